This design comes from an exercise in tuning for small area on the open sky130 flow, not from production work. At most, simulation tests tie the RTL to the original design; equivalence was not proved. Runs are listed by start time; runs that overlapped did not see each other's results, and the first one shown may already differ from the original design. The series may have gaps, and a smaller design here may also do less where the tests do not look. The RTL of runs 2, 5 to 10, 13 and 16 was laid out without a check of its function.

`design.v`:
```
package sprite_pkg;
    localparam int unsigned COORD_W = 10;
    localparam int unsigned MAX_SPR = 16;
    localparam int unsigned MAX_AW  = 16;
    localparam logic [7:0] TRANSPARENT = 8'hFF;
    localparam logic [7:0] BG_COLOR    = 8'h00;
    typedef logic [$clog2(MAX_SPR)-1:0] spr_idx_t;
endpackage
import sprite_pkg::*;
module sprite_hit_unit
#(
    parameter int unsigned ADDR_W = 13
) (
    input  logic               en,
    input  logic               pix_valid,
    input  logic [sprite_pkg::COORD_W-1:0] x_ptr,
    input  logic [sprite_pkg::COORD_W-1:0] y_ptr,
    input  logic [sprite_pkg::COORD_W-1:0] spr_x,
    input  logic [sprite_pkg::COORD_W-1:0] spr_y,
    input  logic [sprite_pkg::COORD_W-1:0] spr_w,
    input  logic [sprite_pkg::COORD_W-1:0] spr_h,
    input  logic [ADDR_W-1:0]  base,
    output logic               hit,
    output logic [ADDR_W-1:0]  addr
);
    logic [COORD_W:0]   x_end;
    logic [COORD_W:0]   y_end;
    logic [COORD_W-1:0] dx;
    logic [COORD_W-1:0] dy;
    assign x_end = {1'b0, spr_x} + {1'b0, spr_w};
    assign y_end = {1'b0, spr_y} + {1'b0, spr_h};
    assign hit = en && pix_valid
              && (x_ptr >= spr_x) && ({1'b0, x_ptr} < x_end)
              && (y_ptr >= spr_y) && ({1'b0, y_ptr} < y_end);
    assign dx   = x_ptr - spr_x;
    assign dy   = y_ptr - spr_y;
    assign addr = base + ADDR_W'(dy) * ADDR_W'(spr_w) + ADDR_W'(dx);
endmodule
module sprite_compositor
#(
    parameter int unsigned N_SPR   = 8,
    parameter int unsigned ADDR_W  = 13,
    parameter int unsigned ROM_LAT = 1
) (
    input  logic                       clk_vga,
    input  logic                       rst_n,
    input  logic [sprite_pkg::COORD_W-1:0]         x_ptr,
    input  logic [sprite_pkg::COORD_W-1:0]         y_ptr,
    input  logic                       pix_valid,
    input  logic                       frame_start,
    output logic [ADDR_W-1:0]          rom_addr,
    input  logic [7:0]                 rom_data,
    output logic [7:0]                 RGB,
    output logic                       rgb_valid,
    input  logic [N_SPR-1:0]           spr_en,
    input  logic [N_SPR*sprite_pkg::COORD_W-1:0]   spr_x,
    input  logic [N_SPR*sprite_pkg::COORD_W-1:0]   spr_y,
    input  logic [N_SPR*sprite_pkg::COORD_W-1:0]   spr_w,
    input  logic [N_SPR*sprite_pkg::COORD_W-1:0]   spr_h,
    input  logic [N_SPR*ADDR_W-1:0]    spr_base,
    output logic [N_SPR-1:0]           collide
);
    localparam int unsigned CW = sprite_pkg::COORD_W;
    logic [N_SPR-1:0]  hit;
    logic [ADDR_W-1:0] slot_addr [N_SPR];
    for (genvar i = 0; i < N_SPR; i++) begin : g_slot
        sprite_hit_unit #(
            .ADDR_W(ADDR_W)
        ) u_hit (
            .en        (spr_en[i]),
            .pix_valid (pix_valid),
            .x_ptr     (x_ptr),
            .y_ptr     (y_ptr),
            .spr_x     (spr_x[i*CW +: CW]),
            .spr_y     (spr_y[i*CW +: CW]),
            .spr_w     (spr_w[i*CW +: CW]),
            .spr_h     (spr_h[i*CW +: CW]),
            .base      (spr_base[i*ADDR_W +: ADDR_W]),
            .hit       (hit[i]),
            .addr      (slot_addr[i])
        );
    end
    sprite_pkg::spr_idx_t          win;
    logic [ADDR_W-1:0] win_addr;
    logic              any_hit;
    assign any_hit = |hit;
    always_comb begin
        win      = '0;
        win_addr = '0;
        for (int i = N_SPR - 1; i >= 0; i--) begin
            if (hit[i]) begin
                win      = sprite_pkg::spr_idx_t'(i);
                win_addr = slot_addr[i];
            end
        end
    end
    localparam int unsigned CTL_W = 1 + 4 + N_SPR + 1 + 1;
    logic [ADDR_W-1:0]              rom_addr_q;
    logic [(ROM_LAT+1)*CTL_W-1:0]   pipe_q;
    always_ff @(posedge clk_vga or negedge rst_n) begin
        if (!rst_n) begin
            rom_addr_q <= '0;
            pipe_q     <= '0;
        end else begin
            if (any_hit) rom_addr_q <= win_addr;
            pipe_q <= {pipe_q[ROM_LAT*CTL_W-1:0], any_hit, win, hit, pix_valid, frame_start};
        end
    end
    logic [CTL_W-1:0]       o;
    logic                   o_any;
    sprite_pkg::spr_idx_t   o_win;
    logic [N_SPR-1:0]       o_mask;
    logic                   o_valid;
    logic                   o_fs;
    logic                   opaque;
    logic [N_SPR-1:0]       coll_bits;
    logic [7:0]       rgb_q;
    logic             rgb_valid_q;
    logic [N_SPR-1:0] acc_q;
    logic [N_SPR-1:0] collide_q;
    assign o      = pipe_q[ROM_LAT*CTL_W +: CTL_W];
    assign {o_any, o_win, o_mask, o_valid, o_fs} = o;
    assign opaque = rom_data != sprite_pkg::TRANSPARENT;
    assign coll_bits = (o_any && o_win == '0 && opaque) ? {o_mask[N_SPR-1:1], 1'b0} : '0;
    always_ff @(posedge clk_vga or negedge rst_n) begin
        if (!rst_n) begin
            rgb_q       <= 8'h00;
            rgb_valid_q <= 1'b0;
            acc_q       <= '0;
            collide_q   <= '0;
        end else begin
            rgb_valid_q <= o_valid;
            if (!o_valid)              rgb_q <= 8'h00;
            else if (o_any && opaque)  rgb_q <= rom_data;
            else                       rgb_q <= sprite_pkg::BG_COLOR;
            if (o_fs) begin
                collide_q <= acc_q;
                acc_q     <= coll_bits;
            end else begin
                acc_q <= acc_q | coll_bits;
            end
        end
    end
    assign rom_addr  = rom_addr_q;
    assign RGB       = rgb_q;
    assign rgb_valid = rgb_valid_q;
    assign collide   = collide_q;
endmodule
```
`run.sh`:
```
#!/bin/bash
# synth_recipe.tcl (not shown) runs the flow's synth.tcl, then flattens the netlist and writes it again
# the make line also repeats each setting of config.mk as NAME=value (left out here)
make -C /OpenROAD-flow-scripts/flow DESIGN_CONFIG=/design/flow/config.mk WORK_HOME=/design/flow/orfs CLKGATE_MAP_FILE= SYNTH_SCRIPT=/design/flow/synth_recipe.tcl finish
```
`config.mk`:
```
export PLATFORM = sky130hd
export DESIGN_NAME = sprite_compositor
export DESIGN_NICKNAME = sprite_compositor
export VERILOG_FILES = /design/flow/design.v
export SDC_FILE = /design/flow/constraint.sdc
export NUM_CORES = 4
export LEC_CHECK = 0
export CAP_MARGIN = 20
export CORE_MARGIN = 2
export CORE_UTILIZATION = 40
export SLEW_MARGIN = 20
```
`constraint.sdc`:
```
create_clock -name core_clock -period 11.0 [get_ports {clk_vga}]
set_input_delay 2.2000 -clock core_clock [delete_from_list [all_inputs] [get_ports {clk_vga}]]
set_output_delay 2.2000 -clock core_clock [all_outputs]
set_load 0.01 [all_outputs]
```
==> metrics.cfg, run 1 <==
[sta]
rsz0062_at_grt = no
max_freq_mhz = 97.8
setup_viol = 0
maxSlewViolCount = 0
slew_headroom = 0.319
final.setup.worst_slack_ps = 774
final.setup.tns_ps = 0
finClkSkew_ps = 16.0
hold_viol = 0
finalCriticalPeriod_ps = 10230
fin_crit_sh = 0.930
tightest_slew_ps = 1020

[route]
routed_wl_um = 136000
vias_per_cell = 5.21
wl_per_cell_um = 20.8
drt-initial-drc-count = 2092
antenna_left = 0
dr.pass1.iters = 5
num_vias = 34200
drc = 0

[logic_synthesis]
synth_edf_count = 0
ys.warnings.count = 2
synth_top_area_cell = fa_1
synth_top_area_frac = 0.274
ys_seq_elements = 62
synth_area_um2 = 40400
synthDistinctLibCells = 82
ys_dominant_reg_cell = dfrtp_1
synth.area.top_cells = fa_1 27%, ha_1 22%, inv_1 9.1%, xnor2_1 6.1%, nand2_1 4.3%
synthArstFlopShare = 1.00
syn_inst = 4768
synth_area_per_cell_um2 = 8.47
seq_area_frac_synth = 0.0384

[clocking]
path_clk_slew_ps = 70
cts_hold_buf = 0
cts_tree = done
cts_setup_buffers = 0
clock_latency_ps = 340
clockRootBuffer = clkbuf_16
cts_buffer_depth = 2
cts_resized = 0
numCtsBuffers = 9
ctsHtreeMaxLevel = 3
clkSinkCount = 62

[worst_setup_path]
crit_path_frequent_cell = fa_1
cp.required_ps = 11230
worstSetupPathType = in -> reg
endpoint_kind = register
cpPeakStageDelay_ps = 590
arrival_ps = 10460
timing.critical_path.fanout_max = 6
slowest_stage = inv_1
start_kind = primary input

[floorplanning]
start_util = 0.403
die_h_um = 322
io_pins = 494
die_width_um = 322
dieArea_um2 = 104000
num_rows = 116
core_um2 = 100000

[place]
place_ws_ps = 367
dpl.hpwl_um = 118000
portBuffers = 492
routabilityCongestion = 0.938

[run]
maxCapViolCount = 0

[status]
outcome = complete, no violations

[cells_and_area]
most-common-layout-cells = 979 x inv_1, 704 x ha_1, 552 x fa_1
drive_gt1_frac = 0.0240
postLayoutCoreUtil = 0.473
final_common_cell = inv_1
n_fill_cell = 9890
areaGrowthSynthToFinish_pct = 17.2
nets = 6975

[global_routing]
antenna_found_initial = 13
grtUsageTotal = 0.265
grt_pass1_vias = 35500
grt_max_degree = 63
grt-ovfl-total = 0
grt_pass1_wl_um = 207000

[hold_path]
min_path_type = reg -> reg

[Yosys cell counts, types with 8 or more instances]
| cell | instances |
|---|---|
| a2111oi_0 | 8 |
| dfrtp_1 | 62 |
| nor3_1 | 39 |
| inv_1 | 979 |
| clkbuf_1 | 63 |
| o2111ai_1 | 11 |
| a31oi_1 | 16 |
| mux2i_1 | 9 |
| nand3b_1 | 9 |
| and2_1 | 210 |
| nand2b_1 | 68 |
| nor2b_1 | 85 |
| nand4_1 | 27 |
| a311oi_1 | 9 |
| a21boi_0 | 8 |
| a211oi_1 | 19 |
| xnor2_1 | 280 |
| nand2_1 | 462 |
| a21oi_1 | 294 |
| xnor3_1 | 10 |
| o21bai_1 | 72 |
| nand3_1 | 22 |
| xor2_1 | 123 |
| o211ai_1 | 19 |
| nor4_1 | 11 |
| and3_1 | 21 |
| mux2_2 | 9 |
| o21a_1 | 24 |
| a211o_1 | 8 |
| nor2_1 | 98 |
| fa_1 | 552 |
| or3_1 | 11 |
| a21o_1 | 171 |
| ha_1 | 704 |
| o22ai_1 | 12 |
| o21ai_0 | 134 |
[through the flow]
stage                     instances  area, um^2  hold WS [ps]
after floorplan                4768       40400           331
after global placement         6542       47000           332
after detailed placement       6542       47000           336
after CTS                      6558       47300           348
after global routing           6561       47300           355
final                          6563       47400           346
[registers in the layout (all words and copies together) (netlist names)]
register     flops
acc_q            7
rgb_q            8
pipe_q          26
rom_addr_q      13
rgb_valid_q      1
collide_q        7
[cell families (layout without fill, tap and decap cells)]
logic type                 after synthesis  after routing  synth area share
adders and majority gates             1256           1256             0.492
and+or+nand+nor                       1090           1090             0.134
buffers and inverters                 1052           1544            0.0980
AOI/OAI and AO/OA                      873            873             0.139
xor gates and xnor gates               416            416            0.0943
DFF                                     62             62            0.0384
muxes                                   18             18           0.00474
other                                    1              6         0.0000928
[layer usage]
layer  part of all wire  wire, um  GRT usage  up-vias
li1                   -         -          -    16400
met1               0.43     57900      0.342    16700
met2               0.48     65400      0.457      945
met3              0.063      8620     0.0374      168
met4              0.032      4320     0.0763        4
met5            0.00021        29          0        -
[worst max-delay path: cells and delay by family]
kind	cells	cell delay (ps)
xor+xnor	9	2320
compound gates	6	1210
buf+inv	4	1180
simple gates	3	700
fa+ha+maj	7	2860
[cell type report]
| cell class | count | area [um^2] | area share |
|---|---|---|---|
| clock inverters | 6 | 70.1 | 0.00148 |
| diodes | 5 | 12.5 | 0.000264 |
| flip-flops and latches | 62 | 1550 | 0.0328 |
| well taps | 1298 | 1620 | 0.0343 |
| multi-input cells | 3654 | 34900 | 0.738 |
| repair buffers | 547 | 5250 | 0.111 |
| inverters | 981 | 3680 | 0.0778 |
| clock buffers | 10 | 239 | 0.00505 |
[path summary, 6_finish.rpt]
check                      startpoint        endpoint  slack [ps]  cells after the start
setup / recovery             y_ptr[0]  rom_addr_q[12]         770                     29
hold / removal              pipe_q[1]      pipe_q[16]         350                      0
setup reg to reg           pipe_q[26]        acc_q[1]        9730                      3
hold reg to reg             pipe_q[1]      pipe_q[16]         350                      0
max in group asynchronous       rst_n       pipe_q[8]        8470                      1
min in group asynchronous       rst_n    collide_q[6]        1960                      1
Power of run 1 is not shown: the default activity estimate is doubtful for this run.
==> run 2: changes to the inputs <==
==> design.v (replaced) <==
package sprite_pkg;
    localparam int unsigned COORD_W = 10;
    localparam int unsigned MAX_SPR = 16;
    localparam int unsigned MAX_AW  = 16;
    localparam logic [7:0] TRANSPARENT = 8'hFF;
    localparam logic [7:0] BG_COLOR    = 8'h00;
    typedef logic [$clog2(MAX_SPR)-1:0] spr_idx_t;
endpackage
module sprite_hit_unit (
    input  logic                           en,
    input  logic [sprite_pkg::COORD_W-1:0] nx_ptr,    
    input  logic [sprite_pkg::COORD_W-1:0] ny_ptr,    
    input  logic [sprite_pkg::COORD_W-1:0] spr_x,
    input  logic [sprite_pkg::COORD_W-1:0] spr_y,
    input  logic [sprite_pkg::COORD_W-1:0] spr_w,
    input  logic [sprite_pkg::COORD_W-1:0] spr_h,
    output logic                           hit,
    output logic [sprite_pkg::COORD_W-1:0] ndx,       
    output logic [sprite_pkg::COORD_W-1:0] ndy        
);
    localparam int unsigned CW = sprite_pkg::COORD_W;
    logic [CW:0] cx, cy;    
    logic [CW:0] kx, ky;    
    always_comb begin
        cx[0] = 1'b0;
        cy[0] = 1'b0;
        kx[0] = 1'b0;
        ky[0] = 1'b0;
        for (int i = 0; i < CW; i++) begin
            ndx[i]  = nx_ptr[i] ^ spr_x[i] ^ cx[i];
            ndy[i]  = ny_ptr[i] ^ spr_y[i] ^ cy[i];
            cx[i+1] = (nx_ptr[i] & spr_x[i]) | (nx_ptr[i] & cx[i]) | (spr_x[i] & cx[i]);
            cy[i+1] = (ny_ptr[i] & spr_y[i]) | (ny_ptr[i] & cy[i]) | (spr_y[i] & cy[i]);
            kx[i+1] = (ndx[i] & spr_w[i]) | (ndx[i] & kx[i]) | (spr_w[i] & kx[i]);
            ky[i+1] = (ndy[i] & spr_h[i]) | (ndy[i] & ky[i]) | (spr_h[i] & ky[i]);
        end
    end
    assign hit = en & !cx[CW] & !cy[CW] & kx[CW] & ky[CW];
endmodule
module sprite_sel_mux (
    input  logic [7:0] sel,
    input  logic       hold,
    input  logic [7:0] d,
    input  logic       q,
    output logic       y
);
    logic [2:0] n;    
    sprite_aoi222 u_a (.a1(sel[0]), .a2(d[0]), .b1(sel[1]), .b2(d[1]), .c1(sel[2]), .c2(d[2]), .y(n[0]));
    sprite_aoi222 u_b (.a1(sel[3]), .a2(d[3]), .b1(sel[4]), .b2(d[4]), .c1(sel[5]), .c2(d[5]), .y(n[1]));
    sprite_aoi222 u_c (.a1(sel[6]), .a2(d[6]), .b1(sel[7]), .b2(d[7]), .c1(hold),   .c2(q),    .y(n[2]));
    assign y = !(&n);
endmodule
module sprite_aoi222 (
    input  logic a1, a2, b1, b2, c1, c2,
    output logic y
);
    assign y = !((a1 & a2) | (b1 & b2) | (c1 & c2));
endmodule
module sprite_compositor
#(
    parameter int unsigned N_SPR   = 8,
    parameter int unsigned ADDR_W  = 13,
    parameter int unsigned ROM_LAT = 1
) (
    input  logic                       clk_vga,
    input  logic                       rst_n,
    input  logic [sprite_pkg::COORD_W-1:0]         x_ptr,
    input  logic [sprite_pkg::COORD_W-1:0]         y_ptr,
    input  logic                       pix_valid,
    input  logic                       frame_start,
    output logic [ADDR_W-1:0]          rom_addr,
    input  logic [7:0]                 rom_data,
    output logic [7:0]                 RGB,
    output logic                       rgb_valid,
    input  logic [N_SPR-1:0]           spr_en,
    input  logic [N_SPR*sprite_pkg::COORD_W-1:0]   spr_x,
    input  logic [N_SPR*sprite_pkg::COORD_W-1:0]   spr_y,
    input  logic [N_SPR*sprite_pkg::COORD_W-1:0]   spr_w,
    input  logic [N_SPR*sprite_pkg::COORD_W-1:0]   spr_h,
    input  logic [N_SPR*ADDR_W-1:0]    spr_base,
    output logic [N_SPR-1:0]           collide
);
    localparam int unsigned CW = sprite_pkg::COORD_W;
    logic [N_SPR-1:0]  box;      
    logic [CW-1:0]     ndx [N_SPR];
    logic [CW-1:0]     ndy [N_SPR];
    logic [CW-1:0]     nx_ptr, ny_ptr;
    assign nx_ptr = ~x_ptr;
    assign ny_ptr = ~y_ptr;
    for (genvar i = 0; i < N_SPR; i++) begin : g_slot
        sprite_hit_unit u_hit (
            .en    (spr_en[i]),
            .nx_ptr(nx_ptr),
            .ny_ptr(ny_ptr),
            .spr_x (spr_x[i*CW +: CW]),
            .spr_y (spr_y[i*CW +: CW]),
            .spr_w (spr_w[i*CW +: CW]),
            .spr_h (spr_h[i*CW +: CW]),
            .hit   (box[i]),
            .ndx   (ndx[i]),
            .ndy   (ndy[i])
        );
    end
    logic [N_SPR-1:0] hit;
    logic             any_hit;
    logic [N_SPR-1:0] sel;       
    logic             hold;      
    assign hit     = box & {N_SPR{pix_valid}};
    assign any_hit = |hit;
    assign hold    = !any_hit;
    always_comb begin
        for (int i = 0; i < N_SPR; i++) begin
            sel[i] = hit[i];
            for (int j = 0; j < i; j++) sel[i] = sel[i] & !hit[j];
        end
    end
    logic [CW-1:0]     dx_q, dy_q, w_q;
    logic [ADDR_W-1:0] base_q;
    logic [CW-1:0]     dx_d, dy_d, w_d;
    logic [ADDR_W-1:0] base_d;
    localparam int unsigned OW = 3 * CW + ADDR_W;
    logic [N_SPR*OW-1:0] op_all;
    for (genvar i = 0; i < N_SPR; i++) begin : g_op
        assign op_all[i*OW +: OW] = {~ndx[i], ~ndy[i], spr_w[i*CW +: CW],
                                     spr_base[i*ADDR_W +: ADDR_W]};
    end
    logic [OW-1:0] op_q, op_d;
    assign op_q = {dx_q, dy_q, w_q, base_q};
    assign {dx_d, dy_d, w_d, base_d} = op_d;
    for (genvar b = 0; b < OW; b++) begin : g_mux
        logic [N_SPR-1:0] d;
        for (genvar i = 0; i < N_SPR; i++) begin : g_in
            assign d[i] = op_all[i*OW + b];
        end
        sprite_sel_mux u_mux (
            .sel  (sel),
            .hold (hold),
            .d    (d),
            .q    (op_q[b]),
            .y    (op_d[b])
        );
    end
    logic [N_SPR-2:0]  m1_q, m2_q;
    logic              any1_q, any2_q, v1_q, v2_q, fs1_q, fs2_q;
    always_ff @(posedge clk_vga or negedge rst_n) begin
        if (!rst_n) begin
            dx_q   <= '0;
            dy_q   <= '0;
            w_q    <= '0;
            base_q <= '0;
            m1_q   <= '0;
            m2_q   <= '0;
            any1_q <= 1'b0;
            any2_q <= 1'b0;
            v1_q   <= 1'b0;
            v2_q   <= 1'b0;
            fs1_q  <= 1'b0;
            fs2_q  <= 1'b0;
        end else begin
            dx_q   <= dx_d;
            dy_q   <= dy_d;
            w_q    <= w_d;
            base_q <= base_d;
            m1_q   <= hit[0] ? hit[N_SPR-1:1] : '0;
            m2_q   <= m1_q;
            any1_q <= any_hit;
            any2_q <= any1_q;
            v1_q   <= pix_valid;
            v2_q   <= v1_q;
            fs1_q  <= frame_start;
            fs2_q  <= fs1_q;
        end
    end
    sprite_addr_tree u_addr (
        .dx   (dx_q),
        .dy   (dy_q),
        .w    (w_q),
        .base (base_q),
        .addr (rom_addr)
    );
    logic             opaque;
    logic [N_SPR-2:0] coll_bits;
    logic [N_SPR-2:0] acc_q;
    assign opaque    = rom_data != sprite_pkg::TRANSPARENT;
    assign coll_bits = opaque ? m2_q : '0;
    assign collide[0] = 1'b0;
    always_ff @(posedge clk_vga or negedge rst_n) begin
        if (!rst_n) begin
            RGB              <= 8'h00;
            rgb_valid        <= 1'b0;
            acc_q            <= '0;
            collide[N_SPR-1:1] <= '0;
        end else begin
            rgb_valid <= v2_q;
            RGB       <= (any2_q && opaque) ? rom_data : sprite_pkg::BG_COLOR;
            if (fs2_q) begin
                collide[N_SPR-1:1] <= acc_q;
                acc_q              <= coll_bits;
            end else begin
                acc_q <= acc_q | coll_bits;
            end
        end
    end
endmodule
module sprite_addr_tree (
    input  logic [9:0]  dx,
    input  logic [9:0]  dy,
    input  logic [9:0]  w,
    input  logic [12:0] base,
    output logic [12:0] addr
);
    logic [9:0] pp [10];
    always_comb begin
        for (int j = 0; j < 10; j++) pp[j] = dy & {10{w[j]}};
    end
    logic t2, t3, t4, t6, t7, t8, t9, t10, t12, t13, t14, t15;
    logic t16, t17, t18, t20, t21, t22, t23, t24, t25, t26, t27, t28;
    logic t30, t31, t32, t33, t34, t35, t36, t37, t38, t39, t40, t42;
    logic t43, t44, t45, t46, t47, t48, t49, t50, t51, t52, t53, t54;
    logic t56, t57, t58, t59, t60, t61, t62, t63, t64, t65, t66, t67;
    logic t68, t69, t70, t72, t73, t74, t75, t76, t77, t78, t79, t80;
    logic t81, t82, t83, t84, t85, t86, t87, t88, t90, t91, t92, t93;
    logic t94, t95, t96, t97, t98, t99, t100, t101, t102, t103, t104, t105;
    logic t106, t107, t108, t110, t111, t112, t113, t114, t115, t116, t117, t118;
    logic t119, t120, t121, t122, t123, t124, t125, t126, t127, t128, t130, t131;
    logic t132, t133, t134, t135, t136, t137, t138, t139, t140, t141, t142, t143;
    logic t144, t145, t146, t148, t149, t150, t151, t152, t153, t154, t155, t156;
    logic t157, t158, t159, t160, t161, t162, t163;
    assign addr[0] = base[0] ^ dx[0] ^ pp[0][0];
    assign t2 = (base[0] & dx[0]) | (base[0] & pp[0][0]) | (dx[0] & pp[0][0]);
    assign t3 = base[1] ^ dx[1] ^ pp[0][1];
    assign t4 = (base[1] & dx[1]) | (base[1] & pp[0][1]) | (dx[1] & pp[0][1]);
    assign addr[1] = pp[1][0] ^ t2 ^ t3;
    assign t6 = (pp[1][0] & t2) | (pp[1][0] & t3) | (t2 & t3);
    assign t7 = base[2] ^ dx[2] ^ pp[0][2];
    assign t8 = (base[2] & dx[2]) | (base[2] & pp[0][2]) | (dx[2] & pp[0][2]);
    assign t9 = pp[1][1] ^ pp[2][0] ^ t4;
    assign t10 = (pp[1][1] & pp[2][0]) | (pp[1][1] & t4) | (pp[2][0] & t4);
    assign addr[2] = t7 ^ t6 ^ t9;
    assign t12 = (t7 & t6) | (t7 & t9) | (t6 & t9);
    assign t13 = base[3] ^ dx[3] ^ pp[0][3];
    assign t14 = (base[3] & dx[3]) | (base[3] & pp[0][3]) | (dx[3] & pp[0][3]);
    assign t15 = pp[1][2] ^ pp[2][1] ^ pp[3][0];
    assign t16 = (pp[1][2] & pp[2][1]) | (pp[1][2] & pp[3][0]) | (pp[2][1] & pp[3][0]);
    assign t17 = t8 ^ t15 ^ t13;
    assign t18 = (t8 & t15) | (t8 & t13) | (t15 & t13);
    assign addr[3] = t10 ^ t17 ^ t12;
    assign t20 = (t10 & t17) | (t10 & t12) | (t17 & t12);
    assign t21 = base[4] ^ dx[4] ^ pp[0][4];
    assign t22 = (base[4] & dx[4]) | (base[4] & pp[0][4]) | (dx[4] & pp[0][4]);
    assign t23 = pp[1][3] ^ pp[2][2] ^ pp[3][1];
    assign t24 = (pp[1][3] & pp[2][2]) | (pp[1][3] & pp[3][1]) | (pp[2][2] & pp[3][1]);
    assign t25 = pp[4][0] ^ t14 ^ t16;
    assign t26 = (pp[4][0] & t14) | (pp[4][0] & t16) | (t14 & t16);
    assign t27 = t23 ^ t21 ^ t18;
    assign t28 = (t23 & t21) | (t23 & t18) | (t21 & t18);
    assign addr[4] = t25 ^ t27 ^ t20;
    assign t30 = (t25 & t27) | (t25 & t20) | (t27 & t20);
    assign t31 = base[5] ^ dx[5] ^ pp[0][5];
    assign t32 = (base[5] & dx[5]) | (base[5] & pp[0][5]) | (dx[5] & pp[0][5]);
    assign t33 = pp[1][4] ^ pp[2][3] ^ pp[3][2];
    assign t34 = (pp[1][4] & pp[2][3]) | (pp[1][4] & pp[3][2]) | (pp[2][3] & pp[3][2]);
    assign t35 = pp[4][1] ^ pp[5][0] ^ t22;
    assign t36 = (pp[4][1] & pp[5][0]) | (pp[4][1] & t22) | (pp[5][0] & t22);
    assign t37 = t24 ^ t33 ^ t31;
    assign t38 = (t24 & t33) | (t24 & t31) | (t33 & t31);
    assign t39 = t26 ^ t35 ^ t37;
    assign t40 = (t26 & t35) | (t26 & t37) | (t35 & t37);
    assign addr[5] = t28 ^ t39 ^ t30;
    assign t42 = (t28 & t39) | (t28 & t30) | (t39 & t30);
    assign t43 = base[6] ^ dx[6] ^ pp[0][6];
    assign t44 = (base[6] & dx[6]) | (base[6] & pp[0][6]) | (dx[6] & pp[0][6]);
    assign t45 = pp[1][5] ^ pp[2][4] ^ pp[3][3];
    assign t46 = (pp[1][5] & pp[2][4]) | (pp[1][5] & pp[3][3]) | (pp[2][4] & pp[3][3]);
    assign t47 = pp[4][2] ^ pp[5][1] ^ pp[6][0];
    assign t48 = (pp[4][2] & pp[5][1]) | (pp[4][2] & pp[6][0]) | (pp[5][1] & pp[6][0]);
    assign t49 = t32 ^ t34 ^ t47;
    assign t50 = (t32 & t34) | (t32 & t47) | (t34 & t47);
    assign t51 = t45 ^ t43 ^ t36;
    assign t52 = (t45 & t43) | (t45 & t36) | (t43 & t36);
    assign t53 = t38 ^ t49 ^ t51;
    assign t54 = (t38 & t49) | (t38 & t51) | (t49 & t51);
    assign addr[6] = t40 ^ t53 ^ t42;
    assign t56 = (t40 & t53) | (t40 & t42) | (t53 & t42);
    assign t57 = base[7] ^ dx[7] ^ pp[0][7];
    assign t58 = (base[7] & dx[7]) | (base[7] & pp[0][7]) | (dx[7] & pp[0][7]);
    assign t59 = pp[1][6] ^ pp[2][5] ^ pp[3][4];
    assign t60 = (pp[1][6] & pp[2][5]) | (pp[1][6] & pp[3][4]) | (pp[2][5] & pp[3][4]);
    assign t61 = pp[4][3] ^ pp[5][2] ^ pp[6][1];
    assign t62 = (pp[4][3] & pp[5][2]) | (pp[4][3] & pp[6][1]) | (pp[5][2] & pp[6][1]);
    assign t63 = pp[7][0] ^ t44 ^ t46;
    assign t64 = (pp[7][0] & t44) | (pp[7][0] & t46) | (t44 & t46);
    assign t65 = t48 ^ t61 ^ t59;
    assign t66 = (t48 & t61) | (t48 & t59) | (t61 & t59);
    assign t67 = t57 ^ t50 ^ t63;
    assign t68 = (t57 & t50) | (t57 & t63) | (t50 & t63);
    assign t69 = t65 ^ t52 ^ t67;
    assign t70 = (t65 & t52) | (t65 & t67) | (t52 & t67);
    assign addr[7] = t54 ^ t69 ^ t56;
    assign t72 = (t54 & t69) | (t54 & t56) | (t69 & t56);
    assign t73 = base[8] ^ dx[8] ^ pp[0][8];
    assign t74 = (base[8] & dx[8]) | (base[8] & pp[0][8]) | (dx[8] & pp[0][8]);
    assign t75 = pp[1][7] ^ pp[2][6] ^ pp[3][5];
    assign t76 = (pp[1][7] & pp[2][6]) | (pp[1][7] & pp[3][5]) | (pp[2][6] & pp[3][5]);
    assign t77 = pp[4][4] ^ pp[5][3] ^ pp[6][2];
    assign t78 = (pp[4][4] & pp[5][3]) | (pp[4][4] & pp[6][2]) | (pp[5][3] & pp[6][2]);
    assign t79 = pp[7][1] ^ pp[8][0] ^ t58;
    assign t80 = (pp[7][1] & pp[8][0]) | (pp[7][1] & t58) | (pp[8][0] & t58);
    assign t81 = t60 ^ t62 ^ t77;
    assign t82 = (t60 & t62) | (t60 & t77) | (t62 & t77);
    assign t83 = t75 ^ t73 ^ t64;
    assign t84 = (t75 & t73) | (t75 & t64) | (t73 & t64);
    assign t85 = t66 ^ t79 ^ t81;
    assign t86 = (t66 & t79) | (t66 & t81) | (t79 & t81);
    assign t87 = t83 ^ t68 ^ t85;
    assign t88 = (t83 & t68) | (t83 & t85) | (t68 & t85);
    assign addr[8] = t70 ^ t87 ^ t72;
    assign t90 = (t70 & t87) | (t70 & t72) | (t87 & t72);
    assign t91 = base[9] ^ dx[9] ^ pp[0][9];
    assign t92 = (base[9] & dx[9]) | (base[9] & pp[0][9]) | (dx[9] & pp[0][9]);
    assign t93 = pp[1][8] ^ pp[2][7] ^ pp[3][6];
    assign t94 = (pp[1][8] & pp[2][7]) | (pp[1][8] & pp[3][6]) | (pp[2][7] & pp[3][6]);
    assign t95 = pp[4][5] ^ pp[5][4] ^ pp[6][3];
    assign t96 = (pp[4][5] & pp[5][4]) | (pp[4][5] & pp[6][3]) | (pp[5][4] & pp[6][3]);
    assign t97 = pp[7][2] ^ pp[8][1] ^ pp[9][0];
    assign t98 = (pp[7][2] & pp[8][1]) | (pp[7][2] & pp[9][0]) | (pp[8][1] & pp[9][0]);
    assign t99 = t74 ^ t76 ^ t78;
    assign t100 = (t74 & t76) | (t74 & t78) | (t76 & t78);
    assign t101 = t97 ^ t95 ^ t93;
    assign t102 = (t97 & t95) | (t97 & t93) | (t95 & t93);
    assign t103 = t91 ^ t80 ^ t82;
    assign t104 = (t91 & t80) | (t91 & t82) | (t80 & t82);
    assign t105 = t99 ^ t101 ^ t84;
    assign t106 = (t99 & t101) | (t99 & t84) | (t101 & t84);
    assign t107 = t103 ^ t86 ^ t105;
    assign t108 = (t103 & t86) | (t103 & t105) | (t86 & t105);
    assign addr[9] = t88 ^ t107 ^ t90;
    assign t110 = (t88 & t107) | (t88 & t90) | (t107 & t90);
    assign t111 = base[10] ^ pp[1][9] ^ pp[2][8];
    assign t112 = (base[10] & pp[1][9]) | (base[10] & pp[2][8]) | (pp[1][9] & pp[2][8]);
    assign t113 = pp[3][7] ^ pp[4][6] ^ pp[5][5];
    assign t114 = (pp[3][7] & pp[4][6]) | (pp[3][7] & pp[5][5]) | (pp[4][6] & pp[5][5]);
    assign t115 = pp[6][4] ^ pp[7][3] ^ pp[8][2];
    assign t116 = (pp[6][4] & pp[7][3]) | (pp[6][4] & pp[8][2]) | (pp[7][3] & pp[8][2]);
    assign t117 = pp[9][1] ^ t92 ^ t94;
    assign t118 = (pp[9][1] & t92) | (pp[9][1] & t94) | (t92 & t94);
    assign t119 = t96 ^ t98 ^ t115;
    assign t120 = (t96 & t98) | (t96 & t115) | (t98 & t115);
    assign t121 = t113 ^ t111 ^ t100;
    assign t122 = (t113 & t111) | (t113 & t100) | (t111 & t100);
    assign t123 = t102 ^ t117 ^ t119;
    assign t124 = (t102 & t117) | (t102 & t119) | (t117 & t119);
    assign t125 = t104 ^ t121 ^ t123;
    assign t126 = (t104 & t121) | (t104 & t123) | (t121 & t123);
    assign t127 = t106 ^ t125 ^ t108;
    assign t128 = (t106 & t125) | (t106 & t108) | (t125 & t108);
    assign addr[10] = t127 ^ t110;
    assign t130 = t127 & t110;
    assign t131 = base[11] ^ pp[2][9] ^ pp[3][8];
    assign t132 = (base[11] & pp[2][9]) | (base[11] & pp[3][8]) | (pp[2][9] & pp[3][8]);
    assign t133 = pp[4][7] ^ pp[5][6] ^ pp[6][5];
    assign t134 = (pp[4][7] & pp[5][6]) | (pp[4][7] & pp[6][5]) | (pp[5][6] & pp[6][5]);
    assign t135 = pp[7][4] ^ pp[8][3] ^ pp[9][2];
    assign t136 = (pp[7][4] & pp[8][3]) | (pp[7][4] & pp[9][2]) | (pp[8][3] & pp[9][2]);
    assign t137 = t112 ^ t114 ^ t116;
    assign t138 = (t112 & t114) | (t112 & t116) | (t114 & t116);
    assign t139 = t135 ^ t133 ^ t131;
    assign t140 = (t135 & t133) | (t135 & t131) | (t133 & t131);
    assign t141 = t118 ^ t120 ^ t137;
    assign t142 = (t118 & t120) | (t118 & t137) | (t120 & t137);
    assign t143 = t139 ^ t122 ^ t141;
    assign t144 = (t139 & t122) | (t139 & t141) | (t122 & t141);
    assign t145 = t124 ^ t126 ^ t143;
    assign t146 = (t124 & t126) | (t124 & t143) | (t126 & t143);
    assign addr[11] = t145 ^ t128 ^ t130;
    assign t148 = (t145 & t128) | (t145 & t130) | (t128 & t130);
    assign t149 = base[12] ^ pp[3][9];
    assign t150 = pp[4][8] ^ pp[5][7];
    assign t151 = pp[6][6] ^ pp[7][5];
    assign t152 = pp[8][4] ^ pp[9][3];
    assign t153 = t152 ^ t151;
    assign t154 = t150 ^ t149;
    assign t155 = t154 ^ t153;
    assign t156 = t132 ^ t134;
    assign t157 = t136 ^ t155;
    assign t158 = t156 ^ t157;
    assign t159 = t138 ^ t140;
    assign t160 = t158 ^ t159;
    assign t161 = t160 ^ t142;
    assign t162 = t161 ^ t144;
    assign t163 = t162 ^ t146;
    assign addr[12] = t163 ^ t148;
endmodule
==> flow/run.sh (new file) <==
#!/bin/bash
# Own flow: the standard layout (standard.sh) with two changes:
#  - Yosys's synth skips its early "abc -fast" pass (SYNTH_ARGS=-noabc), so the
#    full-adder extraction sees the adders as written; the final ABC mapping is unchanged.
#  - every input and output port still gets a buffer, but a small one (buf_1).
# Each tool's output goes to a log file in this folder.
set -euo pipefail
bash standard.sh \
    SYNTH_ARGS=-noabc \
    "BUFFER_PORTS_ARGS=-buffer_cell sky130_fd_sc_hd__buf_1" \
    finish > standard_flow.log 2>&1
==> standard.sh (new file) <==
#!/bin/bash
# synth_recipe.tcl (not shown) runs the flow's synth.tcl, then flattens the netlist and writes it again
# the make line also repeats each setting of config.mk as NAME=value (left out here)
make -C /OpenROAD-flow-scripts/flow DESIGN_CONFIG=/design/flow/config.mk WORK_HOME=/design/flow/orfs CLKGATE_MAP_FILE= SYNTH_SCRIPT=/design/flow/synth_recipe.tcl "${@:-finish}"
--- a/config.mk
+++ b/config.mk
@@ -8,4 +8,7 @@
 export CAP_MARGIN = 20
 export CORE_MARGIN = 2
 export CORE_UTILIZATION = 40
+export GPL_TIMING_DRIVEN = 0
 export SLEW_MARGIN = 20
+export SYNTH_HIERARCHICAL = 1
+export SYNTH_MINIMUM_KEEP_SIZE = 0
removed: run.sh
==> metrics.cfg, run 2 <==
[sta]
slew_headroom = 0.296
fin_crit_sh = 0.867
rsz0062_at_grt = no
finClkSkew_ps = 8.66
tightest_slew_ps = 1050
finalCriticalPeriod_ps = 9540
max_freq_mhz = 105
maxSlewViolCount = 0
hold_viol = 0
setup_viol = 0

[clocking]
numCtsBuffers = 9
clock_latency_ps = 350
cts_buffer_depth = 2
cts_resized = 0
clockRootBuffer = clkbuf_16
path_clk_slew_ps = 70
cts_setup_buffers = 0
cts_tree = done
cts_hold_buf = 0
clkSinkCount = 86
ctsHtreeMaxLevel = 3

[floorplanning]
die_h_um = 176
num_rows = 62
die_width_um = 176
io_pins = 494
dieArea_um2 = 31000
start_util = 0.409
core_um2 = 28900

[cells_and_area]
nets = 2325
postLayoutCoreUtil = 0.513
instances_no_fill = 2032
areaGrowthSynthToFinish_pct = 25.4
drive_gt1_frac = 0.0515
most-common-layout-cells = 491 x buf_1, 217 x fa_1, 183 x inv_1
final_common_cell = buf_1
largest_reg_flops = 13
top_register = base_q

[logic_synthesis]
synthDistinctLibCells = 44
ys_dominant_reg_cell = dfrtp_1
synth.area.top_cells = fa_1 37%, dfrtp_1 18%, a222oi_1 12%, inv_1 5.8%, and2_1 3.5%
ys_seq_elements = 86
synth_edf_count = 0
yosysMostFrequentCell = fa_1
synthArstFlopShare = 1.00
synth_top_area_frac = 0.367
ys.warnings.count = 12
ys_top_cells_by_count = 217 x fa_1, 183 x inv_1, 145 x a222oi_1
syn_inst = 1103
synth_top_area_cell = fa_1
synth_area_um2 = 11800
seq_area_frac_synth = 0.182
synth_area_per_cell_um2 = 10.7

[place]
dp.cells = 1999
routabilityCongestion = 0.948
portBuffers = 492
dpl.hpwl_um = 44200

[global_routing]
grt_max_degree = 38
grt_pass1_vias = 12500
grt_pass1_wl_um = 74100
antenna_found_initial = 16
grt-ovfl-total = 0
grtUsageTotal = 0.323

[route]
num_vias = 12100
drc = 0
vias_per_cell = 5.95
wl_per_cell_um = 24.9
dr.pass1.iters = 13
drt-initial-drc-count = 1725
antenna_left = 0
routed_wl_um = 50700

[worst_setup_path]
endpoint_kind = output port
start_kind = register
worstSetupPathType = reg -> out
cp.required_ps = 8800
timing.critical_path.fanout_max = 11
arrival_ps = 7340

[run]
maxCapViolCount = 0

[hold_path]
min_path_type = reg -> reg

[status]
outcome = complete, no violations

==> run 2: cell count changes after synthesis, sizes merged, moves of 85 or more <==
cell and change:
a21o -171, a222oi +145, xnor2 -270, fa -335
and2 -135, o21ai -111, ha -687, a21oi -287
nand2 -436, xor2 -121, inv -798, nor2b -85
==> run 2: final timing paths <==
kind | start | endpoint | slack, ps | cells after the start
setup / recovery | dy_q[1] | rom_addr[12] | 1460 | 18
hold / removal | v1_q | v2_q | 350 | 0
setup reg to reg | dy_q[3] | dy_q[3] | 9630 | 2
hold reg to reg | v1_q | v2_q | 350 | 0
max in group asynchronous | rst_n | dy_q[0] | 8310 | 3
min in group asynchronous | rst_n | RGB[0] | 1860 | 1
==> run 2: area by class of cell <==
type                    count  area (um^2)
clock buffers               9          225
clock inverters             7         73.8
fillers                  2805        14100
well taps                 384          480
repair buffers            513         2150
diodes                     16         40.0
flip-flops and latches     86         2150
inverters                 183          687
plain buffers               4         27.5
multi-input cells         830         9010
==> run 2: logic make-up after synthesis <==
group / synth area share
AO/OA/AOI/OAI: 0.248
adder cells (fa/ha/maj): 0.385
AND/OR/NAND/NOR: 0.106
buffers and inverters: 0.0603
flip-flops: 0.182
XOR/XNOR: 0.0123
multiplexers: 0.00666
other: 0.000317
==> run 2: metrics by stage <==
stage / TNS (ps) / hold WS, ps / area, um^2 / setup WS, ps
floorplan: 0 / 331 / 11800 / 232
global placement: -218500 / 333 / 14200 / -5330
detailed placement: 0 / 337 / 14500 / 1040
CTS: 0 / 352 / 14800 / 1370
global route: 0 / 360 / 14800 / 1160
finish: 0 / 350 / 14800 / 1460
==> run 2: metal layers <==
| layer | track usage | vias to the layer above | part of all wire |
|---|---|---|---|
| met5 | 0 | - | 0.00099 |
| met4 | 0.0999 | 8 | 0.027 |
| met3 | 0.0764 | 83 | 0.091 |
| met2 | 0.551 | 675 | 0.50 |
| met1 | 0.407 | 6013 | 0.39 |
| li1 | - | 5312 | - |
==> run 2: critical path: stages (launching register included) <==
cell and delay, ps:
dfrtp_1 610, and2_1 210, fa_1 440, fa_1 480
fa_1 460, fa_1 440, fa_1 460, fa_1 450
fa_1 430, fa_1 440, fa_1 430, fa_1 410
ha_1 230, fa_1 420, xnor2_1 190, xnor2_1 150
xnor2_1 150, xnor3_1 410, buf_1 160
==> run 2: per-module statistics from Yosys (local to each module, per instance) <==
module | times used | cells | flip-flops and latches | area [um^2]
sprite_hit_unit | 8 | 55 | 0 | 621
sprite_compositor | 1 | 323 | 86 | 3250
sprite_addr_tree | 1 | 168 | 0 | 2120
sprite_aoi222 | 129 | 1 | 0 | 10.0
sprite_sel_mux | 43 | 1 | 0 | 5.00
Power of run 2 is not shown: the default activity estimate is doubtful for this run.
==> run 3: changes to the inputs <==
--- a/design.v
+++ b/design.v
@@ -21,20 +21,22 @@
     localparam int unsigned CW = sprite_pkg::COORD_W;
     logic [CW:0] cx, cy;    
     logic [CW:0] kx, ky;    
+    assign cx[0] = 1'b0;
+    assign cy[0] = 1'b0;
     always_comb begin
-        cx[0] = 1'b0;
-        cy[0] = 1'b0;
-        kx[0] = 1'b0;
-        ky[0] = 1'b0;
         for (int i = 0; i < CW; i++) begin
             ndx[i]  = nx_ptr[i] ^ spr_x[i] ^ cx[i];
             ndy[i]  = ny_ptr[i] ^ spr_y[i] ^ cy[i];
             cx[i+1] = (nx_ptr[i] & spr_x[i]) | (nx_ptr[i] & cx[i]) | (spr_x[i] & cx[i]);
             cy[i+1] = (ny_ptr[i] & spr_y[i]) | (ny_ptr[i] & cy[i]) | (spr_y[i] & cy[i]);
-            kx[i+1] = (ndx[i] & spr_w[i]) | (ndx[i] & kx[i]) | (spr_w[i] & kx[i]);
-            ky[i+1] = (ndy[i] & spr_h[i]) | (ndy[i] & ky[i]) | (spr_h[i] & ky[i]);
         end
     end
+    assign kx[1] = ndx[0] & spr_w[0];
+    assign ky[1] = ndy[0] & spr_h[0];
+    for (genvar i = 1; i < CW; i++) begin : g_cmp
+        sprite_maj3 u_kx (.a(ndx[i]), .b(spr_w[i]), .c(kx[i]), .y(kx[i+1]));
+        sprite_maj3 u_ky (.a(ndy[i]), .b(spr_h[i]), .c(ky[i]), .y(ky[i+1]));
+    end
     assign hit = en & !cx[CW] & !cy[CW] & kx[CW] & ky[CW];
 endmodule
 module sprite_sel_mux (
@@ -56,6 +58,12 @@
 );
     assign y = !((a1 & a2) | (b1 & b2) | (c1 & c2));
 endmodule
+module sprite_maj3 (
+    input  logic a, b, c,
+    output logic y
+);
+    assign y = (a & b) | (a & c) | (b & c);
+endmodule
 module sprite_compositor
 #(
     parameter int unsigned N_SPR   = 8,
@@ -114,19 +122,19 @@
             for (int j = 0; j < i; j++) sel[i] = sel[i] & !hit[j];
         end
     end
-    logic [CW-1:0]     dx_q, dy_q, w_q;
+    logic [CW-1:0]     ndx_q, ndy_q, w_q;
     logic [ADDR_W-1:0] base_q;
-    logic [CW-1:0]     dx_d, dy_d, w_d;
+    logic [CW-1:0]     ndx_d, ndy_d, w_d;
     logic [ADDR_W-1:0] base_d;
     localparam int unsigned OW = 3 * CW + ADDR_W;
     logic [N_SPR*OW-1:0] op_all;
     for (genvar i = 0; i < N_SPR; i++) begin : g_op
-        assign op_all[i*OW +: OW] = {~ndx[i], ~ndy[i], spr_w[i*CW +: CW],
+        assign op_all[i*OW +: OW] = {ndx[i], ndy[i], spr_w[i*CW +: CW],
                                      spr_base[i*ADDR_W +: ADDR_W]};
     end
     logic [OW-1:0] op_q, op_d;
-    assign op_q = {dx_q, dy_q, w_q, base_q};
-    assign {dx_d, dy_d, w_d, base_d} = op_d;
+    assign op_q = {ndx_q, ndy_q, w_q, base_q};
+    assign {ndx_d, ndy_d, w_d, base_d} = op_d;
     for (genvar b = 0; b < OW; b++) begin : g_mux
         logic [N_SPR-1:0] d;
         for (genvar i = 0; i < N_SPR; i++) begin : g_in
@@ -144,12 +152,9 @@
     logic              any1_q, any2_q, v1_q, v2_q, fs1_q, fs2_q;
     always_ff @(posedge clk_vga or negedge rst_n) begin
         if (!rst_n) begin
-            dx_q   <= '0;
-            dy_q   <= '0;
+            ndx_q  <= '1;            
             w_q    <= '0;
             base_q <= '0;
-            m1_q   <= '0;
-            m2_q   <= '0;
             any1_q <= 1'b0;
             any2_q <= 1'b0;
             v1_q   <= 1'b0;
@@ -157,12 +162,9 @@
             fs1_q  <= 1'b0;
             fs2_q  <= 1'b0;
         end else begin
-            dx_q   <= dx_d;
-            dy_q   <= dy_d;
+            ndx_q  <= ndx_d;
             w_q    <= w_d;
             base_q <= base_d;
-            m1_q   <= hit[0] ? hit[N_SPR-1:1] : '0;
-            m2_q   <= m1_q;
             any1_q <= any_hit;
             any2_q <= any1_q;
             v1_q   <= pix_valid;
@@ -171,9 +173,14 @@
             fs2_q  <= fs1_q;
         end
     end
+    always_ff @(posedge clk_vga) begin
+        ndy_q <= ndy_d;
+        m1_q  <= hit[0] ? hit[N_SPR-1:1] : '0;
+        m2_q  <= m1_q;
+    end
     sprite_addr_tree u_addr (
-        .dx   (dx_q),
-        .dy   (dy_q),
+        .ndx  (ndx_q),
+        .ndy  (ndy_q),
         .w    (w_q),
         .base (base_q),
         .addr (rom_addr)
@@ -182,7 +189,7 @@
     logic [N_SPR-2:0] coll_bits;
     logic [N_SPR-2:0] acc_q;
     assign opaque    = rom_data != sprite_pkg::TRANSPARENT;
-    assign coll_bits = opaque ? m2_q : '0;
+    assign coll_bits = (opaque && any2_q) ? m2_q : '0;
     assign collide[0] = 1'b0;
     always_ff @(posedge clk_vga or negedge rst_n) begin
         if (!rst_n) begin
@@ -203,15 +210,17 @@
     end
 endmodule
 module sprite_addr_tree (
-    input  logic [9:0]  dx,
-    input  logic [9:0]  dy,
+    input  logic [9:0]  ndx,
+    input  logic [9:0]  ndy,
     input  logic [9:0]  w,
     input  logic [12:0] base,
     output logic [12:0] addr
 );
+    logic [9:0] dx;
     logic [9:0] pp [10];
+    assign dx = ~ndx;
     always_comb begin
-        for (int j = 0; j < 10; j++) pp[j] = dy & {10{w[j]}};
+        for (int j = 0; j < 10; j++) pp[j] = ~ndy & {10{w[j]}};
     end
     logic t2, t3, t4, t6, t7, t8, t9, t10, t12, t13, t14, t15;
     logic t16, t17, t18, t20, t21, t22, t23, t24, t25, t26, t27, t28;
==> metrics.cfg, run 3 <==
[status]
outcome = complete, no violations

[logic_synthesis]
synth_edf_count = 0
synth_area_um2 = 11200
synth.area.top_cells = fa_1 39%, maj3_2 14%, dfrtp_1 12%, a222oi_1 12%, dfxtp_1 4.3%
synthArstFlopShare = 0.721
seq_area_frac_synth = 0.183
synthDistinctLibCells = 38
ys_seq_elements = 86
ys_dominant_reg_cell = dfrtp_1
syn_inst = 869
synth_top_area_cell = fa_1
synth_top_area_frac = 0.388
yosysMostFrequentCell = fa_1
ys.warnings.count = 12
ys_top_cells_by_count = 217 x fa_1, 144 x maj3_2, 129 x a222oi_1
synth_area_per_cell_um2 = 12.9

[clocking]
ctsHtreeMaxLevel = 3
cts_hold_buf = 0
path_clk_slew_ps = 80
cts_buffer_depth = 2
numCtsBuffers = 9
cts_tree = done
cts_setup_buffers = 0
clockRootBuffer = clkbuf_16
clock_latency_ps = 360
cts_resized = 0
clkSinkCount = 86

[floorplanning]
start_util = 0.405
die_width_um = 171
io_pins = 494
num_rows = 61
core_um2 = 27600
die_h_um = 171
dieArea_um2 = 29300

[worst_setup_path]
rr_startpoint = w_q[0]
reg2reg_depth = 2
startpoint = w_q[0]
start_kind = register
endpoint_kind = output port
arrival_ps = 7470
cp.required_ps = 8800
timing.critical_path.fanout_max = 11
worstSetupPathType = reg -> out

[cells_and_area]
design_area_um2 = 14200
final_common_cell = buf_1
largest_reg_flops = 13
instances_no_fill = 1797
top_register = base_q
areaGrowthSynthToFinish_pct = 26.9
most-common-layout-cells = 491 x buf_1, 217 x fa_1, 144 x maj3_2
drive_gt1_frac = 0.153
nets = 2090

[route]
vias_per_cell = 5.69
dr.pass1.iters = 10
routed_wl_um = 46100
num_vias = 10200
drt-initial-drc-count = 1026
drc = 0
antenna_left = 0
wl_per_cell_um = 25.7

[place]
portBuffers = 492
dpl.hpwl_um = 40800
dp.cells = 1759
dpl_cell_area_um2 = 13800
routabilityCongestion = 0.958

[sta]
maxSlewViolCount = 0
hold_viol = 0
setup_viol = 0
finalCriticalPeriod_ps = 9670
slew_headroom = 0.585
rsz0062_at_grt = no
tightest_slew_ps = 622
max_freq_mhz = 103
fin_crit_sh = 0.880
finClkSkew_ps = 11.3
final.setup.tns_ps = 0

[hold_path]
min_from = m1_q[1]
whs_path_depth = 0
min_path_type = reg -> reg

[global_routing]
grtUsageTotal = 0.314
grt-ovfl-total = 0
grt_max_degree = 29
antenna_found_initial = 22
grt_pass1_vias = 11100
grt_pass1_wl_um = 66200

[run]
maxCapViolCount = 0

[run 3: cell count changes after synthesis, moves of 24 or more]
cell	previous run	this run
and2_1	66	27
a22oi_1	32	0
dfrtp_1	86	52
o211ai_1	24	0
o21ai_0	24	0
inv_1	183	53
o22ai_1	40	0
maj3_2	0	144
nor2b_1	0	58
dfxtp_1	0	24
a211oi_1	24	0
nor2_1	43	11
[run 3: worst paths after layout]
kind	end	slack, ps
worst max-delay path	rom_addr[12]	1330
worst min-delay path	m2_q[1]	330
worst max register to register	w_q[0]	9720
worst min register to register	m2_q[1]	330
max in group asynchronous	ndx_q[5]	8530
min in group asynchronous	RGB[0]	1840
[run 3: worst max-delay path, stage by stage (launching register included)]
cell and delay (ps):
dfrtp_1 740, nand2b_1 140, fa_1 500, inv_1 50, fa_1 410, fa_1 470, fa_1 450, fa_1 460
fa_1 420, fa_1 420, fa_1 420, fa_1 420, fa_1 400, ha_1 230, fa_1 450, xnor2_1 160
xnor2_1 210, xnor2_1 140, xnor3_1 460, buf_1 150
[run 3: cell type report]
class | instances | area, um^2
fillers | 2651 | 13400
clock buffers | 9 | 225
clock inverters | 7 | 72.6
flip-flops and latches | 86 | 2040
well taps | 378 | 473
inverters | 53 | 199
plain buffers | 4 | 27.5
diodes | 22 | 55.1
multi-input cells | 726 | 8960
repair buffers | 512 | 2150
[run 3: cells by family after synthesis]
| kind of cell | share of synthesized area |
|---|---|
| multiplexers | 0.00705 |
| adder cells (fa/ha/maj) | 0.552 |
| AO/OA/AOI/OAI | 0.124 |
| buffers and inverters | 0.0202 |
| flip-flops | 0.183 |
| other | 0.000335 |
| AND/OR/NAND/NOR | 0.101 |
| XOR/XNOR | 0.0130 |
[run 3: routing by layer]
metal	part of all wire	vias to the layer above	track usage
li1	-	4446	-
met1	0.34	5135	0.339
met2	0.53	536	0.572
met3	0.074	107	0.0647
met4	0.055	6	0.177
met5	0.00091	-	0
[run 3: metrics by stage]
stage               utilization  hold slack [ps]  setup WS [ps]
finish                    0.514              331           1330
global route              0.513              335            923
CTS                       0.512              333           1260
detailed placement        0.501              314           1670
global placement          0.489              312          -4160
floorplan                     -              310            501
[run 3: per-module statistics from Yosys, one instance, submodules excluded]
| module | flip-flops and latches | area, um^2 |
|---|---|---|
| sprite_sel_mux | 0 | 5.00 |
| sprite_hit_unit | 0 | 410 |
| sprite_maj3 | 0 | 11.3 |
| sprite_addr_tree | 0 | 2240 |
| sprite_compositor | 86 | 2540 |
| sprite_aoi222 | 0 | 10.0 |
Power of run 3 is not shown: the default activity estimate is doubtful for this run.
==> run 4: changes to the inputs <==
==> flow/run.sh (replaced) <==
#!/bin/bash
# Own flow: the standard layout (standard.sh), with these changes:
#  - Yosys's synth skips its early "abc -fast" pass (SYNTH_ARGS=-noabc), so the
#    full-adder extraction sees the adders as written; the final ABC mapping is unchanged.
#  - after synthesis every combinational cell is set to its smallest drive strength
#    (downsize.py); the repair steps of the layout upsize where timing or slew needs it.
#  - every input and output port still gets a buffer, but a small one (buf_1).
#  - clock tree: small clock buffers and no dummy loads.
# Each tool's output goes to a log file in this folder.
set -euo pipefail
RES=orfs/results/sky130hd/sprite_compositor/base
LIB=$FLOW_HOME/platforms/sky130hd/lib/sky130_fd_sc_hd__tt_025C_1v80.lib
ARGS=(
    SYNTH_ARGS=-noabc
    "BUFFER_PORTS_ARGS=-buffer_cell sky130_fd_sc_hd__buf_1"
    "CTS_ARGS=-sink_clustering_enable -repair_clock_nets -dont_use_dummy_load -buf_list sky130_fd_sc_hd__clkbuf_8"
)
bash standard.sh "${ARGS[@]}" synth > flow_synth.log 2>&1
cp $RES/1_2_yosys.v flow_1_2_yosys_orig.v
python3 flow/downsize.py $LIB $RES/1_2_yosys.v > flow_downsize.log 2>&1
rm -f $RES/1_synth.odb $RES/1_synth.sdc
bash standard.sh "${ARGS[@]}" finish > flow_finish.log 2>&1
==> flow/downsize.py (new file) <==
#!/usr/bin/env python3
"""Replace each combinational cell in a Yosys netlist with the smallest-area cell of the
same function (same name but the drive-strength suffix), e.g. maj3_2 -> maj3_1.
Flip-flops are left as they are. The layout's repair steps upsize again where timing
or slew needs it. Usage: downsize.py LIBERTY NETLIST (rewritten in place)."""
import re
import sys

lib_path, net_path = sys.argv[1], sys.argv[2]
lib = open(lib_path).read()
areas = {m.group(1): float(m.group(2)) for m in re.finditer(
    r'cell \("(sky130_fd_sc_hd__\w+)"\)\s*\{.*?area\s*:\s*([\d.]+)', lib, re.S)}
dont_use = set(sys.argv[3:])

def family(c):
    return re.sub(r'_\d+$', '', c)

smallest = {}
for c, a in areas.items():
    if c in dont_use:
        continue
    f = family(c)
    if f not in smallest or a < areas[smallest[f]]:
        smallest[f] = c

net = open(net_path).read()
count = 0
def swap(m):
    global count
    c = m.group(2)
    f = family(c)
    if re.match(r'sky130_fd_sc_hd__(df|ed|sdf|dl|conb)', c) or f not in smallest:
        return m.group(0)
    s = smallest[f]
    if s != c and areas[s] < areas[c]:
        count += 1
        return m.group(1) + s + m.group(3)
    return m.group(0)

net = re.sub(r'^(\s*)(sky130_fd_sc_hd__\w+)(\s)', swap, net, flags=re.M)
open(net_path, 'w').write(net)
print(f"downsize: {count} cells replaced")
--- a/config.mk
+++ b/config.mk
@@ -7,7 +7,7 @@
 export LEC_CHECK = 0
 export CAP_MARGIN = 20
 export CORE_MARGIN = 2
-export CORE_UTILIZATION = 40
+export CORE_UTILIZATION = 60
 export GPL_TIMING_DRIVEN = 0
 export SLEW_MARGIN = 20
 export SYNTH_HIERARCHICAL = 1
==> metrics.cfg, run 4 <==
[logic_synthesis]
syn_inst = 869
synth_area_per_cell_um2 = 12.6
synth_area_um2 = 11000
ys.warnings.count = 12

[cells_and_area]
nets = 2089
most-common-layout-cells = 494 x buf_1, 217 x fa_1, 144 x maj3_1
final_common_cell = buf_1
top_register = base_q
instances_no_fill = 1648
largest_reg_flops = 13
areaGrowthSynthToFinish_pct = 24.2
drive_gt1_frac = 0.0396

[place]
dp.cells = 1609
dpl.hpwl_um = 40300
routabilityCongestion = 0.979
portBuffers = 492

[worst_setup_path]
regToRegEndpoint = RGB[1]
timing.critical_path.fanout_max = 11
r2r_setup_slack_ps = 9700
worstSetupPathType = reg -> out
cpPeakStageDelay_ps = 640
arrival_ps = 7380
endpoint_kind = output port
startpoint = w_q[0]
crit_path_end = rom_addr[12]
rr_startpoint = any2_q
reg2reg_depth = 3
crit_path_frequent_cell = fa_1
cp.required_ps = 8800
path_cells = nand2b_1 -> fa_1 -> inv_1 -> fa_1 -> fa_1 -> fa_1 -> fa_1 -> fa_1 -> fa_1 -> fa_1 -> fa_1 -> fa_1 -> ha_1 -> fa_1 -> xnor2_1 -> xnor2_1 -> xnor2_1 -> xnor3_1 -> buf_1
slowest_stage = dfrtp_1
start_kind = register

[global_routing]
grt-ovfl-total = 0
grt_pass1_wl_um = 67800
grtUsageTotal = 0.475
antenna_found_initial = 29
grt_max_degree = 31
grt_pass1_vias = 11500

[status]
outcome = complete, no violations

[clocking]
clkSinkCount = 86
clockRootBuffer = clkbuf_8
cts_buffer_depth = 2
cts_hold_buf = 0
cts_tree = done
path_clk_slew_ps = 110
ctsHtreeMaxLevel = 3
cts_setup_buffers = 0
numCtsBuffers = 9
clock_latency_ps = 390
cts_resized = 0

[sta]
finClkSkew_ps = 41.6
final.setup.tns_ps = 0
rsz0062_at_grt = no
maxSlewViolCount = 0
fin_crit_sh = 0.871
setup_viol = 0
tightest_slew_ps = 1050
finalCriticalPeriod_ps = 9580
slew_headroom = 0.300
hold_viol = 0
max_freq_mhz = 104

[floorplanning]
die_h_um = 139
core_um2 = 18000
dieArea_um2 = 19400
num_rows = 49
start_util = 0.611
io_pins = 494
die_width_um = 139

[route]
drt-initial-drc-count = 1499
drc = 0
vias_per_cell = 6.67
num_vias = 11000
dr.pass1.iters = 14
wl_per_cell_um = 28.2
antenna_left = 0
routed_wl_um = 46400

[hold_path]
min_path_type = reg -> reg
min_from = m1_q[2]

[run]
maxCapViolCount = 0

==> run 4: cell types whose count changed in the layout (fill, tap and decap cells not counted), sizes merged <==
cell      before  now
diode         22   30
clkinvlp       1    0
clkinv         1    0
buf          515  514
inv           58   53
==> run 4: critical path, delay by kind of cell, from the launching register on <==
kind / cells / cell delay (ps)
simple gates: 1 / 130
flops: 1 / 640
xor+xnor: 4 / 900
buf+inv: 2 / 220
fa+ha+maj: 12 / 5110
==> run 4: worst min path at each step <==
stage	cells past startpoint	end
6_report	0	m2_q[2]
5_1_grt	0	m2_q[2]
4_1_cts	0	m2_q[2]
3_5_place_dp	0	m2_q[4]
3_3_place_gp	0	m2_q[4]
2_1_floorplan	0	m2_q[0]
==> run 4: cell type report <==
class | instances | area (um^2)
Multi-Input combinational cell | 726 | 8750
Fill cell | 1288 | 4340
Timing Repair Buffer | 511 | 2130
Sequential cell | 86 | 2040
Tap cell | 229 | 287
Inverter | 53 | 199
Clock buffer | 9 | 124
Antenna cell | 30 | 75.1
Buffer | 4 | 15.0
==> run 4: per-layer routing <==
layer,up-vias,part of all wire,GRT usage
li1,4438,-,-
met1,5385,0.34,0.570
met2,939,0.48,0.746
met3,224,0.11,0.141
met4,10,0.072,0.320
met5,-,0.0015,0
==> run 4: stage by stage <==
stage / utilization / setup WS (ps) / instance area, um^2 / hold slack [ps]
after detailed placement: 0.748 / 1830 / 13400 / 315
after global routing: 0.757 / 1160 / 13600 / 346
final: 0.759 / 1420 / 13600 / 342
after floorplan: - / 423 / 11000 / 310
after CTS: 0.754 / 1440 / 13600 / 343
after global placement: 0.730 / -3330 / 13100 / 311
Power of run 4 is not shown: the default activity estimate is doubtful for this run.
==> run 5: changes to the inputs <==
--- a/design.v
+++ b/design.v
@@ -39,19 +39,54 @@
     end
     assign hit = en & !cx[CW] & !cy[CW] & kx[CW] & ky[CW];
 endmodule
-module sprite_sel_mux (
+module sprite_mux8 (
+    input  logic [7:0] sel,
+    input  logic [7:0] d,
+    output logic       y
+);
+    logic [2:0] n;
+    sprite_aoi222 u_a (.a1(sel[0]), .a2(d[0]), .b1(sel[1]), .b2(d[1]), .c1(sel[2]), .c2(d[2]), .y(n[0]));
+    sprite_aoi222 u_b (.a1(sel[3]), .a2(d[3]), .b1(sel[4]), .b2(d[4]), .c1(sel[5]), .c2(d[5]), .y(n[1]));
+    sprite_aoi22  u_c (.a1(sel[6]), .a2(d[6]), .b1(sel[7]), .b2(d[7]), .y(n[2]));
+    assign y = !(&n);
+endmodule
+module sprite_mux8h (
     input  logic [7:0] sel,
     input  logic       hold,
     input  logic [7:0] d,
     input  logic       q,
     output logic       y
 );
-    logic [2:0] n;    
+    logic [2:0] n;
     sprite_aoi222 u_a (.a1(sel[0]), .a2(d[0]), .b1(sel[1]), .b2(d[1]), .c1(sel[2]), .c2(d[2]), .y(n[0]));
     sprite_aoi222 u_b (.a1(sel[3]), .a2(d[3]), .b1(sel[4]), .b2(d[4]), .c1(sel[5]), .c2(d[5]), .y(n[1]));
     sprite_aoi222 u_c (.a1(sel[6]), .a2(d[6]), .b1(sel[7]), .b2(d[7]), .c1(hold),   .c2(q),    .y(n[2]));
     assign y = !(&n);
 endmodule
+module sprite_mux8hn (
+    input  logic [7:0] sel,
+    input  logic       hold,
+    input  logic [7:0] d,
+    output logic       y
+);
+    logic [2:0] n;
+    sprite_aoi222 u_a (.a1(sel[0]), .a2(d[0]), .b1(sel[1]), .b2(d[1]), .c1(sel[2]), .c2(d[2]), .y(n[0]));
+    sprite_aoi222 u_b (.a1(sel[3]), .a2(d[3]), .b1(sel[4]), .b2(d[4]), .c1(sel[5]), .c2(d[5]), .y(n[1]));
+    sprite_aoi221 u_c (.a1(sel[6]), .a2(d[6]), .b1(sel[7]), .b2(d[7]), .c1(hold),   .y(n[2]));
+    assign y = &n;
+endmodule
+module sprite_aoi22 (
+    input  logic a1, a2, b1, b2,
+    output logic y
+);
+    assign y = !((a1 & a2) | (b1 & b2));
+endmodule
+module sprite_aoi221 (
+    input  logic a1, a2, b1, b2, c1,
+    output logic y
+);
+    assign y = !((a1 & a2) | (b1 & b2) | c1);
+endmodule
 module sprite_aoi222 (
     input  logic a1, a2, b1, b2, c1, c2,
     output logic y
@@ -122,37 +157,33 @@
             for (int j = 0; j < i; j++) sel[i] = sel[i] & !hit[j];
         end
     end
-    logic [CW-1:0]     ndx_q, ndy_q, w_q;
+    logic [CW-1:0]     dx_q, ndy_q, w_q;
     logic [ADDR_W-1:0] base_q;
-    logic [CW-1:0]     ndx_d, ndy_d, w_d;
+    logic [CW-1:0]     dx_d, ndy_d, w_d;
     logic [ADDR_W-1:0] base_d;
-    localparam int unsigned OW = 3 * CW + ADDR_W;
-    logic [N_SPR*OW-1:0] op_all;
-    for (genvar i = 0; i < N_SPR; i++) begin : g_op
-        assign op_all[i*OW +: OW] = {ndx[i], ndy[i], spr_w[i*CW +: CW],
-                                     spr_base[i*ADDR_W +: ADDR_W]};
-    end
-    logic [OW-1:0] op_q, op_d;
-    assign op_q = {ndx_q, ndy_q, w_q, base_q};
-    assign {ndx_d, ndy_d, w_d, base_d} = op_d;
-    for (genvar b = 0; b < OW; b++) begin : g_mux
-        logic [N_SPR-1:0] d;
+    for (genvar b = 0; b < CW; b++) begin : g_mux_c
+        logic [N_SPR-1:0] dxn, dyn, ww;
         for (genvar i = 0; i < N_SPR; i++) begin : g_in
-            assign d[i] = op_all[i*OW + b];
+            assign dxn[i] = ndx[i][b];
+            assign dyn[i] = ndy[i][b];
+            assign ww[i]  = spr_w[i*CW + b];
         end
-        sprite_sel_mux u_mux (
-            .sel  (sel),
-            .hold (hold),
-            .d    (d),
-            .q    (op_q[b]),
-            .y    (op_d[b])
-        );
+        sprite_mux8hn u_dx (.sel(sel), .hold(hold), .d(dxn), .y(dx_d[b]));
+        sprite_mux8   u_dy (.sel(sel), .d(dyn), .y(ndy_d[b]));
+        sprite_mux8   u_w  (.sel(sel), .d(ww),  .y(w_d[b]));
+    end
+    for (genvar b = 0; b < ADDR_W; b++) begin : g_mux_b
+        logic [N_SPR-1:0] bb;
+        for (genvar i = 0; i < N_SPR; i++) begin : g_in
+            assign bb[i] = spr_base[i*ADDR_W + b];
+        end
+        sprite_mux8h u_base (.sel(sel), .hold(hold), .d(bb), .q(rom_addr[b]), .y(base_d[b]));
     end
     logic [N_SPR-2:0]  m1_q, m2_q;
     logic              any1_q, any2_q, v1_q, v2_q, fs1_q, fs2_q;
     always_ff @(posedge clk_vga or negedge rst_n) begin
         if (!rst_n) begin
-            ndx_q  <= '1;            
+            dx_q   <= '0;
             w_q    <= '0;
             base_q <= '0;
             any1_q <= 1'b0;
@@ -162,7 +193,7 @@
             fs1_q  <= 1'b0;
             fs2_q  <= 1'b0;
         end else begin
-            ndx_q  <= ndx_d;
+            dx_q   <= dx_d;
             w_q    <= w_d;
             base_q <= base_d;
             any1_q <= any_hit;
@@ -179,7 +210,7 @@
         m2_q  <= m1_q;
     end
     sprite_addr_tree u_addr (
-        .ndx  (ndx_q),
+        .dx   (dx_q),
         .ndy  (ndy_q),
         .w    (w_q),
         .base (base_q),
@@ -210,15 +241,13 @@
     end
 endmodule
 module sprite_addr_tree (
-    input  logic [9:0]  ndx,
+    input  logic [9:0]  dx,
     input  logic [9:0]  ndy,
     input  logic [9:0]  w,
     input  logic [12:0] base,
     output logic [12:0] addr
 );
-    logic [9:0] dx;
     logic [9:0] pp [10];
-    assign dx = ~ndx;
     always_comb begin
         for (int j = 0; j < 10; j++) pp[j] = ~ndy & {10{w[j]}};
     end
--- a/flow/run.sh
+++ b/flow/run.sh
@@ -6,12 +6,14 @@
 #    (downsize.py); the repair steps of the layout upsize where timing or slew needs it.
 #  - every input and output port still gets a buffer, but a small one (buf_1).
 #  - clock tree: small clock buffers and no dummy loads.
+#  - after global routing, cells off the critical paths are downsized (RECOVER_POWER).
 # Each tool's output goes to a log file in this folder.
 set -euo pipefail
 RES=orfs/results/sky130hd/sprite_compositor/base
 LIB=$FLOW_HOME/platforms/sky130hd/lib/sky130_fd_sc_hd__tt_025C_1v80.lib
 ARGS=(
     SYNTH_ARGS=-noabc
+    RECOVER_POWER=100
     "BUFFER_PORTS_ARGS=-buffer_cell sky130_fd_sc_hd__buf_1"
     "CTS_ARGS=-sink_clustering_enable -repair_clock_nets -dont_use_dummy_load -buf_list sky130_fd_sc_hd__clkbuf_8"
 )
--- a/config.mk
+++ b/config.mk
@@ -5,10 +5,10 @@
 export SDC_FILE = /design/flow/constraint.sdc
 export NUM_CORES = 4
 export LEC_CHECK = 0
-export CAP_MARGIN = 20
+export CAP_MARGIN = 10
 export CORE_MARGIN = 2
-export CORE_UTILIZATION = 60
+export CORE_UTILIZATION = 45
 export GPL_TIMING_DRIVEN = 0
-export SLEW_MARGIN = 20
+export SLEW_MARGIN = 10
 export SYNTH_HIERARCHICAL = 1
 export SYNTH_MINIMUM_KEEP_SIZE = 0
==> metrics.cfg, run 5 <==
[sta]
slew_headroom = -0.268
fin_crit_sh = 0.877
final.setup.tns_ps = 0
hold_viol = 0
finalCriticalPeriod_ps = 9640
rsz0062_at_grt = no
finClkSkew_ps = 20.5
setup_viol = 0
tightest_slew_ps = 1900
whs_ps = 328
max_freq_mhz = 104
maxSlewViolCount = 87

[floorplanning]
die_width_um = 159
io_pins = 494
core_um2 = 23500
num_rows = 56
start_util = 0.460
die_h_um = 159
dieArea_um2 = 25200

[worst_setup_path]
start_kind = primary input
endpoint_kind = register
arrival_ps = 9920
cp.required_ps = 11280
timing.critical_path.fanout_max = 12
worstSetupPathType = in -> reg

[logic_synthesis]
synth_area_per_cell_um2 = 12.9
syn_inst = 839
ys.warnings.count = 12
synth_area_um2 = 10800

[cells_and_area]
design_area_um2 = 13400
top_register = base_q
final_common_cell = buf_1
largest_reg_flops = 13
drive_gt1_frac = 0.0272
areaGrowthSynthToFinish_pct = 24.4
postLayoutCoreUtil = 0.572
nets = 2058
most-common-layout-cells = 489 x buf_1, 217 x fa_1, 144 x maj3_1

[clocking]
clkSinkCount = 86
cts_setup_buffers = 0
cts_hold_buf = 0
clock_latency_ps = 360
cts_buffer_depth = 2
clockRootBuffer = clkbuf_8
ctsHtreeMaxLevel = 3
path_clk_slew_ps = 70
numCtsBuffers = 9
cts_resized = 0
cts_tree = done

[global_routing]
grtUsageTotal = 0.331
grt-ovfl-total = 0
grt_pass1_vias = 10800
grt_pass1_wl_um = 62600
grt_max_degree = 32
antenna_found_initial = 5

[route]
dr.pass1.iters = 10
routed_wl_um = 41500
antenna_left = 0
wl_per_cell_um = 24.7
num_vias = 9801
drc = 0
drt-initial-drc-count = 1285
vias_per_cell = 5.83

[status]
outcome = complete, but fails checks
check-failures = capacitance limit, slew limit

[place]
routabilityCongestion = 1.01
dpl_cell_area_um2 = 13300
dpl.hpwl_um = 36700
portBuffers = 492

[run]
maxCapViolCount = 3

[hold_path]
min_path_type = reg -> reg

run 5: cell type report:
cell class	count	area, um^2
Fill cell	2172	10100
Multi-Input combinational cell	726	8680
Timing Repair Buffer	510	2070
Sequential cell	86	2030
Tap cell	319	399
Clock buffer	9	124
Inverter	23	86.3
Buffer	4	15.0
Antenna cell	5	12.5
run 5: path summary, 6_finish.rpt:
| path | end | depth (start not counted) | slack (ps) | start |
|---|---|---|---|---|
| worst max-delay path | base_q[11] | 22 | 1360 | y_ptr[0] |
| worst min-delay path | m2_q[4] | 0 | 330 | m1_q[4] |
| worst max register to register | base_q[12] | 19 | 3540 | w_q[0] |
| worst min register to register | m2_q[4] | 0 | 330 | m1_q[4] |
| max in group asynchronous | w_q[7] | 3 | 6160 | rst_n |
| min in group asynchronous | v2_q | 1 | 1630 | rst_n |
run 5: worst max-delay path, cell delays in order:
cell	delay, ps
buf_1	60
inv_1	150
ha_1	270
fa_1	400
fa_1	400
fa_1	410
fa_1	400
fa_1	400
fa_1	430
fa_1	410
fa_1	390
fa_1	480
maj3_1	360
nand4b_1	100
nor2_1	130
o41ai_1	430
nand2_1	170
nor3_1	1090
clkbuf_1	530
buf_4	310
a222oi_1	160
nand3_1	200
run 5: through the flow:
step,std cells,setup WS (ps)
floorplan,839,346
global placement,1650,-4260
detailed placement,1668,1770
CTS,1677,1380
global route,1681,969
finish,1682,1360
run 5: per-layer routing:
layer  share of wire  wire length (um)  GRT usage  vias to the layer above
li1                -                 -          -                     4283
met4           0.031              1280      0.108                        0
met5               0                 0          0                        -
met1            0.40             16700      0.432                     4912
met2            0.48             19800      0.546                      524
met3           0.089              3690     0.0763                       82
Power of run 5 is not shown: the default activity estimate is doubtful for this run.
==> run 6: changes to the inputs <==
--- a/config.mk
+++ b/config.mk
@@ -5,10 +5,10 @@
 export SDC_FILE = /design/flow/constraint.sdc
 export NUM_CORES = 4
 export LEC_CHECK = 0
-export CAP_MARGIN = 10
+export CAP_MARGIN = 20
 export CORE_MARGIN = 2
 export CORE_UTILIZATION = 45
 export GPL_TIMING_DRIVEN = 0
-export SLEW_MARGIN = 10
+export SLEW_MARGIN = 20
 export SYNTH_HIERARCHICAL = 1
 export SYNTH_MINIMUM_KEEP_SIZE = 0
==> metrics.cfg, run 6 <==
[sta]
hold_viol = 0
max_freq_mhz = 101
fin_crit_sh = 0.902
finClkSkew_ps = 19.7
rsz0062_at_grt = no
setup_viol = 0
slew_headroom = -0.106
final.setup.tns_ps = 0
tightest_slew_ps = 1650
finalCriticalPeriod_ps = 9930
maxSlewViolCount = 70

[clocking]
cts_setup_buffers = 0
clockRootBuffer = clkbuf_8
clock_latency_ps = 370
cts_buffer_depth = 2
ctsHtreeMaxLevel = 3
path_clk_slew_ps = 90
cts_resized = 0
cts_tree = done
cts_hold_buf = 0
numCtsBuffers = 9
clkSinkCount = 86

[worst_setup_path]
crit_buf_inv = 4
regToRegEndpoint = base_q[12]
rr_startpoint = w_q[0]
crit_path_frequent_cell = fa_1
start_kind = primary input
worstSetupPathType = in -> reg
cp.required_ps = 11260
cpLargestDelayFamily = adder cells
endpoint_kind = register
timing.critical_path.fanout_max = 12
reg2reg_depth = 19
r2r_setup_slack_ps = 3550
path_cells = buf_1 -> inv_1 -> ha_1 -> fa_1 -> fa_1 -> fa_1 -> fa_1 -> fa_1 -> fa_1 -> fa_1 -> fa_1 -> fa_1 -> maj3_1 -> nand4b_1 -> nor2_1 -> o41ai_1 -> nand2_1 -> nor3_1 -> clkbuf_1 -> buf_4 -> a221oi_1 -> and3_1
cpPeakStageDelay_ps = 1310
arrival_ps = 10190
startpoint = y_ptr[0]
slowest_stage = nor3_1

[floorplanning]
io_pins = 494
num_rows = 56
core_um2 = 23500
die_h_um = 159
start_util = 0.460
dieArea_um2 = 25200
die_width_um = 159

[place]
portBuffers = 492
routabilityCongestion = 1.01
dpl.hpwl_um = 36700
dpl_cell_area_um2 = 13300

[global_routing]
grt_pass1_wl_um = 62500
grtUsageTotal = 0.329
grt_pass1_vias = 10700
antenna_found_initial = 3
grt_max_degree = 32
grt-ovfl-total = 0

[route]
vias_per_cell = 5.80
drt-initial-drc-count = 1056
drc = 0
dr.pass1.iters = 14
num_vias = 9756
wl_per_cell_um = 24.6
routed_wl_um = 41300
antenna_left = 0

[logic_synthesis]
synth_area_per_cell_um2 = 12.9
synth_area_um2 = 10800
syn_inst = 839
ys.warnings.count = 12

[cells_and_area]
largest_reg_flops = 13
design_area_um2 = 13400
most-common-layout-cells = 489 x buf_1, 217 x fa_1, 144 x maj3_1
final_common_cell = buf_1
multi_input_area_um2 = 8680
regArea_um2 = 2030
areaGrowthSynthToFinish_pct = 24.4
n_fill_cell = 2179
top_register = base_q
nets = 2060
drive_gt1_frac = 0.0287

[hold_path]
min_path_type = reg -> reg
min_to = m2_q[5]
whs_path_depth = 0
min_from = m1_q[5]

[status]
check-failures = capacitance limit, slew limit
outcome = complete, but fails checks

[run]
maxCapViolCount = 3

run 6: layout make-up:
type / count / share of cell area
repair buffers: 512 / 0.154
well taps: 319 / 0.0298
clock buffers: 9 / 0.00923
diodes: 3 / 0.000560
multi-input cells: 726 / 0.647
flip-flops and latches: 86 / 0.151
inverters: 23 / 0.00644
plain buffers: 4 / 0.00112
run 6: worst max path at each step:
stage                   endpoint  depth (start not counted)
finish                   dx_q[1]                         22
global route             dx_q[0]                         21
CTS                 rom_addr[12]                         18
detailed placement       dx_q[0]                         22
global placement          w_q[0]                         19
floorplan                dx_q[0]                         18
run 6: layer usage:
metal	share of wire	vias to the layer above	global-route usage	routed length, um
met5	0	-	0	0
met4	0.023	0	0.0813	963
met3	0.084	68	0.0713	3470
met2	0.49	524	0.552	20100
met1	0.41	4875	0.437	16800
li1	-	4289	-	-
run 6: metrics by stage:
stage | hold slack [ps] | util | setup slack [ps] | std cells
2_1_floorplan | 310 | - | 346 | 839
3_3_place_gp | 310 | 0.555 | -4260 | 1650
3_5_place_dp | 314 | 0.568 | 1610 | 1670
4_1_cts | 332 | 0.573 | 1360 | 1679
5_1_grt | 335 | 0.572 | 832 | 1682
6_report | 330 | 0.572 | 1070 | 1682
Power of run 6 is not shown: the default activity estimate is doubtful for this run.
==> run 7: changes to the inputs <==
--- a/flow/run.sh
+++ b/flow/run.sh
@@ -6,14 +6,12 @@
 #    (downsize.py); the repair steps of the layout upsize where timing or slew needs it.
 #  - every input and output port still gets a buffer, but a small one (buf_1).
 #  - clock tree: small clock buffers and no dummy loads.
-#  - after global routing, cells off the critical paths are downsized (RECOVER_POWER).
 # Each tool's output goes to a log file in this folder.
 set -euo pipefail
 RES=orfs/results/sky130hd/sprite_compositor/base
 LIB=$FLOW_HOME/platforms/sky130hd/lib/sky130_fd_sc_hd__tt_025C_1v80.lib
 ARGS=(
     SYNTH_ARGS=-noabc
-    RECOVER_POWER=100
     "BUFFER_PORTS_ARGS=-buffer_cell sky130_fd_sc_hd__buf_1"
     "CTS_ARGS=-sink_clustering_enable -repair_clock_nets -dont_use_dummy_load -buf_list sky130_fd_sc_hd__clkbuf_8"
 )
==> metrics.cfg, run 7 <==
[place]
routabilityCongestion = 1.01
portBuffers = 492
dp.cells = 1670
dpl_cell_area_um2 = 13300
place_ws_ps = 1610
dpl.hpwl_um = 36700

[cells_and_area]
instances_no_fill = 1682
areaGrowthSynthToFinish_pct = 24.8
nets = 2060
largest_reg_flops = 13
final_common_cell = buf_1
design_area_um2 = 13500
most-common-layout-cells = 494 x buf_1, 217 x fa_1, 144 x maj3_1
drive_gt1_frac = 0.0331
top_register = base_q

[sta]
hold_viol = 0
finalCriticalPeriod_ps = 9590
slew_headroom = 0.288
fin_crit_sh = 0.871
maxSlewViolCount = 0
max_freq_mhz = 104
rsz0062_at_grt = no
finClkSkew_ps = 20.4
final.setup.tns_ps = 0
setup_viol = 0
final.setup.worst_slack_ps = 1410
tightest_slew_ps = 1070

[worst_setup_path]
regToRegEndpoint = base_q[12]
arrival_ps = 7390
cp.required_ps = 8800
cpPeakStageDelay_ps = 550
slowest_stage = dfrtp_1
endpoint_kind = output port
path_cells = nor2b_1 -> fa_1 -> fa_1 -> fa_1 -> fa_1 -> fa_1 -> fa_1 -> fa_1 -> fa_1 -> fa_1 -> fa_1 -> ha_1 -> fa_1 -> xnor2_1 -> xnor2_1 -> xnor2_1 -> xnor3_1 -> buf_1
worstSetupPathType = reg -> out
reg2reg_depth = 19
crit_path_frequent_cell = fa_1
r2r_setup_slack_ps = 3550
timing.critical_path.fanout_max = 10
start_kind = register
rr_startpoint = w_q[0]

[route]
wl_per_cell_um = 24.6
num_vias = 9850
routed_wl_um = 41400
vias_per_cell = 5.86
dr.pass1.iters = 12
antenna_left = 0
drt-initial-drc-count = 1064
drc = 0

[logic_synthesis]
syn_inst = 839
synth_area_um2 = 10800
synth_area_per_cell_um2 = 12.9
ys.warnings.count = 12

[hold_path]
min_from = m1_q[5]
min_path_type = reg -> reg
whs_path_depth = 0
min_to = m2_q[5]

[floorplanning]
die_h_um = 159
num_rows = 56
dieArea_um2 = 25200
start_util = 0.460
die_width_um = 159
io_pins = 494
core_um2 = 23500

[global_routing]
grt_pass1_wl_um = 62500
grtUsageTotal = 0.329
grt-ovfl-total = 0
grt_max_degree = 32
antenna_found_initial = 3
grt_pass1_vias = 10700

[clocking]
clockRootBuffer = clkbuf_8
clkSinkCount = 86
cts_hold_buf = 0
clock_latency_ps = 370
path_clk_slew_ps = 90
cts_tree = done
cts_setup_buffers = 0
numCtsBuffers = 9
cts_resized = 0
ctsHtreeMaxLevel = 3
cts_buffer_depth = 2

[run]
maxCapViolCount = 0

[status]
outcome = complete, no violations

run 7: routing by layer:
layer,track usage,wire (um),share of wire,vias up
met1,0.437,16900,0.41,4971
met2,0.552,20200,0.49,542
li1,-,-,-,4282
met4,0.0813,855,0.021,0
met5,0,0,0,-
met3,0.0713,3410,0.082,55
run 7: through the flow:
stage	util	hold slack, ps
2_1_floorplan	-	310
4_1_cts	0.573	332
6_report	0.574	330
5_1_grt	0.574	335
3_5_place_dp	0.568	314
3_3_place_gp	0.555	310
run 7: area by class of cell:
| cell class | instances | area (um^2) |
|---|---|---|
| timing repair buffer | 512 | 2110 |
| inverter | 23 | 86.3 |
| tap | 319 | 399 |
| sequential | 86 | 2030 |
| buffer | 4 | 15.0 |
| multi-input combinational | 726 | 8690 |
| clock buffer | 9 | 124 |
| antenna | 3 | 7.51 |
| fill | 2170 | 10000 |
run 7: worst max path at each step:
stage          startpoint            to  slack [ps]  depth (start not counted)
3_3_place_gp     x_ptr[0]        w_q[0]       -4260                         19
6_report           w_q[0]  rom_addr[12]        1410                         18
5_1_grt            w_q[0]  rom_addr[12]        1140                         18
2_1_floorplan    y_ptr[0]       dx_q[0]         350                         18
4_1_cts            w_q[0]  rom_addr[12]        1360                         18
3_5_place_dp     y_ptr[0]       dx_q[0]        1610                         22
run 7: worst max-delay path, delay by kind of cell (launching register included):
family,cells,cell delay [ps]
buffers and inverters,1,160
and+or+nand+nor,1,210
xor gates and xnor gates,4,1010
adders and majority gates,12,5070
DFF,1,550
Power of run 7 is not shown: the default activity estimate is doubtful for this run.
==> run 8: changes to the inputs <==
--- a/design.v
+++ b/design.v
@@ -39,6 +39,20 @@
     end
     assign hit = en & !cx[CW] & !cy[CW] & kx[CW] & ky[CW];
 endmodule
+module sprite_prio (
+    input  logic [7:0] box,
+    input  logic       pix_valid,
+    output logic [7:0] sel,
+    output logic       hold
+);
+    always_comb begin
+        for (int i = 0; i < 8; i++) begin
+            sel[i] = pix_valid & box[i];
+            for (int j = 0; j < i; j++) sel[i] = sel[i] & !box[j];
+        end
+    end
+    assign hold = !(pix_valid & (|box));
+endmodule
 module sprite_mux8 (
     input  logic [7:0] sel,
     input  logic [7:0] d,
@@ -146,16 +160,17 @@
     end
     logic [N_SPR-1:0] hit;
     logic             any_hit;
-    logic [N_SPR-1:0] sel;       
-    logic             hold;      
     assign hit     = box & {N_SPR{pix_valid}};
     assign any_hit = |hit;
-    assign hold    = !any_hit;
-    always_comb begin
-        for (int i = 0; i < N_SPR; i++) begin
-            sel[i] = hit[i];
-            for (int j = 0; j < i; j++) sel[i] = sel[i] & !hit[j];
-        end
+    logic [N_SPR-1:0] sel [4];
+    logic             hold [4];
+    for (genvar g = 0; g < 4; g++) begin : g_prio
+        sprite_prio u_prio (
+            .box       (box),
+            .pix_valid (pix_valid),
+            .sel       (sel[g]),
+            .hold      (hold[g])
+        );
     end
     logic [CW-1:0]     dx_q, ndy_q, w_q;
     logic [ADDR_W-1:0] base_q;
@@ -168,16 +183,17 @@
             assign dyn[i] = ndy[i][b];
             assign ww[i]  = spr_w[i*CW + b];
         end
-        sprite_mux8hn u_dx (.sel(sel), .hold(hold), .d(dxn), .y(dx_d[b]));
-        sprite_mux8   u_dy (.sel(sel), .d(dyn), .y(ndy_d[b]));
-        sprite_mux8   u_w  (.sel(sel), .d(ww),  .y(w_d[b]));
+        sprite_mux8hn u_dx (.sel(sel[0]), .hold(hold[0]), .d(dxn), .y(dx_d[b]));
+        sprite_mux8   u_dy (.sel(sel[1]), .d(dyn), .y(ndy_d[b]));
+        sprite_mux8   u_w  (.sel(sel[2]), .d(ww),  .y(w_d[b]));
     end
     for (genvar b = 0; b < ADDR_W; b++) begin : g_mux_b
         logic [N_SPR-1:0] bb;
         for (genvar i = 0; i < N_SPR; i++) begin : g_in
             assign bb[i] = spr_base[i*ADDR_W + b];
         end
-        sprite_mux8h u_base (.sel(sel), .hold(hold), .d(bb), .q(rom_addr[b]), .y(base_d[b]));
+        sprite_mux8h u_base (.sel(sel[3]), .hold(hold[3]), .d(bb), .q(rom_addr[b]),
+                             .y(base_d[b]));
     end
     logic [N_SPR-2:0]  m1_q, m2_q;
     logic              any1_q, any2_q, v1_q, v2_q, fs1_q, fs2_q;
==> metrics.cfg, run 8 <==
[status]
outcome = complete, no violations

[route]
num_vias = 10100
vias_per_cell = 5.87
dr.pass1.iters = 11
drc = 0
drt-initial-drc-count = 957
routed_wl_um = 41800
wl_per_cell_um = 24.3
antenna_left = 0

[sta]
rsz0062_at_grt = no
finalCriticalPeriod_ps = 9420
setup_viol = 0
hold_viol = 0
tightest_slew_ps = 1070
final.setup.tns_ps = 0
max_freq_mhz = 106
maxSlewViolCount = 0
finClkSkew_ps = 43.1
slew_headroom = 0.283
fin_crit_sh = 0.857

[global_routing]
met3_usage = 0.0682
grtUsageTotal = 0.324
grt_use_met2 = 0.540
top_usage_layer = met2
antenna_found_initial = 11
grt-ovfl-total = 0
grt_max_degree = 33
grt_pass1_vias = 11000
grt_pass1_wl_um = 62800
use_met1 = 0.417

[cells_and_area]
drive_gt1_frac = 0.0166
nets = 2082
largest_reg_flops = 13
areaGrowthSynthToFinish_pct = 22.1
final_common_cell = buf_1
most-common-layout-cells = 494 x buf_1, 217 x fa_1, 144 x maj3_1
instances_no_fill = 1721
top_register = base_q
postLayoutCoreUtil = 0.557
n_fill_cell = 2283

[worst_setup_path]
cpLargestDelayFamily = adder cells
crit_path_frequent_cell = fa_1
worstSetupPathType = reg -> out
start_kind = register
timing.critical_path.fanout_max = 10
crit_buf_inv = 1
arrival_ps = 7220
cpPeakStageDelay_ps = 580
cp.required_ps = 8800
path_cells = nor2b_1 -> fa_1 -> fa_1 -> fa_1 -> fa_1 -> fa_1 -> fa_1 -> fa_1 -> fa_1 -> fa_1 -> fa_1 -> ha_1 -> fa_1 -> xnor2_1 -> xnor2_1 -> xnor2_1 -> xnor3_1 -> buf_1
slowest_stage = dfxtp_1
endpoint_kind = output port

[place]
portBuffers = 492
routabilityCongestion = 0.968
dpl.hpwl_um = 37300
dp.cells = 1697

[floorplanning]
start_util = 0.456
num_rows = 57
core_um2 = 24200
io_pins = 494
dieArea_um2 = 25900
die_width_um = 161
die_h_um = 161

[clocking]
clock_latency_ps = 380
cts_resized = 0
cts_tree = done
cts_hold_buf = 0
numCtsBuffers = 9
ctsHtreeMaxLevel = 3
clockRootBuffer = clkbuf_8
clkSinkCount = 86
cts_setup_buffers = 0
path_clk_slew_ps = 110
cts_buffer_depth = 2

[hold_path]
min_path_type = reg -> reg

[run]
maxCapViolCount = 0

[logic_synthesis]
syn_inst = 880
synth_area_per_cell_um2 = 12.6
ys.warnings.count = 15
synth_area_um2 = 11100

## run 8: changes by cell type in the layout (fill, tap and decap cells not counted), moves of 5 or more
cell / change
and2_0: +8
and4_1: +8
buf_16: -5
buf_2: -6
buf_4: -6
diode_2: +12
nor2_1: +8
## run 8: area by class of cell
cell class | count | area [um^2] | share of cell area
multi-input combinational | 768 | 8940 | 0.662
tap | 324 | 405 | 0.0300
buffer | 3 | 11.3 | 0.000834
inverter | 23 | 86.3 | 0.00639
timing repair buffer | 493 | 1870 | 0.138
antenna | 15 | 37.5 | 0.00278
sequential | 86 | 2030 | 0.150
clock buffer | 9 | 124 | 0.00917
## run 8: worst register-to-register path, stage by stage (launching register included)
cell	delay [ps]
dfxtp_1	580
nor2b_1	120
fa_1	470
fa_1	450
fa_1	470
fa_1	440
fa_1	460
fa_1	430
fa_1	430
fa_1	430
fa_1	430
fa_1	410
ha_1	230
fa_1	420
xnor2_1	190
xnor2_1	160
xnor2_1	140
xnor3_1	480
a222oi_1	340
nand3_1	140
## run 8: routing by layer
| metal | up-vias | share of wire |
|---|---|---|
| met5 | - | 0 |
| met4 | 0 | 0.032 |
| met3 | 59 | 0.082 |
| met2 | 496 | 0.49 |
| met1 | 5101 | 0.40 |
| li1 | 4440 | - |
## run 8: path summary, 6_finish.rpt
kind,from,endpoint,slack [ps],cells after the start
setup / recovery,ndy_q[1],rom_addr[12],1580,18
hold / removal,m1_q[5],m2_q[5],300,0
setup reg to reg,ndy_q[1],base_q[12],3710,19
hold reg to reg,m1_q[5],m2_q[5],300,0
max in group asynchronous,rst_n,dx_q[5],8460,2
min in group asynchronous,rst_n,collide[6],1850,1
## run 8: metrics by stage
stage               cell area, um^2  hold slack (ps)  worst slack, ps
floorplan                     11100              310             2450
finish                        13500              304             1580
CTS                           13500              309             1490
detailed placement            13300              313             1900
global route                  13500              313             1200
global placement              13300              313             1700
Power of run 8 is not shown: the default activity estimate is doubtful for this run.
==> run 9: changes to the inputs <==
--- a/design.v
+++ b/design.v
@@ -39,20 +39,6 @@
     end
     assign hit = en & !cx[CW] & !cy[CW] & kx[CW] & ky[CW];
 endmodule
-module sprite_prio (
-    input  logic [7:0] box,
-    input  logic       pix_valid,
-    output logic [7:0] sel,
-    output logic       hold
-);
-    always_comb begin
-        for (int i = 0; i < 8; i++) begin
-            sel[i] = pix_valid & box[i];
-            for (int j = 0; j < i; j++) sel[i] = sel[i] & !box[j];
-        end
-    end
-    assign hold = !(pix_valid & (|box));
-endmodule
 module sprite_mux8 (
     input  logic [7:0] sel,
     input  logic [7:0] d,
@@ -77,6 +63,17 @@
     sprite_aoi222 u_c (.a1(sel[6]), .a2(d[6]), .b1(sel[7]), .b2(d[7]), .c1(hold),   .c2(q),    .y(n[2]));
     assign y = !(&n);
 endmodule
+module sprite_mux8n (
+    input  logic [7:0] sel,
+    input  logic [7:0] d,
+    output logic       y
+);
+    logic [2:0] n;
+    sprite_aoi222 u_a (.a1(sel[0]), .a2(d[0]), .b1(sel[1]), .b2(d[1]), .c1(sel[2]), .c2(d[2]), .y(n[0]));
+    sprite_aoi222 u_b (.a1(sel[3]), .a2(d[3]), .b1(sel[4]), .b2(d[4]), .c1(sel[5]), .c2(d[5]), .y(n[1]));
+    sprite_aoi22  u_c (.a1(sel[6]), .a2(d[6]), .b1(sel[7]), .b2(d[7]), .y(n[2]));
+    assign y = &n;
+endmodule
 module sprite_mux8hn (
     input  logic [7:0] sel,
     input  logic       hold,
@@ -160,21 +157,20 @@
     end
     logic [N_SPR-1:0] hit;
     logic             any_hit;
+    logic [N_SPR-1:0] sel;       
+    logic             hold;      
     assign hit     = box & {N_SPR{pix_valid}};
     assign any_hit = |hit;
-    logic [N_SPR-1:0] sel [4];
-    logic             hold [4];
-    for (genvar g = 0; g < 4; g++) begin : g_prio
-        sprite_prio u_prio (
-            .box       (box),
-            .pix_valid (pix_valid),
-            .sel       (sel[g]),
-            .hold      (hold[g])
-        );
+    assign hold    = !any_hit;
+    always_comb begin
+        for (int i = 0; i < N_SPR; i++) begin
+            sel[i] = hit[i];
+            for (int j = 0; j < i; j++) sel[i] = sel[i] & !hit[j];
+        end
     end
-    logic [CW-1:0]     dx_q, ndy_q, w_q;
+    logic [CW-1:0]     dx_q, ndy_q, nw_q;
     logic [ADDR_W-1:0] base_q;
-    logic [CW-1:0]     dx_d, ndy_d, w_d;
+    logic [CW-1:0]     dx_d, ndy_d, nw_d;
     logic [ADDR_W-1:0] base_d;
     for (genvar b = 0; b < CW; b++) begin : g_mux_c
         logic [N_SPR-1:0] dxn, dyn, ww;
@@ -183,24 +179,23 @@
             assign dyn[i] = ndy[i][b];
             assign ww[i]  = spr_w[i*CW + b];
         end
-        sprite_mux8hn u_dx (.sel(sel[0]), .hold(hold[0]), .d(dxn), .y(dx_d[b]));
-        sprite_mux8   u_dy (.sel(sel[1]), .d(dyn), .y(ndy_d[b]));
-        sprite_mux8   u_w  (.sel(sel[2]), .d(ww),  .y(w_d[b]));
+        sprite_mux8hn u_dx (.sel(sel), .hold(hold), .d(dxn), .y(dx_d[b]));
+        sprite_mux8   u_dy (.sel(sel), .d(dyn), .y(ndy_d[b]));
+        sprite_mux8n  u_w  (.sel(sel), .d(ww),  .y(nw_d[b]));
     end
     for (genvar b = 0; b < ADDR_W; b++) begin : g_mux_b
         logic [N_SPR-1:0] bb;
         for (genvar i = 0; i < N_SPR; i++) begin : g_in
             assign bb[i] = spr_base[i*ADDR_W + b];
         end
-        sprite_mux8h u_base (.sel(sel[3]), .hold(hold[3]), .d(bb), .q(rom_addr[b]),
-                             .y(base_d[b]));
+        sprite_mux8h u_base (.sel(sel), .hold(hold), .d(bb), .q(rom_addr[b]), .y(base_d[b]));
     end
     logic [N_SPR-2:0]  m1_q, m2_q;
     logic              any1_q, any2_q, v1_q, v2_q, fs1_q, fs2_q;
     always_ff @(posedge clk_vga or negedge rst_n) begin
         if (!rst_n) begin
             dx_q   <= '0;
-            w_q    <= '0;
+            nw_q   <= '1;            
             base_q <= '0;
             any1_q <= 1'b0;
             any2_q <= 1'b0;
@@ -210,7 +205,7 @@
             fs2_q  <= 1'b0;
         end else begin
             dx_q   <= dx_d;
-            w_q    <= w_d;
+            nw_q   <= nw_d;
             base_q <= base_d;
             any1_q <= any_hit;
             any2_q <= any1_q;
@@ -225,11 +220,16 @@
         m1_q  <= hit[0] ? hit[N_SPR-1:1] : '0;
         m2_q  <= m1_q;
     end
+    logic [78:0] pp;
+    sprite_pp u_pp (
+        .ndy (ndy_q),
+        .nw  (nw_q),
+        .pp  (pp)
+    );
     sprite_addr_tree u_addr (
         .dx   (dx_q),
-        .ndy  (ndy_q),
-        .w    (w_q),
         .base (base_q),
+        .pp   (pp),
         .addr (rom_addr)
     );
     logic             opaque;
@@ -256,17 +256,97 @@
         end
     end
 endmodule
+module sprite_pp (
+    input  logic [9:0]  ndy,
+    input  logic [9:0]  nw,
+    output logic [78:0] pp
+);
+    assign pp[0] = ~(ndy[0] | nw[0]);
+    assign pp[1] = ~(ndy[1] | nw[0]);
+    assign pp[2] = ~(ndy[2] | nw[0]);
+    assign pp[3] = ~(ndy[3] | nw[0]);
+    assign pp[4] = ~(ndy[4] | nw[0]);
+    assign pp[5] = ~(ndy[5] | nw[0]);
+    assign pp[6] = ~(ndy[6] | nw[0]);
+    assign pp[7] = ~(ndy[7] | nw[0]);
+    assign pp[8] = ~(ndy[8] | nw[0]);
+    assign pp[9] = ~(ndy[9] | nw[0]);
+    assign pp[10] = ~(ndy[0] | nw[1]);
+    assign pp[11] = ~(ndy[1] | nw[1]);
+    assign pp[12] = ~(ndy[2] | nw[1]);
+    assign pp[13] = ~(ndy[3] | nw[1]);
+    assign pp[14] = ~(ndy[4] | nw[1]);
+    assign pp[15] = ~(ndy[5] | nw[1]);
+    assign pp[16] = ~(ndy[6] | nw[1]);
+    assign pp[17] = ~(ndy[7] | nw[1]);
+    assign pp[18] = ~(ndy[8] | nw[1]);
+    assign pp[19] = ~(ndy[9] | nw[1]);
+    assign pp[20] = ~(ndy[0] | nw[2]);
+    assign pp[21] = ~(ndy[1] | nw[2]);
+    assign pp[22] = ~(ndy[2] | nw[2]);
+    assign pp[23] = ~(ndy[3] | nw[2]);
+    assign pp[24] = ~(ndy[4] | nw[2]);
+    assign pp[25] = ~(ndy[5] | nw[2]);
+    assign pp[26] = ~(ndy[6] | nw[2]);
+    assign pp[27] = ~(ndy[7] | nw[2]);
+    assign pp[28] = ~(ndy[8] | nw[2]);
+    assign pp[29] = ~(ndy[9] | nw[2]);
+    assign pp[30] = ~(ndy[0] | nw[3]);
+    assign pp[31] = ~(ndy[1] | nw[3]);
+    assign pp[32] = ~(ndy[2] | nw[3]);
+    assign pp[33] = ~(ndy[3] | nw[3]);
+    assign pp[34] = ~(ndy[4] | nw[3]);
+    assign pp[35] = ~(ndy[5] | nw[3]);
+    assign pp[36] = ~(ndy[6] | nw[3]);
+    assign pp[37] = ~(ndy[7] | nw[3]);
+    assign pp[38] = ~(ndy[8] | nw[3]);
+    assign pp[39] = ~(ndy[9] | nw[3]);
+    assign pp[40] = ~(ndy[0] | nw[4]);
+    assign pp[41] = ~(ndy[1] | nw[4]);
+    assign pp[42] = ~(ndy[2] | nw[4]);
+    assign pp[43] = ~(ndy[3] | nw[4]);
+    assign pp[44] = ~(ndy[4] | nw[4]);
+    assign pp[45] = ~(ndy[5] | nw[4]);
+    assign pp[46] = ~(ndy[6] | nw[4]);
+    assign pp[47] = ~(ndy[7] | nw[4]);
+    assign pp[48] = ~(ndy[8] | nw[4]);
+    assign pp[49] = ~(ndy[0] | nw[5]);
+    assign pp[50] = ~(ndy[1] | nw[5]);
+    assign pp[51] = ~(ndy[2] | nw[5]);
+    assign pp[52] = ~(ndy[3] | nw[5]);
+    assign pp[53] = ~(ndy[4] | nw[5]);
+    assign pp[54] = ~(ndy[5] | nw[5]);
+    assign pp[55] = ~(ndy[6] | nw[5]);
+    assign pp[56] = ~(ndy[7] | nw[5]);
+    assign pp[57] = ~(ndy[0] | nw[6]);
+    assign pp[58] = ~(ndy[1] | nw[6]);
+    assign pp[59] = ~(ndy[2] | nw[6]);
+    assign pp[60] = ~(ndy[3] | nw[6]);
+    assign pp[61] = ~(ndy[4] | nw[6]);
+    assign pp[62] = ~(ndy[5] | nw[6]);
+    assign pp[63] = ~(ndy[6] | nw[6]);
+    assign pp[64] = ~(ndy[0] | nw[7]);
+    assign pp[65] = ~(ndy[1] | nw[7]);
+    assign pp[66] = ~(ndy[2] | nw[7]);
+    assign pp[67] = ~(ndy[3] | nw[7]);
+    assign pp[68] = ~(ndy[4] | nw[7]);
+    assign pp[69] = ~(ndy[5] | nw[7]);
+    assign pp[70] = ~(ndy[0] | nw[8]);
+    assign pp[71] = ~(ndy[1] | nw[8]);
+    assign pp[72] = ~(ndy[2] | nw[8]);
+    assign pp[73] = ~(ndy[3] | nw[8]);
+    assign pp[74] = ~(ndy[4] | nw[8]);
+    assign pp[75] = ~(ndy[0] | nw[9]);
+    assign pp[76] = ~(ndy[1] | nw[9]);
+    assign pp[77] = ~(ndy[2] | nw[9]);
+    assign pp[78] = ~(ndy[3] | nw[9]);
+endmodule
 module sprite_addr_tree (
     input  logic [9:0]  dx,
-    input  logic [9:0]  ndy,
-    input  logic [9:0]  w,
     input  logic [12:0] base,
+    input  logic [78:0] pp,
     output logic [12:0] addr
 );
-    logic [9:0] pp [10];
-    always_comb begin
-        for (int j = 0; j < 10; j++) pp[j] = ~ndy & {10{w[j]}};
-    end
     logic t2, t3, t4, t6, t7, t8, t9, t10, t12, t13, t14, t15;
     logic t16, t17, t18, t20, t21, t22, t23, t24, t25, t26, t27, t28;
     logic t30, t31, t32, t33, t34, t35, t36, t37, t38, t39, t40, t42;
@@ -280,54 +360,54 @@
     logic t132, t133, t134, t135, t136, t137, t138, t139, t140, t141, t142, t143;
     logic t144, t145, t146, t148, t149, t150, t151, t152, t153, t154, t155, t156;
     logic t157, t158, t159, t160, t161, t162, t163;
-    assign addr[0] = base[0] ^ dx[0] ^ pp[0][0];
-    assign t2 = (base[0] & dx[0]) | (base[0] & pp[0][0]) | (dx[0] & pp[0][0]);
-    assign t3 = base[1] ^ dx[1] ^ pp[0][1];
-    assign t4 = (base[1] & dx[1]) | (base[1] & pp[0][1]) | (dx[1] & pp[0][1]);
-    assign addr[1] = pp[1][0] ^ t2 ^ t3;
-    assign t6 = (pp[1][0] & t2) | (pp[1][0] & t3) | (t2 & t3);
-    assign t7 = base[2] ^ dx[2] ^ pp[0][2];
-    assign t8 = (base[2] & dx[2]) | (base[2] & pp[0][2]) | (dx[2] & pp[0][2]);
-    assign t9 = pp[1][1] ^ pp[2][0] ^ t4;
-    assign t10 = (pp[1][1] & pp[2][0]) | (pp[1][1] & t4) | (pp[2][0] & t4);
+    assign addr[0] = base[0] ^ dx[0] ^ pp[0];
+    assign t2 = (base[0] & dx[0]) | (base[0] & pp[0]) | (dx[0] & pp[0]);
+    assign t3 = base[1] ^ dx[1] ^ pp[1];
+    assign t4 = (base[1] & dx[1]) | (base[1] & pp[1]) | (dx[1] & pp[1]);
+    assign addr[1] = pp[10] ^ t2 ^ t3;
+    assign t6 = (pp[10] & t2) | (pp[10] & t3) | (t2 & t3);
+    assign t7 = base[2] ^ dx[2] ^ pp[2];
+    assign t8 = (base[2] & dx[2]) | (base[2] & pp[2]) | (dx[2] & pp[2]);
+    assign t9 = pp[11] ^ pp[20] ^ t4;
+    assign t10 = (pp[11] & pp[20]) | (pp[11] & t4) | (pp[20] & t4);
     assign addr[2] = t7 ^ t6 ^ t9;
     assign t12 = (t7 & t6) | (t7 & t9) | (t6 & t9);
-    assign t13 = base[3] ^ dx[3] ^ pp[0][3];
-    assign t14 = (base[3] & dx[3]) | (base[3] & pp[0][3]) | (dx[3] & pp[0][3]);
-    assign t15 = pp[1][2] ^ pp[2][1] ^ pp[3][0];
-    assign t16 = (pp[1][2] & pp[2][1]) | (pp[1][2] & pp[3][0]) | (pp[2][1] & pp[3][0]);
+    assign t13 = base[3] ^ dx[3] ^ pp[3];
+    assign t14 = (base[3] & dx[3]) | (base[3] & pp[3]) | (dx[3] & pp[3]);
+    assign t15 = pp[12] ^ pp[21] ^ pp[30];
+    assign t16 = (pp[12] & pp[21]) | (pp[12] & pp[30]) | (pp[21] & pp[30]);
     assign t17 = t8 ^ t15 ^ t13;
     assign t18 = (t8 & t15) | (t8 & t13) | (t15 & t13);
     assign addr[3] = t10 ^ t17 ^ t12;
     assign t20 = (t10 & t17) | (t10 & t12) | (t17 & t12);
-    assign t21 = base[4] ^ dx[4] ^ pp[0][4];
-    assign t22 = (base[4] & dx[4]) | (base[4] & pp[0][4]) | (dx[4] & pp[0][4]);
-    assign t23 = pp[1][3] ^ pp[2][2] ^ pp[3][1];
-    assign t24 = (pp[1][3] & pp[2][2]) | (pp[1][3] & pp[3][1]) | (pp[2][2] & pp[3][1]);
-    assign t25 = pp[4][0] ^ t14 ^ t16;
-    assign t26 = (pp[4][0] & t14) | (pp[4][0] & t16) | (t14 & t16);
+    assign t21 = base[4] ^ dx[4] ^ pp[4];
+    assign t22 = (base[4] & dx[4]) | (base[4] & pp[4]) | (dx[4] & pp[4]);
+    assign t23 = pp[13] ^ pp[22] ^ pp[31];
+    assign t24 = (pp[13] & pp[22]) | (pp[13] & pp[31]) | (pp[22] & pp[31]);
+    assign t25 = pp[40] ^ t14 ^ t16;
+    assign t26 = (pp[40] & t14) | (pp[40] & t16) | (t14 & t16);
     assign t27 = t23 ^ t21 ^ t18;
     assign t28 = (t23 & t21) | (t23 & t18) | (t21 & t18);
     assign addr[4] = t25 ^ t27 ^ t20;
     assign t30 = (t25 & t27) | (t25 & t20) | (t27 & t20);
-    assign t31 = base[5] ^ dx[5] ^ pp[0][5];
-    assign t32 = (base[5] & dx[5]) | (base[5] & pp[0][5]) | (dx[5] & pp[0][5]);
-    assign t33 = pp[1][4] ^ pp[2][3] ^ pp[3][2];
-    assign t34 = (pp[1][4] & pp[2][3]) | (pp[1][4] & pp[3][2]) | (pp[2][3] & pp[3][2]);
-    assign t35 = pp[4][1] ^ pp[5][0] ^ t22;
-    assign t36 = (pp[4][1] & pp[5][0]) | (pp[4][1] & t22) | (pp[5][0] & t22);
+    assign t31 = base[5] ^ dx[5] ^ pp[5];
+    assign t32 = (base[5] & dx[5]) | (base[5] & pp[5]) | (dx[5] & pp[5]);
+    assign t33 = pp[14] ^ pp[23] ^ pp[32];
+    assign t34 = (pp[14] & pp[23]) | (pp[14] & pp[32]) | (pp[23] & pp[32]);
+    assign t35 = pp[41] ^ pp[49] ^ t22;
+    assign t36 = (pp[41] & pp[49]) | (pp[41] & t22) | (pp[49] & t22);
     assign t37 = t24 ^ t33 ^ t31;
     assign t38 = (t24 & t33) | (t24 & t31) | (t33 & t31);
     assign t39 = t26 ^ t35 ^ t37;
     assign t40 = (t26 & t35) | (t26 & t37) | (t35 & t37);
     assign addr[5] = t28 ^ t39 ^ t30;
     assign t42 = (t28 & t39) | (t28 & t30) | (t39 & t30);
-    assign t43 = base[6] ^ dx[6] ^ pp[0][6];
-    assign t44 = (base[6] & dx[6]) | (base[6] & pp[0][6]) | (dx[6] & pp[0][6]);
-    assign t45 = pp[1][5] ^ pp[2][4] ^ pp[3][3];
-    assign t46 = (pp[1][5] & pp[2][4]) | (pp[1][5] & pp[3][3]) | (pp[2][4] & pp[3][3]);
-    assign t47 = pp[4][2] ^ pp[5][1] ^ pp[6][0];
-    assign t48 = (pp[4][2] & pp[5][1]) | (pp[4][2] & pp[6][0]) | (pp[5][1] & pp[6][0]);
+    assign t43 = base[6] ^ dx[6] ^ pp[6];
+    assign t44 = (base[6] & dx[6]) | (base[6] & pp[6]) | (dx[6] & pp[6]);
+    assign t45 = pp[15] ^ pp[24] ^ pp[33];
+    assign t46 = (pp[15] & pp[24]) | (pp[15] & pp[33]) | (pp[24] & pp[33]);
+    assign t47 = pp[42] ^ pp[50] ^ pp[57];
+    assign t48 = (pp[42] & pp[50]) | (pp[42] & pp[57]) | (pp[50] & pp[57]);
     assign t49 = t32 ^ t34 ^ t47;
     assign t50 = (t32 & t34) | (t32 & t47) | (t34 & t47);
     assign t51 = t45 ^ t43 ^ t36;
@@ -336,14 +416,14 @@
     assign t54 = (t38 & t49) | (t38 & t51) | (t49 & t51);
     assign addr[6] = t40 ^ t53 ^ t42;
     assign t56 = (t40 & t53) | (t40 & t42) | (t53 & t42);
-    assign t57 = base[7] ^ dx[7] ^ pp[0][7];
-    assign t58 = (base[7] & dx[7]) | (base[7] & pp[0][7]) | (dx[7] & pp[0][7]);
-    assign t59 = pp[1][6] ^ pp[2][5] ^ pp[3][4];
-    assign t60 = (pp[1][6] & pp[2][5]) | (pp[1][6] & pp[3][4]) | (pp[2][5] & pp[3][4]);
-    assign t61 = pp[4][3] ^ pp[5][2] ^ pp[6][1];
-    assign t62 = (pp[4][3] & pp[5][2]) | (pp[4][3] & pp[6][1]) | (pp[5][2] & pp[6][1]);
-    assign t63 = pp[7][0] ^ t44 ^ t46;
-    assign t64 = (pp[7][0] & t44) | (pp[7][0] & t46) | (t44 & t46);
+    assign t57 = base[7] ^ dx[7] ^ pp[7];
+    assign t58 = (base[7] & dx[7]) | (base[7] & pp[7]) | (dx[7] & pp[7]);
+    assign t59 = pp[16] ^ pp[25] ^ pp[34];
+    assign t60 = (pp[16] & pp[25]) | (pp[16] & pp[34]) | (pp[25] & pp[34]);
+    assign t61 = pp[43] ^ pp[51] ^ pp[58];
+    assign t62 = (pp[43] & pp[51]) | (pp[43] & pp[58]) | (pp[51] & pp[58]);
+    assign t63 = pp[64] ^ t44 ^ t46;
+    assign t64 = (pp[64] & t44) | (pp[64] & t46) | (t44 & t46);
     assign t65 = t48 ^ t61 ^ t59;
     assign t66 = (t48 & t61) | (t48 & t59) | (t61 & t59);
     assign t67 = t57 ^ t50 ^ t63;
@@ -352,14 +432,14 @@
     assign t70 = (t65 & t52) | (t65 & t67) | (t52 & t67);
     assign addr[7] = t54 ^ t69 ^ t56;
     assign t72 = (t54 & t69) | (t54 & t56) | (t69 & t56);
-    assign t73 = base[8] ^ dx[8] ^ pp[0][8];
-    assign t74 = (base[8] & dx[8]) | (base[8] & pp[0][8]) | (dx[8] & pp[0][8]);
-    assign t75 = pp[1][7] ^ pp[2][6] ^ pp[3][5];
-    assign t76 = (pp[1][7] & pp[2][6]) | (pp[1][7] & pp[3][5]) | (pp[2][6] & pp[3][5]);
-    assign t77 = pp[4][4] ^ pp[5][3] ^ pp[6][2];
-    assign t78 = (pp[4][4] & pp[5][3]) | (pp[4][4] & pp[6][2]) | (pp[5][3] & pp[6][2]);
-    assign t79 = pp[7][1] ^ pp[8][0] ^ t58;
-    assign t80 = (pp[7][1] & pp[8][0]) | (pp[7][1] & t58) | (pp[8][0] & t58);
+    assign t73 = base[8] ^ dx[8] ^ pp[8];
+    assign t74 = (base[8] & dx[8]) | (base[8] & pp[8]) | (dx[8] & pp[8]);
+    assign t75 = pp[17] ^ pp[26] ^ pp[35];
+    assign t76 = (pp[17] & pp[26]) | (pp[17] & pp[35]) | (pp[26] & pp[35]);
+    assign t77 = pp[44] ^ pp[52] ^ pp[59];
+    assign t78 = (pp[44] & pp[52]) | (pp[44] & pp[59]) | (pp[52] & pp[59]);
+    assign t79 = pp[65] ^ pp[70] ^ t58;
+    assign t80 = (pp[65] & pp[70]) | (pp[65] & t58) | (pp[70] & t58);
     assign t81 = t60 ^ t62 ^ t77;
     assign t82 = (t60 & t62) | (t60 & t77) | (t62 & t77);
     assign t83 = t75 ^ t73 ^ t64;
@@ -370,14 +450,14 @@
     assign t88 = (t83 & t68) | (t83 & t85) | (t68 & t85);
     assign addr[8] = t70 ^ t87 ^ t72;
     assign t90 = (t70 & t87) | (t70 & t72) | (t87 & t72);
-    assign t91 = base[9] ^ dx[9] ^ pp[0][9];
-    assign t92 = (base[9] & dx[9]) | (base[9] & pp[0][9]) | (dx[9] & pp[0][9]);
-    assign t93 = pp[1][8] ^ pp[2][7] ^ pp[3][6];
-    assign t94 = (pp[1][8] & pp[2][7]) | (pp[1][8] & pp[3][6]) | (pp[2][7] & pp[3][6]);
-    assign t95 = pp[4][5] ^ pp[5][4] ^ pp[6][3];
-    assign t96 = (pp[4][5] & pp[5][4]) | (pp[4][5] & pp[6][3]) | (pp[5][4] & pp[6][3]);
-    assign t97 = pp[7][2] ^ pp[8][1] ^ pp[9][0];
-    assign t98 = (pp[7][2] & pp[8][1]) | (pp[7][2] & pp[9][0]) | (pp[8][1] & pp[9][0]);
+    assign t91 = base[9] ^ dx[9] ^ pp[9];
+    assign t92 = (base[9] & dx[9]) | (base[9] & pp[9]) | (dx[9] & pp[9]);
+    assign t93 = pp[18] ^ pp[27] ^ pp[36];
+    assign t94 = (pp[18] & pp[27]) | (pp[18] & pp[36]) | (pp[27] & pp[36]);
+    assign t95 = pp[45] ^ pp[53] ^ pp[60];
+    assign t96 = (pp[45] & pp[53]) | (pp[45] & pp[60]) | (pp[53] & pp[60]);
+    assign t97 = pp[66] ^ pp[71] ^ pp[75];
+    assign t98 = (pp[66] & pp[71]) | (pp[66] & pp[75]) | (pp[71] & pp[75]);
     assign t99 = t74 ^ t76 ^ t78;
     assign t100 = (t74 & t76) | (t74 & t78) | (t76 & t78);
     assign t101 = t97 ^ t95 ^ t93;
@@ -390,14 +470,14 @@
     assign t108 = (t103 & t86) | (t103 & t105) | (t86 & t105);
     assign addr[9] = t88 ^ t107 ^ t90;
     assign t110 = (t88 & t107) | (t88 & t90) | (t107 & t90);
-    assign t111 = base[10] ^ pp[1][9] ^ pp[2][8];
-    assign t112 = (base[10] & pp[1][9]) | (base[10] & pp[2][8]) | (pp[1][9] & pp[2][8]);
-    assign t113 = pp[3][7] ^ pp[4][6] ^ pp[5][5];
-    assign t114 = (pp[3][7] & pp[4][6]) | (pp[3][7] & pp[5][5]) | (pp[4][6] & pp[5][5]);
-    assign t115 = pp[6][4] ^ pp[7][3] ^ pp[8][2];
-    assign t116 = (pp[6][4] & pp[7][3]) | (pp[6][4] & pp[8][2]) | (pp[7][3] & pp[8][2]);
-    assign t117 = pp[9][1] ^ t92 ^ t94;
-    assign t118 = (pp[9][1] & t92) | (pp[9][1] & t94) | (t92 & t94);
+    assign t111 = base[10] ^ pp[19] ^ pp[28];
+    assign t112 = (base[10] & pp[19]) | (base[10] & pp[28]) | (pp[19] & pp[28]);
+    assign t113 = pp[37] ^ pp[46] ^ pp[54];
+    assign t114 = (pp[37] & pp[46]) | (pp[37] & pp[54]) | (pp[46] & pp[54]);
+    assign t115 = pp[61] ^ pp[67] ^ pp[72];
+    assign t116 = (pp[61] & pp[67]) | (pp[61] & pp[72]) | (pp[67] & pp[72]);
+    assign t117 = pp[76] ^ t92 ^ t94;
+    assign t118 = (pp[76] & t92) | (pp[76] & t94) | (t92 & t94);
     assign t119 = t96 ^ t98 ^ t115;
     assign t120 = (t96 & t98) | (t96 & t115) | (t98 & t115);
     assign t121 = t113 ^ t111 ^ t100;
@@ -410,12 +490,12 @@
     assign t128 = (t106 & t125) | (t106 & t108) | (t125 & t108);
     assign addr[10] = t127 ^ t110;
     assign t130 = t127 & t110;
-    assign t131 = base[11] ^ pp[2][9] ^ pp[3][8];
-    assign t132 = (base[11] & pp[2][9]) | (base[11] & pp[3][8]) | (pp[2][9] & pp[3][8]);
-    assign t133 = pp[4][7] ^ pp[5][6] ^ pp[6][5];
-    assign t134 = (pp[4][7] & pp[5][6]) | (pp[4][7] & pp[6][5]) | (pp[5][6] & pp[6][5]);
-    assign t135 = pp[7][4] ^ pp[8][3] ^ pp[9][2];
-    assign t136 = (pp[7][4] & pp[8][3]) | (pp[7][4] & pp[9][2]) | (pp[8][3] & pp[9][2]);
+    assign t131 = base[11] ^ pp[29] ^ pp[38];
+    assign t132 = (base[11] & pp[29]) | (base[11] & pp[38]) | (pp[29] & pp[38]);
+    assign t133 = pp[47] ^ pp[55] ^ pp[62];
+    assign t134 = (pp[47] & pp[55]) | (pp[47] & pp[62]) | (pp[55] & pp[62]);
+    assign t135 = pp[68] ^ pp[73] ^ pp[77];
+    assign t136 = (pp[68] & pp[73]) | (pp[68] & pp[77]) | (pp[73] & pp[77]);
     assign t137 = t112 ^ t114 ^ t116;
     assign t138 = (t112 & t114) | (t112 & t116) | (t114 & t116);
     assign t139 = t135 ^ t133 ^ t131;
@@ -428,10 +508,10 @@
     assign t146 = (t124 & t126) | (t124 & t143) | (t126 & t143);
     assign addr[11] = t145 ^ t128 ^ t130;
     assign t148 = (t145 & t128) | (t145 & t130) | (t128 & t130);
-    assign t149 = base[12] ^ pp[3][9];
-    assign t150 = pp[4][8] ^ pp[5][7];
-    assign t151 = pp[6][6] ^ pp[7][5];
-    assign t152 = pp[8][4] ^ pp[9][3];
+    assign t149 = base[12] ^ pp[39];
+    assign t150 = pp[48] ^ pp[56];
+    assign t151 = pp[63] ^ pp[69];
+    assign t152 = pp[74] ^ pp[78];
     assign t153 = t152 ^ t151;
     assign t154 = t150 ^ t149;
     assign t155 = t154 ^ t153;
==> metrics.cfg, run 9 <==
[status]
outcome = complete, no violations

[sta]
fin_crit_sh = 0.908
hold_viol = 0
setup_viol = 0
tightest_slew_ps = 685
maxSlewViolCount = 0
max_freq_mhz = 100
finalCriticalPeriod_ps = 9990
rsz0062_at_grt = no
finClkSkew_ps = 31.3
slew_headroom = 0.542

[cells_and_area]
largest_reg_flops = 13
regArea_um2 = 2040
final_common_cell = buf_1
instances_no_fill = 1706
most-common-layout-cells = 506 x buf_1, 217 x fa_1, 144 x maj3_1
areaGrowthSynthToFinish_pct = 25.5
top_register = base_q
drive_gt1_frac = 0.0415
multi_input_area_um2 = 8500
nets = 2073
n_fill_cell = 2149

[global_routing]
grt_max_degree = 31
grtUsageTotal = 0.331
grt_pass1_vias = 10800
grt_pass1_wl_um = 60300
grt-ovfl-total = 0
antenna_found_initial = 13

[floorplanning]
core_um2 = 23300
die_h_um = 158
num_rows = 56
io_pins = 494
die_width_um = 158
dieArea_um2 = 24900
start_util = 0.457

[worst_setup_path]
endpoint_kind = output port
timing.critical_path.fanout_max = 10
reg2reg_depth = 20
cp.required_ps = 8800
start_kind = register
worstSetupPathType = reg -> out
arrival_ps = 7790

[run]
maxCapViolCount = 0

[route]
num_vias = 10000
drt-initial-drc-count = 1188
antenna_left = 0
vias_per_cell = 5.87
routed_wl_um = 41000
dr.pass1.iters = 12
drc = 0
wl_per_cell_um = 24.0

[hold_path]
min_path_type = reg -> reg
whs_path_depth = 0

[clocking]
path_clk_slew_ps = 100
cts_setup_buffers = 0
clkSinkCount = 86
clockRootBuffer = clkbuf_8
cts_buffer_depth = 2
ctsHtreeMaxLevel = 3
cts_hold_buf = 0
cts_resized = 0
clock_latency_ps = 380
numCtsBuffers = 9
cts_tree = done

[logic_synthesis]
synth_area_per_cell_um2 = 12.5
ys.warnings.count = 10
syn_inst = 851
synth_area_um2 = 10700

[place]
dp.cells = 1683
dpl.hpwl_um = 35900
portBuffers = 492
routabilityCongestion = 0.937

## run 9: cell types whose count changed in the layout (fill, tap and decap cells not counted), moves of 8 or more
cell,previous run,this run
and2_0,8,0
and4_1,8,0
buf_1,494,506
buf_4,0,8
dfrtp_1,62,52
dfstp_2,0,10
nand3_1,33,23
nor2_1,17,88
nor2b_1,77,0
## run 9: layout make-up
| cell class | instances | share of cell area |
|---|---|---|
| well taps | 319 | 0.0298 |
| clock buffers | 9 | 0.00926 |
| plain buffers | 16 | 0.00449 |
| diodes | 14 | 0.00262 |
| inverters | 23 | 0.00645 |
| repair buffers | 513 | 0.159 |
| multi-input cells | 726 | 0.636 |
| flip-flops and latches | 86 | 0.153 |
## run 9: layer usage
metal	vias up	GRT usage	part of all wire
met3	107	0.0602	0.077
met2	548	0.584	0.52
li1	4339	-	-
met1	5018	0.380	0.35
met5	-	0	0
met4	0	0.182	0.049
## run 9: critical path, stage by stage (launching register included)
cell     delay [ps]
dfstp_2         520
buf_1           460
nor2_1          150
fa_1            520
fa_1            410
fa_1            460
fa_1            430
fa_1            460
fa_1            430
fa_1            420
fa_1            420
fa_1            420
fa_1            400
ha_1            220
fa_1            410
xnor2_1         210
xnor2_1         170
xnor3_1         350
xnor2_1         300
buf_1           250
## run 9: per-stage QoR
stage	worst slack (ps)	hold WS, ps	TNS (ps)	instance area [um^2]	util
after detailed placement	1360	312	0	13200	0.566
final	1010	302	0	13400	0.573
after global placement	-4180	310	-164500	12900	0.553
after CTS	918	305	0	13300	0.572
after floorplan	346	310	0	10700	-
after global routing	622	308	0	13400	0.573
## run 9: final timing paths
check                      startpoint            to  slack (ps)
min in group asynchronous       rst_n        RGB[0]        1640
max in group asynchronous       rst_n       nw_q[7]        8620
max reg2reg                   nw_q[0]    base_q[12]        3250
min                           m1_q[3]       m2_q[3]         300
max                           nw_q[0]  rom_addr[12]        1010
min reg2reg                   m1_q[3]       m2_q[3]         300
Power of run 9 is not shown: the default activity estimate is doubtful for this run.
==> run 10: changes to the inputs <==
--- a/flow/run.sh
+++ b/flow/run.sh
@@ -12,8 +12,9 @@
 LIB=$FLOW_HOME/platforms/sky130hd/lib/sky130_fd_sc_hd__tt_025C_1v80.lib
 ARGS=(
     SYNTH_ARGS=-noabc
+    REMOVE_ABC_BUFFERS=1
     "BUFFER_PORTS_ARGS=-buffer_cell sky130_fd_sc_hd__buf_1"
-    "CTS_ARGS=-sink_clustering_enable -repair_clock_nets -dont_use_dummy_load -buf_list sky130_fd_sc_hd__clkbuf_8"
+    "CTS_ARGS=-sink_clustering_enable -repair_clock_nets -dont_use_dummy_load -buf_list sky130_fd_sc_hd__clkbuf_8 -sink_clustering_size 30"
 )
 bash standard.sh "${ARGS[@]}" synth > flow_synth.log 2>&1
 cp $RES/1_2_yosys.v flow_1_2_yosys_orig.v
==> metrics.cfg, run 10 <==
[sta]
fin_crit_sh = 0.880
slew_headroom = 0.519
finalCriticalPeriod_ps = 9680
maxSlewViolCount = 0
final.setup.tns_ps = 0
setup_viol = 0
hold_viol = 0
finClkSkew_ps = 32.2
rsz0062_at_grt = no
max_freq_mhz = 103
tightest_slew_ps = 720

[global_routing]
grt_pass1_wl_um = 58400
grt_max_degree = 31
grt-ovfl-total = 0
antenna_found_initial = 7
grtUsageTotal = 0.322
grt_pass1_vias = 10600

[route]
drc = 0
vias_per_cell = 5.86
routed_wl_um = 40700
dr.pass1.iters = 12
drt-initial-drc-count = 972
antenna_left = 0
num_vias = 9874
wl_per_cell_um = 24.2

[cells_and_area]
nets = 2057
final_common_cell = buf_1
areaGrowthSynthToFinish_pct = 24.7
regArea_um2 = 2040
most-common-layout-cells = 491 x buf_1, 217 x fa_1, 144 x maj3_1
n_fill_cell = 2182
top_register = base_q
largest_reg_flops = 13
drive_gt1_frac = 0.0420
multi_input_area_um2 = 8500

[status]
outcome = complete, no violations

[place]
routabilityCongestion = 0.946
dpl.hpwl_um = 35800
portBuffers = 492

[logic_synthesis]
synth_area_um2 = 10700
ys.warnings.count = 10
syn_inst = 851
synth_area_per_cell_um2 = 12.5

[worst_setup_path]
cp.required_ps = 8800
endpoint_kind = output port
timing.critical_path.fanout_max = 10
arrival_ps = 7480
r2r_setup_slack_ps = 3640
worstSetupPathType = reg -> out
start_kind = register

[run]
maxCapViolCount = 0

[clocking]
clkSinkCount = 86
clockRootBuffer = clkbuf_8
cts_buffer_depth = 2
cts_resized = 0
clock_latency_ps = 380
cts_setup_buffers = 0
cts_tree = done
path_clk_slew_ps = 100
cts_hold_buf = 0
ctsHtreeMaxLevel = 3
numCtsBuffers = 9

[hold_path]
min_path_type = reg -> reg

[floorplanning]
num_rows = 56
die_width_um = 158
die_h_um = 158
io_pins = 494
start_util = 0.457
core_um2 = 23300
dieArea_um2 = 24900

run 10: cell count changes in the layout (fill, tap and decap cells not counted), sizes merged:
cell,before,now
buf,528,513
clkbuf,10,9
diode,14,8
run 10: path summary, 6_finish.rpt:
kind	startpoint	to	depth (start not counted)
max reg2reg	nw_q[0]	base_q[12]	19
max	nw_q[0]	rom_addr[12]	18
max in group asynchronous	rst_n	nw_q[1]	3
min	m1_q[6]	m2_q[6]	0
min in group asynchronous	rst_n	RGB[0]	1
min reg2reg	m1_q[6]	m2_q[6]	0
run 10: layout make-up:
| type | instances | area share |
|---|---|---|
| Multi-Input combinational cell | 726 | 0.640 |
| Timing Repair Buffer | 513 | 0.159 |
| Sequential cell | 86 | 0.154 |
| Tap cell | 319 | 0.0300 |
| Clock buffer | 9 | 0.00932 |
| Inverter | 23 | 0.00649 |
| Antenna cell | 8 | 0.00151 |
run 10: critical path, cell delays in order (launching register included):
cell	delay, ps
dfstp_2	680
nor2_1	110
fa_1	510
fa_1	420
fa_1	460
fa_1	430
fa_1	460
fa_1	430
fa_1	430
fa_1	420
fa_1	420
fa_1	400
ha_1	230
fa_1	410
xnor2_1	190
xnor2_1	160
xnor3_1	360
xnor2_1	350
buf_1	250
run 10: through the flow:
stage                     std cells  hold WS (ps)  setup WS, ps  utilization  cell area [um^2]
after detailed placement       1667           312          1650        0.564             13200
final                          1684           316          1320        0.570             13300
after global routing           1683           315           974        0.570             13300
after floorplan                 835           310           346            -             10600
after global placement         1646           310         -4140        0.551             12800
after CTS                      1676           316          1220        0.569             13300
run 10: routing by layer:
layer	up-vias	global-route usage	wire length [um]	share of wire
met4	0	0.148	1820	0.045
li1	4293	-	-	-
met3	92	0.0671	3310	0.081
met2	543	0.583	21300	0.52
met1	4946	0.364	14300	0.35
met5	-	0	0	0
Power of run 10 is not shown: the default activity estimate is doubtful for this run.
==> run 11: changes to the inputs <==
--- a/design.v
+++ b/design.v
@@ -86,6 +86,12 @@
     sprite_aoi221 u_c (.a1(sel[6]), .a2(d[6]), .b1(sel[7]), .b2(d[7]), .c1(hold),   .y(n[2]));
     assign y = &n;
 endmodule
+module sprite_ao22 (
+    input  logic a1, a2, b1, b2,
+    output logic y
+);
+    assign y = (a1 & a2) | (b1 & b2);
+endmodule
 module sprite_aoi22 (
     input  logic a1, a2, b1, b2,
     output logic y
@@ -192,11 +198,10 @@
     end
     logic [N_SPR-2:0]  m1_q, m2_q;
     logic              any1_q, any2_q, v1_q, v2_q, fs1_q, fs2_q;
+    logic              live_q;   
     always_ff @(posedge clk_vga or negedge rst_n) begin
         if (!rst_n) begin
-            dx_q   <= '0;
-            nw_q   <= '1;            
-            base_q <= '0;
+            live_q <= 1'b0;
             any1_q <= 1'b0;
             any2_q <= 1'b0;
             v1_q   <= 1'b0;
@@ -204,9 +209,7 @@
             fs1_q  <= 1'b0;
             fs2_q  <= 1'b0;
         end else begin
-            dx_q   <= dx_d;
-            nw_q   <= nw_d;
-            base_q <= base_d;
+            live_q <= 1'b1;
             any1_q <= any_hit;
             any2_q <= any1_q;
             v1_q   <= pix_valid;
@@ -216,7 +219,10 @@
         end
     end
     always_ff @(posedge clk_vga) begin
-        ndy_q <= ndy_d;
+        dx_q   <= dx_d;
+        ndy_q  <= ndy_d;
+        nw_q   <= nw_d;
+        base_q <= base_d;
         m1_q  <= hit[0] ? hit[N_SPR-1:1] : '0;
         m2_q  <= m1_q;
     end
@@ -226,33 +232,37 @@
         .nw  (nw_q),
         .pp  (pp)
     );
+    logic [ADDR_W-1:0] addr;
     sprite_addr_tree u_addr (
         .dx   (dx_q),
         .base (base_q),
         .pp   (pp),
-        .addr (rom_addr)
+        .addr (addr)
     );
+    assign rom_addr = addr & {ADDR_W{live_q}};
     logic             opaque;
-    logic [N_SPR-2:0] coll_bits;
-    logic [N_SPR-2:0] acc_q;
-    assign opaque    = rom_data != sprite_pkg::TRANSPARENT;
-    assign coll_bits = (opaque && any2_q) ? m2_q : '0;
+    logic             hit_op;    
+    logic             nfs2;
+    logic [N_SPR-2:0] acc_q, acc_d, col_d;
+    assign opaque     = rom_data != sprite_pkg::TRANSPARENT;
+    assign hit_op     = opaque && any2_q;
+    assign nfs2       = !fs2_q;
     assign collide[0] = 1'b0;
+    for (genvar j = 0; j < N_SPR - 1; j++) begin : g_coll
+        sprite_ao22 u_acc (.a1(m2_q[j]), .a2(hit_op), .b1(acc_q[j]), .b2(nfs2), .y(acc_d[j]));
+        sprite_ao22 u_col (.a1(acc_q[j]), .a2(fs2_q), .b1(collide[j+1]), .b2(nfs2), .y(col_d[j]));
+    end
     always_ff @(posedge clk_vga or negedge rst_n) begin
         if (!rst_n) begin
-            RGB              <= 8'h00;
-            rgb_valid        <= 1'b0;
-            acc_q            <= '0;
+            RGB                <= 8'h00;
+            rgb_valid          <= 1'b0;
+            acc_q              <= '0;
             collide[N_SPR-1:1] <= '0;
         end else begin
-            rgb_valid <= v2_q;
-            RGB       <= (any2_q && opaque) ? rom_data : sprite_pkg::BG_COLOR;
-            if (fs2_q) begin
-                collide[N_SPR-1:1] <= acc_q;
-                acc_q              <= coll_bits;
-            end else begin
-                acc_q <= acc_q | coll_bits;
-            end
+            rgb_valid          <= v2_q;
+            RGB                <= hit_op ? rom_data : sprite_pkg::BG_COLOR;
+            acc_q              <= acc_d;
+            collide[N_SPR-1:1] <= col_d;
         end
     end
 endmodule
==> metrics.cfg, run 11 <==
[sta]
slew_headroom = 0.415
finClkSkew_ps = 38.5
hold_viol = 0
fin_crit_sh = 0.873
final.setup.tns_ps = 0
setup_viol = 0
max_freq_mhz = 104
maxSlewViolCount = 0
finalCriticalPeriod_ps = 9600
rsz0062_at_grt = no
tightest_slew_ps = 872

[floorplanning]
die_h_um = 158
core_um2 = 23300
io_pins = 494
die_width_um = 158
num_rows = 56
start_util = 0.455
dieArea_um2 = 24800

[status]
outcome = complete, no violations

[route]
drc = 0
dr.pass1.iters = 10
num_vias = 9987
vias_per_cell = 5.77
wl_per_cell_um = 23.9
routed_wl_um = 41300
antenna_left = 0
drt-initial-drc-count = 1047

[global_routing]
grt-ovfl-total = 0
grt_pass1_wl_um = 60300
grt_max_degree = 31
antenna_found_initial = 21
grtUsageTotal = 0.333
grt_pass1_vias = 10800

[worst_setup_path]
regToRegEndpoint = base_q[12]
rr_startpoint = ndy_q[1]
crit_cells = 19
timing.critical_path.fanout_max = 10
crit_path_frequent_cell = fa_1
slowest_stage = dfxtp_1
arrival_ps = 7400
cp.required_ps = 8800
path_cells = nor2_1 -> fa_1 -> fa_1 -> fa_1 -> fa_1 -> fa_1 -> fa_1 -> fa_1 -> fa_1 -> fa_1 -> fa_1 -> ha_1 -> fa_1 -> xnor2_1 -> xnor2_1 -> xnor3_1 -> xnor2_1 -> and2_1 -> buf_1
crit_buf_inv = 1
r2r_setup_slack_ps = 3580
crit_path_end = rom_addr[12]
startpoint = ndy_q[1]
cpPeakStageDelay_ps = 630
reg2reg_depth = 20
endpoint_kind = output port
cpLargestDelayFamily = adder cells
start_kind = register
worstSetupPathType = reg -> out

[cells_and_area]
regArea_um2 = 1890
n_fill_cell = 2202
top_register = base_q
final_common_cell = buf_1
drive_gt1_frac = 0.0360
most-common-layout-cells = 491 x buf_1, 217 x fa_1, 144 x maj3_1
areaGrowthSynthToFinish_pct = 24.9
nets = 2089
largest_reg_flops = 13
multi_input_area_um2 = 8620

[place]
routabilityCongestion = 0.942
dpl.hpwl_um = 36700
portBuffers = 492

[logic_synthesis]
synth_area_per_cell_um2 = 12.1
syn_inst = 879
synth_area_um2 = 10600
ys.warnings.count = 10

[clocking]
cts_buffer_depth = 2
clkSinkCount = 87
numCtsBuffers = 9
path_clk_slew_ps = 80
ctsHtreeMaxLevel = 3
cts_tree = done
clock_latency_ps = 390
cts_hold_buf = 0
cts_setup_buffers = 0
cts_resized = 0
clockRootBuffer = clkbuf_8

[hold_path]
min_path_type = reg -> reg

[run]
maxCapViolCount = 0

run 11: per-stage QoR:
| stage | instance area (um^2) | hold slack (ps) | util | setup WS [ps] | std cells |
|---|---|---|---|---|---|
| floorplan | 10500 | 310 | - | -30.9 | 859 |
| global placement | 12800 | 311 | 0.548 | -3970 | 1670 |
| detailed placement | 13100 | 312 | 0.561 | 1530 | 1699 |
| CTS | 13200 | 333 | 0.566 | 1300 | 1708 |
| global route | 13300 | 341 | 0.568 | 997 | 1729 |
| finish | 13300 | 334 | 0.569 | 1400 | 1730 |
run 11: metal layers:
layer / up-vias / GRT usage / share of wire
li1: 4417 / - / -
met1: 4975 / 0.378 / 0.36
met2: 511 / 0.592 / 0.53
met3: 84 / 0.0613 / 0.070
met4: 0 / 0.181 / 0.042
met5: - / 0 / 0
run 11: final cells by class:
class                   instances  share of cell area
multi-input cells             749               0.650
repair buffers                521               0.158
flip-flops and latches         87               0.143
well taps                     319              0.0301
clock buffers                   9             0.00934
inverters                      23             0.00651
diodes                         22             0.00415
run 11: how the worst min path moves through the flow:
stage / from / endpoint / slack, ps / cells past startpoint
detailed placement: m1_q[1] / m2_q[1] / 310 / 0
CTS: m1_q[6] / m2_q[6] / 330 / 0
global placement: m1_q[2] / m2_q[2] / 310 / 0
finish: m1_q[2] / m2_q[2] / 330 / 0
floorplan: m1_q[0] / m2_q[0] / 310 / 0
global route: m1_q[6] / m2_q[6] / 340 / 0
Power of run 11 is not shown: the default activity estimate is doubtful for this run.
==> run 12: changes to the inputs <==
--- a/design.v
+++ b/design.v
@@ -86,6 +86,19 @@
     sprite_aoi221 u_c (.a1(sel[6]), .a2(d[6]), .b1(sel[7]), .b2(d[7]), .c1(hold),   .y(n[2]));
     assign y = &n;
 endmodule
+module sprite_and2x8 (
+    input  logic [7:0] a,
+    input  logic [7:0] b,
+    output logic [7:0] y
+);
+    assign y = a & b;
+endmodule
+module sprite_nand2 (
+    input  logic a, b,
+    output logic y
+);
+    assign y = !(a & b);
+endmodule
 module sprite_ao22 (
     input  logic a1, a2, b1, b2,
     output logic y
@@ -163,17 +176,25 @@
     end
     logic [N_SPR-1:0] hit;
     logic             any_hit;
-    logic [N_SPR-1:0] sel;       
-    logic             hold;      
+    logic [N_SPR-1:0] first;     
+    logic             any_box;
     assign hit     = box & {N_SPR{pix_valid}};
     assign any_hit = |hit;
-    assign hold    = !any_hit;
+    assign any_box = |box;
     always_comb begin
         for (int i = 0; i < N_SPR; i++) begin
-            sel[i] = hit[i];
-            for (int j = 0; j < i; j++) sel[i] = sel[i] & !hit[j];
+            first[i] = pix_valid;
+            for (int j = 0; j < i; j++) first[i] = first[i] & !box[j];
         end
     end
+    logic [N_SPR-1:0] sel [4];
+    logic             hold [2];
+    for (genvar g = 0; g < 4; g++) begin : g_sel
+        sprite_and2x8 u_sel (.a(first), .b(box), .y(sel[g]));
+    end
+    for (genvar g = 0; g < 2; g++) begin : g_hold
+        sprite_nand2 u_hold (.a(pix_valid), .b(any_box), .y(hold[g]));
+    end
     logic [CW-1:0]     dx_q, ndy_q, nw_q;
     logic [ADDR_W-1:0] base_q;
     logic [CW-1:0]     dx_d, ndy_d, nw_d;
@@ -185,16 +206,17 @@
             assign dyn[i] = ndy[i][b];
             assign ww[i]  = spr_w[i*CW + b];
         end
-        sprite_mux8hn u_dx (.sel(sel), .hold(hold), .d(dxn), .y(dx_d[b]));
-        sprite_mux8   u_dy (.sel(sel), .d(dyn), .y(ndy_d[b]));
-        sprite_mux8n  u_w  (.sel(sel), .d(ww),  .y(nw_d[b]));
+        sprite_mux8hn u_dx (.sel(sel[0]), .hold(hold[0]), .d(dxn), .y(dx_d[b]));
+        sprite_mux8   u_dy (.sel(sel[1]), .d(dyn), .y(ndy_d[b]));
+        sprite_mux8n  u_w  (.sel(sel[2]), .d(ww),  .y(nw_d[b]));
     end
     for (genvar b = 0; b < ADDR_W; b++) begin : g_mux_b
         logic [N_SPR-1:0] bb;
         for (genvar i = 0; i < N_SPR; i++) begin : g_in
             assign bb[i] = spr_base[i*ADDR_W + b];
         end
-        sprite_mux8h u_base (.sel(sel), .hold(hold), .d(bb), .q(rom_addr[b]), .y(base_d[b]));
+        sprite_mux8h u_base (.sel(sel[3]), .hold(hold[1]), .d(bb), .q(rom_addr[b]),
+                             .y(base_d[b]));
     end
     logic [N_SPR-2:0]  m1_q, m2_q;
     logic              any1_q, any2_q, v1_q, v2_q, fs1_q, fs2_q;
==> metrics.cfg, run 12 <==
[logic_synthesis]
synth_area_um2 = 10800
synth_area_per_cell_um2 = 11.9
syn_inst = 903
ys.warnings.count = 12

[sta]
setup_viol = 0
tightest_slew_ps = 803
final.setup.tns_ps = 0
hold_viol = 0
maxSlewViolCount = 0
rsz0062_at_grt = no
finalCriticalPeriod_ps = 9580
fin_crit_sh = 0.871
finClkSkew_ps = 24.8
max_freq_mhz = 104
slew_headroom = 0.460
final.setup.worst_slack_ps = 1420

[global_routing]
antenna_found_initial = 6
grt_max_degree = 31
grt_pass1_vias = 11000
grt_pass1_wl_um = 64000
grt-ovfl-total = 0
grtUsageTotal = 0.336

[place]
dpl.hpwl_um = 37600
place_ws_ps = 1780
portBuffers = 492
routabilityCongestion = 0.972

[floorplanning]
die_width_um = 159
core_um2 = 23500
die_h_um = 159
io_pins = 494
num_rows = 56
start_util = 0.459
dieArea_um2 = 25200

[worst_setup_path]
slowest_stage = dfxtp_1
rr_startpoint = ndy_q[1]
crit_cells = 19
cpLargestDelayFamily = adder cells
start_kind = register
cpPeakStageDelay_ps = 600
regToRegEndpoint = base_q[12]
endpoint_kind = output port
startpoint = ndy_q[1]
cp.required_ps = 8800
reg2reg_depth = 20
crit_path_frequent_cell = fa_1
r2r_setup_slack_ps = 3630
worstSetupPathType = reg -> out
path_cells = nor2_1 -> fa_1 -> fa_1 -> fa_1 -> fa_1 -> fa_1 -> fa_1 -> fa_1 -> fa_1 -> fa_1 -> fa_1 -> ha_1 -> fa_1 -> xnor2_1 -> xnor2_1 -> xnor3_1 -> xnor2_1 -> and2_1 -> buf_1
timing.critical_path.fanout_max = 10
arrival_ps = 7380
crit_buf_inv = 1

[cells_and_area]
n_fill_cell = 2199
areaGrowthSynthToFinish_pct = 21.5
drive_gt1_frac = 0.00721
regArea_um2 = 1890
most-common-layout-cells = 491 x buf_1, 217 x fa_1, 144 x maj3_1
nets = 2087
final_common_cell = buf_1
multi_input_area_um2 = 8740
top_register = base_q
largest_reg_flops = 13

[status]
outcome = complete, no violations

[clocking]
cts_buffer_depth = 2
clock_latency_ps = 380
clkSinkCount = 87
path_clk_slew_ps = 70
numCtsBuffers = 9
cts_setup_buffers = 0
cts_hold_buf = 0
cts_resized = 0
ctsHtreeMaxLevel = 3
clockRootBuffer = clkbuf_8
cts_tree = done

[route]
m1WireLength_um = 16800
maxUsedRoutingLayer = met4
routed_wl_um = 42300
num_vias = 10100
vias_per_cell = 5.88
wl_met2_um = 20500
dr.pass1.iters = 10
wl_met3_um = 3700
drc = 0
antenna_left = 0
drt-initial-drc-count = 1206
wl_per_cell_um = 24.7

[run]
maxCapViolCount = 0

[hold_path]
min_path_type = reg -> reg
whs_path_depth = 0
min_to = m2_q[0]
min_from = m1_q[0]

run 12: worst reg2reg max path, delay by kind of cell, from the launching register on:
family                   cells  cell delay, ps
flip-flops                   1             600
AO/OA/AOI/OAI                1             310
XOR/XNOR                     4             850
adder cells (fa/ha/maj)     12            5090
AND/OR/NAND/NOR              3             430
run 12: worst max path at each step:
stage	to	slack (ps)
floorplan	rom_addr[12]	2390
global placement	rom_addr[12]	1800
detailed placement	rom_addr[12]	1780
CTS	rom_addr[12]	1370
global route	rom_addr[12]	1070
finish	rom_addr[12]	1420
run 12: final cells by class:
| class | count | area share |
|---|---|---|
| antenna | 6 | 0.00115 |
| clock buffer | 9 | 0.00946 |
| inverter | 22 | 0.00630 |
| multi-input combinational | 777 | 0.667 |
| sequential | 87 | 0.144 |
| tap | 319 | 0.0305 |
| timing repair buffer | 492 | 0.141 |
run 12: per-stage QoR:
| step | utilization | hold WS (ps) | std cells | area (um^2) |
|---|---|---|---|---|
| finish | 0.558 | 330 | 1712 | 13100 |
| global route | 0.558 | 337 | 1712 | 13100 |
| CTS | 0.557 | 327 | 1706 | 13100 |
| detailed placement | 0.552 | 314 | 1697 | 13000 |
| global placement | 0.552 | 313 | 1697 | 13000 |
| floorplan | - | 310 | 886 | 10700 |
run 12: metal layers:
layer  GRT usage  up-vias
li1            -     4421
met1       0.434     5040
met2       0.574      552
met3      0.0700       58
met4      0.0897        0
met5           0        -
Power of run 12 is not shown: the default activity estimate is doubtful for this run.
==> run 13: changes to the inputs <==
--- a/design.v
+++ b/design.v
@@ -187,12 +187,12 @@
             for (int j = 0; j < i; j++) first[i] = first[i] & !box[j];
         end
     end
-    logic [N_SPR-1:0] sel [4];
-    logic             hold [2];
-    for (genvar g = 0; g < 4; g++) begin : g_sel
+    logic [N_SPR-1:0] sel [1];
+    logic             hold [1];
+    for (genvar g = 0; g < 1; g++) begin : g_sel
         sprite_and2x8 u_sel (.a(first), .b(box), .y(sel[g]));
     end
-    for (genvar g = 0; g < 2; g++) begin : g_hold
+    for (genvar g = 0; g < 1; g++) begin : g_hold
         sprite_nand2 u_hold (.a(pix_valid), .b(any_box), .y(hold[g]));
     end
     logic [CW-1:0]     dx_q, ndy_q, nw_q;
@@ -207,15 +207,15 @@
             assign ww[i]  = spr_w[i*CW + b];
         end
         sprite_mux8hn u_dx (.sel(sel[0]), .hold(hold[0]), .d(dxn), .y(dx_d[b]));
-        sprite_mux8   u_dy (.sel(sel[1]), .d(dyn), .y(ndy_d[b]));
-        sprite_mux8n  u_w  (.sel(sel[2]), .d(ww),  .y(nw_d[b]));
+        sprite_mux8   u_dy (.sel(sel[0]), .d(dyn), .y(ndy_d[b]));
+        sprite_mux8n  u_w  (.sel(sel[0]), .d(ww),  .y(nw_d[b]));
     end
     for (genvar b = 0; b < ADDR_W; b++) begin : g_mux_b
         logic [N_SPR-1:0] bb;
         for (genvar i = 0; i < N_SPR; i++) begin : g_in
             assign bb[i] = spr_base[i*ADDR_W + b];
         end
-        sprite_mux8h u_base (.sel(sel[3]), .hold(hold[1]), .d(bb), .q(rom_addr[b]),
+        sprite_mux8h u_base (.sel(sel[0]), .hold(hold[0]), .d(bb), .q(rom_addr[b]),
                              .y(base_d[b]));
     end
     logic [N_SPR-2:0]  m1_q, m2_q;
==> metrics.cfg, run 13 <==
[status]
outcome = complete, no violations

[worst_setup_path]
reg2reg_depth = 20
startpoint = ndy_q[1]
arrival_ps = 7440
timing.critical_path.fanout_max = 10
r2r_setup_slack_ps = 3570
cp.required_ps = 8800
rr_startpoint = ndy_q[1]
crit_buf_inv = 1
worstSetupPathType = reg -> out
start_kind = register
cpLargestDelayFamily = adder cells
crit_cells = 19
cpPeakStageDelay_ps = 630
path_cells = nor2_1 -> fa_1 -> fa_1 -> fa_1 -> fa_1 -> fa_1 -> fa_1 -> fa_1 -> fa_1 -> fa_1 -> fa_1 -> ha_1 -> fa_1 -> xnor2_1 -> xnor2_1 -> xnor3_1 -> xnor2_1 -> and2_1 -> buf_1
endpoint_kind = output port
crit_path_frequent_cell = fa_1
slowest_stage = dfxtp_1

[sta]
fin_crit_sh = 0.877
tightest_slew_ps = 1110
setup_viol = 0
hold_viol = 0
slew_headroom = 0.257
finalCriticalPeriod_ps = 9640
final.setup.tns_ps = 0
rsz0062_at_grt = no
max_freq_mhz = 104
whs_ps = 332
finClkSkew_ps = 36.8
maxSlewViolCount = 0

[cells_and_area]
regArea_um2 = 1890
n_fill_cell = 2206
final_common_cell = buf_1
top_register = base_q
nets = 2071
areaGrowthSynthToFinish_pct = 24.2
drive_gt1_frac = 0.0197
most-common-layout-cells = 491 x buf_1, 217 x fa_1, 144 x maj3_1
multi_input_area_um2 = 8600
largest_reg_flops = 13
instances_no_fill = 1700

[global_routing]
grt_pass1_vias = 10500
antenna_found_initial = 10
grtUsageTotal = 0.329
grt-ovfl-total = 0
grt_max_degree = 31
grt_pass1_wl_um = 59500

[floorplanning]
start_util = 0.455
io_pins = 494
core_um2 = 23300
dieArea_um2 = 24900
die_width_um = 158
num_rows = 56
die_h_um = 158

[logic_synthesis]
synth_area_um2 = 10600
ys.warnings.count = 12
syn_inst = 878
synth_area_per_cell_um2 = 12.1

[place]
dp.cells = 1680
routabilityCongestion = 0.925
portBuffers = 492
dpl.hpwl_um = 36300

[clocking]
cts_setup_buffers = 0
clock_latency_ps = 380
cts_buffer_depth = 2
cts_resized = 0
cts_hold_buf = 0
clkSinkCount = 87
numCtsBuffers = 9
ctsHtreeMaxLevel = 3
clockRootBuffer = clkbuf_8
path_clk_slew_ps = 90
cts_tree = done

[route]
wl_per_cell_um = 24.3
dr.pass1.iters = 13
vias_per_cell = 5.78
num_vias = 9834
drt-initial-drc-count = 1123
drc = 0
antenna_left = 0
routed_wl_um = 41300

[hold_path]
min_from = m1_q[0]
min_path_type = reg -> reg
whs_path_depth = 0

[run]
maxCapViolCount = 0

run 13: layout make-up:
cell class,count,share of cell area
multi-input cells,752,0.652
repair buffers,501,0.157
inverters,22,0.00626
clock buffers,9,0.00939
flip-flops and latches,87,0.143
diodes,10,0.00190
well taps,319,0.0303
run 13: per-stage QoR:
stage | util | worst slack, ps | area [um^2]
5_1_grt | 0.565 | 964 | 13200
2_1_floorplan | - | 2390 | 10600
6_report | 0.565 | 1360 | 13200
3_5_place_dp | 0.559 | 1720 | 13000
3_3_place_gp | 0.549 | 935 | 12800
4_1_cts | 0.564 | 1280 | 13200
run 13: layer usage:
metal  GRT usage  share of wire  wire length, um  vias up
met1       0.366           0.35            14600     4881
met4       0.127          0.037             1550        2
li1            -              -                -     4366
met3      0.0788          0.079             3250       87
met5           0        0.00027               11        -
met2       0.605           0.53            21900      498
run 13: final timing paths:
kind                           endpoint
max in group asynchronous      acc_q[6]
max                        rom_addr[12]
min in group asynchronous          v1_q
min reg2reg                     m2_q[0]
min                             m2_q[0]
max reg2reg                  base_q[12]
Power of run 13 is not shown: the default activity estimate is doubtful for this run.
==> run 14: changes to the inputs <==
--- a/design.v
+++ b/design.v
@@ -187,12 +187,12 @@
             for (int j = 0; j < i; j++) first[i] = first[i] & !box[j];
         end
     end
-    logic [N_SPR-1:0] sel [1];
-    logic             hold [1];
-    for (genvar g = 0; g < 1; g++) begin : g_sel
+    logic [N_SPR-1:0] sel [2];
+    logic             hold [2];
+    for (genvar g = 0; g < 2; g++) begin : g_sel
         sprite_and2x8 u_sel (.a(first), .b(box), .y(sel[g]));
     end
-    for (genvar g = 0; g < 1; g++) begin : g_hold
+    for (genvar g = 0; g < 2; g++) begin : g_hold
         sprite_nand2 u_hold (.a(pix_valid), .b(any_box), .y(hold[g]));
     end
     logic [CW-1:0]     dx_q, ndy_q, nw_q;
@@ -208,14 +208,14 @@
         end
         sprite_mux8hn u_dx (.sel(sel[0]), .hold(hold[0]), .d(dxn), .y(dx_d[b]));
         sprite_mux8   u_dy (.sel(sel[0]), .d(dyn), .y(ndy_d[b]));
-        sprite_mux8n  u_w  (.sel(sel[0]), .d(ww),  .y(nw_d[b]));
+        sprite_mux8n  u_w  (.sel(sel[1]), .d(ww),  .y(nw_d[b]));
     end
     for (genvar b = 0; b < ADDR_W; b++) begin : g_mux_b
         logic [N_SPR-1:0] bb;
         for (genvar i = 0; i < N_SPR; i++) begin : g_in
             assign bb[i] = spr_base[i*ADDR_W + b];
         end
-        sprite_mux8h u_base (.sel(sel[0]), .hold(hold[0]), .d(bb), .q(rom_addr[b]),
+        sprite_mux8h u_base (.sel(sel[1]), .hold(hold[1]), .d(bb), .q(rom_addr[b]),
                              .y(base_d[b]));
     end
     logic [N_SPR-2:0]  m1_q, m2_q;
==> metrics.cfg, run 14 <==
[status]
outcome = complete, no violations

[place]
routabilityCongestion = 0.986
dpl_cell_area_um2 = 12900
dpl.hpwl_um = 35000
dp.cells = 1681
place_ws_ps = 1550
portBuffers = 492

[cells_and_area]
n_fill_cell = 2222
final_common_cell = buf_1
areaGrowthSynthToFinish_pct = 21.7
regArea_um2 = 1890
drive_gt1_frac = 0.00875
instances_no_fill = 1692
nets = 2071
largest_reg_flops = 13
top_register = base_q
multi_input_area_um2 = 8640
most-common-layout-cells = 491 x buf_1, 217 x fa_1, 144 x maj3_1
design_area_um2 = 13000

[sta]
maxSlewViolCount = 0
finClkSkew_ps = 34.8
hold_viol = 0
max_freq_mhz = 103
setup_viol = 0
final.setup.tns_ps = 0
finalCriticalPeriod_ps = 9720
fin_crit_sh = 0.883
tightest_slew_ps = 1150
slew_headroom = 0.233
final.setup.worst_slack_ps = 1280
rsz0062_at_grt = no

[hold_path]
min_path_type = reg -> reg

[clocking]
clockRootBuffer = clkbuf_8
cts_hold_buf = 0
clock_latency_ps = 390
cts_buffer_depth = 2
path_clk_slew_ps = 80
cts_resized = 0
numCtsBuffers = 9
clkSinkCount = 87
cts_tree = done
cts_setup_buffers = 0
ctsHtreeMaxLevel = 3

[logic_synthesis]
ys.warnings.count = 12
syn_inst = 887
synth_area_per_cell_um2 = 12.0
synth_area_um2 = 10700

[global_routing]
grt_pass1_wl_um = 59000
grtUsageTotal = 0.323
grt-ovfl-total = 0
grt_max_degree = 31
grt_pass1_vias = 10400
antenna_found_initial = 2

[run]
maxCapViolCount = 0

[floorplanning]
core_um2 = 23400
num_rows = 56
dieArea_um2 = 25000
io_pins = 494
die_width_um = 158
start_util = 0.456
die_h_um = 158

[route]
num_vias = 10000
dr.pass1.iters = 10
wl_per_cell_um = 24.2
drc = 0
vias_per_cell = 5.93
routed_wl_um = 40900
drt-initial-drc-count = 1093
antenna_left = 0

[worst_setup_path]
timing.critical_path.fanout_max = 10
start_kind = register
cp.required_ps = 8800
endpoint_kind = output port
arrival_ps = 7520
cpPeakStageDelay_ps = 620
worstSetupPathType = reg -> out
path_cells = nor2_1 -> fa_1 -> fa_1 -> fa_1 -> fa_1 -> fa_1 -> fa_1 -> fa_1 -> fa_1 -> fa_1 -> fa_1 -> ha_1 -> fa_1 -> xnor2_1 -> xnor2_1 -> xnor3_1 -> xnor2_1 -> and2_1 -> buf_1
crit_path_frequent_cell = fa_1
slowest_stage = dfxtp_1

run 14: path summary, 6_finish.rpt:
kind	to	from	slack [ps]	depth (start not counted)
hold / removal	m2_q[5]	m1_q[5]	320	0
hold reg to reg	m2_q[5]	m1_q[5]	320	0
setup / recovery	rom_addr[12]	ndy_q[1]	1280	19
max in group asynchronous	acc_q[4]	rst_n	8700	1
setup reg to reg	base_q[12]	ndy_q[1]	3450	20
min in group asynchronous	RGB[7]	rst_n	1830	1
run 14: final cells by class:
type                            instances  area share
Antenna cell                            2    0.000385
Clock buffer                            9     0.00953
Inverter                               22     0.00636
Multi-Input combinational cell        761       0.665
Sequential cell                        87       0.146
Tap cell                              319      0.0307
Timing Repair Buffer                  492       0.142
run 14: stage by stage:
| stage | utilization | hold slack, ps |
|---|---|---|
| 5_1_grt | 0.555 | 329 |
| 2_1_floorplan | - | 310 |
| 3_5_place_dp | 0.550 | 314 |
| 4_1_cts | 0.555 | 321 |
| 3_3_place_gp | 0.550 | 313 |
| 6_report | 0.555 | 319 |
run 14: metal layers:
metal / part of all wire / GRT usage
met1: 0.40 / 0.422
met2: 0.48 / 0.549
met3: 0.081 / 0.0575
met4: 0.034 / 0.103
met5: 0 / 0
run 14: critical path: cells and delay by family, from the launching register on:
family	cells	cell delay, ps
XOR/XNOR	4	960
buffers and inverters	1	170
flip-flops	1	620
adder cells (fa/ha/maj)	12	5040
AND/OR/NAND/NOR	2	360
Power of run 14 is not shown: the default activity estimate is doubtful for this run.
==> run 15: changes to the inputs <==
--- a/config.mk
+++ b/config.mk
@@ -7,7 +7,7 @@
 export LEC_CHECK = 0
 export CAP_MARGIN = 20
 export CORE_MARGIN = 2
-export CORE_UTILIZATION = 45
+export CORE_UTILIZATION = 52
 export GPL_TIMING_DRIVEN = 0
 export SLEW_MARGIN = 20
 export SYNTH_HIERARCHICAL = 1
==> metrics.cfg, run 15 <==
[status]
outcome = complete, no violations

[clocking]
cts_resized = 0
cts_hold_buf = 0
ctsHtreeMaxLevel = 3
cts_tree = done
path_clk_slew_ps = 90
clkSinkCount = 87
cts_buffer_depth = 2
clockRootBuffer = clkbuf_8
clock_latency_ps = 380
numCtsBuffers = 9
cts_setup_buffers = 0

[route]
drt-initial-drc-count = 1124
antenna_left = 0
wl_per_cell_um = 27.3
drc = 0
routed_wl_um = 45300
vias_per_cell = 6.27
num_vias = 10400
dr.pass1.iters = 9

[worst_setup_path]
slowest_stage = dfxtp_1
crit_path_frequent_cell = fa_1
cpPeakStageDelay_ps = 640
path_cells = nor2_1 -> fa_1 -> fa_1 -> fa_1 -> fa_1 -> fa_1 -> fa_1 -> fa_1 -> fa_1 -> fa_1 -> fa_1 -> ha_1 -> fa_1 -> xnor2_1 -> xnor2_1 -> xnor3_1 -> xnor2_1 -> and2_1 -> buf_1
cpLargestDelayFamily = adder cells
start_kind = register
crit_buf_inv = 1
timing.critical_path.fanout_max = 10
arrival_ps = 7330
endpoint_kind = output port
rr_startpoint = ndy_q[1]
startpoint = ndy_q[1]
cp.required_ps = 8800
worstSetupPathType = reg -> out

[place]
routabilityCongestion = 1.04
portBuffers = 492
dpl.hpwl_um = 38000
dp.cells = 1633

[cells_and_area]
nets = 2072
instances_no_fill = 1660
final_common_cell = buf_1
drive_gt1_frac = 0.0117
areaGrowthSynthToFinish_pct = 21.7
largest_reg_flops = 13
regArea_um2 = 1890
top_register = base_q
multi_input_area_um2 = 8650
most-common-layout-cells = 491 x buf_1, 217 x fa_1, 144 x maj3_1
n_fill_cell = 1741
postLayoutCoreUtil = 0.644

[logic_synthesis]
synth_area_um2 = 10700
syn_inst = 887
ys.warnings.count = 12
synth_area_per_cell_um2 = 12.0

[floorplanning]
die_h_um = 147
io_pins = 494
num_rows = 52
die_width_um = 147
core_um2 = 20200
dieArea_um2 = 21700
start_util = 0.529

[sta]
finalCriticalPeriod_ps = 9530
final.setup.tns_ps = 0
slew_headroom = 0.203
tightest_slew_ps = 1200
fin_crit_sh = 0.866
setup_viol = 0
maxSlewViolCount = 0
max_freq_mhz = 105
hold_viol = 0
rsz0062_at_grt = no
finClkSkew_ps = 41.7

[run]
maxCapViolCount = 0

[global_routing]
grt-ovfl-total = 0
grt_pass1_vias = 11200
grt_pass1_wl_um = 65400
grtUsageTotal = 0.416
antenna_found_initial = 19
grt_max_degree = 31

[hold_path]
min_from = m1_q[3]
min_path_type = reg -> reg

## run 15: path summary, 6_finish.rpt
path                            cells after the start           end  slack, ps
worst min register to register                      0       m2_q[3]        330
worst min-delay path                                0       m2_q[3]        330
min in group asynchronous                           1        RGB[2]       1820
worst max-delay path                               19  rom_addr[12]       1470
max in group asynchronous                           1        live_q       8710
worst max register to register                     20    base_q[12]       3650
## run 15: worst reg2reg max path: stages (launching register included)
cell	delay (ps)
dfxtp_1	640
nor2_1	130
fa_1	510
fa_1	410
fa_1	450
fa_1	430
fa_1	470
fa_1	430
fa_1	420
fa_1	420
fa_1	430
fa_1	400
ha_1	230
fa_1	420
xnor2_1	150
xnor2_1	210
xnor3_1	350
xnor2_1	130
and2_1	190
a222oi_1	310
nand3_1	120
## run 15: cell type report
class	count	area share
flip-flops and latches	87	0.146
well taps	270	0.0260
repair buffers	493	0.143
diodes	18	0.00347
inverters	22	0.00636
multi-input cells	761	0.666
clock buffers	9	0.00954
## run 15: stage by stage
stage	worst slack [ps]	cell area [um^2]	hold slack, ps
after floorplan	2390	10600	310
after global placement	1430	12800	311
after detailed placement	1360	12800	312
after CTS	1440	12900	328
after global routing	1100	13000	344
final	1470	13000	335
## run 15: layer usage
layer  share of wire  vias up  wire length, um  track usage
met1            0.35     5215            15900        0.483
met5          0.0028        -              126            0
met3           0.098      151             4430        0.114
met2            0.49      662            22000        0.705
li1                -     4382                -            -
met4           0.063        6             2860        0.219
Power of run 15 is not shown: the default activity estimate is doubtful for this run.
==> run 16: changes to the inputs <==
--- a/design.v
+++ b/design.v
@@ -187,9 +187,9 @@
             for (int j = 0; j < i; j++) first[i] = first[i] & !box[j];
         end
     end
-    logic [N_SPR-1:0] sel [2];
+    logic [N_SPR-1:0] sel [3];
     logic             hold [2];
-    for (genvar g = 0; g < 2; g++) begin : g_sel
+    for (genvar g = 0; g < 3; g++) begin : g_sel
         sprite_and2x8 u_sel (.a(first), .b(box), .y(sel[g]));
     end
     for (genvar g = 0; g < 2; g++) begin : g_hold
@@ -207,7 +207,7 @@
             assign ww[i]  = spr_w[i*CW + b];
         end
         sprite_mux8hn u_dx (.sel(sel[0]), .hold(hold[0]), .d(dxn), .y(dx_d[b]));
-        sprite_mux8   u_dy (.sel(sel[0]), .d(dyn), .y(ndy_d[b]));
+        sprite_mux8   u_dy (.sel(sel[1]), .d(dyn), .y(ndy_d[b]));
         sprite_mux8n  u_w  (.sel(sel[1]), .d(ww),  .y(nw_d[b]));
     end
     for (genvar b = 0; b < ADDR_W; b++) begin : g_mux_b
@@ -215,7 +215,7 @@
         for (genvar i = 0; i < N_SPR; i++) begin : g_in
             assign bb[i] = spr_base[i*ADDR_W + b];
         end
-        sprite_mux8h u_base (.sel(sel[1]), .hold(hold[1]), .d(bb), .q(rom_addr[b]),
+        sprite_mux8h u_base (.sel(sel[2]), .hold(hold[1]), .d(bb), .q(rom_addr[b]),
                              .y(base_d[b]));
     end
     logic [N_SPR-2:0]  m1_q, m2_q;
--- a/config.mk
+++ b/config.mk
@@ -7,7 +7,7 @@
 export LEC_CHECK = 0
 export CAP_MARGIN = 20
 export CORE_MARGIN = 2
-export CORE_UTILIZATION = 52
+export CORE_UTILIZATION = 45
 export GPL_TIMING_DRIVEN = 0
 export SLEW_MARGIN = 20
 export SYNTH_HIERARCHICAL = 1
==> metrics.cfg, run 16 <==
[logic_synthesis]
syn_inst = 895
ys.warnings.count = 12
synth_area_per_cell_um2 = 12.0
synth_area_um2 = 10700

[floorplanning]
die_width_um = 158
core_um2 = 23500
dieArea_um2 = 25100
die_h_um = 158
start_util = 0.457
io_pins = 494
num_rows = 56

[worst_setup_path]
cp.required_ps = 8800
timing.critical_path.fanout_max = 10
endpoint_kind = output port
worstSetupPathType = reg -> out
start_kind = register
arrival_ps = 7550

[cells_and_area]
drive_gt1_frac = 0.00725
postLayoutCoreUtil = 0.556
most-common-layout-cells = 491 x buf_1, 217 x fa_1, 144 x maj3_1
design_area_um2 = 13000
nets = 2079
largest_reg_flops = 13
final_common_cell = buf_1
top_register = base_q
areaGrowthSynthToFinish_pct = 21.6

[route]
wl_per_cell_um = 25.0
antenna_left = 0
dr.pass1.iters = 13
drt-initial-drc-count = 1099
routed_wl_um = 42500
vias_per_cell = 5.94
drc = 0
num_vias = 10100

[clocking]
ctsHtreeMaxLevel = 3
cts_hold_buf = 0
numCtsBuffers = 9
clockRootBuffer = clkbuf_8
clock_latency_ps = 370
path_clk_slew_ps = 80
clkSinkCount = 87
cts_resized = 0
cts_setup_buffers = 0
cts_buffer_depth = 2
cts_tree = done

[global_routing]
grtUsageTotal = 0.339
use_met1 = 0.448
grt_pass1_wl_um = 61900
top_usage_layer = met2
grt_use_met2 = 0.578
grt_max_degree = 31
grt_pass1_vias = 10500
antenna_found_initial = 3
met3_usage = 0.0678
grt-ovfl-total = 0

[sta]
rsz0062_at_grt = no
final.setup.tns_ps = 0
finalCriticalPeriod_ps = 9750
tightest_slew_ps = 963
whs_ps = 323
slew_headroom = 0.352
maxSlewViolCount = 0
max_freq_mhz = 103
hold_viol = 0
finClkSkew_ps = 27.3
fin_crit_sh = 0.886
setup_viol = 0

[status]
outcome = complete, no violations

[run]
maxCapViolCount = 0

[place]
dpl_cell_area_um2 = 12900
routabilityCongestion = 0.969
dpl.hpwl_um = 37900
portBuffers = 492

[hold_path]
min_path_type = reg -> reg

-- run 16: final cells by class --
type	instances	area, um^2
sequential	87	1890
fill	2166	10400
clock buffer	9	124
antenna	4	10.0
inverter	22	82.6
timing repair buffer	492	1850
multi-input combinational	769	8690
tap	319	399
-- run 16: through the flow --
step | worst slack, ps | std cells
3_3_place_gp | 1670 | 1689
2_1_floorplan | 2390 | 878
3_5_place_dp | 1600 | 1689
4_1_cts | 1260 | 1698
5_1_grt | 1010 | 1701
6_report | 1250 | 1702
-- run 16: final timing paths --
check                         start           end  slack, ps  cells past startpoint
setup / recovery           ndy_q[0]  rom_addr[12]       1250                     19
hold / removal              m1_q[4]       m2_q[4]        320                      0
setup reg to reg           ndy_q[0]    base_q[12]       3370                     20
hold reg to reg             m1_q[4]       m2_q[4]        320                      0
max in group asynchronous     rst_n      acc_q[3]       8700                      1
min in group asynchronous     rst_n        RGB[0]       1840                      1
-- run 16: metal layers --
| layer | up-vias | share of wire |
|---|---|---|
| met5 | - | 0 |
| met4 | 0 | 0.021 |
| met3 | 48 | 0.082 |
| met2 | 542 | 0.49 |
| met1 | 5136 | 0.41 |
| li1 | 4381 | - |
-- run 16: worst max-delay path, stage by stage, from the launching register on --
cell and delay [ps]:
dfxtp_1 610, nor2_1 150, fa_1 460, fa_1 450
fa_1 460, fa_1 440, fa_1 460, fa_1 440
fa_1 450, fa_1 440, fa_1 440, fa_1 400
ha_1 230, fa_1 420, xnor2_1 150, xnor2_1 260
xnor3_1 430, xnor2_1 150, and2_1 180, buf_1 160
Power of run 16 is not shown: the default activity estimate is doubtful for this run.

afterwards: timing with drivers on the ports:
The results above use ideal ports. As a check the final layouts listed here were re-extracted and re-timed, cells and wires unchanged.
Step 1 sets driving cells, clkbuf_16 on the clock port and buf_2 on the other inputs (assumed; they add their load-dependent delay and slew).
Step 2 adds t to the input delays and takes it off the output delays; t is the mean of the earliest and latest rising clock arrival at the registers after step 1. Input paths then give back, and output paths get back, about the clock's delay inside the block.
Three values: ideal, step 1, step 2; two values: the first two.
run	t (ns)	slack for setup (ns)	clock arrival spread, ns	slew at the worst register clock pin (ns)
run 1	0.388	0.774 / 0.802 / 0.414	0.017 / 0.017	0.07 / 0.07
run 2	0.391	1.463 / 1.417 / 1.149	0.011 / 0.011	0.07 / 0.07
run 3	0.399	1.325 / 1.277 / 1.676	0.014 / 0.014	0.08 / 0.08
run 4	0.418	1.418 / 1.372 / 1.697	0.043 / 0.042	0.11 / 0.11
run 5	0.397	1.357 / 1.372 / 0.974	0.023 / 0.023	0.09 / 0.09
run 6	0.405	1.074 / 1.088 / 0.683	0.020 / 0.020	0.09 / 0.09
run 7	0.406	1.414 / 1.369 / 1.522	0.020 / 0.021	0.09 / 0.09
run 8	0.400	1.577 / 1.535 / 1.687	0.045 / 0.045	0.11 / 0.11
run 9	0.413	1.008 / 0.965 / 1.378	0.034 / 0.034	0.10 / 0.10
run 10	0.407	1.319 / 1.278 / 1.681	0.033 / 0.033	0.10 / 0.10
run 11	0.410	1.399 / 1.358 / 1.505	0.039 / 0.038	0.10 / 0.10
run 12	0.397	1.419 / 1.380 / 1.713	0.044 / 0.044	0.10 / 0.10
run 13	0.402	1.358 / 1.316 / 1.719	0.037 / 0.037	0.09 / 0.09
run 14	0.407	1.283 / 1.242 / 1.400	0.047 / 0.047	0.12 / 0.12
run 15	0.399	1.470 / 1.428 / 1.443	0.055 / 0.054	0.12 / 0.12
run 16	0.402	1.251 / 1.205 / 1.503	0.028 / 0.028	0.09 / 0.09
For run 6, which loses most, drivers alone change the setup slack by +0.014 ns; drivers and shift together by -0.391 ns.
